Background: an optimization exercise with open tools, aiming at small area, a short achievable clock period and few clock cycles. Do not read the settings as production practice. RTL that was checked went through simulation tests only; none was proved equivalent to the original. The runs stand in the order in which they began. Some may have run side by side, so a run need not build on the results above it, and the first need not be the original design. Some runs may be left out. An edit can pass the tests and still lose a function that they never use. No functional check of the RTL was part of runs 3 to 7. Power and IR drop assume default switching activity.

### flow/run.sh
#!/bin/bash
# synth_recipe.tcl (not shown) runs the flow's synth.tcl, then flattens the netlist and writes it again
# the make line also repeats each setting of config.mk as NAME=value (left out here)
make -C /OpenROAD-flow-scripts/flow DESIGN_CONFIG=/design/flow/config.mk WORK_HOME=/design/flow/orfs CLKGATE_MAP_FILE= SYNTH_SCRIPT=/design/flow/synth_recipe.tcl finish
### flow/constraint.sdc
create_clock -name core_clock -period 5.0 [get_ports {clock}]
set_input_delay 1.0000 -clock core_clock [delete_from_list [all_inputs] [get_ports {clock}]]
set_output_delay 1.0000 -clock core_clock [all_outputs]
set_load 0.01 [all_outputs]
### flow/design.v
package isb_pkg;
   localparam int DEPTH      = 16;
   localparam int WORD_WIDTH = 32;
   localparam int ADDR_W     = $clog2(DEPTH);
   localparam int CNT_W      = $clog2(DEPTH + 1);
   localparam int MODE_W      = 2;
   localparam int VALUE_W     = 32;
   localparam int INDEX_W     = 4;
   localparam int STATUS_W    = 3;
   localparam int COUNT_OUT_W = 5;
   localparam int CMP_W = ((CNT_W > INDEX_W) ? CNT_W : INDEX_W) + 1;
   localparam int REQ_MODE_LSB  = 0;
   localparam int REQ_VALUE_LSB = REQ_MODE_LSB + MODE_W;
   localparam int REQ_INDEX_LSB = REQ_VALUE_LSB + VALUE_W;
   localparam int REQ_TDATA_W   = ((REQ_INDEX_LSB + INDEX_W + 7) / 8) * 8;
   localparam int RSP_STATUS_LSB = 0;
   localparam int RSP_WORD_LSB   = RSP_STATUS_LSB + STATUS_W;
   localparam int RSP_COUNT_LSB  = RSP_WORD_LSB + VALUE_W;
   localparam int RSP_USED_W     = RSP_COUNT_LSB + COUNT_OUT_W;
   localparam int RSP_TDATA_W    = ((RSP_USED_W + 7) / 8) * 8;
   typedef enum logic [MODE_W-1:0] {
      MODE_PUSH    = 2'd0,
      MODE_POP     = 2'd1,
      MODE_REMOVE  = 2'd2,
      MODE_REVERSE = 2'd3
   } mode_type;
   typedef enum logic [STATUS_W-1:0] {
      ST_OK    = 3'd0,
      ST_FULL  = 3'd1,
      ST_EMPTY = 3'd2,
      ST_NULL  = 3'd3,
      ST_RANGE = 3'd4
   } status_type;
   typedef struct packed {
      logic capture;      
      logic exec;         
      logic pop_take;     
      logic rm_take;      
      logic shift_step;   
      logic rev_low;      
      logic rev_high;     
      logic finish;       
   } cmd_type;
   typedef struct packed {
      mode_type mode;
      logic     ok;
      logic     short_list;
      logic     rm_more;
      logic     shift_more;
      logic     rev_more;
   } stat_type;
endpackage
module isb_ram #(
   parameter int WIDTH = 32,
   parameter int DEPTH = 16
) (
   input  logic                     clock,
   input  logic                     wr_en,
   input  logic [$clog2(DEPTH)-1:0] wr_addr,
   input  logic [WIDTH-1:0]         wr_data,
   input  logic [$clog2(DEPTH)-1:0] rd_addr_a,
   output logic [WIDTH-1:0]         rd_data_a,
   input  logic [$clog2(DEPTH)-1:0] rd_addr_b,
   output logic [WIDTH-1:0]         rd_data_b
);
   logic [WIDTH-1:0] mem_ff [DEPTH];
   logic [WIDTH-1:0] rd_data_a_ff;
   logic [WIDTH-1:0] rd_data_b_ff;
   always_ff @(posedge clock) begin
      if (wr_en) begin
         mem_ff[wr_addr] <= wr_data;
      end
      rd_data_a_ff <= mem_ff[rd_addr_a];
      rd_data_b_ff <= mem_ff[rd_addr_b];
   end
   assign rd_data_a = rd_data_a_ff;
   assign rd_data_b = rd_data_b_ff;
endmodule
module isb_ctrl (
   input  logic              clock,
   input  logic              reset,
   input  logic              req_tvalid,
   output logic              req_tready,
   output logic              rsp_tvalid,
   input  logic              rsp_tready,
   input  isb_pkg::stat_type stat,
   output isb_pkg::cmd_type  cmd
);
   typedef enum logic [7:0] {
      S_IDLE     = 8'b0000_0001,
      S_EXEC     = 8'b0000_0010,
      S_POP_WAIT = 8'b0000_0100,
      S_RM_WORD  = 8'b0000_1000,
      S_SHIFT    = 8'b0001_0000,
      S_REV_LOW  = 8'b0010_0000,
      S_REV_HIGH = 8'b0100_0000,
      S_FINISH   = 8'b1000_0000
   } state_type;
   state_type state_ff, state_in;
   logic      rsp_valid_ff, rsp_valid_in;
   logic      out_free;
   assign out_free   = !rsp_valid_ff || rsp_tready;
   assign req_tready = (state_ff == S_IDLE);
   assign rsp_tvalid = rsp_valid_ff;
   always_comb begin
      state_in     = state_ff;
      rsp_valid_in = rsp_valid_ff && !rsp_tready;
      cmd          = '0;
      unique case (state_ff)
         S_IDLE: begin
            if (req_tvalid) begin
               cmd.capture = 1'b1;
               state_in    = S_EXEC;
            end
         end
         S_EXEC: begin
            cmd.exec = 1'b1;
            if (!stat.ok) begin
               state_in = S_FINISH;
            end else begin
               unique case (stat.mode)
                  isb_pkg::MODE_PUSH:   state_in = S_FINISH;
                  isb_pkg::MODE_POP:    state_in = S_POP_WAIT;
                  isb_pkg::MODE_REMOVE: state_in = S_RM_WORD;
                  default:              state_in = stat.short_list ? S_FINISH : S_REV_LOW;
               endcase
            end
         end
         S_POP_WAIT: begin
            cmd.pop_take = 1'b1;
            state_in     = S_FINISH;
         end
         S_RM_WORD: begin
            cmd.rm_take = 1'b1;
            state_in    = stat.rm_more ? S_SHIFT : S_FINISH;
         end
         S_SHIFT: begin
            cmd.shift_step = 1'b1;
            state_in       = stat.shift_more ? S_SHIFT : S_FINISH;
         end
         S_REV_LOW: begin
            cmd.rev_low = 1'b1;
            state_in    = S_REV_HIGH;
         end
         S_REV_HIGH: begin
            cmd.rev_high = 1'b1;
            state_in     = stat.rev_more ? S_REV_LOW : S_FINISH;
         end
         S_FINISH: begin
            if (out_free) begin
               cmd.finish   = 1'b1;
               rsp_valid_in = 1'b1;
               state_in     = S_IDLE;
            end
         end
         default: begin
            state_in = S_IDLE;
         end
      endcase
   end
   always_ff @(posedge clock) begin
      if (reset) begin
         state_ff     <= S_IDLE;
         rsp_valid_ff <= 1'b0;
      end else begin
         state_ff     <= state_in;
         rsp_valid_ff <= rsp_valid_in;
      end
   end
endmodule
module isb_dp (
   input  logic                           clock,
   input  logic                           reset,
   input  logic [isb_pkg::REQ_TDATA_W-1:0] req_tdata,
   input  isb_pkg::cmd_type               cmd,
   output isb_pkg::stat_type              stat,
   output logic [isb_pkg::RSP_TDATA_W-1:0] rsp_tdata
);
   localparam int AW  = isb_pkg::ADDR_W;
   localparam int CW  = isb_pkg::CNT_W;
   localparam int XW  = isb_pkg::CMP_W;
   localparam int WW  = isb_pkg::WORD_WIDTH;
   isb_pkg::mode_type               mode_ff, mode_in;
   logic [WW-1:0]                   value_ff, value_in;
   logic [isb_pkg::INDEX_W-1:0]     index_ff, index_in;
   logic [CW-1:0]                   count_ff, count_in;
   logic [WW-1:0]                   word_ff, word_in;
   logic [WW-1:0]                   temp_ff, temp_in;
   logic [AW-1:0]                   lo_ff, lo_in;
   logic [AW-1:0]                   hi_ff, hi_in;
   logic [isb_pkg::RSP_TDATA_W-1:0] rsp_data_ff, rsp_data_in;
   isb_pkg::status_type status;
   logic [CW-1:0]       count_next;
   logic [AW-1:0]       last_addr;
   logic [XW-1:0]       index_x, count_x, lo_x, hi_x;
   logic          wr_en;
   logic [AW-1:0] wr_addr, rd_addr_a, rd_addr_b;
   logic [WW-1:0] wr_data, rd_data_a, rd_data_b;
   isb_ram #(
      .WIDTH (WW),
      .DEPTH (isb_pkg::DEPTH)
   ) u_ram (
      .clock     (clock),
      .wr_en     (wr_en),
      .wr_addr   (wr_addr),
      .wr_data   (wr_data),
      .rd_addr_a (rd_addr_a),
      .rd_data_a (rd_data_a),
      .rd_addr_b (rd_addr_b),
      .rd_data_b (rd_data_b)
   );
   assign index_x   = XW'(index_ff);
   assign count_x   = XW'(count_ff);
   assign lo_x      = XW'(lo_ff);
   assign hi_x      = XW'(hi_ff);
   assign last_addr = AW'(count_ff - CW'(1));
   always_comb begin
      status = isb_pkg::ST_OK;
      unique case (mode_ff)
         isb_pkg::MODE_PUSH: begin
            if (value_ff == '0) begin
               status = isb_pkg::ST_NULL;
            end else if (count_ff == CW'(isb_pkg::DEPTH)) begin
               status = isb_pkg::ST_FULL;
            end
         end
         isb_pkg::MODE_POP: begin
            if (count_ff == '0) begin
               status = isb_pkg::ST_EMPTY;
            end
         end
         isb_pkg::MODE_REMOVE: begin
            if (count_ff == '0) begin
               status = isb_pkg::ST_EMPTY;
            end else if (index_x >= count_x) begin
               status = isb_pkg::ST_RANGE;
            end
         end
         isb_pkg::MODE_REVERSE: begin
            status = isb_pkg::ST_OK;
         end
         default: begin
            status = isb_pkg::ST_OK;
         end
      endcase
   end
   always_comb begin
      count_next = count_ff;
      if (status == isb_pkg::ST_OK) begin
         case (mode_ff)
            isb_pkg::MODE_PUSH:                         count_next = count_ff + CW'(1);
            isb_pkg::MODE_POP, isb_pkg::MODE_REMOVE:    count_next = count_ff - CW'(1);
            default:                                    count_next = count_ff;
         endcase
      end
   end
   assign stat.mode       = mode_ff;
   assign stat.ok         = (status == isb_pkg::ST_OK);
   assign stat.short_list = (count_ff < CW'(2));
   assign stat.rm_more    = ((index_x + XW'(1)) < count_x);
   assign stat.shift_more = ((lo_x + XW'(2)) < count_x);
   assign stat.rev_more   = ((lo_x + XW'(2)) < hi_x);
   always_comb begin
      mode_in     = mode_ff;
      value_in    = value_ff;
      index_in    = index_ff;
      count_in    = count_ff;
      word_in     = word_ff;
      temp_in     = temp_ff;
      lo_in       = lo_ff;
      hi_in       = hi_ff;
      rsp_data_in = rsp_data_ff;
      wr_en       = 1'b0;
      wr_addr     = lo_ff;
      wr_data     = rd_data_b;
      rd_addr_a   = lo_ff;
      rd_addr_b   = hi_ff;
      if (cmd.capture) begin
         mode_in  = isb_pkg::mode_type'(req_tdata[isb_pkg::REQ_MODE_LSB +: isb_pkg::MODE_W]);
         value_in = WW'(req_tdata[isb_pkg::REQ_VALUE_LSB +: isb_pkg::VALUE_W]);
         index_in = req_tdata[isb_pkg::REQ_INDEX_LSB +: isb_pkg::INDEX_W];
         word_in  = '0;
      end
      if (cmd.exec) begin
         case (mode_ff)
            isb_pkg::MODE_PUSH: begin
               wr_en   = stat.ok;
               wr_addr = AW'(count_ff);
               wr_data = value_ff;
            end
            isb_pkg::MODE_POP: begin
               rd_addr_a = last_addr;
            end
            isb_pkg::MODE_REMOVE: begin
               rd_addr_a = AW'(index_ff);
            end
            default: begin
               rd_addr_a = '0;
               rd_addr_b = last_addr;
               lo_in     = '0;
               hi_in     = last_addr;
            end
         endcase
      end
      if (cmd.pop_take) begin
         word_in = rd_data_a;
      end
      if (cmd.rm_take) begin
         word_in   = rd_data_a;
         lo_in     = AW'(index_ff);
         rd_addr_a = AW'(index_x + XW'(1));
      end
      if (cmd.shift_step) begin
         wr_en     = 1'b1;
         wr_addr   = lo_ff;
         wr_data   = rd_data_a;
         rd_addr_a = AW'(lo_x + XW'(2));
         lo_in     = lo_ff + AW'(1);
      end
      if (cmd.rev_low) begin
         wr_en   = 1'b1;
         wr_addr = lo_ff;
         wr_data = rd_data_b;
         temp_in = rd_data_a;
      end
      if (cmd.rev_high) begin
         wr_en     = 1'b1;
         wr_addr   = hi_ff;
         wr_data   = temp_ff;
         rd_addr_a = lo_ff + AW'(1);
         rd_addr_b = hi_ff - AW'(1);
         lo_in     = lo_ff + AW'(1);
         hi_in     = hi_ff - AW'(1);
      end
      if (cmd.finish) begin
         count_in    = count_next;
         rsp_data_in = '0;
         rsp_data_in[isb_pkg::RSP_STATUS_LSB +: isb_pkg::STATUS_W] = status;
         rsp_data_in[isb_pkg::RSP_WORD_LSB +: isb_pkg::VALUE_W] =
            isb_pkg::VALUE_W'(word_ff);
         rsp_data_in[isb_pkg::RSP_COUNT_LSB +: isb_pkg::COUNT_OUT_W] =
            isb_pkg::COUNT_OUT_W'(count_next);
      end
   end
   always_ff @(posedge clock) begin
      if (reset) begin
         count_ff <= '0;
      end else begin
         count_ff <= count_in;
      end
   end
   always_ff @(posedge clock) begin
      mode_ff     <= mode_in;
      value_ff    <= value_in;
      index_ff    <= index_in;
      word_ff     <= word_in;
      temp_ff     <= temp_in;
      lo_ff       <= lo_in;
      hi_ff       <= hi_in;
      rsp_data_ff <= rsp_data_in;
   end
   assign rsp_tdata = rsp_data_ff;
endmodule
module indexed_stack_buffer (
   input  logic                            clock,
   input  logic                            reset,
   input  logic                            req_tvalid,
   output logic                            req_tready,
   input  logic [isb_pkg::REQ_TDATA_W-1:0] req_tdata,
   output logic                            rsp_tvalid,
   input  logic                            rsp_tready,
   output logic [isb_pkg::RSP_TDATA_W-1:0] rsp_tdata
);
   isb_pkg::cmd_type  cmd;
   isb_pkg::stat_type stat;
   isb_ctrl u_ctrl (
      .clock      (clock),
      .reset      (reset),
      .req_tvalid (req_tvalid),
      .req_tready (req_tready),
      .rsp_tvalid (rsp_tvalid),
      .rsp_tready (rsp_tready),
      .stat       (stat),
      .cmd        (cmd)
   );
   isb_dp u_dp (
      .clock     (clock),
      .reset     (reset),
      .req_tdata (req_tdata),
      .cmd       (cmd),
      .stat      (stat),
      .rsp_tdata (rsp_tdata)
   );
endmodule
### flow/config.mk
export PLATFORM = sky130hd
export DESIGN_NAME = indexed_stack_buffer
export DESIGN_NICKNAME = indexed_stack_buffer
export VERILOG_FILES = /design/flow/design.v
export SDC_FILE = /design/flow/constraint.sdc
export NUM_CORES = 4
export LEC_CHECK = 0
export CAP_MARGIN = 20
export CORE_MARGIN = 2
export CORE_UTILIZATION = 40
export SLEW_MARGIN = 20
==> impl_metrics.ini, run 1 <==
[status]
outcome = complete, no violations

[pwr]
peakVddDrop_uv = 321
leakagePower_nw = 12.6
total_power_w = 0.0170
cellPowerDensity_mw_per_mm2 = 438

[job]
drv_cap = 0

[die]
core_area_mm2 = 0.0836
dieWidth_um = 294
die_h_um = 294
start_util = 0.403
die-area_mm2 = 0.0866
rows = 106
pin_count = 86

[critical_path]
cp_cell_sequence = inv_1, ha_1, clkinv_1, nor2_4, mux2i_1, o21ai_0, nand2b_1, nor2_4, buf_12
r2r_end = u_dp.u_ram.mem_ff[10][21]
crit_slowest_cell = nor2_4
cp_common_cell = nor2_4
critPathMaxFanout = 20
reg2reg_slack_ns = 0.69
reg2reg_from = u_dp.mode_ff[0]
critical_path_arrival_ns = 4.61
cp_data_required_time_ns = 5.30
worst_r2r_path_depth = 9
slowest_delay_ns = 0.63
worst_setup_path_start_kind = flop
crit_path_end_kind = flop
critical_path_class = reg -> reg

[worst_hold_path]
hold_path.class = reg -> reg
whs_endpoint = u_dp.rsp_data_ff[31]
hold_depth = 0
min_from = u_dp.word_ff[28]

[sta]
fin_tns_setup_ns = 0
fin_crit_ns = 4.31
slew_viol_final = 0
rsz0062_at_grt = no
fin_crit_sh = 0.862
worst_pin_slew_ns = 1.16
setup_viol = 0
max_freq_mhz = 232
clock_skew_ns = 0.0178
max_slew_margin = 0.222
final-hold-violation-count = 0

[yosys]
synth-main-ff-cell = edfxtp_1
synth_cell_types = 63
yosysSeqAreaShare = 0.635
syn_area_mm2 = 0.0337
synth_enable_flop_cells = 658
syn_inst = 2649
synthArstFlopShare = 0
syn-num-nets = 2720
ys_seq_elements = 740
syn-mean-instance-area_um2 = 12.7
yosys_warnings = 3

[clock_tree]
post_cts_buffers = 0
clk_latency_ns = 0.62
ctsResizeCount = 0
root_buffer = clkbuf_16
numCtsBuffers = 77
cts.sink_count = 740
cts_tree = built
h-tree-depth = 3
cts_hold_buf = 0
cts_max_path_buffers = 3
clk_pin_slew_ns = 0.06

[routing]
dr.pass1.iters = 7
route.detailed.drc = 0
num_vias = 23500
routed_wl_um = 100000
wl_per_cell_um = 26.3
ant_nets = 0
drt-initial-drc-count = 2455
via_per_inst = 6.15

[global_routing]
grt_use_total = 0.228
overflow = 0
grt_pass1_vias = 23200
antenna_found_initial = 1
grt_pass1_wl_um = 148000
grt_max_degree = 134

[placed_design]
gp_congestion = 0.912
port_buffers = 83
place_hpwl_um = 56100

[final_layout]
fin_nets = 2748
diodes = 0
final_layout_size_suffix_gt1_frac = 0.101
area_delta_synth_final_pct = 15.0
cells in the mapped netlist (31+ instances only):
cell / instances / area share
clkbuf_1: 153 / 0.017
nand2_1: 325 / 0.036
nor2_1: 72 / 0.0080
edfxtp_1: 658 / 0.59
mux2i_1: 134 / 0.040
and2_1: 289 / 0.054
dfxtp_1: 82 / 0.049
buf_2: 31 / 0.0046
a311oi_1: 130 / 0.034
a211oi_1: 362 / 0.081
o21ai_0: 33 / 0.0049
or4_1: 63 / 0.014
a31oi_1: 35 / 0.0065
a22oi_1: 35 / 0.0078
final cells by class:
class,instances,area [µm²]
tap,1080,1350
fill,7303,44800
timing repair buffer,163,1820
inverter,21,83.8
clock buffer,111,2210
clock inverter,32,300
sequential,740,21400
multi-input combinational,1674,11600
layout by cell type, fill, tap and decap left out, types with 7 or more instances in the layout:
cell type	instances
o21ai_0	31
and2_1	289
buf_4	49
a21o_1	7
dfxtp_1	82
mux2i_1	134
inv_1	18
a22oi_1	35
a211oi_1	362
nand2b_1	15
or4_1	63
clkbuf_8	11
a21oi_1	15
clkbuf_1	21
a311oi_1	130
a31oi_1	18
nor2_1	54
nor4_1	8
clkinv_2	12
a31oi_2	17
nand3_1	9
nor2_4	20
nor3_1	7
clkdlybuf4s50_1	83
clkbuf_16	79
ha_1	27
buf_12	31
nor2b_1	8
edfxtp_1	658
nand2_1	323
a211oi_2	21
registers in the layout, indices dropped and copies added (netlist names):
register	count
u_ctrl.rsp_valid_ff	1
u_dp.word_ff	32
u_dp.u_ram.mem_ff	512
u_dp.value_ff	32
u_ctrl.state_ff	8
u_dp.u_ram.rd_data_b_ff	32
u_dp.count_ff	5
u_dp.temp_ff	32
u_dp.mode_ff	2
u_dp.index_ff	4
u_dp.u_ram.rd_data_a_ff	32
u_dp.lo_ff	4
u_dp.rsp_data_ff	40
u_dp.hi_ff	4
cell families after synthesis:
family                   synth area share
AO/OA/AOI/OAI                       0.154
multiplexers                       0.0398
adder cells (fa/ha/maj)            0.0100
buffers and inverters              0.0309
XOR/XNOR                          0.00208
flip-flops                          0.635
AND/OR/NAND/NOR                     0.128
routing by layer:
layer | track usage | wire, µm | vias to the layer above
li1 | - | - | 10400
met1 | 0.302 | 41500 | 11900
met2 | 0.383 | 48300 | 1063
met3 | 0.0324 | 7710 | 195
met4 | 0.0830 | 2950 | 0
met5 | 0 | 0 | -
metrics by stage:
stage	utilization	hold slack (ns)	setup WS [ns]	cell area, µm²	instances
6_report	0.464	0.406	0.690	38800	3821
5_1_grt	0.464	0.421	0.510	38800	3821
4_1_cts	0.463	0.407	0.685	38600	3821
3_5_place_dp	0.433	0.405	0.718	36100	3678
3_3_place_gp	0.433	0.402	0.793	36100	3678
2_1_floorplan	-	0.400	0.312	33700	2649
critical path: cells and delay by family, from the launching register on:
kind	cells	cell delay (ns)
simple gates	3	1.58
flops	1	0.41
mux	1	0.19
buf+inv	3	0.80
fa+ha+maj	1	0.50
compound gates	1	0.45
power by group:
part | switching (W) | internal [W] | leakage [nW]
Combinational | 0.00246 | 0.00108 | 4.76
Sequential | 0.000127 | 0.00761 | 6.66
Clock | 0.00239 | 0.00330 | 1.22
how the worst max path moves through the flow:
stage                             from                         to  slack (ns)  cells past startpoint
global route           u_dp.mode_ff[0]  u_dp.u_ram.mem_ff[10][21]        0.51                      9
finish                 u_dp.mode_ff[0]  u_dp.u_ram.mem_ff[10][21]        0.69                      9
CTS                    u_dp.mode_ff[0]  u_dp.u_ram.mem_ff[10][21]        0.68                      9
detailed placement     u_dp.mode_ff[0]   u_dp.u_ram.mem_ff[10][0]        0.72                      9
global placement       u_dp.mode_ff[0]   u_dp.u_ram.mem_ff[10][0]        0.79                      9
floorplan           u_ctrl.state_ff[7]   u_dp.u_ram.mem_ff[0][31]        0.31                      5
Testbench counts, summed over its fixed seeds: cycles 96,948.
==> run 2, diff against run 1 <==
==> flow/design.v (replaced) <==
package isb_pkg;
   localparam int DEPTH      = 16;
   localparam int WORD_WIDTH = 32;
   localparam logic [1:0] MODE_PUSH    = 2'd0;
   localparam logic [1:0] MODE_POP     = 2'd1;
   localparam logic [1:0] MODE_REMOVE  = 2'd2;
   localparam logic [1:0] MODE_REVERSE = 2'd3;
   localparam logic [2:0] ST_OK    = 3'd0;
   localparam logic [2:0] ST_FULL  = 3'd1;
   localparam logic [2:0] ST_EMPTY = 3'd2;
   localparam logic [2:0] ST_NULL  = 3'd3;
   localparam logic [2:0] ST_RANGE = 3'd4;
endpackage
module indexed_stack_buffer (
   input  logic        clock,
   input  logic        reset,
   input  logic        req_tvalid,
   output logic        req_tready,
   input  logic [39:0] req_tdata,
   output logic        rsp_tvalid,
   input  logic        rsp_tready,
   output logic [39:0] rsp_tdata
);
   logic        in_valid;
   logic [1:0]  in_mode;
   logic [31:0] in_value;
   logic [3:0]  in_index;
   logic        in_vzero;
   logic [4:0]  count;
   logic [3:0]  base;
   logic        dir;
   logic [31:0] mem [isb_pkg::DEPTH];
   logic        rsp_valid;
   logic [39:0] rsp_data;
   logic exec, accept;
   assign exec       = in_valid && (!rsp_valid || rsp_tready);
   assign req_tready = !in_valid || exec;
   assign accept     = req_tvalid && req_tready;
   assign rsp_tvalid = rsp_valid;
   assign rsp_tdata  = rsp_data;
   always_ff @(posedge clock) begin
      if (accept) begin
         in_mode  <= req_tdata[1:0];
         in_value <= req_tdata[33:2];
         in_index <= req_tdata[37:34];
         in_vzero <= (req_tdata[33:2] == 32'd0);
      end
   end
   always_ff @(posedge clock) begin
      if (reset) begin
         in_valid  <= 1'b0;
         rsp_valid <= 1'b0;
      end else begin
         in_valid  <= accept || (in_valid && !exec);
         rsp_valid <= exec || (rsp_valid && !rsp_tready);
      end
   end
   logic       is_push, is_pop, is_rm, is_rev;
   logic       empty, full;
   logic [2:0] status;
   logic       ok;
   logic [4:0] count_next;
   logic [4:0] last;
   logic [3:0] rd_pos, rd_slot;
   logic [31:0] word;
   assign is_push = (in_mode == isb_pkg::MODE_PUSH);
   assign is_pop  = (in_mode == isb_pkg::MODE_POP);
   assign is_rm   = (in_mode == isb_pkg::MODE_REMOVE);
   assign is_rev  = (in_mode == isb_pkg::MODE_REVERSE);
   assign empty   = (count == 5'd0);
   assign full    = count[4];
   assign last    = count - 5'd1;
   always_comb begin
      status = isb_pkg::ST_OK;
      unique case (in_mode)
         isb_pkg::MODE_PUSH:   status = in_vzero ? isb_pkg::ST_NULL : full ? isb_pkg::ST_FULL : isb_pkg::ST_OK;
         isb_pkg::MODE_POP:    status = empty ? isb_pkg::ST_EMPTY : isb_pkg::ST_OK;
         isb_pkg::MODE_REMOVE: status = empty ? isb_pkg::ST_EMPTY :
                               ({1'b0, in_index} >= count) ? isb_pkg::ST_RANGE : isb_pkg::ST_OK;
         default:     status = isb_pkg::ST_OK;
      endcase
   end
   assign ok = (status == isb_pkg::ST_OK);
   always_comb begin
      count_next = count;
      if (ok && is_push) count_next = count + 5'd1;
      if (ok && (is_pop || is_rm)) count_next = last;
   end
   assign rd_pos  = is_pop ? last[3:0] : in_index;
   assign rd_slot = dir ? (base + rd_pos) : (base - rd_pos);
   assign word    = (ok && (is_pop || is_rm)) ? mem[rd_slot] : 32'd0;
   always_ff @(posedge clock) begin
      if (reset) begin
         count <= 5'd0;
         base  <= 4'd0;
         dir   <= 1'b1;
      end else if (exec) begin
         count <= count_next;
         if (is_rev) begin
            base <= dir ? (base + last[3:0]) : (base - last[3:0]);
            dir  <= !dir;
         end else if (is_rm && ok && !dir) begin
            base <= base - 4'd1;
         end
      end
   end
   always_ff @(posedge clock) begin
      if (exec) begin
         rsp_data <= {count_next, word, status};
      end
   end
   for (genvar p = 0; p < isb_pkg::DEPTH; p++) begin : g_slot
      logic [3:0] pos;
      logic       wr, sh;
      assign pos = dir ? (4'(p) - base) : (base - 4'(p));
      assign wr  = exec && ok && is_push && (pos == count[3:0]);
      assign sh  = exec && ok && is_rm &&
                   (dir ? ((pos >= in_index) && ({1'b0, pos} + 5'd1 < count))
                        : ((pos != 4'd0) && (pos <= in_index)));
      always_ff @(posedge clock) begin
         if (wr) begin
            mem[p] <= in_value;
         end else if (sh) begin
            mem[p] <= mem[(p + 1) % isb_pkg::DEPTH];
         end
      end
   end
endmodule
==> impl_metrics.ini, run 2 <==
[routing]
dr.pass1.iters = 7
route.detailed.drc = 0
routed_wl_um = 116000
drt-initial-drc-count = 2912
wl_per_cell_um = 30.6
via_per_inst = 6.35
num_vias = 24200
ant_nets = 0

[global_routing]
grt_use_total = 0.265
overflow = 0
antenna_found_initial = 0
grt_pass1_vias = 23800
grt_pass1_wl_um = 168000
grt_max_degree = 51

[yosys]
synth-main-ff-cell = edfxtp_1
syn_inst = 2567
synth_enable_flop_cells = 591
yosys_warnings = 2
synth_top_cell_by_area = edfxtp_1
synth_cell_types = 79
synthDominantCellAreaShare = 0.526
yosysSeqAreaShare = 0.533
synthArstFlopShare = 0
ys_seq_elements = 603
syn-mean-instance-area_um2 = 13.1
synth.area.top_cells = edfxtp_1 53%, mux2_2 16%, ha_1 4.0%, mux2_4 2.6%, a21oi_1 2.2%
synth_most_common_cell = edfxtp_1
synth_common_cells = 591 x edfxtp_1, 470 x mux2_2, 150 x a21oi_1, 149 x nand2_1, 115 x nor2_1
syn_area_mm2 = 0.0337
syn-num-nets = 2721

[sta]
setup_ws_ns = 0.231
fin_crit_sh = 0.954
slew_viol_final = 0
worst_pin_slew_ns = 1.03
fin_tns_setup_ns = 0
rsz0062_at_grt = no
fin_crit_ns = 4.77
max_slew_margin = 0.314
clock_skew_ns = 0.0428
setup_viol = 0
final-hold-violation-count = 0
max_freq_mhz = 210

[die]
dieWidth_um = 294
start_util = 0.404
die_h_um = 294
core_area_mm2 = 0.0836
die-area_mm2 = 0.0866
rows = 106
pin_count = 86

[clock_tree]
cts_max_path_buffers = 3
clk_pin_slew_ns = 0.06
cts_tree = built
h-tree-depth = 3
post_cts_buffers = 0
numCtsBuffers = 69
clk_latency_ns = 0.63
root_buffer = clkbuf_16
ctsResizeCount = 0
cts_hold_buf = 0
cts.sink_count = 603

[pwr]
p_clk_frac = 0.375
peakVddDrop_uv = 218
internal_power_w = 0.00939
p_sw_w = 0.00386
cellPowerDensity_mw_per_mm2 = 341
total_power_w = 0.0132
power_frac_seq = 0.434
p_sw_frac = 0.291
leakagePower_nw = 13.6
combPwrFrac = 0.191

[status]
outcome = complete, no violations

[critical_path]
critPathMaxFanout = 14
crit_path_end_kind = flop
cp_common_cell = nor2_1
worst_setup_path_start_kind = flop
critical_path_class = reg -> reg
crit_slowest_cell = fa_4
cp_cell_sequence = inv_1, ha_1, mux2_2, ha_1, nor2_1, a21oi_1, inv_1, fa_4, nand2_1, nor2_1, nand2_1, buf_12, nor2_1, a211oi_1, buf_4
critical_path_arrival_ns = 5.13
slowest_delay_ns = 0.96
cp_data_required_time_ns = 5.36

[final_layout]
layout_common_cells = 591 x edfxtp_1, 470 x mux2_2, 150 x a21oi_1
final_common_cell = edfxtp_1
largest_register_ffs = 512
fill_cells = 7285
reg_top3 = mem: 512 flops, rsp_data: 40 flops, in_value: 32 flops
fin_nets = 2821
final_layout_size_suffix_gt1_frac = 0.314
top_register = mem
area_delta_synth_final_pct = 15.4
diodes = 0

[placed_design]
gp_congestion = 0.900
place_hpwl_um = 67200
place_worst_setup_slack_ns = 0.298
port_buffers = 83

[worst_hold_path]
hold_path.class = reg -> reg

[job]
drv_cap = 0
## run 2: cell types whose count changed in the layout (fill, tap and decap cells not counted), sizes merged, moves of 60 or more
cell	previous run	this run
mux2	0	531
dfxtp	82	12
and2	289	7
nand2	325	149
a211oi	383	24
edfxtp	658	591
mux2i	134	52
a311oi	130	28
ha	27	108
buf	80	140
a21oi	16	154
or4	64	2
## run 2: layout make-up
type | instances | area (µm²) | share of cell area
clock inverter | 40 | 289 | 0.00743
inverter | 74 | 280 | 0.00721
tap | 1080 | 1350 | 0.0347
clock buffer | 87 | 1860 | 0.0478
multi-input combinational | 1696 | 14800 | 0.380
timing repair buffer | 223 | 2330 | 0.0600
sequential | 603 | 18000 | 0.462
## run 2: routing by layer
metal	GRT usage	part of all wire	up-vias	routed length [µm]
li1	-	-	10100	-
met1	0.358	0.40	12300	46300
met2	0.427	0.46	1514	53700
met3	0.0465	0.098	293	11400
met4	0.0997	0.040	0	4680
met5	0	0	-	0
## run 2: kinds of logic after synthesis
family                     Yosys count  synth area share
DFF                                603             0.533
muxes                              599             0.210
AOI/OAI and AO/OA                  508             0.101
and+or+nand+nor                    420            0.0606
buffers and inverters              268            0.0363
adders and majority gates          110            0.0413
xor gates and xnor gates            59            0.0179
## run 2: path summary, 6_finish.rpt
path / startpoint / to / slack (ns) / cells after the start
hold / removal: in_valid / rsp_valid / 0.52 / 2
setup / recovery: in_mode[1] / rsp_data[12] / 0.23 / 15
setup reg to reg: in_mode[1] / rsp_data[12] / 0.23 / 15
hold reg to reg: in_valid / rsp_valid / 0.52 / 2
## run 2: stage by stage
stage | area (µm²) | instances | hold WS, ns | util
after global routing | 38900 | 3803 | 0.547 | 0.466
after detailed placement | 36800 | 3676 | 0.515 | 0.440
final | 38900 | 3803 | 0.523 | 0.466
after global placement | 36800 | 3676 | 0.498 | 0.440
after CTS | 38900 | 3803 | 0.526 | 0.466
after floorplan | 33700 | 2567 | 0.487 | -
## run 2: power by group through the flow
stage | Combinational, W | Sequential (W) | Clock [W]
floorplan | 0.00150 | 0.00580 | 0
global placement | 0.00243 | 0.00584 | 0
detailed placement | 0.00247 | 0.00585 | 0
CTS | 0.00249 | 0.00574 | 0.00502
global route | 0.00269 | 0.00575 | 0.00520
finish | 0.00253 | 0.00574 | 0.00497
## run 2: critical path, delay by kind of cell (launching register included)
kind | cells | cell delay [ns]
DFF | 1 | 0.44
and+or+nand+nor | 5 | 1.23
muxes | 1 | 0.38
AOI/OAI and AO/OA | 2 | 0.25
buffers and inverters | 4 | 0.65
adders and majority gates | 3 | 1.53
Testbench counts for the RTL of run 2, summed over its fixed seeds: cycles 16,024.
==> run 3, diff against run 2 <==
==> flow/design.v (replaced) <==
package isb_pkg;
   localparam int DEPTH      = 16;
   localparam int WORD_WIDTH = 32;
   localparam logic [1:0] MODE_PUSH    = 2'd0;
   localparam logic [1:0] MODE_POP     = 2'd1;
   localparam logic [1:0] MODE_REMOVE  = 2'd2;
   localparam logic [1:0] MODE_REVERSE = 2'd3;
   localparam logic [2:0] ST_OK    = 3'd0;
   localparam logic [2:0] ST_FULL  = 3'd1;
   localparam logic [2:0] ST_EMPTY = 3'd2;
   localparam logic [2:0] ST_NULL  = 3'd3;
   localparam logic [2:0] ST_RANGE = 3'd4;
endpackage
module indexed_stack_buffer (
   input  logic        clock,
   input  logic        reset,
   input  logic        req_tvalid,
   output logic        req_tready,
   input  logic [39:0] req_tdata,
   output logic        rsp_tvalid,
   input  logic        rsp_tready,
   output logic [39:0] rsp_tdata
);
   localparam int N = isb_pkg::DEPTH;
   logic [4:0]  cnt;
   logic [3:0]  base;
   logic        dir;
   logic [3:0]  ptr  [N];
   logic [31:0] data [N];
   logic [3:0]  top_ptr, free_ptr;
   logic        q_valid;
   logic [3:0]  q_slot;
   logic        q_read;
   logic [2:0]  q_status;
   logic [4:0]  q_count;
   logic        h_valid, s_valid;
   logic [39:0] h_data, s_data;
   logic        ready;
   logic accept, move, take;
   assign req_tready = ready;
   assign accept     = req_tvalid && ready;
   assign move       = q_valid && !(h_valid && s_valid);
   assign take       = h_valid && rsp_tready;
   assign rsp_tvalid = h_valid;
   assign rsp_tdata  = h_data;
   logic [1:0]  mode;
   logic [31:0] value;
   logic [3:0]  idx;
   logic        is_push, is_pop, is_rm, is_rev;
   logic        vzero, empty, full, in_range;
   logic        push_ok, pop_ok, rm_ok, ok;
   logic [2:0]  status;
   logic [4:0]  cnt_next, last;
   assign mode     = req_tdata[1:0];
   assign value    = req_tdata[33:2];
   assign idx      = req_tdata[37:34];
   assign is_push  = (mode == isb_pkg::MODE_PUSH);
   assign is_pop   = (mode == isb_pkg::MODE_POP);
   assign is_rm    = (mode == isb_pkg::MODE_REMOVE);
   assign is_rev   = (mode == isb_pkg::MODE_REVERSE);
   assign vzero    = (value == 32'd0);
   assign empty    = (cnt == 5'd0);
   assign full     = cnt[4];
   assign last     = cnt - 5'd1;
   assign in_range = ({1'b0, idx} < cnt);
   assign push_ok = !vzero && !full;
   assign pop_ok  = !empty;
   assign rm_ok   = in_range;
   always_comb begin
      unique case (mode)
         isb_pkg::MODE_PUSH:   status = vzero ? isb_pkg::ST_NULL :
                                        full  ? isb_pkg::ST_FULL : isb_pkg::ST_OK;
         isb_pkg::MODE_POP:    status = empty ? isb_pkg::ST_EMPTY : isb_pkg::ST_OK;
         isb_pkg::MODE_REMOVE: status = empty ? isb_pkg::ST_EMPTY :
                                        in_range ? isb_pkg::ST_OK : isb_pkg::ST_RANGE;
         default:              status = isb_pkg::ST_OK;
      endcase
   end
   assign ok = (status == isb_pkg::ST_OK);
   always_comb begin
      unique case (mode)
         isb_pkg::MODE_PUSH:   cnt_next = push_ok ? (cnt + 5'd1) : cnt;
         isb_pkg::MODE_POP:    cnt_next = pop_ok  ? last : cnt;
         isb_pkg::MODE_REMOVE: cnt_next = rm_ok   ? last : cnt;
         default:              cnt_next = cnt;
      endcase
   end
   function automatic logic [3:0] ring(input logic [3:0] b, input logic d,
                                       input logic [3:0] i);
      ring = d ? (b + i) : (b - i);
   endfunction
   logic [3:0] r_idx, r_top, r_up, r_dn, r_ld, sh_hi;
   logic [3:0] idx_ptr, up_ptr, dn_ptr, end_ptr, bot_ptr;
   logic       sh_any;
   assign r_idx = ring(base, dir, idx);
   assign r_top = ring(base, dir, last[3:0]);
   assign r_up  = ring(base, dir, cnt[3:0] + 4'd1);
   assign r_dn  = ring(base, dir, cnt[3:0] - 4'd2);
   assign idx_ptr = ptr[r_idx];
   assign up_ptr  = ptr[r_up];
   assign dn_ptr  = ptr[r_dn];
   assign end_ptr = ptr[dir ? (base - 4'd1) : (base + 4'd1)];
   assign bot_ptr = ptr[base];
   assign r_ld   = dir ? r_top : base;
   assign sh_hi  = dir ? r_dn : (base - 4'd1);
   assign sh_any = dir ? ({1'b0, idx} + 5'd1 < cnt) : ((idx != 4'd0) && in_range);
   always_ff @(posedge clock) begin
      if (reset) begin
         cnt  <= 5'd0;
         base <= 4'd0;
         dir  <= 1'b1;
      end else if (accept) begin
         cnt <= cnt_next;
         if (is_rev) begin
            base <= r_top;
            dir  <= !dir;
         end else if (is_rm && rm_ok && !dir) begin
            base <= base - 4'd1;
         end
      end
   end
   always_ff @(posedge clock) begin
      if (reset) begin
         top_ptr  <= 4'd15;
         free_ptr <= 4'd0;
      end else if (accept) begin
         unique case (mode)
            isb_pkg::MODE_PUSH: begin
               if (push_ok) begin
                  top_ptr  <= free_ptr;
                  free_ptr <= up_ptr;
               end
            end
            isb_pkg::MODE_POP: begin
               if (pop_ok) begin
                  top_ptr  <= dn_ptr;
                  free_ptr <= top_ptr;
               end
            end
            isb_pkg::MODE_REMOVE: begin
               if (rm_ok) begin
                  if ({1'b0, idx} == last) top_ptr <= dn_ptr;
                  if (dir || full) free_ptr <= idx_ptr;
               end
            end
            default: begin
               top_ptr  <= bot_ptr;
               free_ptr <= end_ptr;
            end
         endcase
      end
   end
   for (genvar p = 0; p < N; p++) begin : g_slot
      logic sh, ld, ge_lo, le_hi;
      assign ge_lo = (4'(p) >= r_idx);
      assign le_hi = (4'(p) <= sh_hi);
      assign sh = accept && is_rm && sh_any &&
                  ((r_idx <= sh_hi) ? (ge_lo && le_hi) : (ge_lo || le_hi));
      assign ld = accept && is_rm && rm_ok && (r_ld == 4'(p));
      always_ff @(posedge clock) begin
         if (reset) begin
            ptr[p] <= 4'(p);
         end else if (sh) begin
            ptr[p] <= ptr[(p + 1) % N];
         end else if (ld) begin
            ptr[p] <= idx_ptr;
         end
      end
      always_ff @(posedge clock) begin
         if (ready && !full && (free_ptr == 4'(p))) begin
            data[p] <= value;
         end
      end
   end
   always_ff @(posedge clock) begin
      if (accept) begin
         q_slot   <= is_pop ? top_ptr : idx_ptr;
         q_read   <= (is_pop && pop_ok) || (is_rm && rm_ok);
         q_status <= status;
         q_count  <= cnt_next;
      end
   end
   logic [39:0] rsp_next;
   logic        q_valid_in, h_valid_in, s_valid_in;
   assign rsp_next = {q_count, q_read ? data[q_slot] : 32'd0, q_status};
   always_comb begin
      q_valid_in = accept || (q_valid && !move);
      h_valid_in = h_valid;
      s_valid_in = s_valid;
      if (take) begin
         if (!s_valid && !move) h_valid_in = 1'b0;
         if (s_valid && !move)  s_valid_in = 1'b0;
      end else if (move) begin
         if (h_valid) s_valid_in = 1'b1;
         else         h_valid_in = 1'b1;
      end
   end
   always_ff @(posedge clock) begin
      if (reset) begin
         q_valid <= 1'b0;
         h_valid <= 1'b0;
         s_valid <= 1'b0;
         ready   <= 1'b1;
      end else begin
         q_valid <= q_valid_in;
         h_valid <= h_valid_in;
         s_valid <= s_valid_in;
         ready   <= !q_valid_in || !(h_valid_in && s_valid_in);
      end
   end
   always_ff @(posedge clock) begin
      if (take) begin
         if (s_valid) begin
            h_data <= s_data;
            if (move) s_data <= rsp_next;
         end else if (move) begin
            h_data <= rsp_next;
         end
      end else if (move) begin
         if (h_valid) s_data <= rsp_next;
         else         h_data <= rsp_next;
      end
   end
endmodule
--- a/flow/config.mk
+++ b/flow/config.mk
@@ -7,5 +7,6 @@
 export LEC_CHECK = 0
 export CAP_MARGIN = 20
 export CORE_MARGIN = 2
-export CORE_UTILIZATION = 40
+export CORE_UTILIZATION = 60
+export SETUP_SLACK_MARGIN = 2.2
 export SLEW_MARGIN = 20
==> impl_metrics.ini, run 3 <==
[final_layout]
final_common_cell = edfxtp_1
layout_common_cells = 605 x edfxtp_1, 255 x buf_4, 198 x a22oi_1
reg_top3 = data: 512 flops, ptr: 64 flops
area_delta_synth_final_pct = 26.8
final_layout_size_suffix_gt1_frac = 0.269
area.sequential_mm2 = 0.0199
post-route-util = 0.774
multi_input_area_mm2 = 0.0124
largest_register_ffs = 512
fill_cells = 3009
fin_nets = 2945
top_register = data
final_cells = 3590

[sta]
worst_pin_slew_ns = 1.14
fin_crit_sh = 0.842
max_slew_margin = 0.237
fin_crit_ns = 4.21
max_freq_mhz = 238
setup_viol = 0
final-hold-violation-count = 0
setup_ws_ns = 0.792
slew_viol_final = 0
rsz0062_at_grt = yes
clock_skew_ns = 0.0279
whs_ns = 0.448

[die]
start_util = 0.611
die-area_mm2 = 0.0544
core_area_mm2 = 0.0516
dieWidth_um = 233
rows = 83
die_h_um = 233
pin_count = 86

[placed_design]
place_worst_setup_slack_ns = -0.317
port_buffers = 83
gp_congestion = 1.01
place_inst = 3282
place_hpwl_um = 68000

[yosys]
synth_common_cells = 605 x edfxtp_1, 202 x a22oi_1, 176 x nand2_1, 172 x nor2_1, 137 x a21oi_1
synth_cell_types = 93
synth.area.top_cells = edfxtp_1 58%, dfxtp_1 5.5%, a22oi_1 4.8%, a21oi_1 2.2%, nand2_1 2.1%
yosysSeqAreaShare = 0.631
synth_most_common_cell = edfxtp_1
synth_top_cell_by_area = edfxtp_1
synth_enable_flop_cells = 605
syn-num-nets = 2590
ys_seq_elements = 691
synthArstFlopShare = 0
syn_area_mm2 = 0.0315
syn-mean-instance-area_um2 = 12.6
synth-main-ff-cell = edfxtp_1
synthDominantCellAreaShare = 0.577
syn_inst = 2498
yosys_warnings = 3

[clock_tree]
cts.sink_count = 691
cts_hold_buf = 0
clk_latency_ns = 0.62
numCtsBuffers = 69
cts_tree = built
h-tree-depth = 3
root_buffer = clkbuf_16
cts_max_path_buffers = 3
clk_pin_slew_ns = 0.06

[routing]
dr.pass1.iters = 7
num_vias = 26300
wl_per_cell_um = 33.2
route.detailed.drc = 0
via_per_inst = 7.33
drt-initial-drc-count = 4452
ant_nets = 0
routed_wl_um = 119000

[critical_path]
crit_path_end_kind = flop
critical_path_arrival_ns = 4.72
cp_num_cells = 26
reg2reg_slack_ns = 1.01
slowest_delay_ns = 0.31
cp_common_cell = buf_6
reg2reg_from = cnt[1]
worst_r2r_path_depth = 21
critPathMaxFanout = 5
crit_slowest_cell = a211oi_4
cp_data_required_time_ns = 5.51
path_buf_inv = 10
critPathTopFamily = compound AO/OA/AOI/OAI gates
r2r_end = ptr[10][2]
worst_setup_path_start_kind = primary input
critical_path_class = in -> reg

[worst_hold_path]
hold_depth = 0
whs_endpoint = s_data[36]
min_from = q_count[1]
hold_path.class = reg -> reg

[pwr]
cellPowerDensity_mw_per_mm2 = 427
peakVddDrop_uv = 350
leakagePower_nw = 13.9

[global_routing]
grt_use_total = 0.425
grt_max_degree = 93
grt_pass1_wl_um = 165000
grt_pass1_vias = 24700
overflow = 0
antenna_found_initial = 2

[status]
outcome = complete, no violations

[job]
drv_cap = 0
run 3: cell count changes after synthesis, sizes merged, moves of 35 or more:
cell    before  now
nand4       11   46
mux2       531   27
nor2       115  172
a22oi       22  202
dfxtp       12   86
a221oi      16   68
a21o        52    4
buf         93   39
ha         108   44
run 3: how the worst max path moves through the flow:
| stage | start | end | slack, ns |
|---|---|---|---|
| finish | req_tdata[35] | ptr[2][3] | 0.79 |
| global route | req_tdata[35] | ptr[2][2] | 0.66 |
| CTS | req_tdata[35] | ptr[10][0] | 0.91 |
| detailed placement | req_tdata[35] | ptr[3][1] | -0.32 |
| global placement | req_tdata[35] | ptr[7][1] | -0.19 |
| floorplan | req_tdata[35] | ptr[12][2] | 0.65 |
run 3: cells by family (layout without fill, tap and decap cells):
kind of cell,count (synthesis),in the layout,share of synthesized area
AOI/OAI and AO/OA,777,777,0.179
DFF,691,691,0.631
and+or+nand+nor,631,638,0.0947
buffers and inverters,228,630,0.0294
muxes,81,81,0.0336
adders and majority gates,49,49,0.0203
xor gates and xnor gates,41,41,0.0118
other,0,3,0
run 3: metrics by stage:
stage,cell area (µm²),total power [W],TNS (ns)
after floorplan,32000,0.00909,0
after global routing,39900,0.0174,0
after CTS,38700,0.0165,0
final,39900,0.0171,0
after detailed placement,34700,0.0106,-4.81
after global placement,34700,0.0105,-1.93
run 3: layer usage:
layer	up-vias	share of wire	track usage
met1	12700	0.35	0.594
met5	-	0	0
met4	0	0.055	0.215
li1	10700	-	-
met2	2416	0.43	0.605
met3	478	0.16	0.127
run 3: power breakdown:
| part | total [W] | internal (W) | leakage [nW] | switching [W] |
|---|---|---|---|---|
| logic | 0.00485 | 0.00196 | 6.56 | 0.00289 |
| clock network | 0.00533 | 0.00311 | 1.11 | 0.00222 |
| registers | 0.00688 | 0.00663 | 6.22 | 0.000244 |
| total | 0.0171 | 0.0117 | 13.9 | 0.00536 |
run 3: final cells by class:
class / instances / area share
Inverter: 60 / 0.00652
Timing Repair Buffer: 445 / 0.108
Clock inverter: 39 / 0.0118
Tap cell: 680 / 0.0213
Sequential cell: 691 / 0.498
Multi-Input combinational cell: 1586 / 0.309
Clock buffer: 86 / 0.0454
Antenna cell: 3 / 0.000188
run 3: repair_timing:
item / 4_1_cts / 5_1_grt
endpoints found under the setup margin: 190 / 167
setup buffers: 89 / 75
endpoints found under the hold margin: 0 / 0
pin swaps: 95 / 87
resized for setup: 208 / 161
gates cloned: 12 / 4
==> run 4, diff against run 3 <==
--- a/flow/design.v
+++ b/flow/design.v
@@ -28,6 +28,13 @@
    logic [3:0]  ptr  [N];
    logic [31:0] data [N];
    logic [3:0]  top_ptr, free_ptr;
+   logic [3:0]  r_top;               
+   logic        r_valid;
+   logic [1:0]  r_mode;
+   logic [31:0] r_value;
+   logic        r_vzero;
+   logic        r_in_range, r_below_top, r_at_top, r_idx_zero;
+   logic [3:0]  r_slot, r_hi, r_ldslot;
    logic        q_valid;
    logic [3:0]  q_slot;
    logic        q_read;
@@ -36,33 +43,50 @@
    logic        h_valid, s_valid;
    logic [39:0] h_data, s_data;
    logic        ready;
-   logic accept, move, take;
+   logic accept, adv, q_free, move, take;
+   logic [3:0] base_n, r_top_n;
+   logic [4:0] cnt_n;
+   logic       dir_n;
    assign req_tready = ready;
    assign accept     = req_tvalid && ready;
    assign move       = q_valid && !(h_valid && s_valid);
+   assign q_free     = !q_valid || move;
+   assign adv        = r_valid && q_free;
    assign take       = h_valid && rsp_tready;
+   always_ff @(posedge clock) begin
+      if (accept) begin
+         r_mode   <= req_tdata[1:0];
+         r_value  <= req_tdata[33:2];
+         r_vzero     <= (req_tdata[33:2] == 32'd0);
+         r_in_range  <= ({1'b0, req_tdata[37:34]} < cnt_n);
+         r_below_top <= ({1'b0, req_tdata[37:34]} + 5'd1 < cnt_n);
+         r_at_top    <= ({1'b0, req_tdata[37:34]} + 5'd1 == cnt_n);
+         r_idx_zero  <= (req_tdata[37:34] == 4'd0);
+         r_slot      <= dir_n ? (base_n + req_tdata[37:34]) : (base_n - req_tdata[37:34]);
+         r_hi        <= dir_n ? (r_top_n - 4'd1) : (base_n - 4'd1);
+         r_ldslot    <= dir_n ? r_top_n : base_n;
+      end
+   end
    assign rsp_tvalid = h_valid;
    assign rsp_tdata  = h_data;
    logic [1:0]  mode;
    logic [31:0] value;
-   logic [3:0]  idx;
    logic        is_push, is_pop, is_rm, is_rev;
    logic        vzero, empty, full, in_range;
    logic        push_ok, pop_ok, rm_ok, ok;
    logic [2:0]  status;
    logic [4:0]  cnt_next, last;
-   assign mode     = req_tdata[1:0];
-   assign value    = req_tdata[33:2];
-   assign idx      = req_tdata[37:34];
+   assign mode     = r_mode;
+   assign value    = r_value;
    assign is_push  = (mode == isb_pkg::MODE_PUSH);
    assign is_pop   = (mode == isb_pkg::MODE_POP);
    assign is_rm    = (mode == isb_pkg::MODE_REMOVE);
    assign is_rev   = (mode == isb_pkg::MODE_REVERSE);
-   assign vzero    = (value == 32'd0);
+   assign vzero    = r_vzero;
    assign empty    = (cnt == 5'd0);
    assign full     = cnt[4];
    assign last     = cnt - 5'd1;
-   assign in_range = ({1'b0, idx} < cnt);
+   assign in_range = r_in_range;
    assign push_ok = !vzero && !full;
    assign pop_ok  = !empty;
    assign rm_ok   = in_range;
@@ -85,45 +109,66 @@
          default:              cnt_next = cnt;
       endcase
    end
-   function automatic logic [3:0] ring(input logic [3:0] b, input logic d,
-                                       input logic [3:0] i);
-      ring = d ? (b + i) : (b - i);
-   endfunction
-   logic [3:0] r_idx, r_top, r_up, r_dn, r_ld, sh_hi;
+   logic [3:0] r_idx, r_up, r_dn, r_end, r_ld, sh_hi;
    logic [3:0] idx_ptr, up_ptr, dn_ptr, end_ptr, bot_ptr;
    logic       sh_any;
-   assign r_idx = ring(base, dir, idx);
-   assign r_top = ring(base, dir, last[3:0]);
-   assign r_up  = ring(base, dir, cnt[3:0] + 4'd1);
-   assign r_dn  = ring(base, dir, cnt[3:0] - 4'd2);
+   assign r_idx = r_slot;
+   assign r_up  = dir ? (r_top + 4'd2) : (r_top - 4'd2);
+   assign r_dn  = dir ? (r_top - 4'd1) : (r_top + 4'd1);
+   assign r_end = dir ? (base - 4'd1) : (base + 4'd1);
    assign idx_ptr = ptr[r_idx];
    assign up_ptr  = ptr[r_up];
    assign dn_ptr  = ptr[r_dn];
-   assign end_ptr = ptr[dir ? (base - 4'd1) : (base + 4'd1)];
+   assign end_ptr = ptr[r_end];
    assign bot_ptr = ptr[base];
-   assign r_ld   = dir ? r_top : base;
-   assign sh_hi  = dir ? r_dn : (base - 4'd1);
-   assign sh_any = dir ? ({1'b0, idx} + 5'd1 < cnt) : ((idx != 4'd0) && in_range);
+   assign r_ld   = r_ldslot;
+   assign sh_hi  = r_hi;
+   assign sh_any = in_range && (dir ? r_below_top : !r_idx_zero);
+   assign cnt_n = adv ? cnt_next : cnt;
+   always_comb begin
+      base_n  = base;
+      dir_n   = dir;
+      r_top_n = r_top;
+      if (adv) begin
+         unique case (mode)
+            isb_pkg::MODE_PUSH: begin
+               if (push_ok) r_top_n = dir ? (r_top + 4'd1) : (r_top - 4'd1);
+            end
+            isb_pkg::MODE_POP: begin
+               if (pop_ok) r_top_n = r_dn;
+            end
+            isb_pkg::MODE_REMOVE: begin
+               if (rm_ok) begin
+                  if (dir) r_top_n = r_top - 4'd1;
+                  else     base_n  = base - 4'd1;
+               end
+            end
+            default: begin
+               base_n  = r_top;
+               r_top_n = base;
+               dir_n   = !dir;
+            end
+         endcase
+      end
+   end
    always_ff @(posedge clock) begin
       if (reset) begin
-         cnt  <= 5'd0;
-         base <= 4'd0;
-         dir  <= 1'b1;
-      end else if (accept) begin
-         cnt <= cnt_next;
-         if (is_rev) begin
-            base <= r_top;
-            dir  <= !dir;
-         end else if (is_rm && rm_ok && !dir) begin
-            base <= base - 4'd1;
-         end
+         cnt   <= 5'd0;
+         base  <= 4'd0;
+         dir   <= 1'b1;
+         r_top <= 4'd15;
+      end else begin
+         cnt   <= cnt_n;
+         base  <= base_n;
+         dir   <= dir_n;
+         r_top <= r_top_n;
       end
    end
    always_ff @(posedge clock) begin
       if (reset) begin
          top_ptr  <= 4'd15;
          free_ptr <= 4'd0;
-      end else if (accept) begin
+      end else if (adv) begin
          unique case (mode)
             isb_pkg::MODE_PUSH: begin
                if (push_ok) begin
@@ -139,7 +184,7 @@
             end
             isb_pkg::MODE_REMOVE: begin
                if (rm_ok) begin
-                  if ({1'b0, idx} == last) top_ptr <= dn_ptr;
+                  if (r_at_top) top_ptr <= dn_ptr;
                   if (dir || full) free_ptr <= idx_ptr;
                end
             end
@@ -154,9 +199,9 @@
       logic sh, ld, ge_lo, le_hi;
       assign ge_lo = (4'(p) >= r_idx);
       assign le_hi = (4'(p) <= sh_hi);
-      assign sh = accept && is_rm && sh_any &&
+      assign sh = adv && is_rm && sh_any &&
                   ((r_idx <= sh_hi) ? (ge_lo && le_hi) : (ge_lo || le_hi));
-      assign ld = accept && is_rm && rm_ok && (r_ld == 4'(p));
+      assign ld = adv && is_rm && rm_ok && (r_ld == 4'(p));
       always_ff @(posedge clock) begin
          if (reset) begin
             ptr[p] <= 4'(p);
@@ -167,13 +212,13 @@
          end
       end
       always_ff @(posedge clock) begin
-         if (ready && !full && (free_ptr == 4'(p))) begin
+         if (q_free && !full && (free_ptr == 4'(p))) begin
             data[p] <= value;
          end
       end
    end
    always_ff @(posedge clock) begin
-      if (accept) begin
+      if (adv) begin
          q_slot   <= is_pop ? top_ptr : idx_ptr;
          q_read   <= (is_pop && pop_ok) || (is_rm && rm_ok);
          q_status <= status;
@@ -181,10 +226,11 @@
       end
    end
    logic [39:0] rsp_next;
-   logic        q_valid_in, h_valid_in, s_valid_in;
+   logic        r_valid_in, q_valid_in, h_valid_in, s_valid_in;
    assign rsp_next = {q_count, q_read ? data[q_slot] : 32'd0, q_status};
    always_comb begin
-      q_valid_in = accept || (q_valid && !move);
+      r_valid_in = accept || (r_valid && !adv);
+      q_valid_in = adv || (q_valid && !move);
       h_valid_in = h_valid;
       s_valid_in = s_valid;
       if (take) begin
@@ -197,15 +243,17 @@
    end
    always_ff @(posedge clock) begin
       if (reset) begin
+         r_valid <= 1'b0;
          q_valid <= 1'b0;
          h_valid <= 1'b0;
          s_valid <= 1'b0;
          ready   <= 1'b1;
       end else begin
+         r_valid <= r_valid_in;
          q_valid <= q_valid_in;
          h_valid <= h_valid_in;
          s_valid <= s_valid_in;
-         ready   <= !q_valid_in || !(h_valid_in && s_valid_in);
+         ready   <= !r_valid_in || !q_valid_in || !(h_valid_in && s_valid_in);
       end
    end
    always_ff @(posedge clock) begin
--- a/flow/config.mk
+++ b/flow/config.mk
@@ -7,6 +7,6 @@
 export LEC_CHECK = 0
 export CAP_MARGIN = 20
 export CORE_MARGIN = 2
-export CORE_UTILIZATION = 60
-export SETUP_SLACK_MARGIN = 2.2
+export CORE_UTILIZATION = 55
+export SETUP_SLACK_MARGIN = 2.4
 export SLEW_MARGIN = 20
==> impl_metrics.ini, run 4 <==
[die]
rows = 90
die_h_um = 250
die-area_mm2 = 0.0624
dieWidth_um = 250
core_area_mm2 = 0.0600
pin_count = 86
start_util = 0.553

[clock_tree]
cts.sink_count = 747
h-tree-depth = 3
root_buffer = clkbuf_16
clk_latency_ns = 0.63
cts_max_path_buffers = 3
numCtsBuffers = 77
cts_tree = built
clk_pin_slew_ns = 0.06

[final_layout]
final_cells = 3696
diodes = 0
layout_common_cells = 656 x edfxtp_1, 239 x buf_4, 140 x a21oi_1
fin_nets = 2935
top_register = data
reg_top3 = data: 512 flops, ptr: 64 flops
post-route-util = 0.692
fill_cells = 4140
area_delta_synth_final_pct = 25.1
final_common_cell = edfxtp_1
largest_register_ffs = 512
final_layout_size_suffix_gt1_frac = 0.282

[placed_design]
place_inst = 3303
port_buffers = 83
place_worst_setup_slack_ns = 1.24
place_hpwl_um = 67600
gp_congestion = 0.974

[routing]
drt-initial-drc-count = 3596
routed_wl_um = 120000
num_vias = 26000
route.detailed.drc = 0
wl_per_cell_um = 32.5
via_per_inst = 7.03
dr.pass1.iters = 6
ant_nets = 0

[sta]
fin_crit_ns = 2.89
fin_crit_sh = 0.578
final-hold-violation-count = 0
slew_viol_final = 0
setup_viol = 0
fin_tns_setup_ns = 0
worst_pin_slew_ns = 1.08
max_slew_margin = 0.280
max_freq_mhz = 346
setup_ws_ns = 2.11
clock_skew_ns = 0.0215
rsz0062_at_grt = yes

[critical_path]
crit_path_end_kind = flop
path_buf_inv = 0
slowest_delay_ns = 1.05
crit_slowest_cell = nor2_2
critPathMaxFanout = 10
critical_path_class = reg -> reg
critPathTopFamily = simple AND/OR/NAND/NOR gates
cp_data_required_time_ns = 5.23
critical_path_arrival_ns = 3.12
worst_setup_path_start_kind = flop
cp_cell_sequence = and3_1, nor2_1, nand3b_1, nor2_2

[yosys]
syn-num-nets = 2619
ys_seq_elements = 747
synth_most_common_cell = edfxtp_1
synth_common_cells = 656 x edfxtp_1, 158 x a21oi_1, 149 x nor2_1, 146 x nand2_1, 117 x a22oi_1
synthArstFlopShare = 0
synth_enable_flop_cells = 656
synth-main-ff-cell = edfxtp_1
synth_cell_types = 101
synth_top_cell_by_area = edfxtp_1
yosysSeqAreaShare = 0.648
synth.area.top_cells = edfxtp_1 59%, dfxtp_1 5.5%, a221oi_1 2.7%, a22oi_1 2.6%, a21oi_1 2.4%
syn-mean-instance-area_um2 = 13.1
synthDominantCellAreaShare = 0.593
syn_inst = 2535
yosys_warnings = 3
syn_area_mm2 = 0.0332

[pwr]
peakVddDrop_uv = 245
p_clk_frac = 0.365
p_sw_frac = 0.270
combPwrFrac = 0.161
leakagePower_nw = 14.1
power_frac_seq = 0.474
cellPowerDensity_mw_per_mm2 = 367
internal_power_w = 0.0111
p_sw_w = 0.00412

[worst_hold_path]
hold_path.class = reg -> reg

[status]
outcome = complete, no violations

[global_routing]
grt_pass1_vias = 24600
grt_max_degree = 70
overflow = 0
grt_use_total = 0.373
grt_pass1_wl_um = 169000
antenna_found_initial = 0

[job]
drv_cap = 0
## run 4: cell types whose count changed after synthesis, moves of 23 or more
cell / before / now
edfxtp_1: 605 / 656
nor2_1: 172 / 149
nand2_1: 176 / 146
a221oi_1: 62 / 103
a22o_1: 37 / 73
mux2_2: 27 / 63
nand4_1: 46 / 22
o31ai_1: 34 / 7
clkbuf_1: 129 / 90
buf_2: 11 / 54
a22oi_1: 202 / 117
## run 4: cell families after synthesis
logic type                 count (synthesis)  share of synthesized area
AOI/OAI and AO/OA                        806                      0.176
xor gates and xnor gates                  25                    0.00704
adders and majority gates                 40                     0.0155
buffers and inverters                    234                     0.0298
DFF                                      747                      0.648
muxes                                    112                     0.0374
and+or+nand+nor                          571                     0.0866
## run 4: worst paths after layout
check,cells after the start,slack [ns],startpoint,to
max,4,2.11,q_valid,data[10][31]
min,0,0.45,q_status[1],s_data[1]
max reg2reg,4,2.11,q_valid,data[10][31]
min reg2reg,0,0.45,q_status[1],s_data[1]
## run 4: worst reg2reg max path: stages, from the launching register on
cell,delay (ns)
dfxtp_1,0.37
and3_1,0.33
nor2_1,0.22
nand3b_1,0.52
nor2_2,1.05
## run 4: power by group through the flow
| stage | clock network (W) | registers (W) | logic [W] |
|---|---|---|---|
| 2_1_floorplan | 0 | 0.00727 | 0.00109 |
| 3_3_place_gp | 0 | 0.00737 | 0.00166 |
| 3_5_place_dp | 0 | 0.00738 | 0.00168 |
| 4_1_cts | 0.00560 | 0.00723 | 0.00212 |
| 5_1_grt | 0.00587 | 0.00725 | 0.00255 |
| 6_report | 0.00557 | 0.00724 | 0.00245 |
## run 4: what timing repair did
action                                  4_1_cts  5_1_grt
pin swaps                                    81       78
setup buffers                               167       66
cloned                                       10        7
resized for setup                           247      167
hold buffers                                  0        0
endpoints found under the setup margin      464      316
## run 4: area by class of cell
type                       count  area (µm²)  share of cell area
tap                          782         978              0.0235
clock buffer                  93        2000              0.0480
timing repair buffer         396        3730              0.0896
clock inverter                49         433              0.0104
inverter                      62         259             0.00623
multi-input combinational   1567       12600               0.304
sequential                   747       21600               0.519
## run 4: layer usage
| layer | share of wire | GRT usage | vias to the layer above | wire length, µm |
|---|---|---|---|---|
| met5 | 0 | 0 | - | 0 |
| met4 | 0.071 | 0.222 | 0 | 8530 |
| met3 | 0.11 | 0.0631 | 442 | 13200 |
| met2 | 0.47 | 0.604 | 1853 | 55900 |
| met1 | 0.35 | 0.476 | 12800 | 42600 |
| li1 | - | - | 10800 | - |
## run 4: through the flow
stage	cell area, µm²	total power (W)	hold WS (ns)
after floorplan	33400	0.00837	0.422
after CTS	40200	0.0149	0.451
after global placement	35200	0.00902	0.432
after global routing	41600	0.0157	0.475
after detailed placement	35200	0.00905	0.434
final	41600	0.0153	0.450
==> run 5, diff against run 4 <==
==> flow/flow/run.sh (new file) <==
#!/bin/bash
# The standard layout, except that the port buffers are buf_4 cells
# instead of the slow delay buffers buffer_ports picks by default. Every
# port still gets its buffer. ORFS's per-step logs stay under orfs/logs;
# make's own output goes to flow_make.log.
set -euo pipefail
export BUFFER_PORTS_ARGS="-buffer_cell sky130_fd_sc_hd__buf_4"
bash standard.sh finish > flow_make.log 2>&1
==> flow/standard.sh (new file) <==
#!/bin/bash
# synth_recipe.tcl (not shown) runs the flow's synth.tcl, then flattens the netlist and writes it again
# the make line also repeats each setting of config.mk as NAME=value (left out here)
make -C /OpenROAD-flow-scripts/flow DESIGN_CONFIG=/design/flow/config.mk WORK_HOME=/design/flow/orfs CLKGATE_MAP_FILE= SYNTH_SCRIPT=/design/flow/synth_recipe.tcl "${@:-finish}"
--- a/flow/config.mk
+++ b/flow/config.mk
@@ -8,5 +8,7 @@
 export CAP_MARGIN = 20
 export CORE_MARGIN = 2
 export CORE_UTILIZATION = 55
-export SETUP_SLACK_MARGIN = 2.4
+export CTS_CLUSTER_DIAMETER = 80
+export CTS_CLUSTER_SIZE = 30
+export SETUP_SLACK_MARGIN = 2.5
 export SLEW_MARGIN = 20
removed: flow/run.sh
==> impl_metrics.ini, run 5 <==
[global_routing]
grt_use_total = 0.377
overflow = 0
antenna_found_initial = 1
grt_pass1_vias = 24300
grt_max_degree = 83
grt_pass1_wl_um = 171000

[final_layout]
area_delta_synth_final_pct = 27.7
final_area_mm2 = 0.0424
fin_nets = 3028
reg_top3 = data: 512 flops, ptr: 64 flops
final_layout_size_suffix_gt1_frac = 0.362
largest_register_ffs = 512
layout_common_cells = 656 x edfxtp_1, 380 x buf_4, 133 x nand2_1, 133 x a21oi_1, 105 x a22oi_1
final_common_cell = edfxtp_1
top_register = data

[sta]
rsz0062_at_grt = yes
final-hold-violation-count = 0
worst_pin_slew_ns = 1.22
max_freq_mhz = 348
clock_skew_ns = 0.0330
max_slew_margin = 0.184
fin_crit_ns = 2.87
fin_crit_sh = 0.575
fin_tns_setup_ns = 0
setup_viol = 0
slew_viol_final = 0

[placed_design]
gp_congestion = 0.995
port_buffers = 83
place_area_mm2 = 0.0351
place_hpwl_um = 68500

[yosys]
syn-mean-instance-area_um2 = 13.1
syn-num-nets = 2619
synth_cell_types = 101
yosysSeqAreaShare = 0.648
synth_top_cell_by_area = edfxtp_1
synthArstFlopShare = 0
syn_inst = 2535
synthDominantCellAreaShare = 0.593
synth.area.top_cells = edfxtp_1 59%, dfxtp_1 5.5%, a221oi_1 2.7%, a22oi_1 2.6%, a21oi_1 2.4%
synth-main-ff-cell = edfxtp_1
synth_common_cells = 656 x edfxtp_1, 158 x a21oi_1, 149 x nor2_1, 146 x nand2_1, 117 x a22oi_1
yosys_warnings = 3
synth_enable_flop_cells = 656
ys_seq_elements = 747
syn_area_mm2 = 0.0332
synth_most_common_cell = edfxtp_1

[pwr]
combPwrFrac = 0.203
internal_power_w = 0.00965
peakVddDrop_uv = 276
p_sw_w = 0.00384
leakagePower_nw = 14.6
cellPowerDensity_mw_per_mm2 = 318
power_frac_seq = 0.536
p_clk_frac = 0.261
p_sw_frac = 0.285

[clock_tree]
cts_tree = built
clk_latency_ns = 0.61
clk_pin_slew_ns = 0.11
cts_hold_buf = 0
h-tree-depth = 2
cts.sink_count = 747
numCtsBuffers = 35
cts_max_path_buffers = 3
root_buffer = clkbuf_16

[die]
start_util = 0.553
core_area_mm2 = 0.0600
pin_count = 86
dieWidth_um = 250
die_h_um = 250
die-area_mm2 = 0.0624
rows = 90

[critical_path]
crit_path_end_kind = flop
worst_setup_path_start_kind = flop
critPathMaxFanout = 8
cp_data_required_time_ns = 5.36
critical_path_class = reg -> reg
critical_path_arrival_ns = 3.23

[routing]
routed_wl_um = 124000
wl_per_cell_um = 33.1
via_per_inst = 7.07
num_vias = 26500
route.detailed.drc = 0
drt-initial-drc-count = 3702
dr.pass1.iters = 6
ant_nets = 0

[job]
drv_cap = 0

[worst_hold_path]
hold_path.class = reg -> reg

[status]
outcome = complete, no violations
-- run 5: cell types whose count changed in the layout (fill, tap and decap cells not counted), sizes merged, moves of 3 or more --
cell           delta
buf             +218
clkinvlp          -4
clkinv           -26
clkdlybuf4s50    -79
bufinv            -3
clkbuf           -52
dlygate4sd2       -3
-- run 5: timing repair --
| item | CTS | global route |
|---|---|---|
| pin swaps | 119 | 157 |
| gates cloned | 13 | 7 |
| resized for setup | 334 | 314 |
| setup endpoints to repair | 547 | 412 |
| setup buffers | 232 | 127 |
-- run 5: final timing paths --
| path | depth (start not counted) | startpoint | slack, ns | endpoint |
|---|---|---|---|---|
| worst max-delay path | 11 | r_mode[0] | 2.13 | r_hi[2] |
| worst max register to register | 11 | r_mode[0] | 2.13 | r_hi[2] |
| worst min register to register | 0 | q_count[3] | 0.46 | s_data[38] |
| worst min-delay path | 0 | q_count[3] | 0.46 | s_data[38] |
-- run 5: worst max-delay path, stage by stage, from the launching register on --
cell      delay (ns)
edfxtp_1        0.48
buf_6           0.16
inv_4           0.06
ha_4            0.20
or4b_4          0.47
a32o_2          0.25
a211oi_2        0.19
a221o_1         0.22
mux2_4          0.25
inv_2           0.06
ha_4            0.15
xor2_1          0.15
-- run 5: metrics by stage --
stage               setup WS, ns  power, W  utilization  instances  hold WS (ns)
finish                      2.13    0.0135        0.706       3746         0.456
global route                2.06    0.0138        0.706       3745         0.468
CTS                         2.08    0.0130        0.664       3611         0.449
detailed placement          1.37   0.00905        0.584       3310         0.441
global placement            1.50   0.00902        0.584       3310         0.433
floorplan                   1.99   0.00837            -       2535         0.422
-- run 5: layout make-up --
class / instances / area [µm²]
Clock buffer: 40 / 916
Inverter: 62 / 273
Multi-Input combinational cell: 1566 / 13400
Antenna cell: 1 / 2.50
Sequential cell: 747 / 21600
Tap cell: 782 / 978
Fill cell: 3956 / 17600
Timing Repair Buffer: 532 / 5040
Clock inverter: 16 / 234
-- run 5: power by group through the flow --
stage	Sequential [W]	Clock, W	Combinational (W)
after floorplan	0.00727	0	0.00109
after global placement	0.00736	0	0.00165
after detailed placement	0.00738	0	0.00167
after CTS	0.00721	0.00353	0.00229
after global routing	0.00724	0.00373	0.00284
final	0.00722	0.00353	0.00274
-- run 5: layer usage --
metal | vias to the layer above | part of all wire | track usage | wire [µm]
li1 | 11000 | - | - | -
met1 | 13200 | 0.36 | 0.493 | 44100
met2 | 1894 | 0.47 | 0.614 | 58200
met3 | 442 | 0.10 | 0.0553 | 13000
met4 | 2 | 0.069 | 0.196 | 8600
met5 | - | 0.000057 | 0 | 7
-- run 5: kinds of logic after synthesis --
logic type / after synthesis / share of synthesized area
XOR/XNOR: 25 / 0.00704
AO/OA/AOI/OAI: 806 / 0.176
buffers and inverters: 234 / 0.0298
multiplexers: 112 / 0.0374
flip-flops: 747 / 0.648
AND/OR/NAND/NOR: 571 / 0.0866
adder cells (fa/ha/maj): 40 / 0.0155
==> run 6, diff against run 5 <==
--- a/flow/design.v
+++ b/flow/design.v
@@ -45,6 +45,9 @@
    logic        ready;
    logic accept, adv, q_free, move, take;
    logic [3:0] base_n, r_top_n;
+   logic [3:0] slot_n, hi_n, ld_n;
+   logic [3:0] top_ptr_n, free_ptr_n;
+   logic [N-1:0] wen;
    logic [4:0] cnt_n;
    logic       dir_n;
    assign req_tready = ready;
@@ -62,9 +65,9 @@
          r_below_top <= ({1'b0, req_tdata[37:34]} + 5'd1 < cnt_n);
          r_at_top    <= ({1'b0, req_tdata[37:34]} + 5'd1 == cnt_n);
          r_idx_zero  <= (req_tdata[37:34] == 4'd0);
-         r_slot      <= dir_n ? (base_n + req_tdata[37:34]) : (base_n - req_tdata[37:34]);
-         r_hi        <= dir_n ? (r_top_n - 4'd1) : (base_n - 4'd1);
-         r_ldslot    <= dir_n ? r_top_n : base_n;
+         r_slot      <= slot_n;
+         r_hi        <= hi_n;
+         r_ldslot    <= ld_n;
       end
    end
    assign rsp_tvalid = h_valid;
@@ -164,33 +167,76 @@
          r_top <= r_top_n;
       end
    end
+   always_comb begin
+      top_ptr_n  = top_ptr;
+      free_ptr_n = free_ptr;
+      if (adv) begin
+         unique case (mode)
+            isb_pkg::MODE_PUSH: begin
+               if (push_ok) begin
+                  top_ptr_n  = free_ptr;
+                  free_ptr_n = up_ptr;
+               end
+            end
+            isb_pkg::MODE_POP: begin
+               if (pop_ok) begin
+                  top_ptr_n  = dn_ptr;
+                  free_ptr_n = top_ptr;
+               end
+            end
+            isb_pkg::MODE_REMOVE: begin
+               if (rm_ok) begin
+                  if (r_at_top) top_ptr_n = dn_ptr;
+                  if (dir || full) free_ptr_n = idx_ptr;
+               end
+            end
+            default: begin
+               top_ptr_n  = bot_ptr;
+               free_ptr_n = end_ptr;
+            end
+         endcase
+      end
+   end
    always_ff @(posedge clock) begin
       if (reset) begin
          top_ptr  <= 4'd15;
          free_ptr <= 4'd0;
-      end else if (adv) begin
+      end else begin
+         top_ptr  <= top_ptr_n;
+         free_ptr <= free_ptr_n;
+      end
+   end
+   always_comb begin
+      logic [3:0] idx_in;
+      idx_in = req_tdata[37:34];
+      slot_n = dir ? (base + idx_in) : (base - idx_in);
+      hi_n   = dir ? (r_top - 4'd1) : (base - 4'd1);
+      ld_n   = dir ? r_top : base;
+      if (adv) begin
          unique case (mode)
             isb_pkg::MODE_PUSH: begin
                if (push_ok) begin
-                  top_ptr  <= free_ptr;
-                  free_ptr <= up_ptr;
+                  hi_n = dir ? r_top : (base - 4'd1);
+                  ld_n = dir ? (r_top + 4'd1) : base;
                end
             end
             isb_pkg::MODE_POP: begin
                if (pop_ok) begin
-                  top_ptr  <= dn_ptr;
-                  free_ptr <= top_ptr;
+                  hi_n = dir ? (r_top - 4'd2) : (base - 4'd1);
+                  ld_n = dir ? (r_top - 4'd1) : base;
                end
             end
             isb_pkg::MODE_REMOVE: begin
                if (rm_ok) begin
-                  if (r_at_top) top_ptr <= dn_ptr;
-                  if (dir || full) free_ptr <= idx_ptr;
+                  slot_n = dir ? (base + idx_in) : (base - 4'd1 - idx_in);
+                  hi_n   = dir ? (r_top - 4'd2) : (base - 4'd2);
+                  ld_n   = dir ? (r_top - 4'd1) : (base - 4'd1);
                end
             end
             default: begin
-               top_ptr  <= bot_ptr;
-               free_ptr <= end_ptr;
+               slot_n = dir ? (r_top - idx_in) : (r_top + idx_in);
+               hi_n   = dir ? (r_top - 4'd1) : (base - 4'd1);
+               ld_n   = dir ? r_top : base;
             end
          endcase
       end
@@ -212,7 +258,7 @@
          end
       end
       always_ff @(posedge clock) begin
-         if (q_free && !full && (free_ptr == 4'(p))) begin
+         if (wen[p]) begin
             data[p] <= value;
          end
       end
@@ -248,12 +294,17 @@
          h_valid <= 1'b0;
          s_valid <= 1'b0;
          ready   <= 1'b1;
+         wen     <= N'(1);
       end else begin
          r_valid <= r_valid_in;
          q_valid <= q_valid_in;
          h_valid <= h_valid_in;
          s_valid <= s_valid_in;
          ready   <= !r_valid_in || !q_valid_in || !(h_valid_in && s_valid_in);
+         for (int p = 0; p < N; p++) begin
+            wen[p] <= (!q_valid_in || !(h_valid_in && s_valid_in)) &&
+                      !cnt_n[4] && (free_ptr_n == 4'(p));
+         end
       end
    end
    always_ff @(posedge clock) begin
==> impl_metrics.ini, run 6 <==
[sta]
rsz0062_at_grt = yes
fin_crit_sh = 0.658
final-hold-violation-count = 0
whs_ns = 0.455
slew_viol_final = 0
fin_crit_ns = 3.29
max_freq_mhz = 304
max_slew_margin = 0.349
setup_viol = 0
fin_tns_setup_ns = 0
clock_skew_ns = 0.0383
worst_pin_slew_ns = 0.976

[yosys]
synth_comb_area_leader = compound AO/OA/AOI/OAI gates
synth-xor-area-share = 0.0105
synth_common_cells = 656 x edfxtp_1, 204 x a22oi_1, 179 x nor2_1, 176 x nand2_1, 140 x clkbuf_1
ys_seq_elements = 763
synth_top_cell_by_area = edfxtp_1
syn_area_mm2 = 0.0341
synth_most_common_cell = edfxtp_1
synth_mux_area_frac = 0.0523
syn_inst = 2644
synth_enable_flop_cells = 656
yosys_warnings = 3
synthArstFlopShare = 0
synth_cell_types = 88
synth.area.top_cells = edfxtp_1 58%, dfxtp_1 6.3%, a22oi_1 4.5%, mux2i_1 2.5%, mux2_2 2.4%
syn-mean-instance-area_um2 = 12.9
synth_compound_area_frac = 0.156
synthDominantCellAreaShare = 0.578
yosysSeqAreaShare = 0.640
synthAdderAreaFrac = 0.0238
syn-num-nets = 2741
yosys.area_share.simple = 0.0937
synth-main-ff-cell = edfxtp_1

[critical_path]
slowest_delay_ns = 0.41
reg2reg_slack_ns = 1.71
crit_path_end_kind = flop
r2r_end = wen[0]
cp_data_required_time_ns = 5.50
crit_slowest_cell = a222oi_1
critPathMaxFanout = 8
cp_cell_sequence = clkinvlp_4, buf_6, ha_4, buf_12, xnor2_4, nor3_2, a221o_1, a222oi_1, o2111a_2, buf_4, nand3_4, o41ai_2
worst_r2r_path_depth = 12
critical_path_arrival_ns = 3.79
critical_path_class = reg -> reg
reg2reg_from = base[1]
worst_setup_path_start_kind = flop

[final_layout]
multi_input_area_mm2 = 0.0133
top_register = data
fin_nets = 3025
fill_cells = 4377
area_delta_synth_final_pct = 21.1
final_common_cell = edfxtp_1
area.sequential_mm2 = 0.0219
diodes = 0
reg_top3 = data: 512 flops, ptr: 64 flops
layout_common_cells = 656 x edfxtp_1, 303 x buf_4, 200 x a22oi_1
final_layout_size_suffix_gt1_frac = 0.304
largest_register_ffs = 512

[routing]
via_per_inst = 6.92
wl_per_cell_um = 32.0
dr.pass1.iters = 8
ant_nets = 0
routed_wl_um = 120000
drt-initial-drc-count = 3486
route.detailed.drc = 0
num_vias = 25900

[global_routing]
overflow = 0
antenna_found_initial = 0
grt_pass1_vias = 24700
grt_use_total = 0.366
grt_max_degree = 43
grt_pass1_wl_um = 169000

[worst_hold_path]
hold_depth = 0
min_from = q_status[2]
whs_endpoint = s_data[2]
hold_path.class = reg -> reg

[die]
die_h_um = 253
start_util = 0.555
dieWidth_um = 253
pin_count = 86
rows = 91
core_area_mm2 = 0.0615
die-area_mm2 = 0.0640

[pwr]
leakagePower_nw = 14.0
peakVddDrop_uv = 264
cellPowerDensity_mw_per_mm2 = 328

[status]
outcome = complete, no violations

[job]
drv_cap = 0

[clock_tree]
clk_latency_ns = 0.61
h-tree-depth = 2
cts_max_path_buffers = 3
cts_tree = built
cts.sink_count = 763
numCtsBuffers = 35
root_buffer = clkbuf_16
clk_pin_slew_ns = 0.11
cts_hold_buf = 0

[placed_design]
gp_congestion = 1.01
port_buffers = 83
place_hpwl_um = 66100
## run 6: cell types whose count changed after synthesis, moves of 19 or more
cell	previous run	this run
buf_2	54	8
mux2i_1	44	85
a22oi_1	117	204
inv_1	59	36
nand4_1	22	60
nor2_1	149	179
a22o_1	73	34
a21oi_1	158	128
nand2_1	146	176
a221oi_1	103	40
o31ai_1	7	26
clkbuf_1	90	140
## run 6: final cells by class
cell class                 instances  share of cell area
multi-input combinational       1680               0.323
tap                              790              0.0239
clock inverter                    15             0.00606
timing repair buffer             408              0.0896
inverter                          40             0.00536
sequential                       763               0.530
clock buffer                      39              0.0221
## run 6: layer usage
layer,GRT usage,share of wire,vias up
met5,0,0,-
met4,0.200,0.067,0
met3,0.0499,0.091,408
met2,0.596,0.47,1618
met1,0.479,0.37,12900
li1,-,-,11000
## run 6: where the power goes
part | internal, W | switching [W]
Sequential | 0.00714 | 0.000176
Combinational | 0.00113 | 0.00155
Clock | 0.00150 | 0.00204
## run 6: how the worst max path moves through the flow
stage / from / to / slack, ns / depth (start not counted)
3_3_place_gp: base[0] / wen[12] / 0.96 / 9
4_1_cts: r_top[1] / wen[7] / 1.72 / 11
5_1_grt: r_top[2] / wen[7] / 1.63 / 11
2_1_floorplan: r_top[2] / wen[13] / 1.79 / 12
6_report: base[1] / wen[0] / 1.71 / 12
3_5_place_dp: base[0] / wen[0] / 0.91 / 9
## run 6: repair_timing
item                       CTS  global route
gates cloned                20             2
setup endpoints to repair  180           129
gates resized for setup    278           183
pin swaps                  104           112
setup buffers              160            79
## run 6: kinds of logic (layout without fill, tap and decap cells)
group / after synthesis / in the layout
mux: 163 / 163
buf+inv: 211 / 502
simple gates: 658 / 665
flops: 763 / 763
compound gates: 743 / 744
fa+ha+maj: 65 / 65
xor+xnor: 41 / 43
## run 6: critical path: cells and delay by family, from the launching register on
family	cells	cell delay (ns)
buf+inv	4	0.63
xor+xnor	1	0.35
simple gates	2	0.19
fa+ha+maj	1	0.26
flops	1	0.38
compound gates	4	1.41
## run 6: metrics by stage
stage | worst slack (ns) | area, µm² | utilization | total power [W] | cells
after global placement | 0.964 | 36100 | 0.587 | 0.00923 | 3420
after CTS | 1.72 | 39900 | 0.649 | 0.0132 | 3654
after floorplan | 1.79 | 34600 | - | 0.00859 | 2644
after global routing | 1.63 | 41300 | 0.672 | 0.0139 | 3735
after detailed placement | 0.907 | 36100 | 0.587 | 0.00927 | 3420
final | 1.71 | 41300 | 0.672 | 0.0135 | 3735
==> run 7, diff against run 6 <==
--- a/flow/design.v
+++ b/flow/design.v
@@ -44,7 +44,9 @@
    logic [39:0] h_data, s_data;
    logic        ready;
    logic accept, adv, q_free, move, take;
+   logic inc, dec;
    logic [3:0] base_n, r_top_n;
+   logic [3:0] r_up, r_dn, r_end;
    logic [3:0] slot_n, hi_n, ld_n;
    logic [3:0] top_ptr_n, free_ptr_n;
    logic [N-1:0] wen;
@@ -52,18 +54,21 @@
    logic       dir_n;
    assign req_tready = ready;
    assign accept     = req_tvalid && ready;
-   assign move       = q_valid && !(h_valid && s_valid);
-   assign q_free     = !q_valid || move;
-   assign adv        = r_valid && q_free;
    assign take       = h_valid && rsp_tready;
    always_ff @(posedge clock) begin
       if (accept) begin
          r_mode   <= req_tdata[1:0];
          r_value  <= req_tdata[33:2];
          r_vzero     <= (req_tdata[33:2] == 32'd0);
-         r_in_range  <= ({1'b0, req_tdata[37:34]} < cnt_n);
-         r_below_top <= ({1'b0, req_tdata[37:34]} + 5'd1 < cnt_n);
-         r_at_top    <= ({1'b0, req_tdata[37:34]} + 5'd1 == cnt_n);
+         r_in_range  <= inc ? ({1'b0, req_tdata[37:34]} <= cnt) :
+                        dec ? ({1'b0, req_tdata[37:34]} + 5'd1 < cnt) :
+                              ({1'b0, req_tdata[37:34]} < cnt);
+         r_below_top <= inc ? ({1'b0, req_tdata[37:34]} < cnt) :
+                        dec ? ({1'b0, req_tdata[37:34]} + 5'd2 < cnt) :
+                              ({1'b0, req_tdata[37:34]} + 5'd1 < cnt);
+         r_at_top    <= inc ? ({1'b0, req_tdata[37:34]} == cnt) :
+                        dec ? ({1'b0, req_tdata[37:34]} + 5'd2 == cnt) :
+                              ({1'b0, req_tdata[37:34]} + 5'd1 == cnt);
          r_idx_zero  <= (req_tdata[37:34] == 4'd0);
          r_slot      <= slot_n;
          r_hi        <= hi_n;
@@ -112,13 +117,10 @@
          default:              cnt_next = cnt;
       endcase
    end
-   logic [3:0] r_idx, r_up, r_dn, r_end, r_ld, sh_hi;
+   logic [3:0] r_idx, r_ld, sh_hi;
    logic [3:0] idx_ptr, up_ptr, dn_ptr, end_ptr, bot_ptr;
    logic       sh_any;
    assign r_idx = r_slot;
-   assign r_up  = dir ? (r_top + 4'd2) : (r_top - 4'd2);
-   assign r_dn  = dir ? (r_top - 4'd1) : (r_top + 4'd1);
-   assign r_end = dir ? (base - 4'd1) : (base + 4'd1);
    assign idx_ptr = ptr[r_idx];
    assign up_ptr  = ptr[r_up];
    assign dn_ptr  = ptr[r_dn];
@@ -127,7 +129,9 @@
    assign r_ld   = r_ldslot;
    assign sh_hi  = r_hi;
    assign sh_any = in_range && (dir ? r_below_top : !r_idx_zero);
-   assign cnt_n = adv ? cnt_next : cnt;
+   assign inc   = adv && is_push && push_ok;
+   assign dec   = adv && ((is_pop && pop_ok) || (is_rm && rm_ok));
+   assign cnt_n = inc ? (cnt + 5'd1) : dec ? last : cnt;
    always_comb begin
       base_n  = base;
       dir_n   = dir;
@@ -160,7 +164,13 @@
          base  <= 4'd0;
          dir   <= 1'b1;
          r_top <= 4'd15;
+         r_up  <= 4'd1;
+         r_dn  <= 4'd14;
+         r_end <= 4'd15;
       end else begin
+         r_up  <= dir_n ? (r_top_n + 4'd2) : (r_top_n - 4'd2);
+         r_dn  <= dir_n ? (r_top_n - 4'd1) : (r_top_n + 4'd1);
+         r_end <= dir_n ? (base_n - 4'd1)  : (base_n + 4'd1);
          cnt   <= cnt_n;
          base  <= base_n;
          dir   <= dir_n;
@@ -295,12 +305,18 @@
          s_valid <= 1'b0;
          ready   <= 1'b1;
          wen     <= N'(1);
+         move    <= 1'b0;
+         q_free  <= 1'b1;
+         adv     <= 1'b0;
       end else begin
          r_valid <= r_valid_in;
          q_valid <= q_valid_in;
          h_valid <= h_valid_in;
          s_valid <= s_valid_in;
          ready   <= !r_valid_in || !q_valid_in || !(h_valid_in && s_valid_in);
+         move    <= q_valid_in && !(h_valid_in && s_valid_in);
+         q_free  <= !q_valid_in || !(h_valid_in && s_valid_in);
+         adv     <= r_valid_in && (!q_valid_in || !(h_valid_in && s_valid_in));
          for (int p = 0; p < N; p++) begin
             wen[p] <= (!q_valid_in || !(h_valid_in && s_valid_in)) &&
                       !cnt_n[4] && (free_ptr_n == 4'(p));
--- a/flow/config.mk
+++ b/flow/config.mk
@@ -8,7 +8,7 @@
 export CAP_MARGIN = 20
 export CORE_MARGIN = 2
 export CORE_UTILIZATION = 55
-export CTS_CLUSTER_DIAMETER = 80
-export CTS_CLUSTER_SIZE = 30
-export SETUP_SLACK_MARGIN = 2.5
+export CTS_CLUSTER_DIAMETER = 60
+export CTS_CLUSTER_SIZE = 20
+export SETUP_SLACK_MARGIN = 2.6
 export SLEW_MARGIN = 20
==> impl_metrics.ini, run 7 <==
[die]
rows = 93
die-area_mm2 = 0.0666
die_h_um = 258
start_util = 0.553
core_area_mm2 = 0.0641
pin_count = 86
dieWidth_um = 258

[final_layout]
fin_nets = 3190
layout_common_cells = 656 x edfxtp_1, 300 x buf_4, 182 x a22oi_1
fill_cells = 4564
area_delta_synth_final_pct = 22.2
final_common_cell = edfxtp_1
post-route-util = 0.676
top_register = data
largest_register_ffs = 512
final_layout_size_suffix_gt1_frac = 0.296
reg_top3 = data: 512 flops, ptr: 64 flops

[yosys]
synth_top_cell_by_area = edfxtp_1
synthDominantCellAreaShare = 0.555
synth_enable_flop_cells = 656
syn-mean-instance-area_um2 = 12.7
synth_common_cells = 656 x edfxtp_1, 187 x a22oi_1, 160 x nand2_1, 154 x nor2_1, 142 x a21oi_1
syn_inst = 2800
ys_seq_elements = 776
synth_cell_types = 104
synth_most_common_cell = edfxtp_1
synth.area.top_cells = edfxtp_1 56%, dfxtp_1 6.8%, a22oi_1 4.0%, mux2i_1 2.1%, ha_1 2.0%
synthArstFlopShare = 0
syn-num-nets = 2908
yosys_warnings = 3
synth-main-ff-cell = edfxtp_1
syn_area_mm2 = 0.0355
yosysSeqAreaShare = 0.623

[pwr]
internal_power_w = 0.0108
p_sw_frac = 0.292
peakVddDrop_uv = 322
combPwrFrac = 0.220
leakagePower_nw = 15.0
p_clk_frac = 0.281
p_sw_w = 0.00443
power_frac_seq = 0.499
cellPowerDensity_mw_per_mm2 = 351

[global_routing]
grt_max_degree = 78
antenna_found_initial = 1
grt_pass1_vias = 26000
grt_use_total = 0.363
overflow = 0
grt_pass1_wl_um = 177000

[placed_design]
place_worst_setup_slack_ns = 1.39
gp_congestion = 0.975
port_buffers = 83
place_hpwl_um = 69500

[sta]
setup_ws_ns = 2.11
slew_viol_final = 0
fin_crit_sh = 0.578
worst_pin_slew_ns = 0.996
fin_tns_setup_ns = 0
final-hold-violation-count = 0
fin_crit_ns = 2.89
setup_viol = 0
whs_ns = 0.448
max_freq_mhz = 346
rsz0062_at_grt = yes
clock_skew_ns = 0.0182
max_slew_margin = 0.336

[critical_path]
worst_r2r_path_depth = 15
cp_num_cells = 15
path_buf_inv = 3
slowest_delay_ns = 0.43
critical_path_class = reg -> reg
crit_slowest_cell = edfxtp_1
cp_data_required_time_ns = 5.49
critPathMaxFanout = 9
worst_setup_path_start_kind = flop
critical_path_arrival_ns = 3.38
crit_path_end_kind = flop
critPathTopFamily = compound AO/OA/AOI/OAI gates
cp_cell_sequence = buf_6, ha_4, buf_8, nand2_8, mux2i_2, a221oi_2, o31ai_2, o21a_1, a2bb2oi_4, buf_6, ha_4, nand2_2, o21ai_2, xor2_1, nand2_1

[routing]
route.detailed.drc = 0
ant_nets = 0
drt-initial-drc-count = 3680
dr.pass1.iters = 9
via_per_inst = 6.94
num_vias = 27500
routed_wl_um = 125000
wl_per_cell_um = 31.5

[job]
drv_cap = 0

[status]
outcome = complete, no violations

[clock_tree]
clk_pin_slew_ns = 0.08
numCtsBuffers = 52
root_buffer = clkbuf_16
cts_tree = built
cts_max_path_buffers = 3
cts.sink_count = 776
clk_latency_ns = 0.64
h-tree-depth = 2

[worst_hold_path]
hold_path.class = reg -> reg
hold_depth = 0
==> run 7: per-layer routing <==
metal,global-route usage,vias to the layer above,wire length [µm]
li1,-,11600,-
met1,0.491,13600,46600
met2,0.571,1846,57500
met3,0.0618,397,13400
met4,0.184,2,7320
met5,0,-,11
==> run 7: logic make-up (layout without fill, tap and decap cells) <==
logic type	after synthesis	count (layout)	share of synthesized area
other cells	0	1	0
buf+inv	255	559	0.0323
compound gates	862	864	0.174
mux	121	121	0.0373
simple gates	666	667	0.0952
fa+ha+maj	87	87	0.0305
flops	776	776	0.623
xor+xnor	33	33	0.00815
==> run 7: cell type report <==
cell class | instances | area, µm² | share of cell area
sequential | 776 | 22200 | 0.512
multi-input combinational | 1772 | 14200 | 0.328
timing repair buffer | 419 | 4010 | 0.0925
clock buffer | 58 | 1350 | 0.0311
tap | 855 | 1070 | 0.0247
inverter | 61 | 280 | 0.00647
clock inverter | 21 | 244 | 0.00563
antenna | 1 | 2.50 | 0.0000577
==> run 7: final timing paths <==
kind / from / endpoint / slack [ns]
max: r_mode[1] / r_dn[3] / 2.11
max reg2reg: r_mode[1] / r_dn[3] / 2.11
min reg2reg: q_status[2] / s_data[2] / 0.45
min: q_status[2] / s_data[2] / 0.45
==> run 7: repair_timing <==
| item | 4_1_cts | 5_1_grt |
|---|---|---|
| pin swaps | 84 | 105 |
| endpoints found under the setup margin | 194 | 146 |
| gates resized for setup | 321 | 228 |
| hold buffers | 0 | 0 |
| gates cloned | 9 | 4 |
| setup buffers | 164 | 74 |
==> run 7: power groups by stage <==
stage / registers [W] / clock network, W / logic (W)
4_1_cts: 0.00757 / 0.00431 / 0.00291
6_report: 0.00759 / 0.00427 / 0.00334
5_1_grt: 0.00761 / 0.00453 / 0.00350
3_3_place_gp: 0.00776 / 0 / 0.00223
3_5_place_dp: 0.00777 / 0 / 0.00226
2_1_floorplan: 0.00764 / 0 / 0.00155
==> run 7: metrics by stage <==
| stage | std cells | area, µm² | power, W |
|---|---|---|---|
| detailed placement | 3632 | 37200 | 0.0100 |
| global placement | 3630 | 37200 | 0.00998 |
| floorplan | 2800 | 35700 | 0.00919 |
| CTS | 3884 | 41700 | 0.0148 |
| finish | 3963 | 43300 | 0.0152 |
| global route | 3962 | 43300 | 0.0156 |
==> run 8, diff against run 7 <==
--- a/flow/design.v
+++ b/flow/design.v
@@ -49,7 +49,6 @@
    logic [3:0] r_up, r_dn, r_end;
    logic [3:0] slot_n, hi_n, ld_n;
    logic [3:0] top_ptr_n, free_ptr_n;
-   logic [N-1:0] wen;
    logic [4:0] cnt_n;
    logic       dir_n;
    assign req_tready = ready;
@@ -132,28 +131,49 @@
    assign inc   = adv && is_push && push_ok;
    assign dec   = adv && ((is_pop && pop_ok) || (is_rm && rm_ok));
    assign cnt_n = inc ? (cnt + 5'd1) : dec ? last : cnt;
+   logic [3:0] r_up_n, r_dn_n, r_end_n;
    always_comb begin
       base_n  = base;
       dir_n   = dir;
       r_top_n = r_top;
+      r_up_n  = r_up;
+      r_dn_n  = r_dn;
+      r_end_n = r_end;
       if (adv) begin
          unique case (mode)
             isb_pkg::MODE_PUSH: begin
-               if (push_ok) r_top_n = dir ? (r_top + 4'd1) : (r_top - 4'd1);
+               if (push_ok) begin
+                  r_top_n = dir ? (r_top + 4'd1) : (r_top - 4'd1);
+                  r_up_n  = dir ? (r_top + 4'd3) : (r_top - 4'd3);
+                  r_dn_n  = r_top;
+               end
             end
             isb_pkg::MODE_POP: begin
-               if (pop_ok) r_top_n = r_dn;
+               if (pop_ok) begin
+                  r_top_n = r_dn;
+                  r_up_n  = dir ? (r_top + 4'd1) : (r_top - 4'd1);
+                  r_dn_n  = dir ? (r_top - 4'd2) : (r_top + 4'd2);
+               end
             end
             isb_pkg::MODE_REMOVE: begin
                if (rm_ok) begin
-                  if (dir) r_top_n = r_top - 4'd1;
-                  else     base_n  = base - 4'd1;
+                  if (dir) begin
+                     r_top_n = r_dn;
+                     r_up_n  = r_top + 4'd1;
+                     r_dn_n  = r_top - 4'd2;
+                  end else begin
+                     base_n  = base - 4'd1;
+                     r_end_n = base;
+                  end
                end
             end
             default: begin
                base_n  = r_top;
                r_top_n = base;
                dir_n   = !dir;
+               r_up_n  = dir ? (base - 4'd2) : (base + 4'd2);
+               r_dn_n  = dir ? (base + 4'd1) : (base - 4'd1);
+               r_end_n = dir ? (r_top + 4'd1) : (r_top - 4'd1);
             end
          endcase
       end
@@ -168,9 +188,9 @@
          r_dn  <= 4'd14;
          r_end <= 4'd15;
       end else begin
-         r_up  <= dir_n ? (r_top_n + 4'd2) : (r_top_n - 4'd2);
-         r_dn  <= dir_n ? (r_top_n - 4'd1) : (r_top_n + 4'd1);
-         r_end <= dir_n ? (base_n - 4'd1)  : (base_n + 4'd1);
+         r_up  <= r_up_n;
+         r_dn  <= r_dn_n;
+         r_end <= r_end_n;
          cnt   <= cnt_n;
          base  <= base_n;
          dir   <= dir_n;
@@ -268,7 +288,7 @@
          end
       end
       always_ff @(posedge clock) begin
-         if (wen[p]) begin
+         if (q_free && !full && (free_ptr == 4'(p))) begin
             data[p] <= value;
          end
       end
@@ -304,7 +324,6 @@
          h_valid <= 1'b0;
          s_valid <= 1'b0;
          ready   <= 1'b1;
-         wen     <= N'(1);
          move    <= 1'b0;
          q_free  <= 1'b1;
          adv     <= 1'b0;
@@ -317,10 +336,6 @@
          move    <= q_valid_in && !(h_valid_in && s_valid_in);
          q_free  <= !q_valid_in || !(h_valid_in && s_valid_in);
          adv     <= r_valid_in && (!q_valid_in || !(h_valid_in && s_valid_in));
-         for (int p = 0; p < N; p++) begin
-            wen[p] <= (!q_valid_in || !(h_valid_in && s_valid_in)) &&
-                      !cnt_n[4] && (free_ptr_n == 4'(p));
-         end
       end
    end
    always_ff @(posedge clock) begin
==> impl_metrics.ini, run 8 <==
[final_layout]
layout_common_cells = 656 x edfxtp_1, 303 x buf_4, 228 x nand2_1
top_register = data
final_common_cell = edfxtp_1
largest_register_ffs = 512
reg_top3 = data: 512 flops, ptr: 64 flops
post-route-util = 0.716
final_layout_size_suffix_gt1_frac = 0.335
final_area_mm2 = 0.0461
fin_nets = 3466
area_delta_synth_final_pct = 28.9

[global_routing]
grt_pass1_vias = 28300
grt_use_total = 0.416
overflow = 0
antenna_found_initial = 5
grt_max_degree = 98
grt_pass1_wl_um = 200000

[placed_design]
port_buffers = 83
place_hpwl_um = 81300
place_area_mm2 = 0.0376
gp_congestion = 1.01

[sta]
worst_pin_slew_ns = 1.15
max_freq_mhz = 339
fin_tns_setup_ns = 0
final-hold-violation-count = 0
max_slew_margin = 0.223
fin_crit_ns = 2.95
rsz0062_at_grt = yes
clock_skew_ns = 0.0544
fin_crit_sh = 0.590
setup_viol = 0
slew_viol_final = 0

[routing]
wl_per_cell_um = 35.1
route.detailed.drc = 0
drt-initial-drc-count = 5466
via_per_inst = 7.21
dr.pass1.iters = 7
ant_nets = 0
routed_wl_um = 149000
num_vias = 30700

[worst_hold_path]
hold_path.class = reg -> reg

[yosys]
ys_seq_elements = 762
synthArstFlopShare = 0
synth_top_cell_by_area = edfxtp_1
synth_cell_types = 90
yosys_warnings = 3
syn_area_mm2 = 0.0357
synth.area.top_cells = edfxtp_1 55%, dfxtp_1 5.9%, a21oi_1 2.9%, nand2_1 2.8%, nor2_1 2.8%
synthDominantCellAreaShare = 0.551
synth_enable_flop_cells = 656
synth_most_common_cell = edfxtp_1
syn-num-nets = 3099
syn_inst = 2995
syn-mean-instance-area_um2 = 11.9
synth-main-ff-cell = edfxtp_1
yosysSeqAreaShare = 0.611
synth_common_cells = 656 x edfxtp_1, 271 x nand2_1, 262 x nor2_1, 206 x a21oi_1, 149 x o21ai_0

[die]
dieWidth_um = 259
die-area_mm2 = 0.0670
rows = 93
start_util = 0.555
core_area_mm2 = 0.0643
pin_count = 86
die_h_um = 259

[critical_path]
critical_path_arrival_ns = 3.38
crit_path_end_kind = flop
cp_data_required_time_ns = 5.43
critical_path_class = reg -> reg
worst_setup_path_start_kind = flop
critPathMaxFanout = 8

[clock_tree]
clk_latency_ns = 0.70
cts_hold_buf = 0
h-tree-depth = 2
numCtsBuffers = 53
root_buffer = clkbuf_16
cts_tree = built
clk_pin_slew_ns = 0.08
cts.sink_count = 762
cts_max_path_buffers = 3

[pwr]
peakVddDrop_uv = 296
cellPowerDensity_mw_per_mm2 = 352
total_power_w = 0.0162
leakagePower_nw = 16.3

[job]
drv_cap = 0

[status]
outcome = complete, no violations
==> run 8: cell count changes after synthesis, moves of 18 or more <==
| cell | delta |
|---|---|
| o31ai_1 | -25 |
| nand2_1 | +111 |
| a21oi_1 | +64 |
| nand4_1 | -34 |
| mux2_2 | +33 |
| o311a_1 | -22 |
| buf_2 | +18 |
| a211oi_1 | +27 |
| nor2_1 | +108 |
| a22oi_1 | -91 |
| a31oi_1 | +25 |
==> run 8: cells by family (layout without fill, tap and decap cells) <==
logic type	count (synthesis)	after routing	share of synthesized area
adder cells (fa/ha/maj)	71	71	0.0251
XOR/XNOR	40	40	0.00981
multiplexers	158	158	0.0495
buffers and inverters	255	645	0.0292
other	0	6	0
AND/OR/NAND/NOR	808	813	0.103
AO/OA/AOI/OAI	901	902	0.173
flip-flops	762	762	0.611
==> run 8: final timing paths <==
path / from / endpoint / slack, ns / depth (start not counted)
hold / removal: q_status[2] / s_data[2] / 0.46 / 0
setup / recovery: q_slot[3] / h_data[32] / 2.05 / 11
setup reg to reg: q_slot[3] / h_data[32] / 2.05 / 11
hold reg to reg: q_status[2] / s_data[2] / 0.46 / 0
==> run 8: per-stage QoR <==
stage	setup WS, ns	instances	hold slack (ns)
floorplan	2.13	2995	0.426
global placement	1.46	3827	0.435
detailed placement	1.51	3829	0.441
CTS	2.17	4149	0.461
global route	2.07	4246	0.469
finish	2.05	4252	0.460
==> run 8: layer usage <==
layer / vias to the layer above / GRT usage / wire length (µm)
li1: 12400 / - / -
met1: 14800 / 0.513 / 49300
met2: 2745 / 0.644 / 65800
met3: 750 / 0.0959 / 19600
met4: 0 / 0.308 / 14400
met5: - / 0 / 0
==> run 8: critical path, stage by stage (launching register included) <==
cell	delay [ns]
edfxtp_1	0.48
buf_6	0.18
buf_12	0.16
buf_12	0.13
buf_4	0.14
nand2b_4	0.08
buf_6	0.17
nor2_4	0.07
a32o_2	0.24
a221oi_4	0.60
a21oi_4	0.15
mux2_4	0.29
==> run 8: final cells by class <==
type / instances / area (µm²)
Multi-Input combinational cell: 1984 / 15600
Timing Repair Buffer: 503 / 5540
Sequential cell: 762 / 21800
Antenna cell: 6 / 15.0
Tap cell: 855 / 1070
Inverter: 58 / 265
Clock buffer: 61 / 1360
Fill cell: 4167 / 18300
Clock inverter: 23 / 317
==> run 8: what timing repair did <==
action / 4_1_cts / 5_1_grt
pin swaps: 183 / 134
setup buffers: 213 / 85
gates cloned: 23 / 10
setup endpoints to repair: 586 / 395
gates resized for setup: 512 / 296
==> run 8: power by group <==
part           total, W  internal (W)  leakage [nW]  switching [W]
sequential      0.00750       0.00721          6.88       0.000289
clock           0.00450       0.00208         0.798        0.00242
combinational   0.00421       0.00180          8.58        0.00241
Testbench counts for the RTL of run 8, summed over its fixed seeds: cycles 16,032.
==> run 9, diff against run 8 <==
--- a/flow/config.mk
+++ b/flow/config.mk
@@ -10,5 +10,5 @@
 export CORE_UTILIZATION = 55
 export CTS_CLUSTER_DIAMETER = 60
 export CTS_CLUSTER_SIZE = 20
-export SETUP_SLACK_MARGIN = 2.6
+export SETUP_SLACK_MARGIN = 2.2
 export SLEW_MARGIN = 20
==> impl_metrics.ini, run 9 <==
[final_layout]
largest_register_ffs = 512
final_layout_size_suffix_gt1_frac = 0.190
fill_cells = 4895
area_delta_synth_final_pct = 14.7
layout_common_cells = 656 x edfxtp_1, 259 x nand2_1, 232 x nor2_1
diodes = 0
top_register = data
final_common_cell = edfxtp_1
reg_top3 = data: 512 flops, ptr: 64 flops
fin_nets = 3231
final_area_mm2 = 0.0410

[sta]
fin_crit_ns = 2.85
max_freq_mhz = 350
fin_crit_sh = 0.571
clock_skew_ns = 0.0400
max_slew_margin = 0.242
fin_tns_setup_ns = 0
whs_ns = 0.465
slew_viol_final = 0
setup_viol = 0
worst_pin_slew_ns = 1.14
rsz0062_at_grt = yes
final-hold-violation-count = 0

[yosys]
synthDominantCellAreaShare = 0.551
synth_cell_types = 90
syn-mean-instance-area_um2 = 11.9
synth-main-ff-cell = edfxtp_1
syn_inst = 2995
synthArstFlopShare = 0
ys_seq_elements = 762
synth_common_cells = 656 x edfxtp_1, 271 x nand2_1, 262 x nor2_1, 206 x a21oi_1, 149 x o21ai_0
syn_area_mm2 = 0.0357
yosysSeqAreaShare = 0.611
synth.area.top_cells = edfxtp_1 55%, dfxtp_1 5.9%, a21oi_1 2.9%, nand2_1 2.8%, nor2_1 2.8%
synth_top_cell_by_area = edfxtp_1
syn-num-nets = 3099
synth_most_common_cell = edfxtp_1
yosys_warnings = 3
synth_enable_flop_cells = 656

[global_routing]
overflow = 0
grt_pass1_wl_um = 184000
grt_pass1_vias = 26100
antenna_found_initial = 0
grt_max_degree = 98
grt_use_total = 0.381

[status]
outcome = complete, no violations

[clock_tree]
cts.sink_count = 762
h-tree-depth = 2
clk_pin_slew_ns = 0.08
root_buffer = clkbuf_16
numCtsBuffers = 52
clk_latency_ns = 0.66
cts_hold_buf = 0
cts_max_path_buffers = 3
cts_tree = built

[placed_design]
port_buffers = 83
gp_congestion = 0.998
place_area_mm2 = 0.0376
place_hpwl_um = 80900

[die]
start_util = 0.555
rows = 93
dieWidth_um = 259
pin_count = 86
die_h_um = 259
die-area_mm2 = 0.0670
core_area_mm2 = 0.0643

[routing]
dr.pass1.iters = 9
route.detailed.drc = 0
via_per_inst = 6.96
wl_per_cell_um = 32.4
num_vias = 27900
routed_wl_um = 130000
ant_nets = 0
drt-initial-drc-count = 4496

[pwr]
peakVddDrop_uv = 313
leakagePower_nw = 14.2
cellPowerDensity_mw_per_mm2 = 363

[critical_path]
critPathMaxFanout = 11
cp_cell_sequence = buf_4, buf_8, clkinv_2, buf_12, nor2_1, buf_4, a22o_1, a222oi_1, o21ai_1, o221a_2, mux2_2
slowest_delay_ns = 0.41
crit_path_end_kind = flop
critical_path_class = reg -> reg
critical_path_arrival_ns = 3.27
cp_common_cell = buf_4
worst_setup_path_start_kind = flop
crit_slowest_cell = edfxtp_1
cp_data_required_time_ns = 5.41

[worst_hold_path]
hold_path.class = reg -> reg

[job]
drv_cap = 0
[run 9: what timing repair did]
action,CTS,global route
pin swaps,13,17
endpoints found under the setup margin,283,217
setup buffers,55,20
gates resized for setup,94,89
gates cloned,6,3
[run 9: final cells by class]
type,count,area (µm²),share of cell area
Clock inverter,31,393,0.00958
Multi-Input combinational cell,1980,13600,0.331
Timing Repair Buffer,273,2560,0.0625
Clock buffer,54,1320,0.0322
Tap cell,855,1070,0.0261
Inverter,58,240,0.00586
Sequential cell,762,21800,0.533
[run 9: worst paths after layout]
path                 to   startpoint  cells after the start  slack [ns]
min           s_data[0]  q_status[0]                      0        0.47
max reg2reg  h_data[14]    q_slot[3]                     11        2.15
min reg2reg   s_data[0]  q_status[0]                      0        0.47
max          h_data[14]    q_slot[3]                     11        2.15
[run 9: cells by family (layout without fill, tap and decap cells)]
family	after synthesis	after routing	share of synthesized area
AOI/OAI and AO/OA	901	902	0.173
adders and majority gates	71	71	0.0251
muxes	158	158	0.0495
buffers and inverters	255	416	0.0292
DFF	762	762	0.611
xor gates and xnor gates	40	40	0.00981
and+or+nand+nor	808	809	0.103
[run 9: metal layers]
layer | wire length (µm) | track usage
met5 | 0 | 0
met4 | 10700 | 0.259
met3 | 14700 | 0.0742
met2 | 58200 | 0.585
met1 | 46400 | 0.492
[run 9: per-stage QoR]
step | setup slack (ns) | total power [W] | cells | utilization
after CTS | 2.11 | 0.0147 | 3988 | 0.628
after global placement | 1.48 | 0.00998 | 3841 | 0.584
after detailed placement | 1.44 | 0.0100 | 3842 | 0.584
after floorplan | 2.13 | 0.00899 | 2995 | -
final | 2.15 | 0.0149 | 4013 | 0.637
after global routing | 2.02 | 0.0153 | 4013 | 0.637
[run 9: power by group]
part	internal [W]	switching [W]	leakage [nW]	total, W
Sequential	0.00720	0.000266	6.88	0.00747
Clock	0.00219	0.00231	0.834	0.00450
Combinational	0.00109	0.00183	6.49	0.00292
Total	0.0105	0.00440	14.2	0.0149
[run 9: worst max-delay path, delay by kind of cell (launching register included)]
family	cells	cell delay [ns]
AND/OR/NAND/NOR	1	0.07
AO/OA/AOI/OAI	4	1.11
multiplexers	1	0.27
flip-flops	1	0.41
buffers and inverters	5	0.78
==> run 10, diff against run 9 <==
--- a/flow/design.v
+++ b/flow/design.v
@@ -49,6 +49,7 @@
    logic [3:0] r_up, r_dn, r_end;
    logic [3:0] slot_n, hi_n, ld_n;
    logic [3:0] top_ptr_n, free_ptr_n;
+   logic [N-1:0] wen;
    logic [4:0] cnt_n;
    logic       dir_n;
    assign req_tready = ready;
@@ -288,7 +289,7 @@
          end
       end
       always_ff @(posedge clock) begin
-         if (q_free && !full && (free_ptr == 4'(p))) begin
+         if (wen[p]) begin
             data[p] <= value;
          end
       end
@@ -324,6 +325,7 @@
          h_valid <= 1'b0;
          s_valid <= 1'b0;
          ready   <= 1'b1;
+         wen     <= N'(1);
          move    <= 1'b0;
          q_free  <= 1'b1;
          adv     <= 1'b0;
@@ -336,6 +338,10 @@
          move    <= q_valid_in && !(h_valid_in && s_valid_in);
          q_free  <= !q_valid_in || !(h_valid_in && s_valid_in);
          adv     <= r_valid_in && (!q_valid_in || !(h_valid_in && s_valid_in));
+         for (int p = 0; p < N; p++) begin
+            wen[p] <= (!q_valid_in || !(h_valid_in && s_valid_in)) &&
+                      !cnt_n[4] && (free_ptr_n == 4'(p));
+         end
       end
    end
    always_ff @(posedge clock) begin
==> impl_metrics.ini, run 10 <==
[global_routing]
grt_pass1_vias = 24700
overflow = 0
grt_pass1_wl_um = 168000
grt_max_degree = 51
grt_use_total = 0.344
antenna_found_initial = 3

[final_layout]
area_delta_synth_final_pct = 11.8
final_layout_size_suffix_gt1_frac = 0.169
final_common_cell = edfxtp_1
diodes = 0
fin_nets = 2985
layout_common_cells = 656 x edfxtp_1, 197 x a22oi_1, 188 x buf_4
fill_cells = 5014
reg_top3 = data: 512 flops, ptr: 64 flops
top_register = data
largest_register_ffs = 512

[pwr]
total_power_w = 0.0144
leakagePower_nw = 13.4
cellPowerDensity_mw_per_mm2 = 362
peakVddDrop_uv = 278

[yosys]
synth_most_common_cell = edfxtp_1
synthArstFlopShare = 0
ys_seq_elements = 777
yosysSeqAreaShare = 0.624
synth_top_cell_by_area = edfxtp_1
syn_area_mm2 = 0.0355
synth_cell_types = 95
syn-num-nets = 2928
yosys_warnings = 3
synth_common_cells = 656 x edfxtp_1, 197 x a22oi_1, 160 x a21oi_1, 157 x nor2_1, 155 x nand2_1
synth_enable_flop_cells = 656
synthDominantCellAreaShare = 0.555
synth.area.top_cells = edfxtp_1 56%, dfxtp_1 6.8%, a22oi_1 4.2%, a21oi_1 2.3%, mux2i_1 2.2%
syn_inst = 2825
syn-mean-instance-area_um2 = 12.6
synth-main-ff-cell = edfxtp_1

[routing]
ant_nets = 0
drt-initial-drc-count = 3724
wl_per_cell_um = 31.1
route.detailed.drc = 0
num_vias = 26200
dr.pass1.iters = 8
via_per_inst = 6.95
routed_wl_um = 117000

[die]
dieWidth_um = 258
start_util = 0.553
die-area_mm2 = 0.0666
core_area_mm2 = 0.0641
rows = 93
die_h_um = 258
pin_count = 86

[sta]
fin_crit_sh = 0.558
worst_pin_slew_ns = 1.11
final-hold-violation-count = 0
rsz0062_at_grt = yes
max_freq_mhz = 359
fin_tns_setup_ns = 0
setup_viol = 0
setup_ws_ns = 2.21
clock_skew_ns = 0.0280
max_slew_margin = 0.254
fin_crit_ns = 2.79
whs_ns = 0.458
slew_viol_final = 0

[critical_path]
cp_data_required_time_ns = 5.53
critPathMaxFanout = 22
critical_path_class = reg -> reg
critical_path_arrival_ns = 3.32
worst_setup_path_start_kind = flop
crit_path_end_kind = flop

[clock_tree]
cts_max_path_buffers = 3
numCtsBuffers = 54
clk_latency_ns = 0.63
cts_tree = built
cts.sink_count = 777
clk_pin_slew_ns = 0.08
root_buffer = clkbuf_16
cts_hold_buf = 0
h-tree-depth = 2

[placed_design]
port_buffers = 83
place_worst_setup_slack_ns = 1.33
gp_congestion = 1.01
place_hpwl_um = 67500

[status]
outcome = complete, no violations

[worst_hold_path]
hold_path.class = reg -> reg

[job]
drv_cap = 0
-- run 10: cell count changes in the layout (fill, tap and decap cells not counted), moves of 17 or more --
cell      before  now
o31ai_1       10   29
dfxtp_2        3   25
nand4_1        9   55
o21ai_0      147  114
a22oi_1       96  197
nand3b_1       2   24
a32oi_1       22    5
buf_4        225  188
nor2_1       232  146
nand3_1       43   67
mux2_2        73   48
nand2_1      259  154
a31oi_1       52   17
a21oi_1      200  158
-- run 10: repair_timing --
action	CTS	global route
pin swaps	6	11
endpoints found under the setup margin	156	88
setup buffers	40	12
gates resized for setup	64	68
gates cloned	0	1
-- run 10: metal layers --
metal,part of all wire,track usage
met3,0.097,0.0571
met4,0.051,0.153
met5,0.00014,0
met1,0.39,0.466
met2,0.46,0.550
-- run 10: area by class of cell --
| type | count | area (µm²) | area share |
|---|---|---|---|
| well taps | 855 | 1070 | 0.0270 |
| clock inverters | 25 | 333 | 0.00839 |
| multi-input cells | 1778 | 12800 | 0.323 |
| clock buffers | 59 | 1390 | 0.0351 |
| inverters | 64 | 248 | 0.00624 |
| flip-flops and latches | 777 | 22200 | 0.559 |
| repair buffers | 207 | 1650 | 0.0416 |
-- run 10: power by group --
| group | total, W | switching (W) | internal (W) | leakage [nW] |
|---|---|---|---|---|
| combinational | 0.00228 | 0.00145 | 0.000830 | 5.60 |
| sequential | 0.00754 | 0.000235 | 0.00730 | 7.01 |
| clock | 0.00454 | 0.00231 | 0.00223 | 0.832 |
-- run 10: path summary, 6_finish.rpt --
check                            startpoint         to  slack [ns]  cells past startpoint
worst max-delay path              r_mode[0]     wen[2]        2.21                     11
worst min-delay path            q_status[0]  s_data[0]        0.46                      0
worst max register to register    r_mode[0]     wen[2]        2.21                     11
worst min register to register  q_status[0]  s_data[0]        0.46                      0
-- run 10: cells by family after synthesis --
kind of cell / after synthesis / share of synthesized area
and+or+nand+nor: 691 / 0.102
AOI/OAI and AO/OA: 836 / 0.166
buffers and inverters: 271 / 0.0303
muxes: 132 / 0.0408
adders and majority gates: 81 / 0.0281
DFF: 777 / 0.624
xor gates and xnor gates: 37 / 0.00913
-- run 10: worst max-delay path, cell delays in order, from the launching register on --
cell and delay [ns]:
edfxtp_1 0.41, inv_1 0.15, ha_1 0.23, buf_12 0.18, or3b_4 0.43, nor2_2 0.17, o21ai_0 0.17, a31oi_1 0.29
a211oi_4 0.07, buf_4 0.18, nand2b_2 0.22, nor3_1 0.19
-- run 10: metrics by stage --
| stage | utilization | instance area, µm² | cells |
|---|---|---|---|
| detailed placement | 0.577 | 37000 | 3628 |
| CTS | 0.613 | 39300 | 3752 |
| finish | 0.619 | 39700 | 3765 |
| floorplan | - | 35500 | 2825 |
| global route | 0.619 | 39700 | 3765 |
| global placement | 0.577 | 37000 | 3628 |
Testbench counts for the RTL of run 10, summed over its fixed seeds: cycles 16,032.
==> run 11, diff against run 10 <==
--- a/flow/design.v
+++ b/flow/design.v
@@ -33,6 +33,7 @@
    logic [1:0]  r_mode;
    logic [31:0] r_value;
    logic        r_vzero;
+   logic        r_is_push, r_is_pop, r_is_rm, r_is_rev, r_push_ok, r_pop_ok;
    logic        r_in_range, r_below_top, r_at_top, r_idx_zero;
    logic [3:0]  r_slot, r_hi, r_ldslot;
    logic        q_valid;
@@ -60,6 +61,13 @@
          r_mode   <= req_tdata[1:0];
          r_value  <= req_tdata[33:2];
          r_vzero     <= (req_tdata[33:2] == 32'd0);
+         r_is_push   <= (req_tdata[1:0] == isb_pkg::MODE_PUSH);
+         r_is_pop    <= (req_tdata[1:0] == isb_pkg::MODE_POP);
+         r_is_rm     <= (req_tdata[1:0] == isb_pkg::MODE_REMOVE);
+         r_is_rev    <= (req_tdata[1:0] == isb_pkg::MODE_REVERSE);
+         r_push_ok   <= (req_tdata[33:2] != 32'd0) &&
+                        (inc ? (cnt != 5'd15) : dec ? 1'b1 : !cnt[4]);
+         r_pop_ok    <= inc ? 1'b1 : dec ? (cnt != 5'd1) : (cnt != 5'd0);
          r_in_range  <= inc ? ({1'b0, req_tdata[37:34]} <= cnt) :
                         dec ? ({1'b0, req_tdata[37:34]} + 5'd1 < cnt) :
                               ({1'b0, req_tdata[37:34]} < cnt);
@@ -86,17 +94,17 @@
    logic [4:0]  cnt_next, last;
    assign mode     = r_mode;
    assign value    = r_value;
-   assign is_push  = (mode == isb_pkg::MODE_PUSH);
-   assign is_pop   = (mode == isb_pkg::MODE_POP);
-   assign is_rm    = (mode == isb_pkg::MODE_REMOVE);
-   assign is_rev   = (mode == isb_pkg::MODE_REVERSE);
+   assign is_push  = r_is_push;
+   assign is_pop   = r_is_pop;
+   assign is_rm    = r_is_rm;
+   assign is_rev   = r_is_rev;
    assign vzero    = r_vzero;
    assign empty    = (cnt == 5'd0);
    assign full     = cnt[4];
    assign last     = cnt - 5'd1;
    assign in_range = r_in_range;
-   assign push_ok = !vzero && !full;
-   assign pop_ok  = !empty;
+   assign push_ok = r_push_ok;
+   assign pop_ok  = r_pop_ok;
    assign rm_ok   = in_range;
    always_comb begin
       unique case (mode)
@@ -141,22 +149,21 @@
       r_dn_n  = r_dn;
       r_end_n = r_end;
       if (adv) begin
-         unique case (mode)
-            isb_pkg::MODE_PUSH: begin
+            if (is_push) begin
                if (push_ok) begin
                   r_top_n = dir ? (r_top + 4'd1) : (r_top - 4'd1);
                   r_up_n  = dir ? (r_top + 4'd3) : (r_top - 4'd3);
                   r_dn_n  = r_top;
                end
             end
-            isb_pkg::MODE_POP: begin
+            else if (is_pop) begin
                if (pop_ok) begin
                   r_top_n = r_dn;
                   r_up_n  = dir ? (r_top + 4'd1) : (r_top - 4'd1);
                   r_dn_n  = dir ? (r_top - 4'd2) : (r_top + 4'd2);
                end
             end
-            isb_pkg::MODE_REMOVE: begin
+            else if (is_rm) begin
                if (rm_ok) begin
                   if (dir) begin
                      r_top_n = r_dn;
@@ -168,7 +175,7 @@
                   end
                end
             end
-            default: begin
+            else begin
                base_n  = r_top;
                r_top_n = base;
                dir_n   = !dir;
@@ -176,7 +183,6 @@
                r_dn_n  = dir ? (base + 4'd1) : (base - 4'd1);
                r_end_n = dir ? (r_top + 4'd1) : (r_top - 4'd1);
             end
-         endcase
       end
    end
    always_ff @(posedge clock) begin
@@ -202,30 +208,28 @@
       top_ptr_n  = top_ptr;
       free_ptr_n = free_ptr;
       if (adv) begin
-         unique case (mode)
-            isb_pkg::MODE_PUSH: begin
+            if (is_push) begin
                if (push_ok) begin
                   top_ptr_n  = free_ptr;
                   free_ptr_n = up_ptr;
                end
             end
-            isb_pkg::MODE_POP: begin
+            else if (is_pop) begin
                if (pop_ok) begin
                   top_ptr_n  = dn_ptr;
                   free_ptr_n = top_ptr;
                end
             end
-            isb_pkg::MODE_REMOVE: begin
+            else if (is_rm) begin
                if (rm_ok) begin
                   if (r_at_top) top_ptr_n = dn_ptr;
                   if (dir || full) free_ptr_n = idx_ptr;
                end
             end
-            default: begin
+            else begin
                top_ptr_n  = bot_ptr;
                free_ptr_n = end_ptr;
             end
-         endcase
       end
    end
    always_ff @(posedge clock) begin
@@ -244,32 +248,30 @@
       hi_n   = dir ? (r_top - 4'd1) : (base - 4'd1);
       ld_n   = dir ? r_top : base;
       if (adv) begin
-         unique case (mode)
-            isb_pkg::MODE_PUSH: begin
+            if (is_push) begin
                if (push_ok) begin
                   hi_n = dir ? r_top : (base - 4'd1);
                   ld_n = dir ? (r_top + 4'd1) : base;
                end
             end
-            isb_pkg::MODE_POP: begin
+            else if (is_pop) begin
                if (pop_ok) begin
                   hi_n = dir ? (r_top - 4'd2) : (base - 4'd1);
                   ld_n = dir ? (r_top - 4'd1) : base;
                end
             end
-            isb_pkg::MODE_REMOVE: begin
+            else if (is_rm) begin
                if (rm_ok) begin
                   slot_n = dir ? (base + idx_in) : (base - 4'd1 - idx_in);
                   hi_n   = dir ? (r_top - 4'd2) : (base - 4'd2);
                   ld_n   = dir ? (r_top - 4'd1) : (base - 4'd1);
                end
             end
-            default: begin
+            else begin
                slot_n = dir ? (r_top - idx_in) : (r_top + idx_in);
                hi_n   = dir ? (r_top - 4'd1) : (base - 4'd1);
                ld_n   = dir ? r_top : base;
             end
-         endcase
       end
    end
    for (genvar p = 0; p < N; p++) begin : g_slot
==> impl_metrics.ini, run 11 <==
[status]
outcome = complete, no violations

[worst_hold_path]
hold_depth = 0
hold_path.class = reg -> reg
min_from = q_status[1]

[die]
die_h_um = 259
die-area_mm2 = 0.0672
rows = 93
core_area_mm2 = 0.0645
start_util = 0.556
dieWidth_um = 259
pin_count = 86

[sta]
fin_tns_setup_ns = 0
final-hold-violation-count = 0
rsz0062_at_grt = yes
slew_viol_final = 0
max_freq_mhz = 344
fin_crit_sh = 0.581
clock_skew_ns = 0.0340
fin_crit_ns = 2.90
worst_pin_slew_ns = 1.01
max_slew_margin = 0.328
setup_viol = 0

[yosys]
yosysSeqAreaShare = 0.622
synth_cell_types = 101
syn-num-nets = 2935
syn_area_mm2 = 0.0358
synth_enable_flop_cells = 661
syn-mean-instance-area_um2 = 12.6
synth.area.top_cells = edfxtp_1 55%, dfxtp_1 6.8%, a22oi_1 4.1%, mux2i_1 2.4%, o21ai_0 2.1%
synthDominantCellAreaShare = 0.554
synthArstFlopShare = 0
yosys_warnings = 3
synth_most_common_cell = edfxtp_1
ys_seq_elements = 782
synth-main-ff-cell = edfxtp_1
synth_common_cells = 661 x edfxtp_1, 196 x a22oi_1, 165 x nor2_1, 155 x nand2_1, 150 x o21ai_0
synth_top_cell_by_area = edfxtp_1
syn_inst = 2836

[critical_path]
critical_path_class = reg -> reg
worst_r2r_path_depth = 12
critical_path_arrival_ns = 3.44
crit_path_end_kind = flop
reg2reg_from = r_slot[1]
crit_slowest_cell = edfxtp_1
critPathMaxFanout = 6
worst_setup_path_start_kind = flop
critPathLaunch = r_slot[1]
cp_data_required_time_ns = 5.54
cp_cell_sequence = buf_6, buf_12, mux4_2, and2_4, a2111oi_4, buf_4, nor4_4, o31ai_4, buf_6, nand2b_4, buf_4, nor3_2
slowest_delay_ns = 0.55

[final_layout]
fill_cells = 4990
final_common_cell = edfxtp_1
fin_nets = 3042
layout_common_cells = 661 x edfxtp_1, 215 x buf_4, 193 x a22oi_1
top_register = data
diodes = 0
area_delta_synth_final_pct = 13.3
final_layout_size_suffix_gt1_frac = 0.186
largest_register_ffs = 512
reg_top3 = data: 512 flops, ptr: 64 flops

[placed_design]
place_hpwl_um = 68100
gp_congestion = 0.991
port_buffers = 83

[clock_tree]
clk_latency_ns = 0.66
cts_max_path_buffers = 3
numCtsBuffers = 53
cts_hold_buf = 0
cts_tree = built
h-tree-depth = 2
root_buffer = clkbuf_16
clk_pin_slew_ns = 0.08
cts.sink_count = 782

[pwr]
total_power_w = 0.0147
cellPowerDensity_mw_per_mm2 = 363
leakagePower_nw = 13.8
peakVddDrop_uv = 267

[routing]
routed_wl_um = 119000
dr.pass1.iters = 6
route.detailed.drc = 0
wl_per_cell_um = 31.1
num_vias = 26600
ant_nets = 0
drt-initial-drc-count = 3528
via_per_inst = 6.95

[job]
drv_cap = 0

[global_routing]
grt_pass1_vias = 25500
grt_max_degree = 89
grt_pass1_wl_um = 171000
antenna_found_initial = 0
overflow = 0
grt_use_total = 0.348
[run 11: cell count changes in the layout (fill, tap and decap cells not counted), sizes merged, moves of 9 or more]
cell | previous run | this run
a21oi | 162 | 124
nor2b | 30 | 47
nor2 | 157 | 166
and3 | 31 | 17
buf | 207 | 245
o221ai | 26 | 15
inv | 73 | 56
o21ai | 127 | 155
nor3 | 49 | 63
o311a | 16 | 28
[run 11: cell type report]
cell class,count,area (µm²),area share
Clock inverter,22,395,0.00974
Sequential cell,782,22300,0.550
Timing Repair Buffer,245,2010,0.0496
Inverter,57,234,0.00577
Clock buffer,61,1380,0.0339
Tap cell,855,1070,0.0264
Multi-Input combinational cell,1804,13200,0.325
[run 11: power breakdown]
part	internal, W	switching (W)	total [W]
clock network	0.00235	0.00229	0.00464
logic	0.000929	0.00149	0.00242
registers	0.00739	0.000283	0.00767
[run 11: final timing paths]
path	slack, ns	to
hold / removal	0.45	s_data[1]
hold reg to reg	0.45	s_data[1]
setup reg to reg	2.10	wen[7]
setup / recovery	2.10	wen[7]
[run 11: per-layer routing]
metal / GRT usage / vias to the layer above / wire, µm
met1: 0.454 / 13300 / 44900
li1: - / 11400 / -
met3: 0.0507 / 355 / 11000
met4: 0.175 / 0 / 6890
met5: 0 / - / 0
met2: 0.571 / 1565 / 56300
[run 11: kinds of logic after synthesis]
kind of cell,Yosys count,synth area share
compound gates,830,0.165
xor+xnor,37,0.00904
fa+ha+maj,83,0.0281
buf+inv,255,0.0309
flops,782,0.622
mux,134,0.0407
simple gates,715,0.104
[run 11: repair_timing]
action | in CTS | in global routing
setup endpoints to repair | 154 | 94
pin swaps | 15 | 24
setup buffers | 45 | 39
gates resized for setup | 67 | 112
cloned | 5 | 3
[run 11: worst max-delay path: cells and delay by family, from the launching register on]
| family | cells | cell delay (ns) |
|---|---|---|
| mux | 1 | 0.50 |
| buf+inv | 5 | 0.79 |
| simple gates | 4 | 0.44 |
| compound gates | 2 | 0.53 |
| flops | 1 | 0.55 |
[run 11: through the flow]
stage / instance area [µm²] / instances / setup slack (ns) / util / hold WS [ns]
floorplan: 35900 / 2836 / 2.20 / - / 0.422
global placement: 37400 / 3651 / 1.62 / 0.580 / 0.431
detailed placement: 37400 / 3651 / 1.55 / 0.580 / 0.435
CTS: 39800 / 3784 / 2.10 / 0.618 / 0.451
global route: 40600 / 3826 / 2.07 / 0.630 / 0.459
finish: 40600 / 3826 / 2.10 / 0.630 / 0.449
Testbench counts for the RTL of run 11, summed over its fixed seeds: cycles 16,032.
==> run 12, diff against run 11 <==
==> flow/design.v: back to that of run 10 <==
--- a/flow/config.mk
+++ b/flow/config.mk
@@ -10,5 +10,5 @@
 export CORE_UTILIZATION = 55
 export CTS_CLUSTER_DIAMETER = 60
 export CTS_CLUSTER_SIZE = 20
-export SETUP_SLACK_MARGIN = 2.2
+export SETUP_SLACK_MARGIN = 2.0
 export SLEW_MARGIN = 20
==> impl_metrics.ini, run 12 <==
[yosys]
synth_most_common_cell = edfxtp_1
syn_area_mm2 = 0.0355
yosys.area_share.simple = 0.102
synth_cell_types = 95
yosys_warnings = 3
yosysSeqAreaShare = 0.624
synth_common_cells = 656 x edfxtp_1, 197 x a22oi_1, 160 x a21oi_1, 157 x nor2_1, 155 x nand2_1
synth_comb_area_leader = compound AO/OA/AOI/OAI gates
synth_enable_flop_cells = 656
synth_top_cell_by_area = edfxtp_1
synthAdderAreaFrac = 0.0281
syn-mean-instance-area_um2 = 12.6
synthDominantCellAreaShare = 0.555
synth.area.top_cells = edfxtp_1 56%, dfxtp_1 6.8%, a22oi_1 4.2%, a21oi_1 2.3%, mux2i_1 2.2%
synth_compound_area_frac = 0.166
synth_mux_area_frac = 0.0408
synth-main-ff-cell = edfxtp_1
ys_seq_elements = 777
syn_inst = 2825
synth-xor-area-share = 0.00913
syn-num-nets = 2928
synthArstFlopShare = 0

[final_layout]
fin_nets = 2963
final_layout_size_suffix_gt1_frac = 0.149
reg_top3 = data: 512 flops, ptr: 64 flops
post-route-util = 0.610
layout_common_cells = 656 x edfxtp_1, 197 x a22oi_1, 181 x buf_4
diodes = 0
top_register = data
final_common_cell = edfxtp_1
largest_register_ffs = 512
area_delta_synth_final_pct = 10.2

[global_routing]
grt_max_degree = 61
grt_use_total = 0.339
grt_pass1_wl_um = 166000
antenna_found_initial = 0
overflow = 0
grt_pass1_vias = 24700

[routing]
wl_per_cell_um = 30.6
route.detailed.drc = 0
num_vias = 25900
ant_nets = 0
dr.pass1.iters = 6
routed_wl_um = 115000
drt-initial-drc-count = 3365
via_per_inst = 6.92

[sta]
fin_tns_setup_ns = 0
setup_viol = 0
whs_ns = 0.451
setup_ws_ns = 2.07
max_freq_mhz = 342
fin_crit_ns = 2.93
clock_skew_ns = 0.0303
fin_crit_sh = 0.585
max_slew_margin = 0.227
rsz0062_at_grt = yes
final-hold-violation-count = 0
worst_pin_slew_ns = 1.16
slew_viol_final = 0

[job]
drv_cap = 0

[critical_path]
critical_path_arrival_ns = 3.48
worst_setup_path_start_kind = flop
critPathMaxFanout = 17
critical_path_class = reg -> reg
cp_data_required_time_ns = 5.55
crit_path_end_kind = flop

[clock_tree]
cts.sink_count = 777
numCtsBuffers = 53
clk_pin_slew_ns = 0.08
root_buffer = clkbuf_16
cts_max_path_buffers = 3
clk_latency_ns = 0.64
cts_tree = built
h-tree-depth = 2
cts_hold_buf = 0

[die]
pin_count = 86
die_h_um = 258
core_area_mm2 = 0.0641
dieWidth_um = 258
start_util = 0.553
die-area_mm2 = 0.0666
rows = 93

[placed_design]
place_worst_setup_slack_ns = 1.40
gp_congestion = 0.967
port_buffers = 83
place_hpwl_um = 67100

[pwr]
cellPowerDensity_mw_per_mm2 = 359
peakVddDrop_uv = 351
leakagePower_nw = 13.2

[status]
outcome = complete, no violations

[worst_hold_path]
hold_path.class = reg -> reg
==> run 12: cell count changes after synthesis, moves of 8 or more <==
cell and change:
clkbuf_1 +23, o311a_1 -12, o21ai_0 -34, o221ai_1 +11, mux2i_1 -8, nor2b_1 -17
and3_1 +14, buf_2 -10, nor3_1 -15, nor2_1 -8, a21oi_1 +36, buf_4 -9
inv_1 +12, buf_1 +12
==> run 12: final timing paths <==
kind | start | endpoint | slack (ns) | cells after the start
worst min register to register | q_status[2] | s_data[2] | 0.45 | 0
worst min-delay path | q_status[2] | s_data[2] | 0.45 | 0
worst max register to register | r_slot[1] | wen[1] | 2.07 | 8
worst max-delay path | r_slot[1] | wen[1] | 2.07 | 8
==> run 12: power breakdown <==
group	internal, W	switching [W]
registers	0.00730	0.000242
clock network	0.00206	0.00227
logic	0.000762	0.00140
==> run 12: worst max-delay path: stages (launching register included) <==
cell	delay, ns
edfxtp_1	0.53
buf_4	0.28
and4b_1	0.21
a2111o_1	0.41
a22o_1	0.26
a221o_1	0.40
nor3_4	0.24
a21boi_2	0.29
and4_1	0.22
==> run 12: layout make-up <==
type,count,area (µm²)
sequential,777,22200
fill,5064,25000
clock inverter,26,275
tap,855,1070
clock buffer,62,1390
timing repair buffer,187,1440
inverter,64,244
multi-input combinational,1777,12500
==> run 12: kinds of logic (layout without fill, tap and decap cells) <==
family / after synthesis / count (layout)
muxes: 132 / 132
buffers and inverters: 271 / 339
and+or+nand+nor: 691 / 691
adders and majority gates: 81 / 81
AOI/OAI and AO/OA: 836 / 836
xor gates and xnor gates: 37 / 37
DFF: 777 / 777
==> run 12: timing repair <==
item	4_1_cts	5_1_grt
pin swaps	2	2
endpoints found under the setup margin	90	59
setup buffers	21	8
endpoints found under the hold margin	0	0
gates resized for setup	24	24
==> run 12: metal layers <==
metal / track usage / wire length, µm / up-vias
met4: 0.160 / 6250 / 0
met2: 0.543 / 53200 / 1501
li1: - / - / 11200
met3: 0.0547 / 10700 / 338
met1: 0.455 / 44700 / 12900
met5: 0 / 0 / -
==> run 12: through the flow <==
stage,power [W],instances,instance area [µm²]
4_1_cts,0.0140,3740,39000
3_3_place_gp,0.00967,3631,37000
3_5_place_dp,0.00970,3631,37000
2_1_floorplan,0.00892,2825,35500
6_report,0.0140,3748,39100
5_1_grt,0.0145,3748,39100
Testbench counts for the RTL of run 12, summed over its fixed seeds: cycles 16,032.
==> run 13, diff against run 12 <==
--- a/flow/design.v
+++ b/flow/design.v
@@ -33,8 +33,10 @@
    logic [1:0]  r_mode;
    logic [31:0] r_value;
    logic        r_vzero;
+   logic        r_is_push, r_is_pop, r_is_rm, r_is_rev, r_push_ok, r_pop_ok;
    logic        r_in_range, r_below_top, r_at_top, r_idx_zero;
    logic [3:0]  r_slot, r_hi, r_ldslot;
+   logic        r_nowrap;            
    logic        q_valid;
    logic [3:0]  q_slot;
    logic        q_read;
@@ -60,6 +62,13 @@
          r_mode   <= req_tdata[1:0];
          r_value  <= req_tdata[33:2];
          r_vzero     <= (req_tdata[33:2] == 32'd0);
+         r_is_push   <= (req_tdata[1:0] == isb_pkg::MODE_PUSH);
+         r_is_pop    <= (req_tdata[1:0] == isb_pkg::MODE_POP);
+         r_is_rm     <= (req_tdata[1:0] == isb_pkg::MODE_REMOVE);
+         r_is_rev    <= (req_tdata[1:0] == isb_pkg::MODE_REVERSE);
+         r_push_ok   <= (req_tdata[33:2] != 32'd0) &&
+                        (inc ? (cnt != 5'd15) : dec ? 1'b1 : !cnt[4]);
+         r_pop_ok    <= inc ? 1'b1 : dec ? (cnt != 5'd1) : (cnt != 5'd0);
          r_in_range  <= inc ? ({1'b0, req_tdata[37:34]} <= cnt) :
                         dec ? ({1'b0, req_tdata[37:34]} + 5'd1 < cnt) :
                               ({1'b0, req_tdata[37:34]} < cnt);
@@ -73,6 +82,7 @@
          r_slot      <= slot_n;
          r_hi        <= hi_n;
          r_ldslot    <= ld_n;
+         r_nowrap    <= (slot_n <= hi_n);
       end
    end
    assign rsp_tvalid = h_valid;
@@ -86,17 +96,17 @@
    logic [4:0]  cnt_next, last;
    assign mode     = r_mode;
    assign value    = r_value;
-   assign is_push  = (mode == isb_pkg::MODE_PUSH);
-   assign is_pop   = (mode == isb_pkg::MODE_POP);
-   assign is_rm    = (mode == isb_pkg::MODE_REMOVE);
-   assign is_rev   = (mode == isb_pkg::MODE_REVERSE);
+   assign is_push  = r_is_push;
+   assign is_pop   = r_is_pop;
+   assign is_rm    = r_is_rm;
+   assign is_rev   = r_is_rev;
    assign vzero    = r_vzero;
    assign empty    = (cnt == 5'd0);
    assign full     = cnt[4];
    assign last     = cnt - 5'd1;
    assign in_range = r_in_range;
-   assign push_ok = !vzero && !full;
-   assign pop_ok  = !empty;
+   assign push_ok = r_push_ok;
+   assign pop_ok  = r_pop_ok;
    assign rm_ok   = in_range;
    always_comb begin
       unique case (mode)
@@ -141,22 +151,21 @@
       r_dn_n  = r_dn;
       r_end_n = r_end;
       if (adv) begin
-         unique case (mode)
-            isb_pkg::MODE_PUSH: begin
+            if (is_push) begin
                if (push_ok) begin
                   r_top_n = dir ? (r_top + 4'd1) : (r_top - 4'd1);
                   r_up_n  = dir ? (r_top + 4'd3) : (r_top - 4'd3);
                   r_dn_n  = r_top;
                end
             end
-            isb_pkg::MODE_POP: begin
+            else if (is_pop) begin
                if (pop_ok) begin
                   r_top_n = r_dn;
                   r_up_n  = dir ? (r_top + 4'd1) : (r_top - 4'd1);
                   r_dn_n  = dir ? (r_top - 4'd2) : (r_top + 4'd2);
                end
             end
-            isb_pkg::MODE_REMOVE: begin
+            else if (is_rm) begin
                if (rm_ok) begin
                   if (dir) begin
                      r_top_n = r_dn;
@@ -168,7 +177,7 @@
                   end
                end
             end
-            default: begin
+            else begin
                base_n  = r_top;
                r_top_n = base;
                dir_n   = !dir;
@@ -176,7 +185,6 @@
                r_dn_n  = dir ? (base + 4'd1) : (base - 4'd1);
                r_end_n = dir ? (r_top + 4'd1) : (r_top - 4'd1);
             end
-         endcase
       end
    end
    always_ff @(posedge clock) begin
@@ -202,30 +210,28 @@
       top_ptr_n  = top_ptr;
       free_ptr_n = free_ptr;
       if (adv) begin
-         unique case (mode)
-            isb_pkg::MODE_PUSH: begin
+            if (is_push) begin
                if (push_ok) begin
                   top_ptr_n  = free_ptr;
                   free_ptr_n = up_ptr;
                end
             end
-            isb_pkg::MODE_POP: begin
+            else if (is_pop) begin
                if (pop_ok) begin
                   top_ptr_n  = dn_ptr;
                   free_ptr_n = top_ptr;
                end
             end
-            isb_pkg::MODE_REMOVE: begin
+            else if (is_rm) begin
                if (rm_ok) begin
                   if (r_at_top) top_ptr_n = dn_ptr;
                   if (dir || full) free_ptr_n = idx_ptr;
                end
             end
-            default: begin
+            else begin
                top_ptr_n  = bot_ptr;
                free_ptr_n = end_ptr;
             end
-         endcase
       end
    end
    always_ff @(posedge clock) begin
@@ -244,32 +250,30 @@
       hi_n   = dir ? (r_top - 4'd1) : (base - 4'd1);
       ld_n   = dir ? r_top : base;
       if (adv) begin
-         unique case (mode)
-            isb_pkg::MODE_PUSH: begin
+            if (is_push) begin
                if (push_ok) begin
                   hi_n = dir ? r_top : (base - 4'd1);
                   ld_n = dir ? (r_top + 4'd1) : base;
                end
             end
-            isb_pkg::MODE_POP: begin
+            else if (is_pop) begin
                if (pop_ok) begin
                   hi_n = dir ? (r_top - 4'd2) : (base - 4'd1);
                   ld_n = dir ? (r_top - 4'd1) : base;
                end
             end
-            isb_pkg::MODE_REMOVE: begin
+            else if (is_rm) begin
                if (rm_ok) begin
                   slot_n = dir ? (base + idx_in) : (base - 4'd1 - idx_in);
                   hi_n   = dir ? (r_top - 4'd2) : (base - 4'd2);
                   ld_n   = dir ? (r_top - 4'd1) : (base - 4'd1);
                end
             end
-            default: begin
+            else begin
                slot_n = dir ? (r_top - idx_in) : (r_top + idx_in);
                hi_n   = dir ? (r_top - 4'd1) : (base - 4'd1);
                ld_n   = dir ? r_top : base;
             end
-         endcase
       end
    end
    for (genvar p = 0; p < N; p++) begin : g_slot
@@ -277,7 +281,7 @@
       assign ge_lo = (4'(p) >= r_idx);
       assign le_hi = (4'(p) <= sh_hi);
       assign sh = adv && is_rm && sh_any &&
-                  ((r_idx <= sh_hi) ? (ge_lo && le_hi) : (ge_lo || le_hi));
+                  (r_nowrap ? (ge_lo && le_hi) : (ge_lo || le_hi));
       assign ld = adv && is_rm && rm_ok && (r_ld == 4'(p));
       always_ff @(posedge clock) begin
          if (reset) begin
--- a/flow/config.mk
+++ b/flow/config.mk
@@ -10,5 +10,5 @@
 export CORE_UTILIZATION = 55
 export CTS_CLUSTER_DIAMETER = 60
 export CTS_CLUSTER_SIZE = 20
-export SETUP_SLACK_MARGIN = 2.0
+export SETUP_SLACK_MARGIN = 2.2
 export SLEW_MARGIN = 20
==> impl_metrics.ini, run 13 <==
[status]
outcome = complete, no violations

[die]
start_util = 0.554
core_area_mm2 = 0.0642
dieWidth_um = 258
rows = 93
pin_count = 86
die-area_mm2 = 0.0667
die_h_um = 258

[placed_design]
gp_congestion = 1.04
place_inst = 3693
place_hpwl_um = 66700
port_buffers = 83

[yosys]
yosys_warnings = 3
yosysSeqAreaShare = 0.627
synth_enable_flop_cells = 662
synth_compound_area_frac = 0.157
syn-num-nets = 2972
syn_inst = 2871
ys_seq_elements = 783
synth_top_cell_by_area = edfxtp_1
syn-mean-instance-area_um2 = 12.4
synthDominantCellAreaShare = 0.559
synth_comb_area_leader = compound AO/OA/AOI/OAI gates
yosys.area_share.simple = 0.112
syn_area_mm2 = 0.0356
synth.area.top_cells = edfxtp_1 56%, dfxtp_1 6.8%, a22oi_1 3.7%, nor2_1 2.4%, nand2_1 2.4%
synth-main-ff-cell = edfxtp_1
synth_mux_area_frac = 0.0401
synth_cell_types = 93
synth_most_common_cell = edfxtp_1
synth-xor-area-share = 0.0101
synth_common_cells = 662 x edfxtp_1, 227 x nor2_1, 224 x nand2_1, 176 x a22oi_1, 130 x clkbuf_1
synthAdderAreaFrac = 0.0236
synthArstFlopShare = 0

[routing]
route.detailed.drc = 0
drt-initial-drc-count = 3212
wl_per_cell_um = 29.5
num_vias = 26300
ant_nets = 0
dr.pass1.iters = 7
routed_wl_um = 114000
via_per_inst = 6.81

[global_routing]
overflow = 0
grt_pass1_vias = 25100
grt_use_total = 0.338
grt_max_degree = 71
grt_pass1_wl_um = 166000
antenna_found_initial = 1

[critical_path]
worst_setup_path_start_kind = primary input
path_buf_inv = 2
cp_num_cells = 13
critical_path_class = in -> reg
cp_data_required_time_ns = 5.37
crit_path_end_kind = flop
critPathMaxFanout = 10
critical_path_arrival_ns = 3.33
critPathTopFamily = adder cells
worst_r2r_path_depth = 13
crit_slowest_cell = fa_1
cp_cell_sequence = buf_6, inv_4, ha_4, mux2i_4, fa_1, o22ai_2, a21oi_1, ha_1, nor2b_1, o21ai_0, nand2b_1, a21oi_2, a41o_1
slowest_delay_ns = 0.46

[clock_tree]
numCtsBuffers = 52
cts_tree = built
clk_latency_ns = 0.64
cts_max_path_buffers = 3
root_buffer = clkbuf_16
h-tree-depth = 2
cts_hold_buf = 0
clk_pin_slew_ns = 0.08
cts.sink_count = 783

[sta]
final-hold-violation-count = 0
max_slew_margin = 0.302
max_freq_mhz = 338
rsz0062_at_grt = yes
setup_viol = 0
clock_skew_ns = 0.0416
fin_crit_ns = 2.96
worst_pin_slew_ns = 1.05
slew_viol_final = 0
fin_crit_sh = 0.592
fin_tns_setup_ns = 0

[final_layout]
area_delta_synth_final_pct = 13.0
top_register = data
final_layout_size_suffix_gt1_frac = 0.187
multi_input_area_mm2 = 0.0129
layout_common_cells = 662 x edfxtp_1, 234 x buf_4, 219 x nand2_1
post-route-util = 0.626
final_cells = 3868
reg_top3 = data: 512 flops, ptr: 64 flops
area.sequential_mm2 = 0.0224
fill_cells = 5053
fin_nets = 3088
final_common_cell = edfxtp_1
largest_register_ffs = 512

[pwr]
total_power_w = 0.0144
cellPowerDensity_mw_per_mm2 = 359
peakVddDrop_uv = 311
leakagePower_nw = 13.6

[job]
drv_cap = 0

[worst_hold_path]
hold_path.class = reg -> reg
hold_depth = 0
[run 13: layout make-up]
type,instances,share of cell area
Clock inverter,19,0.00563
Multi-Input combinational cell,1842,0.320
Clock buffer,60,0.0344
Inverter,52,0.00560
Sequential cell,783,0.556
Antenna cell,1,0.0000623
Timing Repair Buffer,256,0.0512
Tap cell,855,0.0266
[run 13: final timing paths]
kind / from / end / slack [ns]
setup / recovery: req_tdata[35] / r_nowrap / 2.04
hold / removal: q_status[1] / s_data[1] / 0.45
setup reg to reg: base[1] / r_nowrap / 2.09
hold reg to reg: q_status[1] / s_data[1] / 0.45
[run 13: cell families (layout without fill, tap and decap cells)]
family,count (synthesis),in the layout
AND/OR/NAND/NOR,809,812
AO/OA/AOI/OAI,793,793
XOR/XNOR,41,41
other,0,1
flip-flops,783,783
multiplexers,130,130
adder cells (fa/ha/maj),66,66
buffers and inverters,249,387
[run 13: metal layers]
layer  GRT usage  share of wire  vias to the layer above
met4       0.157          0.056                        2
met1       0.453           0.39                    13100
met2       0.547           0.47                     1396
li1            -              -                    11400
met5           0        0.00011                        -
met3      0.0513          0.086                      407
[run 13: through the flow]
stage | cell area, µm² | worst slack, ns | hold WS (ns)
detailed placement | 37200 | 1.11 | 0.434
global placement | 37200 | 1.19 | 0.437
finish | 40200 | 2.04 | 0.452
CTS | 39600 | 2.05 | 0.456
global route | 40200 | 1.94 | 0.465
floorplan | 35600 | 1.74 | 0.422
[run 13: power breakdown]
part	leakage [nW]	switching, W	total (W)	internal [W]
Combinational	5.78	0.00148	0.00240	0.000926
Clock	0.773	0.00224	0.00428	0.00204
Sequential	7.07	0.000319	0.00774	0.00742
[run 13: timing repair]
| item | 4_1_cts | 5_1_grt |
|---|---|---|
| resized for setup | 79 | 79 |
| pin swaps | 21 | 32 |
| setup buffers | 59 | 33 |
| endpoints found under the setup margin | 127 | 46 |
| gates cloned | 3 | 0 |
Testbench counts for the RTL of run 13, summed over its fixed seeds: cycles 16,032.
==> run 14, diff against run 13 <==
==> flow/design.v: back to that of run 10 <==
--- a/flow/config.mk
+++ b/flow/config.mk
@@ -10,5 +10,5 @@
 export CORE_UTILIZATION = 55
 export CTS_CLUSTER_DIAMETER = 60
 export CTS_CLUSTER_SIZE = 20
-export SETUP_SLACK_MARGIN = 2.2
+export SETUP_SLACK_MARGIN = 2.35
 export SLEW_MARGIN = 20
==> impl_metrics.ini, run 14 <==
[sta]
fin_crit_sh = 0.539
fin_crit_ns = 2.70
clock_skew_ns = 0.0251
fin_tns_setup_ns = 0
worst_pin_slew_ns = 1.05
setup_viol = 0
final-hold-violation-count = 0
max_freq_mhz = 371
slew_viol_final = 0
rsz0062_at_grt = yes
max_slew_margin = 0.297

[final_layout]
top_register = data
final_cells = 3808
fill_cells = 4912
final_common_cell = edfxtp_1
reg_top3 = data: 512 flops, ptr: 64 flops
largest_register_ffs = 512
final_layout_size_suffix_gt1_frac = 0.197
post-route-util = 0.630
fin_nets = 3026
layout_common_cells = 656 x edfxtp_1, 215 x buf_4, 197 x a22oi_1
area_delta_synth_final_pct = 13.9

[yosys]
ys_seq_elements = 777
syn-mean-instance-area_um2 = 12.6
syn-num-nets = 2928
synthArstFlopShare = 0
synth_top_cell_by_area = edfxtp_1
syn_inst = 2825
syn_area_mm2 = 0.0355
synthDominantCellAreaShare = 0.555
synth_cell_types = 95
yosysSeqAreaShare = 0.624
synth_most_common_cell = edfxtp_1
synth-main-ff-cell = edfxtp_1
yosys_warnings = 3
synth.area.top_cells = edfxtp_1 56%, dfxtp_1 6.8%, a22oi_1 4.2%, a21oi_1 2.3%, mux2i_1 2.2%
synth_common_cells = 656 x edfxtp_1, 197 x a22oi_1, 160 x a21oi_1, 157 x nor2_1, 155 x nand2_1
synth_enable_flop_cells = 656

[worst_hold_path]
whs_endpoint = s_data[39]
min_from = q_count[4]
hold_depth = 0
hold_path.class = reg -> reg

[critical_path]
crit_path_end_kind = flop
worst_setup_path_start_kind = flop
critical_path_arrival_ns = 3.22
reg2reg_from = r_slot[1]
cp_data_required_time_ns = 5.52
critPathMaxFanout = 6
worst_r2r_path_depth = 10
reg2reg_slack_ns = 2.30
critical_path_class = reg -> reg
r2r_end = wen[9]

[clock_tree]
clk_latency_ns = 0.64
h-tree-depth = 2
cts_max_path_buffers = 3
cts_tree = built
cts.sink_count = 777
cts_hold_buf = 0
root_buffer = clkbuf_16
clk_pin_slew_ns = 0.08
numCtsBuffers = 54

[pwr]
cellPowerDensity_mw_per_mm2 = 358
peakVddDrop_uv = 305
leakagePower_nw = 13.7

[job]
drv_cap = 0

[status]
outcome = complete, no violations

[routing]
ant_nets = 0
route.detailed.drc = 0
routed_wl_um = 117000
wl_per_cell_um = 30.8
dr.pass1.iters = 6
via_per_inst = 6.93
drt-initial-drc-count = 3658
num_vias = 26400

[die]
rows = 93
dieWidth_um = 258
die_h_um = 258
pin_count = 86
core_area_mm2 = 0.0641
die-area_mm2 = 0.0666
start_util = 0.553

[placed_design]
place_inst = 3625
gp_congestion = 0.998
port_buffers = 83
place_hpwl_um = 66900

[global_routing]
grt_pass1_wl_um = 168000
grt_pass1_vias = 24800
antenna_found_initial = 3
overflow = 0
grt_use_total = 0.346
grt_max_degree = 67
==> run 14: cell count changes after synthesis, sizes merged, moves of 21 or more <==
cell / change
nor2: -71
a22oi: +21
a21oi: +33
a211oi: -30
nand2: -69
==> run 14: how the worst max path moves through the flow <==
stage | startpoint | endpoint | cells past startpoint
after floorplan | cnt[0] | wen[0] | 10
after global placement | base[1] | r_slot[3] | 10
after detailed placement | cnt[1] | wen[0] | 9
after CTS | r_mode[0] | wen[10] | 12
after global routing | cnt[1] | wen[9] | 11
final | r_slot[1] | wen[9] | 10
==> run 14: cell type report <==
type	instances	area, µm²	area share
antenna	2	5.00	0.000124
clock buffer	59	1370	0.0339
clock inverter	25	349	0.00864
inverter	64	258	0.00638
multi-input combinational	1778	13100	0.323
sequential	777	22200	0.549
tap	855	1070	0.0265
timing repair buffer	248	2130	0.0526
==> run 14: what timing repair did <==
item / CTS / global route
pin swaps: 11 / 32
resized for setup: 116 / 101
setup buffers: 48 / 46
gates cloned: 1 / 2
endpoints found under the setup margin: 186 / 114
==> run 14: power breakdown <==
| group | total, W | leakage [nW] | switching [W] | internal [W] |
|---|---|---|---|---|
| clock network | 0.00450 | 0.839 | 0.00229 | 0.00221 |
| registers | 0.00754 | 7.02 | 0.000235 | 0.00730 |
| logic | 0.00243 | 5.89 | 0.00150 | 0.000931 |
==> run 14: through the flow <==
step	hold slack, ns	total power [W]	area [µm²]	setup WS, ns
detailed placement	0.443	0.00971	37000	1.49
floorplan	0.422	0.00892	35500	2.36
global placement	0.434	0.00967	37000	1.55
global route	0.462	0.0149	40400	2.23
CTS	0.460	0.0143	39600	2.34
finish	0.452	0.0145	40400	2.30
==> run 14: layer usage <==
| metal | share of wire | track usage | wire length, µm | vias to the layer above |
|---|---|---|---|---|
| met1 | 0.39 | 0.465 | 45700 | 13100 |
| met3 | 0.094 | 0.0537 | 11100 | 341 |
| met2 | 0.46 | 0.558 | 54600 | 1622 |
| met5 | 0.00016 | 0 | 19 | - |
| li1 | - | - | - | 11300 |
| met4 | 0.051 | 0.155 | 6040 | 2 |
==> run 14: logic make-up after synthesis <==
kind of cell,Yosys count,synth area share
flops,777,0.624
buf+inv,271,0.0303
mux,132,0.0408
xor+xnor,37,0.00913
compound gates,836,0.166
simple gates,691,0.102
fa+ha+maj,81,0.0281
==> run 14: critical path, cell delays in order (launching register included) <==
cell	delay [ns]
edfxtp_1	0.42
buf_6	0.16
buf_12	0.13
nor2b_4	0.12
a2111o_1	0.44
a22o_4	0.27
a221o_1	0.33
nor3_4	0.30
buf_4	0.17
a21oi_2	0.04
and4_1	0.21
Testbench counts for the RTL of run 14, summed over its fixed seeds: cycles 16,032.
==> run 15, diff against run 14 <==
--- a/flow/config.mk
+++ b/flow/config.mk
@@ -7,8 +7,8 @@
 export LEC_CHECK = 0
 export CAP_MARGIN = 20
 export CORE_MARGIN = 2
-export CORE_UTILIZATION = 55
+export CORE_UTILIZATION = 65
 export CTS_CLUSTER_DIAMETER = 60
 export CTS_CLUSTER_SIZE = 20
-export SETUP_SLACK_MARGIN = 2.35
+export SETUP_SLACK_MARGIN = 2.2
 export SLEW_MARGIN = 20
==> impl_metrics.ini, run 15 <==
[routing]
met3_wirelength_um = 13900
maxUsedRoutingLayer = met4
met1_length_um = 39100
wl_per_cell_um = 31.1
dr.pass1.iters = 8
num_vias = 26500
ant_nets = 0
drt-initial-drc-count = 3987
dr_wl_met2_um = 51600
route.detailed.drc = 0
routed_wl_um = 112000
via_per_inst = 7.35

[global_routing]
overflow = 0
grt_use_total = 0.391
antenna_found_initial = 2
grt_pass1_wl_um = 162000
grt_pass1_vias = 25200
grt_max_degree = 69

[yosys]
synth_most_common_cell = edfxtp_1
synth.area.top_cells = edfxtp_1 56%, dfxtp_1 6.8%, a22oi_1 4.2%, a21oi_1 2.3%, mux2i_1 2.2%
synth_top_cell_by_area = edfxtp_1
synth_enable_flop_cells = 656
synthDominantCellAreaShare = 0.555
yosys_warnings = 3
syn-mean-instance-area_um2 = 12.6
synthArstFlopShare = 0
synth_common_cells = 656 x edfxtp_1, 197 x a22oi_1, 160 x a21oi_1, 157 x nor2_1, 155 x nand2_1
syn_area_mm2 = 0.0355
synth_cell_types = 95
ys_seq_elements = 777
yosysSeqAreaShare = 0.624
syn-num-nets = 2928
synth-main-ff-cell = edfxtp_1
syn_inst = 2825

[final_layout]
reg_top3 = data: 512 flops, ptr: 64 flops
fin_nets = 2993
area_delta_synth_final_pct = 11.0
final_common_cell = edfxtp_1
final_layout_size_suffix_gt1_frac = 0.165
layout_common_cells = 656 x edfxtp_1, 199 x buf_4, 197 x a22oi_1
area.sequential_mm2 = 0.0222
largest_register_ffs = 512
multi_input_area_mm2 = 0.0127
top_register = data
fill_cells = 3509
final_area_mm2 = 0.0394

[pwr]
peakVddDrop_uv = 275
leakagePower_nw = 13.4
cellPowerDensity_mw_per_mm2 = 361

[critical_path]
path_buf_inv = 0
critical_path_arrival_ns = 3.42
crit_path_end_kind = flop
critPathMaxFanout = 24
cp_data_required_time_ns = 5.54
critPathTopFamily = compound AO/OA/AOI/OAI gates
cp_cell_sequence = nor2_1, a31o_2, a31oi_1, o221ai_1, o221ai_1, nand3_2, o41ai_2
crit_slowest_cell = dfxtp_2
slowest_delay_ns = 0.68
critical_path_class = reg -> reg
worst_setup_path_start_kind = flop
cp_common_cell = o221ai_1

[clock_tree]
cts_tree = built
cts_max_path_buffers = 3
cts.sink_count = 777
numCtsBuffers = 52
root_buffer = clkbuf_16
clk_pin_slew_ns = 0.09
h-tree-depth = 2
clk_latency_ns = 0.64

[placed_design]
gp_congestion = 1.02
place_worst_setup_slack_ns = 1.63
port_buffers = 83
place_area_mm2 = 0.0368
place_hpwl_um = 64800

[sta]
slew_viol_final = 0
fin_crit_ns = 2.88
fin_crit_sh = 0.577
final-hold-violation-count = 0
fin_tns_setup_ns = 0
max_freq_mhz = 347
worst_pin_slew_ns = 1.27
setup_ws_ns = 2.12
clock_skew_ns = 0.0285
rsz0062_at_grt = yes
setup_viol = 0
max_slew_margin = 0.154

[die]
pin_count = 86
rows = 85
die-area_mm2 = 0.0565
core_area_mm2 = 0.0539
die_h_um = 238
start_util = 0.658
dieWidth_um = 238

[job]
drv_cap = 0

[worst_hold_path]
hold_path.class = reg -> reg

[status]
outcome = complete, no violations
## run 15: repair_timing
item / 4_1_cts / 5_1_grt
endpoints found under the setup margin: 141 / 110
hold buffers: 0 / 0
hold endpoints to repair: 0 / 0
pin swaps: 5 / 9
setup buffers: 24 / 35
resized for setup: 43 / 64
## run 15: cell families after synthesis
group                      share of synthesized area
adders and majority gates                     0.0281
DFF                                            0.624
muxes                                         0.0408
AOI/OAI and AO/OA                              0.166
xor gates and xnor gates                     0.00913
and+or+nand+nor                                0.102
buffers and inverters                         0.0303
## run 15: layout make-up
| cell class | count | share of cell area |
|---|---|---|
| inverters | 64 | 0.00629 |
| flip-flops and latches | 777 | 0.563 |
| well taps | 696 | 0.0221 |
| clock inverters | 19 | 0.00782 |
| diodes | 1 | 0.0000636 |
| clock buffers | 58 | 0.0342 |
| multi-input cells | 1777 | 0.322 |
| repair buffers | 218 | 0.0447 |
## run 15: final timing paths
kind	from	end	slack, ns	depth (start not counted)
hold / removal	q_status[0]	s_data[0]	0.45	0
setup reg to reg	r_end[2]	wen[0]	2.12	7
setup / recovery	r_end[2]	wen[0]	2.12	7
hold reg to reg	q_status[0]	s_data[0]	0.45	0
## run 15: power breakdown
part           switching [W]  total (W)  internal (W)
combinational        0.00141    0.00225      0.000835
clock                0.00224    0.00440       0.00216
sequential          0.000253    0.00756       0.00730
## run 15: metrics by stage
stage	power [W]	hold WS, ns	instances	utilization
after floorplan	0.00892	0.422	2825	-
after global placement	0.00961	0.430	3473	0.683
after detailed placement	0.00967	0.437	3473	0.683
after CTS	0.0140	0.457	3574	0.721
after global routing	0.0146	0.473	3609	0.730
final	0.0142	0.452	3610	0.730
## run 15: per-layer routing
metal	track usage	vias up
met5	0	-
met3	0.0862	460
met2	0.622	2058
met4	0.220	0
met1	0.503	12800
li1	-	11200
==> run 16, diff against run 15 <==
--- a/flow/config.mk
+++ b/flow/config.mk
@@ -7,8 +7,8 @@
 export LEC_CHECK = 0
 export CAP_MARGIN = 20
 export CORE_MARGIN = 2
-export CORE_UTILIZATION = 65
+export CORE_UTILIZATION = 50
 export CTS_CLUSTER_DIAMETER = 60
 export CTS_CLUSTER_SIZE = 20
-export SETUP_SLACK_MARGIN = 2.2
+export SETUP_SLACK_MARGIN = 2.4
 export SLEW_MARGIN = 20
==> impl_metrics.ini, run 16 <==
[status]
outcome = complete, no violations

[clock_tree]
h-tree-depth = 2
numCtsBuffers = 58
cts_max_path_buffers = 3
clk_latency_ns = 0.67
cts_tree = built
root_buffer = clkbuf_16
cts.sink_count = 777
clk_pin_slew_ns = 0.08

[final_layout]
final_area_mm2 = 0.0412
layout_common_cells = 656 x edfxtp_1, 245 x buf_4, 196 x a22oi_1
top_register = data
final_common_cell = edfxtp_1
post-route-util = 0.588
area_delta_synth_final_pct = 16.2
largest_register_ffs = 512
final_layout_size_suffix_gt1_frac = 0.212
area.sequential_mm2 = 0.0222
fill_cells = 5693
fin_nets = 3070
multi_input_area_mm2 = 0.0132
reg_top3 = data: 512 flops, ptr: 64 flops

[yosys]
synthArstFlopShare = 0
synth_common_cells = 656 x edfxtp_1, 197 x a22oi_1, 160 x a21oi_1, 157 x nor2_1, 155 x nand2_1
synth_enable_flop_cells = 656
synth-main-ff-cell = edfxtp_1
yosys_warnings = 3
syn_inst = 2825
syn_area_mm2 = 0.0355
synth_most_common_cell = edfxtp_1
synthDominantCellAreaShare = 0.555
synth_top_cell_by_area = edfxtp_1
ys_seq_elements = 777
syn-num-nets = 2928
synth_cell_types = 95
synth.area.top_cells = edfxtp_1 56%, dfxtp_1 6.8%, a22oi_1 4.2%, a21oi_1 2.3%, mux2i_1 2.2%
syn-mean-instance-area_um2 = 12.6
yosysSeqAreaShare = 0.624

[sta]
setup_viol = 0
whs_ns = 0.454
clock_skew_ns = 0.0360
max_slew_margin = 0.335
slew_viol_final = 0
fin_crit_sh = 0.558
fin_tns_setup_ns = 0
worst_pin_slew_ns = 0.988
fin_crit_ns = 2.79
max_freq_mhz = 359
rsz0062_at_grt = yes
final-hold-violation-count = 0

[die]
dieWidth_um = 270
core_area_mm2 = 0.0701
rows = 97
die_h_um = 270
die-area_mm2 = 0.0731
pin_count = 86
start_util = 0.506

[pwr]
power_frac_seq = 0.502
p_sw_frac = 0.287
p_clk_frac = 0.325
cellPowerDensity_mw_per_mm2 = 364
combPwrFrac = 0.173
internal_power_w = 0.0107
peakVddDrop_uv = 326
p_sw_w = 0.00431
leakagePower_nw = 14.1

[global_routing]
antenna_found_initial = 1
overflow = 0
grt_pass1_vias = 25200
grt_pass1_wl_um = 170000
grt_max_degree = 51
grt_use_total = 0.314

[routing]
dr.pass1.iters = 6
via_per_inst = 6.78
routed_wl_um = 120000
drt-initial-drc-count = 3513
ant_nets = 0
num_vias = 26700
wl_per_cell_um = 30.4
route.detailed.drc = 0

[critical_path]
crit_path_end_kind = flop
worst_setup_path_start_kind = flop
critPathMaxFanout = 9
reg2reg_slack_ns = 2.21
cp_data_required_time_ns = 5.53
critical_path_arrival_ns = 3.32
critical_path_class = reg -> reg

[placed_design]
port_buffers = 83
place_area_mm2 = 0.0372
place_hpwl_um = 68600
gp_congestion = 0.981

[job]
drv_cap = 0

[worst_hold_path]
hold_path.class = reg -> reg
## run 16: cell counts after synthesis
No cell type changed its count.
## run 16: final cells by class
class / instances / area share
antenna: 1 / 0.0000607
clock buffer: 67 / 0.0365
clock inverter: 32 / 0.0110
inverter: 64 / 0.00613
multi-input combinational: 1783 / 0.320
sequential: 777 / 0.538
tap: 940 / 0.0285
timing repair buffer: 283 / 0.0602
## run 16: power groups by stage
stage / Combinational, W / Clock, W / Sequential [W]
after floorplan: 0.00132 / 0 / 0.00760
after global placement: 0.00199 / 0 / 0.00770
after detailed placement: 0.00202 / 0 / 0.00772
after CTS: 0.00233 / 0.00495 / 0.00752
after global routing: 0.00276 / 0.00517 / 0.00755
final: 0.00260 / 0.00488 / 0.00753
## run 16: path summary, 6_finish.rpt
path	cells after the start	endpoint	start
min reg2reg	0	s_data[0]	q_status[0]
max	8	wen[9]	r_slot[2]
max reg2reg	8	wen[9]	r_slot[2]
min	0	s_data[0]	q_status[0]
## run 16: cell families after synthesis
group,synth area share
compound gates,0.166
simple gates,0.102
fa+ha+maj,0.0281
mux,0.0408
xor+xnor,0.00913
buf+inv,0.0303
flops,0.624
## run 16: metal layers
layer / track usage / share of wire / wire length [µm]
met3: 0.0394 / 0.090 / 10800
met5: 0 / 0 / 0
met4: 0.140 / 0.052 / 6220
met2: 0.512 / 0.47 / 56100
met1: 0.423 / 0.39 / 46900
## run 16: critical path: stages, from the launching register on
cell,delay [ns]
edfxtp_1,0.56
clkinv_1,0.36
a2111o_1,0.47
a22o_4,0.27
a221o_1,0.36
nor3_4,0.22
buf_4,0.16
a21oi_2,0.04
and4_1,0.23
## run 16: timing repair
action | CTS | global route
setup endpoints to repair | 190 | 118
cloned | 4 | 6
setup buffers | 73 | 43
pin swaps | 22 | 38
hold buffers | 0 | 0
resized for setup | 148 | 87
## run 16: stage by stage
| step | std cells | setup WS (ns) | power, W |
|---|---|---|---|
| floorplan | 2825 | 2.40 | 0.00893 |
| global placement | 3721 | 1.45 | 0.00969 |
| detailed placement | 3721 | 1.34 | 0.00974 |
| CTS | 3897 | 2.31 | 0.0148 |
| global route | 3946 | 2.15 | 0.0155 |
| finish | 3947 | 2.21 | 0.0150 |
==> run 17, diff against run 16 <==
--- a/flow/config.mk
+++ b/flow/config.mk
@@ -7,8 +7,8 @@
 export LEC_CHECK = 0
 export CAP_MARGIN = 20
 export CORE_MARGIN = 2
-export CORE_UTILIZATION = 50
+export CORE_UTILIZATION = 55
 export CTS_CLUSTER_DIAMETER = 60
 export CTS_CLUSTER_SIZE = 20
-export SETUP_SLACK_MARGIN = 2.4
+export SETUP_SLACK_MARGIN = 2.5
 export SLEW_MARGIN = 20
==> impl_metrics.ini, run 17 <==
[status]
outcome = complete, no violations

[critical_path]
cp_data_required_time_ns = 5.54
crit_slowest_cell = edfxtp_1
reg2reg_from = r_slot[3]
cp_cell_sequence = mux2_4, a2111o_1, a22o_1, buf_12, a221o_1, nor3_4, buf_4, a21oi_4, and4_1
critPathLaunch = r_slot[3]
critical_path_class = reg -> reg
worst_setup_path_start_kind = flop
critPathTopFamily = compound AO/OA/AOI/OAI gates
critPathMaxFanout = 5
path_buf_inv = 2
critical_path_arrival_ns = 3.28
slowest_delay_ns = 0.52
crit_path_end_kind = flop

[placed_design]
place_inst = 3632
place_worst_setup_slack_ns = 1.70
gp_congestion = 0.934
port_buffers = 83
place_hpwl_um = 66000

[sta]
clock_skew_ns = 0.0384
max_freq_mhz = 366
slew_viol_final = 0
fin_crit_ns = 2.74
fin_crit_sh = 0.547
fin_tns_setup_ns = 0
final-hold-violation-count = 0
max_slew_margin = 0.292
worst_pin_slew_ns = 1.05
setup_ws_ns = 2.26
setup_viol = 0
rsz0062_at_grt = yes

[final_layout]
layout_common_cells = 656 x edfxtp_1, 258 x buf_4, 197 x a22oi_1
top_register = data
fill_cells = 4732
diodes = 0
area_delta_synth_final_pct = 17.4
multi_input_area_mm2 = 0.0135
final_common_cell = edfxtp_1
fin_nets = 3096
final_cells = 3879
reg_top3 = data: 512 flops, ptr: 64 flops
area.sequential_mm2 = 0.0222
largest_register_ffs = 512
final_layout_size_suffix_gt1_frac = 0.240

[worst_hold_path]
min_from = q_status[1]
hold_path.class = reg -> reg

[yosys]
synth_enable_flop_cells = 656
synth-main-ff-cell = edfxtp_1
ys_seq_elements = 777
synth_cell_types = 95
synth_top_cell_by_area = edfxtp_1
syn_inst = 2825
synth.area.top_cells = edfxtp_1 56%, dfxtp_1 6.8%, a22oi_1 4.2%, a21oi_1 2.3%, mux2i_1 2.2%
synth_common_cells = 656 x edfxtp_1, 197 x a22oi_1, 160 x a21oi_1, 157 x nor2_1, 155 x nand2_1
yosys_warnings = 3
yosysSeqAreaShare = 0.624
synth_most_common_cell = edfxtp_1
syn_area_mm2 = 0.0355
synthDominantCellAreaShare = 0.555
syn-mean-instance-area_um2 = 12.6
syn-num-nets = 2928
synthArstFlopShare = 0

[global_routing]
antenna_found_initial = 1
grt_max_degree = 52
overflow = 0
grt_pass1_vias = 25000
grt_use_total = 0.348
grt_pass1_wl_um = 170000

[routing]
wl_per_cell_um = 30.8
routed_wl_um = 119000
via_per_inst = 6.87
num_vias = 26600
dr.pass1.iters = 6
drt-initial-drc-count = 3612
route.detailed.drc = 0
ant_nets = 0

[pwr]
peakVddDrop_uv = 336
leakagePower_nw = 14.2
cellPowerDensity_mw_per_mm2 = 355

[die]
core_area_mm2 = 0.0641
dieWidth_um = 258
pin_count = 86
start_util = 0.553
die-area_mm2 = 0.0666
rows = 93
die_h_um = 258

[clock_tree]
clk_latency_ns = 0.67
h-tree-depth = 2
clk_pin_slew_ns = 0.08
cts_hold_buf = 0
cts_tree = built
cts_max_path_buffers = 3
root_buffer = clkbuf_16
numCtsBuffers = 54
cts.sink_count = 777

[job]
drv_cap = 0
[run 17: changes by cell type in the layout (fill, tap and decap cells not counted), sizes merged, moves of 2 or more]
cell,change
clkbuf,-2
clkinv,-6
and4bb,-2
clkinvlp,+4
buf,+33
inv,-6
[run 17: through the flow]
stage / power, W / utilization / instance area (µm²) / hold WS [ns]
after floorplan: 0.00895 / - / 35600 / 0.422
after global placement: 0.00969 / 0.579 / 37100 / 0.433
after detailed placement: 0.00972 / 0.579 / 37100 / 0.434
after CTS: 0.0144 / 0.629 / 40300 / 0.455
after global routing: 0.0152 / 0.650 / 41600 / 0.465
final: 0.0148 / 0.650 / 41600 / 0.456
[run 17: where the power goes]
group	internal, W	total, W	switching, W
clock network	0.00218	0.00454	0.00236
logic	0.00111	0.00271	0.00161
registers	0.00730	0.00752	0.000223
[run 17: final timing paths]
check / end / slack (ns) / depth (start not counted)
worst min-delay path: s_data[1] / 0.46 / 0
worst max-delay path: wen[9] / 2.26 / 9
worst min register to register: s_data[1] / 0.46 / 0
worst max register to register: wen[9] / 2.26 / 9
[run 17: metal layers]
layer	part of all wire	track usage
met3	0.10	0.0550
met2	0.46	0.549
met5	0.00011	0
met4	0.052	0.160
met1	0.39	0.478
[run 17: cell type report]
class / count / area share
Tap cell: 855 / 0.0257
Inverter: 64 / 0.00661
Clock buffer: 64 / 0.0343
Multi-Input combinational cell: 1780 / 0.324
Clock inverter: 23 / 0.00763
Sequential cell: 777 / 0.533
Timing Repair Buffer: 316 / 0.0687
[run 17: what timing repair did]
| action | CTS | global route |
|---|---|---|
| setup buffers | 87 | 61 |
| gates cloned | 5 | 7 |
| gates resized for setup | 175 | 181 |
| pin swaps | 37 | 81 |
| endpoints found under the setup margin | 187 | 122 |
| hold endpoints to repair | 0 | 0 |
[run 17: kinds of logic after synthesis]
family,share of synthesized area
adder cells (fa/ha/maj),0.0281
flip-flops,0.624
AO/OA/AOI/OAI,0.166
AND/OR/NAND/NOR,0.102
XOR/XNOR,0.00913
multiplexers,0.0408
buffers and inverters,0.0303

## what the ideal ports hide
How much do the figures lean on ideal ports? The routed layouts below were timed once more, with nothing changed but the port constraints.
Step 1, drivers: a clkbuf_16 drives clock and a buf_2 each remaining input, both assumed.
Step 2 adds t to the input delays and takes it off the output delays; t is the mean of the earliest and latest rising clock arrival at the registers after step 1. Input paths then give back, and output paths get back, about the clock's delay inside the block.
Three values: ideal ports, drivers, drivers and shift; two values: the first two.
run	shift t [ns]	slack for setup (ns)	clock arrival spread, ns	worst register clock-pin slew, ns
run 1	0.681	0.690 / 0.690 / 0.690	0.018 / 0.018	0.07 / 0.07
run 2	0.678	0.231 / 0.231 / 0.231	0.042 / 0.042	0.07 / 0.07
run 3	0.674	0.792 / 0.812 / 0.138	0.030 / 0.030	0.07 / 0.07
run 4	0.682	2.111 / 2.111 / 1.564	0.024 / 0.024	0.07 / 0.07
run 5	0.659	2.127 / 2.127 / 2.059	0.039 / 0.039	0.12 / 0.12
run 6	0.649	1.708 / 1.708 / 1.708	0.039 / 0.040	0.11 / 0.11
run 7	0.697	2.110 / 2.110 / 2.005	0.018 / 0.018	0.08 / 0.08
run 8	0.734	2.048 / 2.048 / 1.658	0.067 / 0.067	0.09 / 0.09
run 9	0.708	2.145 / 2.145 / 1.612	0.052 / 0.052	0.09 / 0.09
run 10	0.677	2.211 / 2.211 / 1.691	0.031 / 0.031	0.08 / 0.08
run 11	0.704	2.095 / 2.095 / 1.713	0.038 / 0.039	0.08 / 0.08
run 12	0.684	2.073 / 2.073 / 1.761	0.036 / 0.036	0.08 / 0.08
run 13	0.686	2.042 / 2.062 / 1.376	0.042 / 0.042	0.08 / 0.08
run 14	0.691	2.304 / 2.304 / 1.774	0.027 / 0.028	0.08 / 0.08
run 15	0.686	2.115 / 2.115 / 1.857	0.031 / 0.032	0.09 / 0.09
run 16	0.717	2.212 / 2.212 / 1.737	0.036 / 0.036	0.09 / 0.09
run 17	0.708	2.265 / 2.265 / 1.801	0.045 / 0.044	0.09 / 0.09
After both steps every run listed still meets setup and hold. The setup slack of run 13, which loses most, moves by +0.020 ns with the drivers and by -0.666 ns with both steps.
